This design comes from an exercise in tuning for small area, a short achievable clock period and few clock cycles on the open sky130 flow, not from production work. The RTL was checked by simulation tests, not by an equivalence proof against the original design. The runs stand in the order in which they began. Some may have run side by side, so a run need not build on the results above it, and the first need not be the original design. Not every run is shown, and edits may drop behaviour that the tests do not exercise. Power is estimated from default activity; no workload was simulated.

**config.mk**
```make
export PLATFORM = sky130hd
export DESIGN_NAME = postfix_stack_evaluator
export DESIGN_NICKNAME = postfix_stack_evaluator
export VERILOG_FILES = /design/flow/design.v
export SDC_FILE = /design/flow/constraint.sdc
export NUM_CORES = 4
export LEC_CHECK = 0
export ABC_CLOCK_PERIOD_IN_PS = 3000
export CAP_MARGIN = 20
export CORE_MARGIN = 2
export CORE_UTILIZATION = 55
export CTS_CLUSTER_DIAMETER = 100
export CTS_CLUSTER_SIZE = 20
export SETUP_SLACK_MARGIN = 5
export SLEW_MARGIN = 20
export TNS_END_PERCENT = 100
```
**standard.sh**
```bash
#!/bin/bash
# synth_recipe.tcl (not shown) runs the flow's synth.tcl, then flattens the netlist and writes it again
# the make line also repeats each setting of config.mk as NAME=value (left out here)
make -C /OpenROAD-flow-scripts/flow DESIGN_CONFIG=/design/flow/config.mk WORK_HOME=/design/flow/orfs CLKGATE_MAP_FILE= SYNTH_SCRIPT=/design/flow/synth_recipe.tcl "${@:-finish}"
```
**flow/run.sh**
```bash
#!/bin/bash
set -euo pipefail
bash standard.sh SETUP_SLACK_MARGIN=6.0 finish > standard.log 2>&1
```
**constraint.sdc**
```tcl
create_clock -name core_clock -period 10.0 [get_ports {clock}]
set_input_delay 2.0000 -clock core_clock [delete_from_list [all_inputs] [get_ports {clock}]]
set_output_delay 2.0000 -clock core_clock [all_outputs]
set_load 0.01 [all_outputs]
```
**design.v**
```verilog
package pse_pkg;
   localparam int STACK_DEPTH = 128;
   localparam int DATA_W      = 32;
   localparam int FUNC_W      = 3;
   localparam int OPND_W      = 31;
   localparam int CNT_W       = $clog2(STACK_DEPTH + 1);
   localparam int CACHE_N     = 9;
   localparam int RING_N      = STACK_DEPTH - CACHE_N;
   localparam int PHASE_W     = $clog2(RING_N);
   localparam int MUL_REGS    = 1;
   localparam logic [FUNC_W-1:0] FUNC_OPERAND = 3'd0;
   localparam logic [FUNC_W-1:0] FUNC_ADD     = 3'd1;
   localparam logic [FUNC_W-1:0] FUNC_SUB     = 3'd2;
   localparam logic [FUNC_W-1:0] FUNC_MUL     = 3'd3;
   localparam logic [FUNC_W-1:0] FUNC_DIV     = 3'd4;
endpackage
module pse_divider
(
   input  logic        clock,
   input  logic        reset,
   input  logic        start,      
   input  logic [31:0] a,
   input  logic [31:0] b,
   output logic        busy,       
   output logic        done,       
   output logic        zdone,      
   output logic [31:0] quotient
);
   function automatic logic [5:0] topbit(input logic [31:0] x);
      logic [15:0] v1; logic [15:0] p1;
      logic [7:0]  v2; logic [15:0] p2;
      logic [3:0]  v3; logic [11:0] p3;
      logic [1:0]  v4; logic [7:0]  p4;
      logic        v5; logic [4:0]  p5;
      for (int i = 0; i < 16; i++) begin
         v1[i] = x[2*i+1] | x[2*i];
         p1[i] = x[2*i+1];
      end
      for (int i = 0; i < 8; i++) begin
         v2[i] = v1[2*i+1] | v1[2*i];
         p2[2*i +: 2] = v1[2*i+1] ? {1'b1, p1[2*i+1]} : {1'b0, p1[2*i]};
      end
      for (int i = 0; i < 4; i++) begin
         v3[i] = v2[2*i+1] | v2[2*i];
         p3[3*i +: 3] = v2[2*i+1] ? {1'b1, p2[2*(2*i+1) +: 2]} : {1'b0, p2[2*(2*i) +: 2]};
      end
      for (int i = 0; i < 2; i++) begin
         v4[i] = v3[2*i+1] | v3[2*i];
         p4[4*i +: 4] = v3[2*i+1] ? {1'b1, p3[3*(2*i+1) +: 3]} : {1'b0, p3[3*(2*i) +: 3]};
      end
      v5 = v4[1] | v4[0];
      p5 = v4[1] ? {1'b1, p4[7:4]} : {1'b0, p4[3:0]};
      topbit = {v5, p5};
   endfunction
   logic              busy_ff, prep_ff, iter_ff, fin_ff;
   logic              neg_ff;
   logic [5:0]        ua_ff, lb_ff;
   logic [3:0]        it_ff;
   logic [31:0]       q_ff, rem_ff, b_ff, qm_ff;
   logic [33:0]       b3_ff;
   logic        sa, sb;
   logic [31:0] ap, bp;
   logic [6:0]  d;
   logic        zero_q;
   logic [3:0]  sh2;
   logic [63:0] rot2;
   logic [31:0] rot, low;
   logic [33:0] r;
   logic [34:0] d1, d2, d3;
   logic [1:0]  digit;
   logic [31:0] rem_next;
   assign sa = a[31];
   assign sb = b[31];
   assign ap = a ^ {32{sa}};
   assign bp = b ^ {32{sb}};
   function automatic logic [5:0] bitlen(input logic [31:0] x, input logic s);
      logic [5:0] t;
      logic       m;
      t = topbit(x);
      m = s && (((x >> 1) & ~x) == 32'd0);
      bitlen = (t[5] ? ({1'b0, t[4:0]} + 6'd1) : 6'd0) + {5'd0, m};
   endfunction
   assign d       = {1'b0, ua_ff} - {1'b0, lb_ff};
   assign zero_q  = d[6];
   assign sh2     = (d[5:0] >= 6'd30) ? 4'd0 : ~d[4:1];
   assign rot2    = {q_ff, q_ff} << {sh2, 1'b0};
   assign rot     = rot2[63:32];
   assign low     = ~(32'hffffffff << {sh2, 1'b0});
   assign r  = {rem_ff, q_ff[31:30]};
   assign d1 = {1'b0, r} - {3'b000, b_ff};
   assign d2 = {1'b0, r} - {2'b00, b_ff, 1'b0};
   assign d3 = {1'b0, r} - {1'b0, b3_ff};
   always_comb begin
      if (!d3[34]) begin
         digit = 2'd3; rem_next = d3[31:0];
      end else if (!d2[34]) begin
         digit = 2'd2; rem_next = d2[31:0];
      end else if (!d1[34]) begin
         digit = 2'd1; rem_next = d1[31:0];
      end else begin
         digit = 2'd0; rem_next = r[31:0];
      end
   end
   assign busy     = busy_ff;
   logic [31:0] qm_next;
   assign qm_next  = (digit != 2'd0) ? {q_ff[29:0], digit - 2'd1} : {qm_ff[29:0], 2'b11};
   assign done     = fin_ff;
   assign zdone    = prep_ff && zero_q;
   assign quotient = neg_ff ? ~qm_ff : q_ff;
   always_ff @(posedge clock) begin
      if (reset) begin
         busy_ff <= 1'b0;
         prep_ff <= 1'b0;
         iter_ff <= 1'b0;
         fin_ff  <= 1'b0;
      end else begin
         busy_ff <= start || (busy_ff && !done && !zdone);
         prep_ff <= start;
         iter_ff <= (prep_ff && !zero_q) || (iter_ff && (it_ff != 4'd0));
         fin_ff  <= iter_ff && (it_ff == 4'd0);
      end
      if (start) begin
         neg_ff <= sa ^ sb;
         ua_ff  <= bitlen(ap, sa);
         lb_ff  <= bitlen(bp, sb);
         q_ff   <= ap + 32'(sa);
         b_ff   <= bp + 32'(sb);
      end else if (prep_ff) begin
         rem_ff <= rot & low;
         q_ff   <= rot & ~low;
         b3_ff  <= {2'b00, b_ff} + {1'b0, b_ff, 1'b0};
         it_ff  <= ~sh2;
      end else begin
         rem_ff <= rem_next;
         q_ff   <= {q_ff[29:0], digit};
         it_ff  <= it_ff - 4'd1;
      end
      if (prep_ff) begin
         qm_ff <= 32'hffffffff;
      end else if (iter_ff) begin
         qm_ff <= qm_next;
      end
   end
endmodule
module pse_mul
(
   input  logic        clock,
   input  logic [31:0] a,
   input  logic [31:0] b,
   output logic [31:0] p
);
   wire bo0, bt0, bn0;
   wire pp0_0;
   wire pp0_1;
   wire pp0_2;
   wire pp0_3;
   wire pp0_4;
   wire pp0_5;
   wire pp0_6;
   wire pp0_7;
   wire pp0_8;
   wire pp0_9;
   wire pp0_10;
   wire pp0_11;
   wire pp0_12;
   wire pp0_13;
   wire pp0_14;
   wire pp0_15;
   wire pp0_16;
   wire pp0_17;
   wire pp0_18;
   wire pp0_19;
   wire pp0_20;
   wire pp0_21;
   wire pp0_22;
   wire pp0_23;
   wire pp0_24;
   wire pp0_25;
   wire pp0_26;
   wire pp0_27;
   wire pp0_28;
   wire pp0_29;
   wire pp0_30;
   wire pp0_31;
   wire bo1, bt1, bn1;
   wire pp1_2;
   wire pp1_3;
   wire pp1_4;
   wire pp1_5;
   wire pp1_6;
   wire pp1_7;
   wire pp1_8;
   wire pp1_9;
   wire pp1_10;
   wire pp1_11;
   wire pp1_12;
   wire pp1_13;
   wire pp1_14;
   wire pp1_15;
   wire pp1_16;
   wire pp1_17;
   wire pp1_18;
   wire pp1_19;
   wire pp1_20;
   wire pp1_21;
   wire pp1_22;
   wire pp1_23;
   wire pp1_24;
   wire pp1_25;
   wire pp1_26;
   wire pp1_27;
   wire pp1_28;
   wire pp1_29;
   wire pp1_30;
   wire pp1_31;
   wire bo2, bt2, bn2;
   wire pp2_4;
   wire pp2_5;
   wire pp2_6;
   wire pp2_7;
   wire pp2_8;
   wire pp2_9;
   wire pp2_10;
   wire pp2_11;
   wire pp2_12;
   wire pp2_13;
   wire pp2_14;
   wire pp2_15;
   wire pp2_16;
   wire pp2_17;
   wire pp2_18;
   wire pp2_19;
   wire pp2_20;
   wire pp2_21;
   wire pp2_22;
   wire pp2_23;
   wire pp2_24;
   wire pp2_25;
   wire pp2_26;
   wire pp2_27;
   wire pp2_28;
   wire pp2_29;
   wire pp2_30;
   wire pp2_31;
   wire bo3, bt3, bn3;
   wire pp3_6;
   wire pp3_7;
   wire pp3_8;
   wire pp3_9;
   wire pp3_10;
   wire pp3_11;
   wire pp3_12;
   wire pp3_13;
   wire pp3_14;
   wire pp3_15;
   wire pp3_16;
   wire pp3_17;
   wire pp3_18;
   wire pp3_19;
   wire pp3_20;
   wire pp3_21;
   wire pp3_22;
   wire pp3_23;
   wire pp3_24;
   wire pp3_25;
   wire pp3_26;
   wire pp3_27;
   wire pp3_28;
   wire pp3_29;
   wire pp3_30;
   wire pp3_31;
   wire bo4, bt4, bn4;
   wire pp4_8;
   wire pp4_9;
   wire pp4_10;
   wire pp4_11;
   wire pp4_12;
   wire pp4_13;
   wire pp4_14;
   wire pp4_15;
   wire pp4_16;
   wire pp4_17;
   wire pp4_18;
   wire pp4_19;
   wire pp4_20;
   wire pp4_21;
   wire pp4_22;
   wire pp4_23;
   wire pp4_24;
   wire pp4_25;
   wire pp4_26;
   wire pp4_27;
   wire pp4_28;
   wire pp4_29;
   wire pp4_30;
   wire pp4_31;
   wire bo5, bt5, bn5;
   wire pp5_10;
   wire pp5_11;
   wire pp5_12;
   wire pp5_13;
   wire pp5_14;
   wire pp5_15;
   wire pp5_16;
   wire pp5_17;
   wire pp5_18;
   wire pp5_19;
   wire pp5_20;
   wire pp5_21;
   wire pp5_22;
   wire pp5_23;
   wire pp5_24;
   wire pp5_25;
   wire pp5_26;
   wire pp5_27;
   wire pp5_28;
   wire pp5_29;
   wire pp5_30;
   wire pp5_31;
   wire bo6, bt6, bn6;
   wire pp6_12;
   wire pp6_13;
   wire pp6_14;
   wire pp6_15;
   wire pp6_16;
   wire pp6_17;
   wire pp6_18;
   wire pp6_19;
   wire pp6_20;
   wire pp6_21;
   wire pp6_22;
   wire pp6_23;
   wire pp6_24;
   wire pp6_25;
   wire pp6_26;
   wire pp6_27;
   wire pp6_28;
   wire pp6_29;
   wire pp6_30;
   wire pp6_31;
   wire bo7, bt7, bn7;
   wire pp7_14;
   wire pp7_15;
   wire pp7_16;
   wire pp7_17;
   wire pp7_18;
   wire pp7_19;
   wire pp7_20;
   wire pp7_21;
   wire pp7_22;
   wire pp7_23;
   wire pp7_24;
   wire pp7_25;
   wire pp7_26;
   wire pp7_27;
   wire pp7_28;
   wire pp7_29;
   wire pp7_30;
   wire pp7_31;
   wire bo8, bt8, bn8;
   wire pp8_16;
   wire pp8_17;
   wire pp8_18;
   wire pp8_19;
   wire pp8_20;
   wire pp8_21;
   wire pp8_22;
   wire pp8_23;
   wire pp8_24;
   wire pp8_25;
   wire pp8_26;
   wire pp8_27;
   wire pp8_28;
   wire pp8_29;
   wire pp8_30;
   wire pp8_31;
   wire bo9, bt9, bn9;
   wire pp9_18;
   wire pp9_19;
   wire pp9_20;
   wire pp9_21;
   wire pp9_22;
   wire pp9_23;
   wire pp9_24;
   wire pp9_25;
   wire pp9_26;
   wire pp9_27;
   wire pp9_28;
   wire pp9_29;
   wire pp9_30;
   wire pp9_31;
   wire bo10, bt10, bn10;
   wire pp10_20;
   wire pp10_21;
   wire pp10_22;
   wire pp10_23;
   wire pp10_24;
   wire pp10_25;
   wire pp10_26;
   wire pp10_27;
   wire pp10_28;
   wire pp10_29;
   wire pp10_30;
   wire pp10_31;
   wire bo11, bt11, bn11;
   wire pp11_22;
   wire pp11_23;
   wire pp11_24;
   wire pp11_25;
   wire pp11_26;
   wire pp11_27;
   wire pp11_28;
   wire pp11_29;
   wire pp11_30;
   wire pp11_31;
   wire bo12, bt12, bn12;
   wire pp12_24;
   wire pp12_25;
   wire pp12_26;
   wire pp12_27;
   wire pp12_28;
   wire pp12_29;
   wire pp12_30;
   wire pp12_31;
   wire bo13, bt13, bn13;
   wire pp13_26;
   wire pp13_27;
   wire pp13_28;
   wire pp13_29;
   wire pp13_30;
   wire pp13_31;
   wire bo14, bt14, bn14;
   wire pp14_28;
   wire pp14_29;
   wire pp14_30;
   wire pp14_31;
   wire bo15, bt15, bn15;
   wire pp15_30;
   wire pp15_31;
   wire s0l13_0, c0l13_0;
   wire s0l13_1, c0l13_1;
   wire s0l13_2, c0l13_2;
   wire s0l13_3, c0l13_3;
   wire s0l13_4, c0l13_4;
   wire s0l13_5, c0l13_5;
   wire s0l13_6, c0l13_6;
   wire s0l13_7, c0l13_7;
   wire s0l13_8, c0l13_8;
   wire s0l13_9, c0l13_9;
   wire s0l13_10, c0l13_10;
   wire s0l13_11, c0l13_11;
   wire s0l13_12, c0l13_12;
   wire s0l13_13, c0l13_13;
   wire s0l13_14, c0l13_14;
   wire s0l13_15, c0l13_15;
   wire s0l13_16, c0l13_16;
   wire s0l13_17, c0l13_17;
   wire s0l13_18, c0l13_18;
   wire s0l13_19, c0l13_19;
   wire s0l9_20, c0l9_20;
   wire s0l9_21, c0l9_21;
   wire s0l9_22, c0l9_22;
   wire s0l9_23, c0l9_23;
   wire s0l9_24, c0l9_24;
   wire s0l9_25, c0l9_25;
   wire s0l9_26, c0l9_26;
   wire s0l9_27, c0l9_27;
   wire s0l9_28, c0l9_28;
   wire s0l9_29, c0l9_29;
   wire s0l9_30, c0l9_30;
   wire s0l9_31, c0l9_31;
   wire s0l9_32, c0l9_32;
   wire s0l9_33, c0l9_33;
   wire s0l9_34, c0l9_34;
   wire s0l9_35, c0l9_35;
   wire s0l9_36, c0l9_36;
   wire s0l9_37, c0l9_37;
   wire s0l9_38, c0l9_38;
   wire s0l9_39, c0l9_39;
   wire s0l9_40, c0l9_40;
   wire s0l9_41, c0l9_41;
   wire s0l9_42, c0l9_42;
   wire s0l9_43, c0l9_43;
   wire s0l9_44, c0l9_44;
   wire s0l9_45, c0l9_45;
   wire s0l9_46, c0l9_46;
   wire s0l9_47, c0l9_47;
   wire s0l9_48, c0l9_48;
   wire s0l9_49, c0l9_49;
   wire s0l9_50, c0l9_50;
   wire s0l9_51, c0l9_51;
   wire s0l9_52, c0l9_52;
   wire s0l9_53, c0l9_53;
   wire s0l9_54, c0l9_54;
   wire s0l9_55, c0l9_55;
   wire s0l9_56, c0l9_56;
   wire s0l9_57, c0l9_57;
   wire s0l9_58, c0l9_58;
   wire s0l9_59, c0l9_59;
   wire s0l9_60, c0l9_60;
   wire s0l9_61, c0l9_61;
   wire s0l9_62, c0l9_62;
   wire s0l9_63, c0l9_63;
   wire s0l9_64, c0l9_64;
   wire s0l9_65, c0l9_65;
   wire s0l9_66, c0l9_66;
   wire s0l9_67, c0l9_67;
   wire s0l9_68, c0l9_68;
   wire s0l9_69, c0l9_69;
   wire s0l9_70, c0l9_70;
   wire s0l9_71, c0l9_71;
   wire s0l6_72, c0l6_72;
   wire s0l6_73, c0l6_73;
   wire s0l6_74, c0l6_74;
   wire s0l6_75, c0l6_75;
   wire s0l6_76, c0l6_76;
   wire s0l6_77, c0l6_77;
   wire s0l6_78, c0l6_78;
   wire s0l6_79, c0l6_79;
   wire s0l6_80, c0l6_80;
   wire s0l6_81, c0l6_81;
   wire s0l6_82, c0l6_82;
   wire s0l6_83, c0l6_83;
   wire s0l6_84, c0l6_84;
   wire s0l6_85, c0l6_85;
   wire s0l6_86, c0l6_86;
   wire s0l6_87, c0l6_87;
   wire s0l6_88, c0l6_88;
   wire s0l6_89, c0l6_89;
   wire s0l6_90, c0l6_90;
   wire s0l6_91, c0l6_91;
   wire s0l6_92, c0l6_92;
   wire s0l6_93, c0l6_93;
   wire s0l6_94, c0l6_94;
   wire s0l6_95, c0l6_95;
   wire s0l6_96, c0l6_96;
   wire s0l6_97, c0l6_97;
   wire s0l6_98, c0l6_98;
   wire s0l6_99, c0l6_99;
   wire s0l6_100, c0l6_100;
   wire s0l6_101, c0l6_101;
   wire s0l6_102, c0l6_102;
   wire s0l6_103, c0l6_103;
   wire s0l6_104, c0l6_104;
   wire s0l6_105, c0l6_105;
   wire s0l6_106, c0l6_106;
   wire s0l6_107, c0l6_107;
   wire s0l6_108, c0l6_108;
   wire s0l6_109, c0l6_109;
   wire s0l6_110, c0l6_110;
   wire s0l6_111, c0l6_111;
   wire s0l6_112, c0l6_112;
   wire s0l6_113, c0l6_113;
   wire s0l6_114, c0l6_114;
   wire s0l6_115, c0l6_115;
   wire s0l6_116, c0l6_116;
   wire s0l6_117, c0l6_117;
   wire s0l6_118, c0l6_118;
   wire s0l6_119, c0l6_119;
   wire s0l6_120, c0l6_120;
   wire s0l6_121, c0l6_121;
   wire s0l6_122, c0l6_122;
   wire s0l6_123, c0l6_123;
   wire s0l6_124, c0l6_124;
   wire s0l6_125, c0l6_125;
   wire s0l6_126, c0l6_126;
   wire s0l6_127, c0l6_127;
   wire s0l6_128, c0l6_128;
   wire s0l6_129, c0l6_129;
   wire s0l6_130, c0l6_130;
   wire s0l6_131, c0l6_131;
   wire s0l4_132, c0l4_132;
   wire s0l4_133, c0l4_133;
   wire s0l4_134, c0l4_134;
   wire s0l4_135, c0l4_135;
   wire s0l4_136, c0l4_136;
   wire s0l4_137, c0l4_137;
   wire s0l4_138, c0l4_138;
   wire s0l4_139, c0l4_139;
   wire s0l4_140, c0l4_140;
   wire s0l4_141, c0l4_141;
   wire s0l4_142, c0l4_142;
   wire s0l4_143, c0l4_143;
   wire s0l4_144, c0l4_144;
   wire s0l4_145, c0l4_145;
   wire s0l4_146, c0l4_146;
   wire s0l4_147, c0l4_147;
   wire s0l4_148, c0l4_148;
   wire s0l4_149, c0l4_149;
   wire s0l4_150, c0l4_150;
   wire s0l4_151, c0l4_151;
   wire s0l4_152, c0l4_152;
   wire s0l4_153, c0l4_153;
   wire s0l4_154, c0l4_154;
   wire s0l4_155, c0l4_155;
   wire s0l4_156, c0l4_156;
   wire s0l4_157, c0l4_157;
   wire s0l4_158, c0l4_158;
   wire s0l4_159, c0l4_159;
   wire s0l4_160, c0l4_160;
   wire s0l4_161, c0l4_161;
   wire s0l4_162, c0l4_162;
   wire s0l4_163, c0l4_163;
   wire s0l4_164, c0l4_164;
   wire s0l4_165, c0l4_165;
   wire s0l4_166, c0l4_166;
   wire s0l4_167, c0l4_167;
   wire s0l4_168, c0l4_168;
   wire s0l4_169, c0l4_169;
   wire s0l4_170, c0l4_170;
   wire s0l4_171, c0l4_171;
   wire s0l4_172, c0l4_172;
   wire s0l4_173, c0l4_173;
   wire s0l4_174, c0l4_174;
   wire s0l4_175, c0l4_175;
   wire s0l4_176, c0l4_176;
   wire s0l4_177, c0l4_177;
   wire s0l4_178, c0l4_178;
   wire s0l4_179, c0l4_179;
   wire s0l4_180, c0l4_180;
   wire s0l4_181, c0l4_181;
   wire szl3_182, czl3_182;
   wire szl3_183, czl3_183;
   wire szl3_184, czl3_184;
   wire szl3_185, czl3_185;
   wire szl3_186, czl3_186;
   wire szl3_187, czl3_187;
   wire szl3_188, czl3_188;
   wire szl3_189, czl3_189;
   wire szl3_190, czl3_190;
   wire szl3_191, czl3_191;
   wire szl3_192, czl3_192;
   wire szl3_193, czl3_193;
   wire szl3_194, czl3_194;
   wire szl3_195, czl3_195;
   wire szl3_196, czl3_196;
   wire szl3_197, czl3_197;
   wire szl3_198, czl3_198;
   wire szl3_199, czl3_199;
   wire szl3_200, czl3_200;
   wire szl3_201, czl3_201;
   wire szl3_202, czl3_202;
   wire szl3_203, czl3_203;
   wire szl3_204, czl3_204;
   wire szl3_205, czl3_205;
   wire szl3_206, czl3_206;
   wire szl3_207, czl3_207;
   wire szl3_208, czl3_208;
   wire szl3_209, czl3_209;
   wire szl2_210, czl2_210;
   wire szl2_211, czl2_211;
   wire szl2_212, czl2_212;
   wire szl2_213, czl2_213;
   wire szl2_214, czl2_214;
   wire szl2_215, czl2_215;
   wire szl2_216, czl2_216;
   wire szl2_217, czl2_217;
   wire szl2_218, czl2_218;
   wire szl2_219, czl2_219;
   wire szl2_220, czl2_220;
   wire szl2_221, czl2_221;
   wire szl2_222, czl2_222;
   wire szl2_223, czl2_223;
   wire szl2_224, czl2_224;
   wire szl2_225, czl2_225;
   wire szl2_226, czl2_226;
   wire szl2_227, czl2_227;
   wire szl2_228, czl2_228;
   wire szl2_229, czl2_229;
   wire szl2_230, czl2_230;
   wire szl2_231, czl2_231;
   wire szl2_232, czl2_232;
   wire szl2_233, czl2_233;
   wire szl2_234, czl2_234;
   wire szl2_235, czl2_235;
   wire szl2_236, czl2_236;
   wire szl2_237, czl2_237;
   wire szl2_238, czl2_238;
   wire szl2_239, czl2_239;
   logic m1_0_0, m1_0_1, m1_1_0, m1_2_0, m1_2_1, m1_2_2, m1_3_0, m1_3_1, m1_4_0, m1_4_1, m1_4_2, m1_4_3, m1_5_0, m1_5_1, m1_5_2, m1_6_0, m1_6_1, m1_6_2, m1_6_3, m1_7_0, m1_7_1, m1_7_2, m1_7_3, m1_8_0, m1_8_1, m1_8_2, m1_8_3, m1_9_0, m1_9_1, m1_9_2, m1_9_3, m1_10_0, m1_10_1, m1_10_2, m1_10_3, m1_11_0, m1_11_1, m1_11_2, m1_11_3, m1_12_0, m1_12_1, m1_12_2, m1_12_3, m1_13_0, m1_13_1, m1_13_2, m1_13_3, m1_14_0, m1_14_1, m1_14_2, m1_14_3, m1_15_0, m1_15_1, m1_15_2, m1_15_3, m1_16_0, m1_16_1, m1_16_2, m1_16_3, m1_17_0, m1_17_1, m1_17_2, m1_17_3, m1_18_0, m1_18_1, m1_18_2, m1_18_3, m1_19_0, m1_19_1, m1_19_2, m1_19_3, m1_20_0, m1_20_1, m1_20_2, m1_20_3, m1_21_0, m1_21_1, m1_21_2, m1_21_3, m1_22_0, m1_22_1, m1_22_2, m1_22_3, m1_23_0, m1_23_1, m1_23_2, m1_23_3, m1_24_0, m1_24_1, m1_24_2, m1_24_3, m1_25_0, m1_25_1, m1_25_2, m1_25_3, m1_26_0, m1_26_1, m1_26_2, m1_26_3, m1_27_0, m1_27_1, m1_27_2, m1_27_3, m1_28_0, m1_28_1, m1_28_2, m1_28_3, m1_29_0, m1_29_1, m1_29_2, m1_29_3, m1_30_0, m1_30_1, m1_30_2, m1_30_3, m1_31_0, m1_31_1, m1_31_2, m1_31_3;
   assign bo0 = b[0] ^ 1'b0;
   assign bt0 = (b[1] & ~b[0] & ~1'b0) | (~b[1] & b[0] & 1'b0);
   assign bn0 = b[1];
   assign pp0_0 = ((bo0 & a[0]) | (bt0 & 1'b0)) ^ bn0;
   assign pp0_1 = ((bo0 & a[1]) | (bt0 & a[0])) ^ bn0;
   assign pp0_2 = ((bo0 & a[2]) | (bt0 & a[1])) ^ bn0;
   assign pp0_3 = ((bo0 & a[3]) | (bt0 & a[2])) ^ bn0;
   assign pp0_4 = ((bo0 & a[4]) | (bt0 & a[3])) ^ bn0;
   assign pp0_5 = ((bo0 & a[5]) | (bt0 & a[4])) ^ bn0;
   assign pp0_6 = ((bo0 & a[6]) | (bt0 & a[5])) ^ bn0;
   assign pp0_7 = ((bo0 & a[7]) | (bt0 & a[6])) ^ bn0;
   assign pp0_8 = ((bo0 & a[8]) | (bt0 & a[7])) ^ bn0;
   assign pp0_9 = ((bo0 & a[9]) | (bt0 & a[8])) ^ bn0;
   assign pp0_10 = ((bo0 & a[10]) | (bt0 & a[9])) ^ bn0;
   assign pp0_11 = ((bo0 & a[11]) | (bt0 & a[10])) ^ bn0;
   assign pp0_12 = ((bo0 & a[12]) | (bt0 & a[11])) ^ bn0;
   assign pp0_13 = ((bo0 & a[13]) | (bt0 & a[12])) ^ bn0;
   assign pp0_14 = ((bo0 & a[14]) | (bt0 & a[13])) ^ bn0;
   assign pp0_15 = ((bo0 & a[15]) | (bt0 & a[14])) ^ bn0;
   assign pp0_16 = ((bo0 & a[16]) | (bt0 & a[15])) ^ bn0;
   assign pp0_17 = ((bo0 & a[17]) | (bt0 & a[16])) ^ bn0;
   assign pp0_18 = ((bo0 & a[18]) | (bt0 & a[17])) ^ bn0;
   assign pp0_19 = ((bo0 & a[19]) | (bt0 & a[18])) ^ bn0;
   assign pp0_20 = ((bo0 & a[20]) | (bt0 & a[19])) ^ bn0;
   assign pp0_21 = ((bo0 & a[21]) | (bt0 & a[20])) ^ bn0;
   assign pp0_22 = ((bo0 & a[22]) | (bt0 & a[21])) ^ bn0;
   assign pp0_23 = ((bo0 & a[23]) | (bt0 & a[22])) ^ bn0;
   assign pp0_24 = ((bo0 & a[24]) | (bt0 & a[23])) ^ bn0;
   assign pp0_25 = ((bo0 & a[25]) | (bt0 & a[24])) ^ bn0;
   assign pp0_26 = ((bo0 & a[26]) | (bt0 & a[25])) ^ bn0;
   assign pp0_27 = ((bo0 & a[27]) | (bt0 & a[26])) ^ bn0;
   assign pp0_28 = ((bo0 & a[28]) | (bt0 & a[27])) ^ bn0;
   assign pp0_29 = ((bo0 & a[29]) | (bt0 & a[28])) ^ bn0;
   assign pp0_30 = ((bo0 & a[30]) | (bt0 & a[29])) ^ bn0;
   assign pp0_31 = ((bo0 & a[31]) | (bt0 & a[30])) ^ bn0;
   assign bo1 = b[2] ^ b[1];
   assign bt1 = (b[3] & ~b[2] & ~b[1]) | (~b[3] & b[2] & b[1]);
   assign bn1 = b[3];
   assign pp1_2 = ((bo1 & a[0]) | (bt1 & 1'b0)) ^ bn1;
   assign pp1_3 = ((bo1 & a[1]) | (bt1 & a[0])) ^ bn1;
   assign pp1_4 = ((bo1 & a[2]) | (bt1 & a[1])) ^ bn1;
   assign pp1_5 = ((bo1 & a[3]) | (bt1 & a[2])) ^ bn1;
   assign pp1_6 = ((bo1 & a[4]) | (bt1 & a[3])) ^ bn1;
   assign pp1_7 = ((bo1 & a[5]) | (bt1 & a[4])) ^ bn1;
   assign pp1_8 = ((bo1 & a[6]) | (bt1 & a[5])) ^ bn1;
   assign pp1_9 = ((bo1 & a[7]) | (bt1 & a[6])) ^ bn1;
   assign pp1_10 = ((bo1 & a[8]) | (bt1 & a[7])) ^ bn1;
   assign pp1_11 = ((bo1 & a[9]) | (bt1 & a[8])) ^ bn1;
   assign pp1_12 = ((bo1 & a[10]) | (bt1 & a[9])) ^ bn1;
   assign pp1_13 = ((bo1 & a[11]) | (bt1 & a[10])) ^ bn1;
   assign pp1_14 = ((bo1 & a[12]) | (bt1 & a[11])) ^ bn1;
   assign pp1_15 = ((bo1 & a[13]) | (bt1 & a[12])) ^ bn1;
   assign pp1_16 = ((bo1 & a[14]) | (bt1 & a[13])) ^ bn1;
   assign pp1_17 = ((bo1 & a[15]) | (bt1 & a[14])) ^ bn1;
   assign pp1_18 = ((bo1 & a[16]) | (bt1 & a[15])) ^ bn1;
   assign pp1_19 = ((bo1 & a[17]) | (bt1 & a[16])) ^ bn1;
   assign pp1_20 = ((bo1 & a[18]) | (bt1 & a[17])) ^ bn1;
   assign pp1_21 = ((bo1 & a[19]) | (bt1 & a[18])) ^ bn1;
   assign pp1_22 = ((bo1 & a[20]) | (bt1 & a[19])) ^ bn1;
   assign pp1_23 = ((bo1 & a[21]) | (bt1 & a[20])) ^ bn1;
   assign pp1_24 = ((bo1 & a[22]) | (bt1 & a[21])) ^ bn1;
   assign pp1_25 = ((bo1 & a[23]) | (bt1 & a[22])) ^ bn1;
   assign pp1_26 = ((bo1 & a[24]) | (bt1 & a[23])) ^ bn1;
   assign pp1_27 = ((bo1 & a[25]) | (bt1 & a[24])) ^ bn1;
   assign pp1_28 = ((bo1 & a[26]) | (bt1 & a[25])) ^ bn1;
   assign pp1_29 = ((bo1 & a[27]) | (bt1 & a[26])) ^ bn1;
   assign pp1_30 = ((bo1 & a[28]) | (bt1 & a[27])) ^ bn1;
   assign pp1_31 = ((bo1 & a[29]) | (bt1 & a[28])) ^ bn1;
   assign bo2 = b[4] ^ b[3];
   assign bt2 = (b[5] & ~b[4] & ~b[3]) | (~b[5] & b[4] & b[3]);
   assign bn2 = b[5];
   assign pp2_4 = ((bo2 & a[0]) | (bt2 & 1'b0)) ^ bn2;
   assign pp2_5 = ((bo2 & a[1]) | (bt2 & a[0])) ^ bn2;
   assign pp2_6 = ((bo2 & a[2]) | (bt2 & a[1])) ^ bn2;
   assign pp2_7 = ((bo2 & a[3]) | (bt2 & a[2])) ^ bn2;
   assign pp2_8 = ((bo2 & a[4]) | (bt2 & a[3])) ^ bn2;
   assign pp2_9 = ((bo2 & a[5]) | (bt2 & a[4])) ^ bn2;
   assign pp2_10 = ((bo2 & a[6]) | (bt2 & a[5])) ^ bn2;
   assign pp2_11 = ((bo2 & a[7]) | (bt2 & a[6])) ^ bn2;
   assign pp2_12 = ((bo2 & a[8]) | (bt2 & a[7])) ^ bn2;
   assign pp2_13 = ((bo2 & a[9]) | (bt2 & a[8])) ^ bn2;
   assign pp2_14 = ((bo2 & a[10]) | (bt2 & a[9])) ^ bn2;
   assign pp2_15 = ((bo2 & a[11]) | (bt2 & a[10])) ^ bn2;
   assign pp2_16 = ((bo2 & a[12]) | (bt2 & a[11])) ^ bn2;
   assign pp2_17 = ((bo2 & a[13]) | (bt2 & a[12])) ^ bn2;
   assign pp2_18 = ((bo2 & a[14]) | (bt2 & a[13])) ^ bn2;
   assign pp2_19 = ((bo2 & a[15]) | (bt2 & a[14])) ^ bn2;
   assign pp2_20 = ((bo2 & a[16]) | (bt2 & a[15])) ^ bn2;
   assign pp2_21 = ((bo2 & a[17]) | (bt2 & a[16])) ^ bn2;
   assign pp2_22 = ((bo2 & a[18]) | (bt2 & a[17])) ^ bn2;
   assign pp2_23 = ((bo2 & a[19]) | (bt2 & a[18])) ^ bn2;
   assign pp2_24 = ((bo2 & a[20]) | (bt2 & a[19])) ^ bn2;
   assign pp2_25 = ((bo2 & a[21]) | (bt2 & a[20])) ^ bn2;
   assign pp2_26 = ((bo2 & a[22]) | (bt2 & a[21])) ^ bn2;
   assign pp2_27 = ((bo2 & a[23]) | (bt2 & a[22])) ^ bn2;
   assign pp2_28 = ((bo2 & a[24]) | (bt2 & a[23])) ^ bn2;
   assign pp2_29 = ((bo2 & a[25]) | (bt2 & a[24])) ^ bn2;
   assign pp2_30 = ((bo2 & a[26]) | (bt2 & a[25])) ^ bn2;
   assign pp2_31 = ((bo2 & a[27]) | (bt2 & a[26])) ^ bn2;
   assign bo3 = b[6] ^ b[5];
   assign bt3 = (b[7] & ~b[6] & ~b[5]) | (~b[7] & b[6] & b[5]);
   assign bn3 = b[7];
   assign pp3_6 = ((bo3 & a[0]) | (bt3 & 1'b0)) ^ bn3;
   assign pp3_7 = ((bo3 & a[1]) | (bt3 & a[0])) ^ bn3;
   assign pp3_8 = ((bo3 & a[2]) | (bt3 & a[1])) ^ bn3;
   assign pp3_9 = ((bo3 & a[3]) | (bt3 & a[2])) ^ bn3;
   assign pp3_10 = ((bo3 & a[4]) | (bt3 & a[3])) ^ bn3;
   assign pp3_11 = ((bo3 & a[5]) | (bt3 & a[4])) ^ bn3;
   assign pp3_12 = ((bo3 & a[6]) | (bt3 & a[5])) ^ bn3;
   assign pp3_13 = ((bo3 & a[7]) | (bt3 & a[6])) ^ bn3;
   assign pp3_14 = ((bo3 & a[8]) | (bt3 & a[7])) ^ bn3;
   assign pp3_15 = ((bo3 & a[9]) | (bt3 & a[8])) ^ bn3;
   assign pp3_16 = ((bo3 & a[10]) | (bt3 & a[9])) ^ bn3;
   assign pp3_17 = ((bo3 & a[11]) | (bt3 & a[10])) ^ bn3;
   assign pp3_18 = ((bo3 & a[12]) | (bt3 & a[11])) ^ bn3;
   assign pp3_19 = ((bo3 & a[13]) | (bt3 & a[12])) ^ bn3;
   assign pp3_20 = ((bo3 & a[14]) | (bt3 & a[13])) ^ bn3;
   assign pp3_21 = ((bo3 & a[15]) | (bt3 & a[14])) ^ bn3;
   assign pp3_22 = ((bo3 & a[16]) | (bt3 & a[15])) ^ bn3;
   assign pp3_23 = ((bo3 & a[17]) | (bt3 & a[16])) ^ bn3;
   assign pp3_24 = ((bo3 & a[18]) | (bt3 & a[17])) ^ bn3;
   assign pp3_25 = ((bo3 & a[19]) | (bt3 & a[18])) ^ bn3;
   assign pp3_26 = ((bo3 & a[20]) | (bt3 & a[19])) ^ bn3;
   assign pp3_27 = ((bo3 & a[21]) | (bt3 & a[20])) ^ bn3;
   assign pp3_28 = ((bo3 & a[22]) | (bt3 & a[21])) ^ bn3;
   assign pp3_29 = ((bo3 & a[23]) | (bt3 & a[22])) ^ bn3;
   assign pp3_30 = ((bo3 & a[24]) | (bt3 & a[23])) ^ bn3;
   assign pp3_31 = ((bo3 & a[25]) | (bt3 & a[24])) ^ bn3;
   assign bo4 = b[8] ^ b[7];
   assign bt4 = (b[9] & ~b[8] & ~b[7]) | (~b[9] & b[8] & b[7]);
   assign bn4 = b[9];
   assign pp4_8 = ((bo4 & a[0]) | (bt4 & 1'b0)) ^ bn4;
   assign pp4_9 = ((bo4 & a[1]) | (bt4 & a[0])) ^ bn4;
   assign pp4_10 = ((bo4 & a[2]) | (bt4 & a[1])) ^ bn4;
   assign pp4_11 = ((bo4 & a[3]) | (bt4 & a[2])) ^ bn4;
   assign pp4_12 = ((bo4 & a[4]) | (bt4 & a[3])) ^ bn4;
   assign pp4_13 = ((bo4 & a[5]) | (bt4 & a[4])) ^ bn4;
   assign pp4_14 = ((bo4 & a[6]) | (bt4 & a[5])) ^ bn4;
   assign pp4_15 = ((bo4 & a[7]) | (bt4 & a[6])) ^ bn4;
   assign pp4_16 = ((bo4 & a[8]) | (bt4 & a[7])) ^ bn4;
   assign pp4_17 = ((bo4 & a[9]) | (bt4 & a[8])) ^ bn4;
   assign pp4_18 = ((bo4 & a[10]) | (bt4 & a[9])) ^ bn4;
   assign pp4_19 = ((bo4 & a[11]) | (bt4 & a[10])) ^ bn4;
   assign pp4_20 = ((bo4 & a[12]) | (bt4 & a[11])) ^ bn4;
   assign pp4_21 = ((bo4 & a[13]) | (bt4 & a[12])) ^ bn4;
   assign pp4_22 = ((bo4 & a[14]) | (bt4 & a[13])) ^ bn4;
   assign pp4_23 = ((bo4 & a[15]) | (bt4 & a[14])) ^ bn4;
   assign pp4_24 = ((bo4 & a[16]) | (bt4 & a[15])) ^ bn4;
   assign pp4_25 = ((bo4 & a[17]) | (bt4 & a[16])) ^ bn4;
   assign pp4_26 = ((bo4 & a[18]) | (bt4 & a[17])) ^ bn4;
   assign pp4_27 = ((bo4 & a[19]) | (bt4 & a[18])) ^ bn4;
   assign pp4_28 = ((bo4 & a[20]) | (bt4 & a[19])) ^ bn4;
   assign pp4_29 = ((bo4 & a[21]) | (bt4 & a[20])) ^ bn4;
   assign pp4_30 = ((bo4 & a[22]) | (bt4 & a[21])) ^ bn4;
   assign pp4_31 = ((bo4 & a[23]) | (bt4 & a[22])) ^ bn4;
   assign bo5 = b[10] ^ b[9];
   assign bt5 = (b[11] & ~b[10] & ~b[9]) | (~b[11] & b[10] & b[9]);
   assign bn5 = b[11];
   assign pp5_10 = ((bo5 & a[0]) | (bt5 & 1'b0)) ^ bn5;
   assign pp5_11 = ((bo5 & a[1]) | (bt5 & a[0])) ^ bn5;
   assign pp5_12 = ((bo5 & a[2]) | (bt5 & a[1])) ^ bn5;
   assign pp5_13 = ((bo5 & a[3]) | (bt5 & a[2])) ^ bn5;
   assign pp5_14 = ((bo5 & a[4]) | (bt5 & a[3])) ^ bn5;
   assign pp5_15 = ((bo5 & a[5]) | (bt5 & a[4])) ^ bn5;
   assign pp5_16 = ((bo5 & a[6]) | (bt5 & a[5])) ^ bn5;
   assign pp5_17 = ((bo5 & a[7]) | (bt5 & a[6])) ^ bn5;
   assign pp5_18 = ((bo5 & a[8]) | (bt5 & a[7])) ^ bn5;
   assign pp5_19 = ((bo5 & a[9]) | (bt5 & a[8])) ^ bn5;
   assign pp5_20 = ((bo5 & a[10]) | (bt5 & a[9])) ^ bn5;
   assign pp5_21 = ((bo5 & a[11]) | (bt5 & a[10])) ^ bn5;
   assign pp5_22 = ((bo5 & a[12]) | (bt5 & a[11])) ^ bn5;
   assign pp5_23 = ((bo5 & a[13]) | (bt5 & a[12])) ^ bn5;
   assign pp5_24 = ((bo5 & a[14]) | (bt5 & a[13])) ^ bn5;
   assign pp5_25 = ((bo5 & a[15]) | (bt5 & a[14])) ^ bn5;
   assign pp5_26 = ((bo5 & a[16]) | (bt5 & a[15])) ^ bn5;
   assign pp5_27 = ((bo5 & a[17]) | (bt5 & a[16])) ^ bn5;
   assign pp5_28 = ((bo5 & a[18]) | (bt5 & a[17])) ^ bn5;
   assign pp5_29 = ((bo5 & a[19]) | (bt5 & a[18])) ^ bn5;
   assign pp5_30 = ((bo5 & a[20]) | (bt5 & a[19])) ^ bn5;
   assign pp5_31 = ((bo5 & a[21]) | (bt5 & a[20])) ^ bn5;
   assign bo6 = b[12] ^ b[11];
   assign bt6 = (b[13] & ~b[12] & ~b[11]) | (~b[13] & b[12] & b[11]);
   assign bn6 = b[13];
   assign pp6_12 = ((bo6 & a[0]) | (bt6 & 1'b0)) ^ bn6;
   assign pp6_13 = ((bo6 & a[1]) | (bt6 & a[0])) ^ bn6;
   assign pp6_14 = ((bo6 & a[2]) | (bt6 & a[1])) ^ bn6;
   assign pp6_15 = ((bo6 & a[3]) | (bt6 & a[2])) ^ bn6;
   assign pp6_16 = ((bo6 & a[4]) | (bt6 & a[3])) ^ bn6;
   assign pp6_17 = ((bo6 & a[5]) | (bt6 & a[4])) ^ bn6;
   assign pp6_18 = ((bo6 & a[6]) | (bt6 & a[5])) ^ bn6;
   assign pp6_19 = ((bo6 & a[7]) | (bt6 & a[6])) ^ bn6;
   assign pp6_20 = ((bo6 & a[8]) | (bt6 & a[7])) ^ bn6;
   assign pp6_21 = ((bo6 & a[9]) | (bt6 & a[8])) ^ bn6;
   assign pp6_22 = ((bo6 & a[10]) | (bt6 & a[9])) ^ bn6;
   assign pp6_23 = ((bo6 & a[11]) | (bt6 & a[10])) ^ bn6;
   assign pp6_24 = ((bo6 & a[12]) | (bt6 & a[11])) ^ bn6;
   assign pp6_25 = ((bo6 & a[13]) | (bt6 & a[12])) ^ bn6;
   assign pp6_26 = ((bo6 & a[14]) | (bt6 & a[13])) ^ bn6;
   assign pp6_27 = ((bo6 & a[15]) | (bt6 & a[14])) ^ bn6;
   assign pp6_28 = ((bo6 & a[16]) | (bt6 & a[15])) ^ bn6;
   assign pp6_29 = ((bo6 & a[17]) | (bt6 & a[16])) ^ bn6;
   assign pp6_30 = ((bo6 & a[18]) | (bt6 & a[17])) ^ bn6;
   assign pp6_31 = ((bo6 & a[19]) | (bt6 & a[18])) ^ bn6;
   assign bo7 = b[14] ^ b[13];
   assign bt7 = (b[15] & ~b[14] & ~b[13]) | (~b[15] & b[14] & b[13]);
   assign bn7 = b[15];
   assign pp7_14 = ((bo7 & a[0]) | (bt7 & 1'b0)) ^ bn7;
   assign pp7_15 = ((bo7 & a[1]) | (bt7 & a[0])) ^ bn7;
   assign pp7_16 = ((bo7 & a[2]) | (bt7 & a[1])) ^ bn7;
   assign pp7_17 = ((bo7 & a[3]) | (bt7 & a[2])) ^ bn7;
   assign pp7_18 = ((bo7 & a[4]) | (bt7 & a[3])) ^ bn7;
   assign pp7_19 = ((bo7 & a[5]) | (bt7 & a[4])) ^ bn7;
   assign pp7_20 = ((bo7 & a[6]) | (bt7 & a[5])) ^ bn7;
   assign pp7_21 = ((bo7 & a[7]) | (bt7 & a[6])) ^ bn7;
   assign pp7_22 = ((bo7 & a[8]) | (bt7 & a[7])) ^ bn7;
   assign pp7_23 = ((bo7 & a[9]) | (bt7 & a[8])) ^ bn7;
   assign pp7_24 = ((bo7 & a[10]) | (bt7 & a[9])) ^ bn7;
   assign pp7_25 = ((bo7 & a[11]) | (bt7 & a[10])) ^ bn7;
   assign pp7_26 = ((bo7 & a[12]) | (bt7 & a[11])) ^ bn7;
   assign pp7_27 = ((bo7 & a[13]) | (bt7 & a[12])) ^ bn7;
   assign pp7_28 = ((bo7 & a[14]) | (bt7 & a[13])) ^ bn7;
   assign pp7_29 = ((bo7 & a[15]) | (bt7 & a[14])) ^ bn7;
   assign pp7_30 = ((bo7 & a[16]) | (bt7 & a[15])) ^ bn7;
   assign pp7_31 = ((bo7 & a[17]) | (bt7 & a[16])) ^ bn7;
   assign bo8 = b[16] ^ b[15];
   assign bt8 = (b[17] & ~b[16] & ~b[15]) | (~b[17] & b[16] & b[15]);
   assign bn8 = b[17];
   assign pp8_16 = ((bo8 & a[0]) | (bt8 & 1'b0)) ^ bn8;
   assign pp8_17 = ((bo8 & a[1]) | (bt8 & a[0])) ^ bn8;
   assign pp8_18 = ((bo8 & a[2]) | (bt8 & a[1])) ^ bn8;
   assign pp8_19 = ((bo8 & a[3]) | (bt8 & a[2])) ^ bn8;
   assign pp8_20 = ((bo8 & a[4]) | (bt8 & a[3])) ^ bn8;
   assign pp8_21 = ((bo8 & a[5]) | (bt8 & a[4])) ^ bn8;
   assign pp8_22 = ((bo8 & a[6]) | (bt8 & a[5])) ^ bn8;
   assign pp8_23 = ((bo8 & a[7]) | (bt8 & a[6])) ^ bn8;
   assign pp8_24 = ((bo8 & a[8]) | (bt8 & a[7])) ^ bn8;
   assign pp8_25 = ((bo8 & a[9]) | (bt8 & a[8])) ^ bn8;
   assign pp8_26 = ((bo8 & a[10]) | (bt8 & a[9])) ^ bn8;
   assign pp8_27 = ((bo8 & a[11]) | (bt8 & a[10])) ^ bn8;
   assign pp8_28 = ((bo8 & a[12]) | (bt8 & a[11])) ^ bn8;
   assign pp8_29 = ((bo8 & a[13]) | (bt8 & a[12])) ^ bn8;
   assign pp8_30 = ((bo8 & a[14]) | (bt8 & a[13])) ^ bn8;
   assign pp8_31 = ((bo8 & a[15]) | (bt8 & a[14])) ^ bn8;
   assign bo9 = b[18] ^ b[17];
   assign bt9 = (b[19] & ~b[18] & ~b[17]) | (~b[19] & b[18] & b[17]);
   assign bn9 = b[19];
   assign pp9_18 = ((bo9 & a[0]) | (bt9 & 1'b0)) ^ bn9;
   assign pp9_19 = ((bo9 & a[1]) | (bt9 & a[0])) ^ bn9;
   assign pp9_20 = ((bo9 & a[2]) | (bt9 & a[1])) ^ bn9;
   assign pp9_21 = ((bo9 & a[3]) | (bt9 & a[2])) ^ bn9;
   assign pp9_22 = ((bo9 & a[4]) | (bt9 & a[3])) ^ bn9;
   assign pp9_23 = ((bo9 & a[5]) | (bt9 & a[4])) ^ bn9;
   assign pp9_24 = ((bo9 & a[6]) | (bt9 & a[5])) ^ bn9;
   assign pp9_25 = ((bo9 & a[7]) | (bt9 & a[6])) ^ bn9;
   assign pp9_26 = ((bo9 & a[8]) | (bt9 & a[7])) ^ bn9;
   assign pp9_27 = ((bo9 & a[9]) | (bt9 & a[8])) ^ bn9;
   assign pp9_28 = ((bo9 & a[10]) | (bt9 & a[9])) ^ bn9;
   assign pp9_29 = ((bo9 & a[11]) | (bt9 & a[10])) ^ bn9;
   assign pp9_30 = ((bo9 & a[12]) | (bt9 & a[11])) ^ bn9;
   assign pp9_31 = ((bo9 & a[13]) | (bt9 & a[12])) ^ bn9;
   assign bo10 = b[20] ^ b[19];
   assign bt10 = (b[21] & ~b[20] & ~b[19]) | (~b[21] & b[20] & b[19]);
   assign bn10 = b[21];
   assign pp10_20 = ((bo10 & a[0]) | (bt10 & 1'b0)) ^ bn10;
   assign pp10_21 = ((bo10 & a[1]) | (bt10 & a[0])) ^ bn10;
   assign pp10_22 = ((bo10 & a[2]) | (bt10 & a[1])) ^ bn10;
   assign pp10_23 = ((bo10 & a[3]) | (bt10 & a[2])) ^ bn10;
   assign pp10_24 = ((bo10 & a[4]) | (bt10 & a[3])) ^ bn10;
   assign pp10_25 = ((bo10 & a[5]) | (bt10 & a[4])) ^ bn10;
   assign pp10_26 = ((bo10 & a[6]) | (bt10 & a[5])) ^ bn10;
   assign pp10_27 = ((bo10 & a[7]) | (bt10 & a[6])) ^ bn10;
   assign pp10_28 = ((bo10 & a[8]) | (bt10 & a[7])) ^ bn10;
   assign pp10_29 = ((bo10 & a[9]) | (bt10 & a[8])) ^ bn10;
   assign pp10_30 = ((bo10 & a[10]) | (bt10 & a[9])) ^ bn10;
   assign pp10_31 = ((bo10 & a[11]) | (bt10 & a[10])) ^ bn10;
   assign bo11 = b[22] ^ b[21];
   assign bt11 = (b[23] & ~b[22] & ~b[21]) | (~b[23] & b[22] & b[21]);
   assign bn11 = b[23];
   assign pp11_22 = ((bo11 & a[0]) | (bt11 & 1'b0)) ^ bn11;
   assign pp11_23 = ((bo11 & a[1]) | (bt11 & a[0])) ^ bn11;
   assign pp11_24 = ((bo11 & a[2]) | (bt11 & a[1])) ^ bn11;
   assign pp11_25 = ((bo11 & a[3]) | (bt11 & a[2])) ^ bn11;
   assign pp11_26 = ((bo11 & a[4]) | (bt11 & a[3])) ^ bn11;
   assign pp11_27 = ((bo11 & a[5]) | (bt11 & a[4])) ^ bn11;
   assign pp11_28 = ((bo11 & a[6]) | (bt11 & a[5])) ^ bn11;
   assign pp11_29 = ((bo11 & a[7]) | (bt11 & a[6])) ^ bn11;
   assign pp11_30 = ((bo11 & a[8]) | (bt11 & a[7])) ^ bn11;
   assign pp11_31 = ((bo11 & a[9]) | (bt11 & a[8])) ^ bn11;
   assign bo12 = b[24] ^ b[23];
   assign bt12 = (b[25] & ~b[24] & ~b[23]) | (~b[25] & b[24] & b[23]);
   assign bn12 = b[25];
   assign pp12_24 = ((bo12 & a[0]) | (bt12 & 1'b0)) ^ bn12;
   assign pp12_25 = ((bo12 & a[1]) | (bt12 & a[0])) ^ bn12;
   assign pp12_26 = ((bo12 & a[2]) | (bt12 & a[1])) ^ bn12;
   assign pp12_27 = ((bo12 & a[3]) | (bt12 & a[2])) ^ bn12;
   assign pp12_28 = ((bo12 & a[4]) | (bt12 & a[3])) ^ bn12;
   assign pp12_29 = ((bo12 & a[5]) | (bt12 & a[4])) ^ bn12;
   assign pp12_30 = ((bo12 & a[6]) | (bt12 & a[5])) ^ bn12;
   assign pp12_31 = ((bo12 & a[7]) | (bt12 & a[6])) ^ bn12;
   assign bo13 = b[26] ^ b[25];
   assign bt13 = (b[27] & ~b[26] & ~b[25]) | (~b[27] & b[26] & b[25]);
   assign bn13 = b[27];
   assign pp13_26 = ((bo13 & a[0]) | (bt13 & 1'b0)) ^ bn13;
   assign pp13_27 = ((bo13 & a[1]) | (bt13 & a[0])) ^ bn13;
   assign pp13_28 = ((bo13 & a[2]) | (bt13 & a[1])) ^ bn13;
   assign pp13_29 = ((bo13 & a[3]) | (bt13 & a[2])) ^ bn13;
   assign pp13_30 = ((bo13 & a[4]) | (bt13 & a[3])) ^ bn13;
   assign pp13_31 = ((bo13 & a[5]) | (bt13 & a[4])) ^ bn13;
   assign bo14 = b[28] ^ b[27];
   assign bt14 = (b[29] & ~b[28] & ~b[27]) | (~b[29] & b[28] & b[27]);
   assign bn14 = b[29];
   assign pp14_28 = ((bo14 & a[0]) | (bt14 & 1'b0)) ^ bn14;
   assign pp14_29 = ((bo14 & a[1]) | (bt14 & a[0])) ^ bn14;
   assign pp14_30 = ((bo14 & a[2]) | (bt14 & a[1])) ^ bn14;
   assign pp14_31 = ((bo14 & a[3]) | (bt14 & a[2])) ^ bn14;
   assign bo15 = b[30] ^ b[29];
   assign bt15 = (b[31] & ~b[30] & ~b[29]) | (~b[31] & b[30] & b[29]);
   assign bn15 = b[31];
   assign pp15_30 = ((bo15 & a[0]) | (bt15 & 1'b0)) ^ bn15;
   assign pp15_31 = ((bo15 & a[1]) | (bt15 & a[0])) ^ bn15;
   assign s0l13_0 = pp0_24 ^ pp1_24;
   assign c0l13_0 = pp0_24 & pp1_24;
   assign s0l13_1 = pp0_25 ^ pp1_25;
   assign c0l13_1 = pp0_25 & pp1_25;
   assign s0l13_2 = pp0_26 ^ pp1_26 ^ pp2_26;
   assign c0l13_2 = (pp0_26 & pp1_26) | (pp0_26 & pp2_26) | (pp1_26 & pp2_26);
   assign s0l13_3 = pp3_26 ^ pp4_26;
   assign c0l13_3 = pp3_26 & pp4_26;
   assign s0l13_4 = pp0_27 ^ pp1_27 ^ pp2_27;
   assign c0l13_4 = (pp0_27 & pp1_27) | (pp0_27 & pp2_27) | (pp1_27 & pp2_27);
   assign s0l13_5 = pp3_27 ^ pp4_27;
   assign c0l13_5 = pp3_27 & pp4_27;
   assign s0l13_6 = pp0_28 ^ pp1_28 ^ pp2_28;
   assign c0l13_6 = (pp0_28 & pp1_28) | (pp0_28 & pp2_28) | (pp1_28 & pp2_28);
   assign s0l13_7 = pp3_28 ^ pp4_28 ^ pp5_28;
   assign c0l13_7 = (pp3_28 & pp4_28) | (pp3_28 & pp5_28) | (pp4_28 & pp5_28);
   assign s0l13_8 = pp6_28 ^ pp7_28;
   assign c0l13_8 = pp6_28 & pp7_28;
   assign s0l13_9 = pp0_29 ^ pp1_29 ^ pp2_29;
   assign c0l13_9 = (pp0_29 & pp1_29) | (pp0_29 & pp2_29) | (pp1_29 & pp2_29);
   assign s0l13_10 = pp3_29 ^ pp4_29 ^ pp5_29;
   assign c0l13_10 = (pp3_29 & pp4_29) | (pp3_29 & pp5_29) | (pp4_29 & pp5_29);
   assign s0l13_11 = pp6_29 ^ pp7_29;
   assign c0l13_11 = pp6_29 & pp7_29;
   assign s0l13_12 = pp0_30 ^ pp1_30 ^ pp2_30;
   assign c0l13_12 = (pp0_30 & pp1_30) | (pp0_30 & pp2_30) | (pp1_30 & pp2_30);
   assign s0l13_13 = pp3_30 ^ pp4_30 ^ pp5_30;
   assign c0l13_13 = (pp3_30 & pp4_30) | (pp3_30 & pp5_30) | (pp4_30 & pp5_30);
   assign s0l13_14 = pp6_30 ^ pp7_30 ^ pp8_30;
   assign c0l13_14 = (pp6_30 & pp7_30) | (pp6_30 & pp8_30) | (pp7_30 & pp8_30);
   assign s0l13_15 = pp9_30 ^ pp10_30;
   assign c0l13_15 = pp9_30 & pp10_30;
   assign s0l13_16 = pp0_31 ^ pp1_31 ^ pp2_31;
   assign c0l13_16 = (pp0_31 & pp1_31) | (pp0_31 & pp2_31) | (pp1_31 & pp2_31);
   assign s0l13_17 = pp3_31 ^ pp4_31 ^ pp5_31;
   assign c0l13_17 = (pp3_31 & pp4_31) | (pp3_31 & pp5_31) | (pp4_31 & pp5_31);
   assign s0l13_18 = pp6_31 ^ pp7_31 ^ pp8_31;
   assign c0l13_18 = (pp6_31 & pp7_31) | (pp6_31 & pp8_31) | (pp7_31 & pp8_31);
   assign s0l13_19 = pp9_31 ^ pp10_31;
   assign c0l13_19 = pp9_31 & pp10_31;
   assign s0l9_20 = pp0_16 ^ pp1_16;
   assign c0l9_20 = pp0_16 & pp1_16;
   assign s0l9_21 = pp0_17 ^ pp1_17;
   assign c0l9_21 = pp0_17 & pp1_17;
   assign s0l9_22 = pp0_18 ^ pp1_18 ^ pp2_18;
   assign c0l9_22 = (pp0_18 & pp1_18) | (pp0_18 & pp2_18) | (pp1_18 & pp2_18);
   assign s0l9_23 = pp3_18 ^ pp4_18;
   assign c0l9_23 = pp3_18 & pp4_18;
   assign s0l9_24 = pp0_19 ^ pp1_19 ^ pp2_19;
   assign c0l9_24 = (pp0_19 & pp1_19) | (pp0_19 & pp2_19) | (pp1_19 & pp2_19);
   assign s0l9_25 = pp3_19 ^ pp4_19;
   assign c0l9_25 = pp3_19 & pp4_19;
   assign s0l9_26 = pp0_20 ^ pp1_20 ^ pp2_20;
   assign c0l9_26 = (pp0_20 & pp1_20) | (pp0_20 & pp2_20) | (pp1_20 & pp2_20);
   assign s0l9_27 = pp3_20 ^ pp4_20 ^ pp5_20;
   assign c0l9_27 = (pp3_20 & pp4_20) | (pp3_20 & pp5_20) | (pp4_20 & pp5_20);
   assign s0l9_28 = pp6_20 ^ pp7_20;
   assign c0l9_28 = pp6_20 & pp7_20;
   assign s0l9_29 = pp0_21 ^ pp1_21 ^ pp2_21;
   assign c0l9_29 = (pp0_21 & pp1_21) | (pp0_21 & pp2_21) | (pp1_21 & pp2_21);
   assign s0l9_30 = pp3_21 ^ pp4_21 ^ pp5_21;
   assign c0l9_30 = (pp3_21 & pp4_21) | (pp3_21 & pp5_21) | (pp4_21 & pp5_21);
   assign s0l9_31 = pp6_21 ^ pp7_21;
   assign c0l9_31 = pp6_21 & pp7_21;
   assign s0l9_32 = pp0_22 ^ pp1_22 ^ pp2_22;
   assign c0l9_32 = (pp0_22 & pp1_22) | (pp0_22 & pp2_22) | (pp1_22 & pp2_22);
   assign s0l9_33 = pp3_22 ^ pp4_22 ^ pp5_22;
   assign c0l9_33 = (pp3_22 & pp4_22) | (pp3_22 & pp5_22) | (pp4_22 & pp5_22);
   assign s0l9_34 = pp6_22 ^ pp7_22 ^ pp8_22;
   assign c0l9_34 = (pp6_22 & pp7_22) | (pp6_22 & pp8_22) | (pp7_22 & pp8_22);
   assign s0l9_35 = pp9_22 ^ pp10_22;
   assign c0l9_35 = pp9_22 & pp10_22;
   assign s0l9_36 = pp0_23 ^ pp1_23 ^ pp2_23;
   assign c0l9_36 = (pp0_23 & pp1_23) | (pp0_23 & pp2_23) | (pp1_23 & pp2_23);
   assign s0l9_37 = pp3_23 ^ pp4_23 ^ pp5_23;
   assign c0l9_37 = (pp3_23 & pp4_23) | (pp3_23 & pp5_23) | (pp4_23 & pp5_23);
   assign s0l9_38 = pp6_23 ^ pp7_23 ^ pp8_23;
   assign c0l9_38 = (pp6_23 & pp7_23) | (pp6_23 & pp8_23) | (pp7_23 & pp8_23);
   assign s0l9_39 = pp9_23 ^ pp10_23;
   assign c0l9_39 = pp9_23 & pp10_23;
   assign s0l9_40 = s0l13_0 ^ pp2_24 ^ pp3_24;
   assign c0l9_40 = (s0l13_0 & pp2_24) | (s0l13_0 & pp3_24) | (pp2_24 & pp3_24);
   assign s0l9_41 = pp4_24 ^ pp5_24 ^ pp6_24;
   assign c0l9_41 = (pp4_24 & pp5_24) | (pp4_24 & pp6_24) | (pp5_24 & pp6_24);
   assign s0l9_42 = pp7_24 ^ pp8_24 ^ pp9_24;
   assign c0l9_42 = (pp7_24 & pp8_24) | (pp7_24 & pp9_24) | (pp8_24 & pp9_24);
   assign s0l9_43 = pp10_24 ^ pp11_24 ^ pp12_24;
   assign c0l9_43 = (pp10_24 & pp11_24) | (pp10_24 & pp12_24) | (pp11_24 & pp12_24);
   assign s0l9_44 = s0l13_1 ^ pp2_25 ^ pp3_25;
   assign c0l9_44 = (s0l13_1 & pp2_25) | (s0l13_1 & pp3_25) | (pp2_25 & pp3_25);
   assign s0l9_45 = pp4_25 ^ pp5_25 ^ pp6_25;
   assign c0l9_45 = (pp4_25 & pp5_25) | (pp4_25 & pp6_25) | (pp5_25 & pp6_25);
   assign s0l9_46 = pp7_25 ^ pp8_25 ^ pp9_25;
   assign c0l9_46 = (pp7_25 & pp8_25) | (pp7_25 & pp9_25) | (pp8_25 & pp9_25);
   assign s0l9_47 = pp10_25 ^ pp11_25 ^ pp12_25;
   assign c0l9_47 = (pp10_25 & pp11_25) | (pp10_25 & pp12_25) | (pp11_25 & pp12_25);
   assign s0l9_48 = s0l13_2 ^ s0l13_3 ^ pp5_26;
   assign c0l9_48 = (s0l13_2 & s0l13_3) | (s0l13_2 & pp5_26) | (s0l13_3 & pp5_26);
   assign s0l9_49 = pp6_26 ^ pp7_26 ^ pp8_26;
   assign c0l9_49 = (pp6_26 & pp7_26) | (pp6_26 & pp8_26) | (pp7_26 & pp8_26);
   assign s0l9_50 = pp9_26 ^ pp10_26 ^ pp11_26;
   assign c0l9_50 = (pp9_26 & pp10_26) | (pp9_26 & pp11_26) | (pp10_26 & pp11_26);
   assign s0l9_51 = pp12_26 ^ pp13_26 ^ bn13;
   assign c0l9_51 = (pp12_26 & pp13_26) | (pp12_26 & bn13) | (pp13_26 & bn13);
   assign s0l9_52 = s0l13_4 ^ s0l13_5 ^ pp5_27;
   assign c0l9_52 = (s0l13_4 & s0l13_5) | (s0l13_4 & pp5_27) | (s0l13_5 & pp5_27);
   assign s0l9_53 = pp6_27 ^ pp7_27 ^ pp8_27;
   assign c0l9_53 = (pp6_27 & pp7_27) | (pp6_27 & pp8_27) | (pp7_27 & pp8_27);
   assign s0l9_54 = pp9_27 ^ pp10_27 ^ pp11_27;
   assign c0l9_54 = (pp9_27 & pp10_27) | (pp9_27 & pp11_27) | (pp10_27 & pp11_27);
   assign s0l9_55 = pp12_27 ^ pp13_27 ^ c0l13_2;
   assign c0l9_55 = (pp12_27 & pp13_27) | (pp12_27 & c0l13_2) | (pp13_27 & c0l13_2);
   assign s0l9_56 = s0l13_6 ^ s0l13_7 ^ s0l13_8;
   assign c0l9_56 = (s0l13_6 & s0l13_7) | (s0l13_6 & s0l13_8) | (s0l13_7 & s0l13_8);
   assign s0l9_57 = pp8_28 ^ pp9_28 ^ pp10_28;
   assign c0l9_57 = (pp8_28 & pp9_28) | (pp8_28 & pp10_28) | (pp9_28 & pp10_28);
   assign s0l9_58 = pp11_28 ^ pp12_28 ^ pp13_28;
   assign c0l9_58 = (pp11_28 & pp12_28) | (pp11_28 & pp13_28) | (pp12_28 & pp13_28);
   assign s0l9_59 = pp14_28 ^ bn14 ^ c0l13_4;
   assign c0l9_59 = (pp14_28 & bn14) | (pp14_28 & c0l13_4) | (bn14 & c0l13_4);
   assign s0l9_60 = s0l13_9 ^ s0l13_10 ^ s0l13_11;
   assign c0l9_60 = (s0l13_9 & s0l13_10) | (s0l13_9 & s0l13_11) | (s0l13_10 & s0l13_11);
   assign s0l9_61 = pp8_29 ^ pp9_29 ^ pp10_29;
   assign c0l9_61 = (pp8_29 & pp9_29) | (pp8_29 & pp10_29) | (pp9_29 & pp10_29);
   assign s0l9_62 = pp11_29 ^ pp12_29 ^ pp13_29;
   assign c0l9_62 = (pp11_29 & pp12_29) | (pp11_29 & pp13_29) | (pp12_29 & pp13_29);
   assign s0l9_63 = pp14_29 ^ c0l13_6 ^ c0l13_7;
   assign c0l9_63 = (pp14_29 & c0l13_6) | (pp14_29 & c0l13_7) | (c0l13_6 & c0l13_7);
   assign s0l9_64 = s0l13_12 ^ s0l13_13 ^ s0l13_14;
   assign c0l9_64 = (s0l13_12 & s0l13_13) | (s0l13_12 & s0l13_14) | (s0l13_13 & s0l13_14);
   assign s0l9_65 = s0l13_15 ^ pp11_30 ^ pp12_30;
   assign c0l9_65 = (s0l13_15 & pp11_30) | (s0l13_15 & pp12_30) | (pp11_30 & pp12_30);
   assign s0l9_66 = pp13_30 ^ pp14_30 ^ pp15_30;
   assign c0l9_66 = (pp13_30 & pp14_30) | (pp13_30 & pp15_30) | (pp14_30 & pp15_30);
   assign s0l9_67 = bn15 ^ c0l13_9 ^ c0l13_10;
   assign c0l9_67 = (bn15 & c0l13_9) | (bn15 & c0l13_10) | (c0l13_9 & c0l13_10);
   assign s0l9_68 = s0l13_16 ^ s0l13_17 ^ s0l13_18;
   assign c0l9_68 = (s0l13_16 & s0l13_17) | (s0l13_16 & s0l13_18) | (s0l13_17 & s0l13_18);
   assign s0l9_69 = s0l13_19 ^ pp11_31 ^ pp12_31;
   assign c0l9_69 = (s0l13_19 & pp11_31) | (s0l13_19 & pp12_31) | (pp11_31 & pp12_31);
   assign s0l9_70 = pp13_31 ^ pp14_31 ^ pp15_31;
   assign c0l9_70 = (pp13_31 & pp14_31) | (pp13_31 & pp15_31) | (pp14_31 & pp15_31);
   assign s0l9_71 = c0l13_12 ^ c0l13_13 ^ c0l13_14;
   assign c0l9_71 = (c0l13_12 & c0l13_13) | (c0l13_12 & c0l13_14) | (c0l13_13 & c0l13_14);
   assign s0l6_72 = pp0_10 ^ pp1_10;
   assign c0l6_72 = pp0_10 & pp1_10;
   assign s0l6_73 = pp0_11 ^ pp1_11;
   assign c0l6_73 = pp0_11 & pp1_11;
   assign s0l6_74 = pp0_12 ^ pp1_12 ^ pp2_12;
   assign c0l6_74 = (pp0_12 & pp1_12) | (pp0_12 & pp2_12) | (pp1_12 & pp2_12);
   assign s0l6_75 = pp3_12 ^ pp4_12;
   assign c0l6_75 = pp3_12 & pp4_12;
   assign s0l6_76 = pp0_13 ^ pp1_13 ^ pp2_13;
   assign c0l6_76 = (pp0_13 & pp1_13) | (pp0_13 & pp2_13) | (pp1_13 & pp2_13);
   assign s0l6_77 = pp3_13 ^ pp4_13;
   assign c0l6_77 = pp3_13 & pp4_13;
   assign s0l6_78 = pp0_14 ^ pp1_14 ^ pp2_14;
   assign c0l6_78 = (pp0_14 & pp1_14) | (pp0_14 & pp2_14) | (pp1_14 & pp2_14);
   assign s0l6_79 = pp3_14 ^ pp4_14 ^ pp5_14;
   assign c0l6_79 = (pp3_14 & pp4_14) | (pp3_14 & pp5_14) | (pp4_14 & pp5_14);
   assign s0l6_80 = pp6_14 ^ pp7_14;
   assign c0l6_80 = pp6_14 & pp7_14;
   assign s0l6_81 = pp0_15 ^ pp1_15 ^ pp2_15;
   assign c0l6_81 = (pp0_15 & pp1_15) | (pp0_15 & pp2_15) | (pp1_15 & pp2_15);
   assign s0l6_82 = pp3_15 ^ pp4_15 ^ pp5_15;
   assign c0l6_82 = (pp3_15 & pp4_15) | (pp3_15 & pp5_15) | (pp4_15 & pp5_15);
   assign s0l6_83 = pp6_15 ^ pp7_15;
   assign c0l6_83 = pp6_15 & pp7_15;
   assign s0l6_84 = s0l9_20 ^ pp2_16 ^ pp3_16;
   assign c0l6_84 = (s0l9_20 & pp2_16) | (s0l9_20 & pp3_16) | (pp2_16 & pp3_16);
   assign s0l6_85 = pp4_16 ^ pp5_16 ^ pp6_16;
   assign c0l6_85 = (pp4_16 & pp5_16) | (pp4_16 & pp6_16) | (pp5_16 & pp6_16);
   assign s0l6_86 = pp7_16 ^ pp8_16 ^ bn8;
   assign c0l6_86 = (pp7_16 & pp8_16) | (pp7_16 & bn8) | (pp8_16 & bn8);
   assign s0l6_87 = s0l9_21 ^ pp2_17 ^ pp3_17;
   assign c0l6_87 = (s0l9_21 & pp2_17) | (s0l9_21 & pp3_17) | (pp2_17 & pp3_17);
   assign s0l6_88 = pp4_17 ^ pp5_17 ^ pp6_17;
   assign c0l6_88 = (pp4_17 & pp5_17) | (pp4_17 & pp6_17) | (pp5_17 & pp6_17);
   assign s0l6_89 = pp7_17 ^ pp8_17 ^ c0l9_20;
   assign c0l6_89 = (pp7_17 & pp8_17) | (pp7_17 & c0l9_20) | (pp8_17 & c0l9_20);
   assign s0l6_90 = s0l9_22 ^ s0l9_23 ^ pp5_18;
   assign c0l6_90 = (s0l9_22 & s0l9_23) | (s0l9_22 & pp5_18) | (s0l9_23 & pp5_18);
   assign s0l6_91 = pp6_18 ^ pp7_18 ^ pp8_18;
   assign c0l6_91 = (pp6_18 & pp7_18) | (pp6_18 & pp8_18) | (pp7_18 & pp8_18);
   assign s0l6_92 = pp9_18 ^ bn9 ^ c0l9_21;
   assign c0l6_92 = (pp9_18 & bn9) | (pp9_18 & c0l9_21) | (bn9 & c0l9_21);
   assign s0l6_93 = s0l9_24 ^ s0l9_25 ^ pp5_19;
   assign c0l6_93 = (s0l9_24 & s0l9_25) | (s0l9_24 & pp5_19) | (s0l9_25 & pp5_19);
   assign s0l6_94 = pp6_19 ^ pp7_19 ^ pp8_19;
   assign c0l6_94 = (pp6_19 & pp7_19) | (pp6_19 & pp8_19) | (pp7_19 & pp8_19);
   assign s0l6_95 = pp9_19 ^ c0l9_22 ^ c0l9_23;
   assign c0l6_95 = (pp9_19 & c0l9_22) | (pp9_19 & c0l9_23) | (c0l9_22 & c0l9_23);
   assign s0l6_96 = s0l9_26 ^ s0l9_27 ^ s0l9_28;
   assign c0l6_96 = (s0l9_26 & s0l9_27) | (s0l9_26 & s0l9_28) | (s0l9_27 & s0l9_28);
   assign s0l6_97 = pp8_20 ^ pp9_20 ^ pp10_20;
   assign c0l6_97 = (pp8_20 & pp9_20) | (pp8_20 & pp10_20) | (pp9_20 & pp10_20);
   assign s0l6_98 = bn10 ^ c0l9_24 ^ c0l9_25;
   assign c0l6_98 = (bn10 & c0l9_24) | (bn10 & c0l9_25) | (c0l9_24 & c0l9_25);
   assign s0l6_99 = s0l9_29 ^ s0l9_30 ^ s0l9_31;
   assign c0l6_99 = (s0l9_29 & s0l9_30) | (s0l9_29 & s0l9_31) | (s0l9_30 & s0l9_31);
   assign s0l6_100 = pp8_21 ^ pp9_21 ^ pp10_21;
   assign c0l6_100 = (pp8_21 & pp9_21) | (pp8_21 & pp10_21) | (pp9_21 & pp10_21);
   assign s0l6_101 = c0l9_26 ^ c0l9_27 ^ c0l9_28;
   assign c0l6_101 = (c0l9_26 & c0l9_27) | (c0l9_26 & c0l9_28) | (c0l9_27 & c0l9_28);
   assign s0l6_102 = s0l9_32 ^ s0l9_33 ^ s0l9_34;
   assign c0l6_102 = (s0l9_32 & s0l9_33) | (s0l9_32 & s0l9_34) | (s0l9_33 & s0l9_34);
   assign s0l6_103 = s0l9_35 ^ pp11_22 ^ bn11;
   assign c0l6_103 = (s0l9_35 & pp11_22) | (s0l9_35 & bn11) | (pp11_22 & bn11);
   assign s0l6_104 = c0l9_29 ^ c0l9_30 ^ c0l9_31;
   assign c0l6_104 = (c0l9_29 & c0l9_30) | (c0l9_29 & c0l9_31) | (c0l9_30 & c0l9_31);
   assign s0l6_105 = s0l9_36 ^ s0l9_37 ^ s0l9_38;
   assign c0l6_105 = (s0l9_36 & s0l9_37) | (s0l9_36 & s0l9_38) | (s0l9_37 & s0l9_38);
   assign s0l6_106 = s0l9_39 ^ pp11_23 ^ c0l9_32;
   assign c0l6_106 = (s0l9_39 & pp11_23) | (s0l9_39 & c0l9_32) | (pp11_23 & c0l9_32);
   assign s0l6_107 = c0l9_33 ^ c0l9_34 ^ c0l9_35;
   assign c0l6_107 = (c0l9_33 & c0l9_34) | (c0l9_33 & c0l9_35) | (c0l9_34 & c0l9_35);
   assign s0l6_108 = s0l9_40 ^ s0l9_41 ^ s0l9_42;
   assign c0l6_108 = (s0l9_40 & s0l9_41) | (s0l9_40 & s0l9_42) | (s0l9_41 & s0l9_42);
   assign s0l6_109 = s0l9_43 ^ bn12 ^ c0l9_36;
   assign c0l6_109 = (s0l9_43 & bn12) | (s0l9_43 & c0l9_36) | (bn12 & c0l9_36);
   assign s0l6_110 = c0l9_37 ^ c0l9_38 ^ c0l9_39;
   assign c0l6_110 = (c0l9_37 & c0l9_38) | (c0l9_37 & c0l9_39) | (c0l9_38 & c0l9_39);
   assign s0l6_111 = s0l9_44 ^ s0l9_45 ^ s0l9_46;
   assign c0l6_111 = (s0l9_44 & s0l9_45) | (s0l9_44 & s0l9_46) | (s0l9_45 & s0l9_46);
   assign s0l6_112 = s0l9_47 ^ c0l13_0 ^ c0l9_40;
   assign c0l6_112 = (s0l9_47 & c0l13_0) | (s0l9_47 & c0l9_40) | (c0l13_0 & c0l9_40);
   assign s0l6_113 = c0l9_41 ^ c0l9_42 ^ c0l9_43;
   assign c0l6_113 = (c0l9_41 & c0l9_42) | (c0l9_41 & c0l9_43) | (c0l9_42 & c0l9_43);
   assign s0l6_114 = s0l9_48 ^ s0l9_49 ^ s0l9_50;
   assign c0l6_114 = (s0l9_48 & s0l9_49) | (s0l9_48 & s0l9_50) | (s0l9_49 & s0l9_50);
   assign s0l6_115 = s0l9_51 ^ c0l13_1 ^ c0l9_44;
   assign c0l6_115 = (s0l9_51 & c0l13_1) | (s0l9_51 & c0l9_44) | (c0l13_1 & c0l9_44);
   assign s0l6_116 = c0l9_45 ^ c0l9_46 ^ c0l9_47;
   assign c0l6_116 = (c0l9_45 & c0l9_46) | (c0l9_45 & c0l9_47) | (c0l9_46 & c0l9_47);
   assign s0l6_117 = s0l9_52 ^ s0l9_53 ^ s0l9_54;
   assign c0l6_117 = (s0l9_52 & s0l9_53) | (s0l9_52 & s0l9_54) | (s0l9_53 & s0l9_54);
   assign s0l6_118 = s0l9_55 ^ c0l13_3 ^ c0l9_48;
   assign c0l6_118 = (s0l9_55 & c0l13_3) | (s0l9_55 & c0l9_48) | (c0l13_3 & c0l9_48);
   assign s0l6_119 = c0l9_49 ^ c0l9_50 ^ c0l9_51;
   assign c0l6_119 = (c0l9_49 & c0l9_50) | (c0l9_49 & c0l9_51) | (c0l9_50 & c0l9_51);
   assign s0l6_120 = s0l9_56 ^ s0l9_57 ^ s0l9_58;
   assign c0l6_120 = (s0l9_56 & s0l9_57) | (s0l9_56 & s0l9_58) | (s0l9_57 & s0l9_58);
   assign s0l6_121 = s0l9_59 ^ c0l13_5 ^ c0l9_52;
   assign c0l6_121 = (s0l9_59 & c0l13_5) | (s0l9_59 & c0l9_52) | (c0l13_5 & c0l9_52);
   assign s0l6_122 = c0l9_53 ^ c0l9_54 ^ c0l9_55;
   assign c0l6_122 = (c0l9_53 & c0l9_54) | (c0l9_53 & c0l9_55) | (c0l9_54 & c0l9_55);
   assign s0l6_123 = s0l9_60 ^ s0l9_61 ^ s0l9_62;
   assign c0l6_123 = (s0l9_60 & s0l9_61) | (s0l9_60 & s0l9_62) | (s0l9_61 & s0l9_62);
   assign s0l6_124 = s0l9_63 ^ c0l13_8 ^ c0l9_56;
   assign c0l6_124 = (s0l9_63 & c0l13_8) | (s0l9_63 & c0l9_56) | (c0l13_8 & c0l9_56);
   assign s0l6_125 = c0l9_57 ^ c0l9_58 ^ c0l9_59;
   assign c0l6_125 = (c0l9_57 & c0l9_58) | (c0l9_57 & c0l9_59) | (c0l9_58 & c0l9_59);
   assign s0l6_126 = s0l9_64 ^ s0l9_65 ^ s0l9_66;
   assign c0l6_126 = (s0l9_64 & s0l9_65) | (s0l9_64 & s0l9_66) | (s0l9_65 & s0l9_66);
   assign s0l6_127 = s0l9_67 ^ c0l13_11 ^ c0l9_60;
   assign c0l6_127 = (s0l9_67 & c0l13_11) | (s0l9_67 & c0l9_60) | (c0l13_11 & c0l9_60);
   assign s0l6_128 = c0l9_61 ^ c0l9_62 ^ c0l9_63;
   assign c0l6_128 = (c0l9_61 & c0l9_62) | (c0l9_61 & c0l9_63) | (c0l9_62 & c0l9_63);
   assign s0l6_129 = s0l9_68 ^ s0l9_69 ^ s0l9_70;
   assign c0l6_129 = (s0l9_68 & s0l9_69) | (s0l9_68 & s0l9_70) | (s0l9_69 & s0l9_70);
   assign s0l6_130 = s0l9_71 ^ c0l13_15 ^ c0l9_64;
   assign c0l6_130 = (s0l9_71 & c0l13_15) | (s0l9_71 & c0l9_64) | (c0l13_15 & c0l9_64);
   assign s0l6_131 = c0l9_65 ^ c0l9_66 ^ c0l9_67;
   assign c0l6_131 = (c0l9_65 & c0l9_66) | (c0l9_65 & c0l9_67) | (c0l9_66 & c0l9_67);
   assign s0l4_132 = pp0_6 ^ pp1_6;
   assign c0l4_132 = pp0_6 & pp1_6;
   assign s0l4_133 = pp0_7 ^ pp1_7;
   assign c0l4_133 = pp0_7 & pp1_7;
   assign s0l4_134 = pp0_8 ^ pp1_8 ^ pp2_8;
   assign c0l4_134 = (pp0_8 & pp1_8) | (pp0_8 & pp2_8) | (pp1_8 & pp2_8);
   assign s0l4_135 = pp3_8 ^ pp4_8;
   assign c0l4_135 = pp3_8 & pp4_8;
   assign s0l4_136 = pp0_9 ^ pp1_9 ^ pp2_9;
   assign c0l4_136 = (pp0_9 & pp1_9) | (pp0_9 & pp2_9) | (pp1_9 & pp2_9);
   assign s0l4_137 = pp3_9 ^ pp4_9;
   assign c0l4_137 = pp3_9 & pp4_9;
   assign s0l4_138 = s0l6_72 ^ pp2_10 ^ pp3_10;
   assign c0l4_138 = (s0l6_72 & pp2_10) | (s0l6_72 & pp3_10) | (pp2_10 & pp3_10);
   assign s0l4_139 = pp4_10 ^ pp5_10 ^ bn5;
   assign c0l4_139 = (pp4_10 & pp5_10) | (pp4_10 & bn5) | (pp5_10 & bn5);
   assign s0l4_140 = s0l6_73 ^ pp2_11 ^ pp3_11;
   assign c0l4_140 = (s0l6_73 & pp2_11) | (s0l6_73 & pp3_11) | (pp2_11 & pp3_11);
   assign s0l4_141 = pp4_11 ^ pp5_11 ^ c0l6_72;
   assign c0l4_141 = (pp4_11 & pp5_11) | (pp4_11 & c0l6_72) | (pp5_11 & c0l6_72);
   assign s0l4_142 = s0l6_74 ^ s0l6_75 ^ pp5_12;
   assign c0l4_142 = (s0l6_74 & s0l6_75) | (s0l6_74 & pp5_12) | (s0l6_75 & pp5_12);
   assign s0l4_143 = pp6_12 ^ bn6 ^ c0l6_73;
   assign c0l4_143 = (pp6_12 & bn6) | (pp6_12 & c0l6_73) | (bn6 & c0l6_73);
   assign s0l4_144 = s0l6_76 ^ s0l6_77 ^ pp5_13;
   assign c0l4_144 = (s0l6_76 & s0l6_77) | (s0l6_76 & pp5_13) | (s0l6_77 & pp5_13);
   assign s0l4_145 = pp6_13 ^ c0l6_74 ^ c0l6_75;
   assign c0l4_145 = (pp6_13 & c0l6_74) | (pp6_13 & c0l6_75) | (c0l6_74 & c0l6_75);
   assign s0l4_146 = s0l6_78 ^ s0l6_79 ^ s0l6_80;
   assign c0l4_146 = (s0l6_78 & s0l6_79) | (s0l6_78 & s0l6_80) | (s0l6_79 & s0l6_80);
   assign s0l4_147 = bn7 ^ c0l6_76 ^ c0l6_77;
   assign c0l4_147 = (bn7 & c0l6_76) | (bn7 & c0l6_77) | (c0l6_76 & c0l6_77);
   assign s0l4_148 = s0l6_81 ^ s0l6_82 ^ s0l6_83;
   assign c0l4_148 = (s0l6_81 & s0l6_82) | (s0l6_81 & s0l6_83) | (s0l6_82 & s0l6_83);
   assign s0l4_149 = c0l6_78 ^ c0l6_79 ^ c0l6_80;
   assign c0l4_149 = (c0l6_78 & c0l6_79) | (c0l6_78 & c0l6_80) | (c0l6_79 & c0l6_80);
   assign s0l4_150 = s0l6_84 ^ s0l6_85 ^ s0l6_86;
   assign c0l4_150 = (s0l6_84 & s0l6_85) | (s0l6_84 & s0l6_86) | (s0l6_85 & s0l6_86);
   assign s0l4_151 = c0l6_81 ^ c0l6_82 ^ c0l6_83;
   assign c0l4_151 = (c0l6_81 & c0l6_82) | (c0l6_81 & c0l6_83) | (c0l6_82 & c0l6_83);
   assign s0l4_152 = s0l6_87 ^ s0l6_88 ^ s0l6_89;
   assign c0l4_152 = (s0l6_87 & s0l6_88) | (s0l6_87 & s0l6_89) | (s0l6_88 & s0l6_89);
   assign s0l4_153 = c0l6_84 ^ c0l6_85 ^ c0l6_86;
   assign c0l4_153 = (c0l6_84 & c0l6_85) | (c0l6_84 & c0l6_86) | (c0l6_85 & c0l6_86);
   assign s0l4_154 = s0l6_90 ^ s0l6_91 ^ s0l6_92;
   assign c0l4_154 = (s0l6_90 & s0l6_91) | (s0l6_90 & s0l6_92) | (s0l6_91 & s0l6_92);
   assign s0l4_155 = c0l6_87 ^ c0l6_88 ^ c0l6_89;
   assign c0l4_155 = (c0l6_87 & c0l6_88) | (c0l6_87 & c0l6_89) | (c0l6_88 & c0l6_89);
   assign s0l4_156 = s0l6_93 ^ s0l6_94 ^ s0l6_95;
   assign c0l4_156 = (s0l6_93 & s0l6_94) | (s0l6_93 & s0l6_95) | (s0l6_94 & s0l6_95);
   assign s0l4_157 = c0l6_90 ^ c0l6_91 ^ c0l6_92;
   assign c0l4_157 = (c0l6_90 & c0l6_91) | (c0l6_90 & c0l6_92) | (c0l6_91 & c0l6_92);
   assign s0l4_158 = s0l6_96 ^ s0l6_97 ^ s0l6_98;
   assign c0l4_158 = (s0l6_96 & s0l6_97) | (s0l6_96 & s0l6_98) | (s0l6_97 & s0l6_98);
   assign s0l4_159 = c0l6_93 ^ c0l6_94 ^ c0l6_95;
   assign c0l4_159 = (c0l6_93 & c0l6_94) | (c0l6_93 & c0l6_95) | (c0l6_94 & c0l6_95);
   assign s0l4_160 = s0l6_99 ^ s0l6_100 ^ s0l6_101;
   assign c0l4_160 = (s0l6_99 & s0l6_100) | (s0l6_99 & s0l6_101) | (s0l6_100 & s0l6_101);
   assign s0l4_161 = c0l6_96 ^ c0l6_97 ^ c0l6_98;
   assign c0l4_161 = (c0l6_96 & c0l6_97) | (c0l6_96 & c0l6_98) | (c0l6_97 & c0l6_98);
   assign s0l4_162 = s0l6_102 ^ s0l6_103 ^ s0l6_104;
   assign c0l4_162 = (s0l6_102 & s0l6_103) | (s0l6_102 & s0l6_104) | (s0l6_103 & s0l6_104);
   assign s0l4_163 = c0l6_99 ^ c0l6_100 ^ c0l6_101;
   assign c0l4_163 = (c0l6_99 & c0l6_100) | (c0l6_99 & c0l6_101) | (c0l6_100 & c0l6_101);
   assign s0l4_164 = s0l6_105 ^ s0l6_106 ^ s0l6_107;
   assign c0l4_164 = (s0l6_105 & s0l6_106) | (s0l6_105 & s0l6_107) | (s0l6_106 & s0l6_107);
   assign s0l4_165 = c0l6_102 ^ c0l6_103 ^ c0l6_104;
   assign c0l4_165 = (c0l6_102 & c0l6_103) | (c0l6_102 & c0l6_104) | (c0l6_103 & c0l6_104);
   assign s0l4_166 = s0l6_108 ^ s0l6_109 ^ s0l6_110;
   assign c0l4_166 = (s0l6_108 & s0l6_109) | (s0l6_108 & s0l6_110) | (s0l6_109 & s0l6_110);
   assign s0l4_167 = c0l6_105 ^ c0l6_106 ^ c0l6_107;
   assign c0l4_167 = (c0l6_105 & c0l6_106) | (c0l6_105 & c0l6_107) | (c0l6_106 & c0l6_107);
   assign s0l4_168 = s0l6_111 ^ s0l6_112 ^ s0l6_113;
   assign c0l4_168 = (s0l6_111 & s0l6_112) | (s0l6_111 & s0l6_113) | (s0l6_112 & s0l6_113);
   assign s0l4_169 = c0l6_108 ^ c0l6_109 ^ c0l6_110;
   assign c0l4_169 = (c0l6_108 & c0l6_109) | (c0l6_108 & c0l6_110) | (c0l6_109 & c0l6_110);
   assign s0l4_170 = s0l6_114 ^ s0l6_115 ^ s0l6_116;
   assign c0l4_170 = (s0l6_114 & s0l6_115) | (s0l6_114 & s0l6_116) | (s0l6_115 & s0l6_116);
   assign s0l4_171 = c0l6_111 ^ c0l6_112 ^ c0l6_113;
   assign c0l4_171 = (c0l6_111 & c0l6_112) | (c0l6_111 & c0l6_113) | (c0l6_112 & c0l6_113);
   assign s0l4_172 = s0l6_117 ^ s0l6_118 ^ s0l6_119;
   assign c0l4_172 = (s0l6_117 & s0l6_118) | (s0l6_117 & s0l6_119) | (s0l6_118 & s0l6_119);
   assign s0l4_173 = c0l6_114 ^ c0l6_115 ^ c0l6_116;
   assign c0l4_173 = (c0l6_114 & c0l6_115) | (c0l6_114 & c0l6_116) | (c0l6_115 & c0l6_116);
   assign s0l4_174 = s0l6_120 ^ s0l6_121 ^ s0l6_122;
   assign c0l4_174 = (s0l6_120 & s0l6_121) | (s0l6_120 & s0l6_122) | (s0l6_121 & s0l6_122);
   assign s0l4_175 = c0l6_117 ^ c0l6_118 ^ c0l6_119;
   assign c0l4_175 = (c0l6_117 & c0l6_118) | (c0l6_117 & c0l6_119) | (c0l6_118 & c0l6_119);
   assign s0l4_176 = s0l6_123 ^ s0l6_124 ^ s0l6_125;
   assign c0l4_176 = (s0l6_123 & s0l6_124) | (s0l6_123 & s0l6_125) | (s0l6_124 & s0l6_125);
   assign s0l4_177 = c0l6_120 ^ c0l6_121 ^ c0l6_122;
   assign c0l4_177 = (c0l6_120 & c0l6_121) | (c0l6_120 & c0l6_122) | (c0l6_121 & c0l6_122);
   assign s0l4_178 = s0l6_126 ^ s0l6_127 ^ s0l6_128;
   assign c0l4_178 = (s0l6_126 & s0l6_127) | (s0l6_126 & s0l6_128) | (s0l6_127 & s0l6_128);
   assign s0l4_179 = c0l6_123 ^ c0l6_124 ^ c0l6_125;
   assign c0l4_179 = (c0l6_123 & c0l6_124) | (c0l6_123 & c0l6_125) | (c0l6_124 & c0l6_125);
   assign s0l4_180 = s0l6_129 ^ s0l6_130 ^ s0l6_131;
   assign c0l4_180 = (s0l6_129 & s0l6_130) | (s0l6_129 & s0l6_131) | (s0l6_130 & s0l6_131);
   assign s0l4_181 = c0l6_126 ^ c0l6_127 ^ c0l6_128;
   assign c0l4_181 = (c0l6_126 & c0l6_127) | (c0l6_126 & c0l6_128) | (c0l6_127 & c0l6_128);
   assign szl3_182 = m1_4_0 ^ m1_4_1;
   assign czl3_182 = m1_4_0 & m1_4_1;
   assign szl3_183 = m1_5_0 ^ m1_5_1;
   assign czl3_183 = m1_5_0 & m1_5_1;
   assign szl3_184 = m1_6_0 ^ m1_6_1 ^ m1_6_2;
   assign czl3_184 = (m1_6_0 & m1_6_1) | (m1_6_0 & m1_6_2) | (m1_6_1 & m1_6_2);
   assign szl3_185 = m1_7_0 ^ m1_7_1 ^ m1_7_2;
   assign czl3_185 = (m1_7_0 & m1_7_1) | (m1_7_0 & m1_7_2) | (m1_7_1 & m1_7_2);
   assign szl3_186 = m1_8_0 ^ m1_8_1 ^ m1_8_2;
   assign czl3_186 = (m1_8_0 & m1_8_1) | (m1_8_0 & m1_8_2) | (m1_8_1 & m1_8_2);
   assign szl3_187 = m1_9_0 ^ m1_9_1 ^ m1_9_2;
   assign czl3_187 = (m1_9_0 & m1_9_1) | (m1_9_0 & m1_9_2) | (m1_9_1 & m1_9_2);
   assign szl3_188 = m1_10_0 ^ m1_10_1 ^ m1_10_2;
   assign czl3_188 = (m1_10_0 & m1_10_1) | (m1_10_0 & m1_10_2) | (m1_10_1 & m1_10_2);
   assign szl3_189 = m1_11_0 ^ m1_11_1 ^ m1_11_2;
   assign czl3_189 = (m1_11_0 & m1_11_1) | (m1_11_0 & m1_11_2) | (m1_11_1 & m1_11_2);
   assign szl3_190 = m1_12_0 ^ m1_12_1 ^ m1_12_2;
   assign czl3_190 = (m1_12_0 & m1_12_1) | (m1_12_0 & m1_12_2) | (m1_12_1 & m1_12_2);
   assign szl3_191 = m1_13_0 ^ m1_13_1 ^ m1_13_2;
   assign czl3_191 = (m1_13_0 & m1_13_1) | (m1_13_0 & m1_13_2) | (m1_13_1 & m1_13_2);
   assign szl3_192 = m1_14_0 ^ m1_14_1 ^ m1_14_2;
   assign czl3_192 = (m1_14_0 & m1_14_1) | (m1_14_0 & m1_14_2) | (m1_14_1 & m1_14_2);
   assign szl3_193 = m1_15_0 ^ m1_15_1 ^ m1_15_2;
   assign czl3_193 = (m1_15_0 & m1_15_1) | (m1_15_0 & m1_15_2) | (m1_15_1 & m1_15_2);
   assign szl3_194 = m1_16_0 ^ m1_16_1 ^ m1_16_2;
   assign czl3_194 = (m1_16_0 & m1_16_1) | (m1_16_0 & m1_16_2) | (m1_16_1 & m1_16_2);
   assign szl3_195 = m1_17_0 ^ m1_17_1 ^ m1_17_2;
   assign czl3_195 = (m1_17_0 & m1_17_1) | (m1_17_0 & m1_17_2) | (m1_17_1 & m1_17_2);
   assign szl3_196 = m1_18_0 ^ m1_18_1 ^ m1_18_2;
   assign czl3_196 = (m1_18_0 & m1_18_1) | (m1_18_0 & m1_18_2) | (m1_18_1 & m1_18_2);
   assign szl3_197 = m1_19_0 ^ m1_19_1 ^ m1_19_2;
   assign czl3_197 = (m1_19_0 & m1_19_1) | (m1_19_0 & m1_19_2) | (m1_19_1 & m1_19_2);
   assign szl3_198 = m1_20_0 ^ m1_20_1 ^ m1_20_2;
   assign czl3_198 = (m1_20_0 & m1_20_1) | (m1_20_0 & m1_20_2) | (m1_20_1 & m1_20_2);
   assign szl3_199 = m1_21_0 ^ m1_21_1 ^ m1_21_2;
   assign czl3_199 = (m1_21_0 & m1_21_1) | (m1_21_0 & m1_21_2) | (m1_21_1 & m1_21_2);
   assign szl3_200 = m1_22_0 ^ m1_22_1 ^ m1_22_2;
   assign czl3_200 = (m1_22_0 & m1_22_1) | (m1_22_0 & m1_22_2) | (m1_22_1 & m1_22_2);
   assign szl3_201 = m1_23_0 ^ m1_23_1 ^ m1_23_2;
   assign czl3_201 = (m1_23_0 & m1_23_1) | (m1_23_0 & m1_23_2) | (m1_23_1 & m1_23_2);
   assign szl3_202 = m1_24_0 ^ m1_24_1 ^ m1_24_2;
   assign czl3_202 = (m1_24_0 & m1_24_1) | (m1_24_0 & m1_24_2) | (m1_24_1 & m1_24_2);
   assign szl3_203 = m1_25_0 ^ m1_25_1 ^ m1_25_2;
   assign czl3_203 = (m1_25_0 & m1_25_1) | (m1_25_0 & m1_25_2) | (m1_25_1 & m1_25_2);
   assign szl3_204 = m1_26_0 ^ m1_26_1 ^ m1_26_2;
   assign czl3_204 = (m1_26_0 & m1_26_1) | (m1_26_0 & m1_26_2) | (m1_26_1 & m1_26_2);
   assign szl3_205 = m1_27_0 ^ m1_27_1 ^ m1_27_2;
   assign czl3_205 = (m1_27_0 & m1_27_1) | (m1_27_0 & m1_27_2) | (m1_27_1 & m1_27_2);
   assign szl3_206 = m1_28_0 ^ m1_28_1 ^ m1_28_2;
   assign czl3_206 = (m1_28_0 & m1_28_1) | (m1_28_0 & m1_28_2) | (m1_28_1 & m1_28_2);
   assign szl3_207 = m1_29_0 ^ m1_29_1 ^ m1_29_2;
   assign czl3_207 = (m1_29_0 & m1_29_1) | (m1_29_0 & m1_29_2) | (m1_29_1 & m1_29_2);
   assign szl3_208 = m1_30_0 ^ m1_30_1 ^ m1_30_2;
   assign czl3_208 = (m1_30_0 & m1_30_1) | (m1_30_0 & m1_30_2) | (m1_30_1 & m1_30_2);
   assign szl3_209 = m1_31_0 ^ m1_31_1 ^ m1_31_2;
   assign czl3_209 = (m1_31_0 & m1_31_1) | (m1_31_0 & m1_31_2) | (m1_31_1 & m1_31_2);
   assign szl2_210 = m1_2_0 ^ m1_2_1;
   assign czl2_210 = m1_2_0 & m1_2_1;
   assign szl2_211 = m1_3_0 ^ m1_3_1;
   assign czl2_211 = m1_3_0 & m1_3_1;
   assign szl2_212 = szl3_182 ^ m1_4_2 ^ m1_4_3;
   assign czl2_212 = (szl3_182 & m1_4_2) | (szl3_182 & m1_4_3) | (m1_4_2 & m1_4_3);
   assign szl2_213 = szl3_183 ^ m1_5_2 ^ czl3_182;
   assign czl2_213 = (szl3_183 & m1_5_2) | (szl3_183 & czl3_182) | (m1_5_2 & czl3_182);
   assign szl2_214 = szl3_184 ^ m1_6_3 ^ czl3_183;
   assign czl2_214 = (szl3_184 & m1_6_3) | (szl3_184 & czl3_183) | (m1_6_3 & czl3_183);
   assign szl2_215 = szl3_185 ^ m1_7_3 ^ czl3_184;
   assign czl2_215 = (szl3_185 & m1_7_3) | (szl3_185 & czl3_184) | (m1_7_3 & czl3_184);
   assign szl2_216 = szl3_186 ^ m1_8_3 ^ czl3_185;
   assign czl2_216 = (szl3_186 & m1_8_3) | (szl3_186 & czl3_185) | (m1_8_3 & czl3_185);
   assign szl2_217 = szl3_187 ^ m1_9_3 ^ czl3_186;
   assign czl2_217 = (szl3_187 & m1_9_3) | (szl3_187 & czl3_186) | (m1_9_3 & czl3_186);
   assign szl2_218 = szl3_188 ^ m1_10_3 ^ czl3_187;
   assign czl2_218 = (szl3_188 & m1_10_3) | (szl3_188 & czl3_187) | (m1_10_3 & czl3_187);
   assign szl2_219 = szl3_189 ^ m1_11_3 ^ czl3_188;
   assign czl2_219 = (szl3_189 & m1_11_3) | (szl3_189 & czl3_188) | (m1_11_3 & czl3_188);
   assign szl2_220 = szl3_190 ^ m1_12_3 ^ czl3_189;
   assign czl2_220 = (szl3_190 & m1_12_3) | (szl3_190 & czl3_189) | (m1_12_3 & czl3_189);
   assign szl2_221 = szl3_191 ^ m1_13_3 ^ czl3_190;
   assign czl2_221 = (szl3_191 & m1_13_3) | (szl3_191 & czl3_190) | (m1_13_3 & czl3_190);
   assign szl2_222 = szl3_192 ^ m1_14_3 ^ czl3_191;
   assign czl2_222 = (szl3_192 & m1_14_3) | (szl3_192 & czl3_191) | (m1_14_3 & czl3_191);
   assign szl2_223 = szl3_193 ^ m1_15_3 ^ czl3_192;
   assign czl2_223 = (szl3_193 & m1_15_3) | (szl3_193 & czl3_192) | (m1_15_3 & czl3_192);
   assign szl2_224 = szl3_194 ^ m1_16_3 ^ czl3_193;
   assign czl2_224 = (szl3_194 & m1_16_3) | (szl3_194 & czl3_193) | (m1_16_3 & czl3_193);
   assign szl2_225 = szl3_195 ^ m1_17_3 ^ czl3_194;
   assign czl2_225 = (szl3_195 & m1_17_3) | (szl3_195 & czl3_194) | (m1_17_3 & czl3_194);
   assign szl2_226 = szl3_196 ^ m1_18_3 ^ czl3_195;
   assign czl2_226 = (szl3_196 & m1_18_3) | (szl3_196 & czl3_195) | (m1_18_3 & czl3_195);
   assign szl2_227 = szl3_197 ^ m1_19_3 ^ czl3_196;
   assign czl2_227 = (szl3_197 & m1_19_3) | (szl3_197 & czl3_196) | (m1_19_3 & czl3_196);
   assign szl2_228 = szl3_198 ^ m1_20_3 ^ czl3_197;
   assign czl2_228 = (szl3_198 & m1_20_3) | (szl3_198 & czl3_197) | (m1_20_3 & czl3_197);
   assign szl2_229 = szl3_199 ^ m1_21_3 ^ czl3_198;
   assign czl2_229 = (szl3_199 & m1_21_3) | (szl3_199 & czl3_198) | (m1_21_3 & czl3_198);
   assign szl2_230 = szl3_200 ^ m1_22_3 ^ czl3_199;
   assign czl2_230 = (szl3_200 & m1_22_3) | (szl3_200 & czl3_199) | (m1_22_3 & czl3_199);
   assign szl2_231 = szl3_201 ^ m1_23_3 ^ czl3_200;
   assign czl2_231 = (szl3_201 & m1_23_3) | (szl3_201 & czl3_200) | (m1_23_3 & czl3_200);
   assign szl2_232 = szl3_202 ^ m1_24_3 ^ czl3_201;
   assign czl2_232 = (szl3_202 & m1_24_3) | (szl3_202 & czl3_201) | (m1_24_3 & czl3_201);
   assign szl2_233 = szl3_203 ^ m1_25_3 ^ czl3_202;
   assign czl2_233 = (szl3_203 & m1_25_3) | (szl3_203 & czl3_202) | (m1_25_3 & czl3_202);
   assign szl2_234 = szl3_204 ^ m1_26_3 ^ czl3_203;
   assign czl2_234 = (szl3_204 & m1_26_3) | (szl3_204 & czl3_203) | (m1_26_3 & czl3_203);
   assign szl2_235 = szl3_205 ^ m1_27_3 ^ czl3_204;
   assign czl2_235 = (szl3_205 & m1_27_3) | (szl3_205 & czl3_204) | (m1_27_3 & czl3_204);
   assign szl2_236 = szl3_206 ^ m1_28_3 ^ czl3_205;
   assign czl2_236 = (szl3_206 & m1_28_3) | (szl3_206 & czl3_205) | (m1_28_3 & czl3_205);
   assign szl2_237 = szl3_207 ^ m1_29_3 ^ czl3_206;
   assign czl2_237 = (szl3_207 & m1_29_3) | (szl3_207 & czl3_206) | (m1_29_3 & czl3_206);
   assign szl2_238 = szl3_208 ^ m1_30_3 ^ czl3_207;
   assign czl2_238 = (szl3_208 & m1_30_3) | (szl3_208 & czl3_207) | (m1_30_3 & czl3_207);
   assign szl2_239 = szl3_209 ^ m1_31_3 ^ czl3_208;
   assign czl2_239 = (szl3_209 & m1_31_3) | (szl3_209 & czl3_208) | (m1_31_3 & czl3_208);
   always_ff @(posedge clock) begin
      m1_0_0 <= pp0_0;
      m1_0_1 <= bn0;
      m1_1_0 <= pp0_1;
      m1_2_0 <= pp0_2;
      m1_2_1 <= pp1_2;
      m1_2_2 <= bn1;
      m1_3_0 <= pp0_3;
      m1_3_1 <= pp1_3;
      m1_4_0 <= pp0_4;
      m1_4_1 <= pp1_4;
      m1_4_2 <= pp2_4;
      m1_4_3 <= bn2;
      m1_5_0 <= pp0_5;
      m1_5_1 <= pp1_5;
      m1_5_2 <= pp2_5;
      m1_6_0 <= s0l4_132;
      m1_6_1 <= pp2_6;
      m1_6_2 <= pp3_6;
      m1_6_3 <= bn3;
      m1_7_0 <= s0l4_133;
      m1_7_1 <= pp2_7;
      m1_7_2 <= pp3_7;
      m1_7_3 <= c0l4_132;
      m1_8_0 <= s0l4_134;
      m1_8_1 <= s0l4_135;
      m1_8_2 <= bn4;
      m1_8_3 <= c0l4_133;
      m1_9_0 <= s0l4_136;
      m1_9_1 <= s0l4_137;
      m1_9_2 <= c0l4_134;
      m1_9_3 <= c0l4_135;
      m1_10_0 <= s0l4_138;
      m1_10_1 <= s0l4_139;
      m1_10_2 <= c0l4_136;
      m1_10_3 <= c0l4_137;
      m1_11_0 <= s0l4_140;
      m1_11_1 <= s0l4_141;
      m1_11_2 <= c0l4_138;
      m1_11_3 <= c0l4_139;
      m1_12_0 <= s0l4_142;
      m1_12_1 <= s0l4_143;
      m1_12_2 <= c0l4_140;
      m1_12_3 <= c0l4_141;
      m1_13_0 <= s0l4_144;
      m1_13_1 <= s0l4_145;
      m1_13_2 <= c0l4_142;
      m1_13_3 <= c0l4_143;
      m1_14_0 <= s0l4_146;
      m1_14_1 <= s0l4_147;
      m1_14_2 <= c0l4_144;
      m1_14_3 <= c0l4_145;
      m1_15_0 <= s0l4_148;
      m1_15_1 <= s0l4_149;
      m1_15_2 <= c0l4_146;
      m1_15_3 <= c0l4_147;
      m1_16_0 <= s0l4_150;
      m1_16_1 <= s0l4_151;
      m1_16_2 <= c0l4_148;
      m1_16_3 <= c0l4_149;
      m1_17_0 <= s0l4_152;
      m1_17_1 <= s0l4_153;
      m1_17_2 <= c0l4_150;
      m1_17_3 <= c0l4_151;
      m1_18_0 <= s0l4_154;
      m1_18_1 <= s0l4_155;
      m1_18_2 <= c0l4_152;
      m1_18_3 <= c0l4_153;
      m1_19_0 <= s0l4_156;
      m1_19_1 <= s0l4_157;
      m1_19_2 <= c0l4_154;
      m1_19_3 <= c0l4_155;
      m1_20_0 <= s0l4_158;
      m1_20_1 <= s0l4_159;
      m1_20_2 <= c0l4_156;
      m1_20_3 <= c0l4_157;
      m1_21_0 <= s0l4_160;
      m1_21_1 <= s0l4_161;
      m1_21_2 <= c0l4_158;
      m1_21_3 <= c0l4_159;
      m1_22_0 <= s0l4_162;
      m1_22_1 <= s0l4_163;
      m1_22_2 <= c0l4_160;
      m1_22_3 <= c0l4_161;
      m1_23_0 <= s0l4_164;
      m1_23_1 <= s0l4_165;
      m1_23_2 <= c0l4_162;
      m1_23_3 <= c0l4_163;
      m1_24_0 <= s0l4_166;
      m1_24_1 <= s0l4_167;
      m1_24_2 <= c0l4_164;
      m1_24_3 <= c0l4_165;
      m1_25_0 <= s0l4_168;
      m1_25_1 <= s0l4_169;
      m1_25_2 <= c0l4_166;
      m1_25_3 <= c0l4_167;
      m1_26_0 <= s0l4_170;
      m1_26_1 <= s0l4_171;
      m1_26_2 <= c0l4_168;
      m1_26_3 <= c0l4_169;
      m1_27_0 <= s0l4_172;
      m1_27_1 <= s0l4_173;
      m1_27_2 <= c0l4_170;
      m1_27_3 <= c0l4_171;
      m1_28_0 <= s0l4_174;
      m1_28_1 <= s0l4_175;
      m1_28_2 <= c0l4_172;
      m1_28_3 <= c0l4_173;
      m1_29_0 <= s0l4_176;
      m1_29_1 <= s0l4_177;
      m1_29_2 <= c0l4_174;
      m1_29_3 <= c0l4_175;
      m1_30_0 <= s0l4_178;
      m1_30_1 <= s0l4_179;
      m1_30_2 <= c0l4_176;
      m1_30_3 <= c0l4_177;
      m1_31_0 <= s0l4_180;
      m1_31_1 <= s0l4_181;
      m1_31_2 <= c0l4_178;
      m1_31_3 <= c0l4_179;
   end
   wire [31:0] ra = {szl2_239, szl2_238, szl2_237, szl2_236, szl2_235, szl2_234, szl2_233, szl2_232, szl2_231, szl2_230, szl2_229, szl2_228, szl2_227, szl2_226, szl2_225, szl2_224, szl2_223, szl2_222, szl2_221, szl2_220, szl2_219, szl2_218, szl2_217, szl2_216, szl2_215, szl2_214, szl2_213, szl2_212, szl2_211, szl2_210, m1_1_0, m1_0_0};
   wire [31:0] rb = {czl2_238, czl2_237, czl2_236, czl2_235, czl2_234, czl2_233, czl2_232, czl2_231, czl2_230, czl2_229, czl2_228, czl2_227, czl2_226, czl2_225, czl2_224, czl2_223, czl2_222, czl2_221, czl2_220, czl2_219, czl2_218, czl2_217, czl2_216, czl2_215, czl2_214, czl2_213, czl2_212, czl2_211, czl2_210, m1_2_2, 1'b0, m1_0_1};
   assign p = ra + rb;
endmodule
module postfix_stack_evaluator
(
   input  logic                     clock,
   input  logic                     reset,
   input  logic                     req_valid,
   output logic                     req_stall,
   input  logic [pse_pkg::FUNC_W-1:0]        req_func,
   input  logic [pse_pkg::OPND_W-1:0]        req_operand,
   input  logic                     req_last,
   output logic                     rsp_valid,
   input  logic                     rsp_stall,
   output logic signed [pse_pkg::DATA_W-1:0] rsp_value,
   output logic                     rsp_divide_by_zero,
   output logic                     rsp_underflow,
   output logic                     rsp_overflow
);
   localparam int K    = pse_pkg::CACHE_N;
   localparam int R    = pse_pkg::RING_N;
   localparam int PW   = pse_pkg::PHASE_W;
   localparam int CW   = pse_pkg::CNT_W;
   localparam int PMAX = 3;                
   localparam int MULS = pse_pkg::MUL_REGS;  
   logic        tr_v, go_ff, stall_ff;
   logic [2:0]  tr_f;
   logic [30:0] tr_o;
   logic        tr_l;
   logic [1:0]  ps_ff, ps_in;             
   logic [CW-1:0] cnt_ff, cnt_in;
   logic          ge1_ff, ge2_ff, ge3_ff;  
   logic          gkm1_ff, gk_ff, gkp1_ff, gkp2_ff, c127_ff;
   logic [31:0]   t_ff [K];
   logic [R*32-1:0] ring_ff;
   logic [PW-1:0] phase_ff, phase_in;
   logic          div0_ff, under_ff, over_ff;
   logic [MULS-1:0] mul_ff;                
   logic        mul_done;
   logic [31:0] product;
   logic        div_start, div_busy, div_done, div_zdone, long_end;
   logic [31:0] quotient;
   logic        pend_v_ff, pend_v_in, pend_res_ff, pend_res_in;
   logic [1:0]  pend_pos_ff, pend_pos_in;
   logic [2:0]  pres_fl_ff;
   logic        rsp_v_ff, q_v_ff;
   logic [31:0] rsp_val_ff, q_val_ff;
   logic [2:0]  rsp_fl_ff, q_fl_ff;
   logic [31:0] a_op, b_op, alu;
   logic        b_zero;
   logic        is_opnd, is_add, is_sub, is_mul, is_div, is_bin, is_pop2, is_long;
   assign is_opnd = (tr_f == pse_pkg::FUNC_OPERAND);
   assign is_add  = (tr_f == pse_pkg::FUNC_ADD);
   assign is_sub  = (tr_f == pse_pkg::FUNC_SUB);
   assign is_mul  = (tr_f == pse_pkg::FUNC_MUL);
   assign is_div  = (tr_f == pse_pkg::FUNC_DIV);
   assign is_bin  = is_add || is_sub || is_mul || is_div;
   assign is_pop2 = tr_f[2] && (tr_f[1:0] != 2'b00);
   assign is_long = is_mul || is_div;
   assign b_op   = t_ff[0];
   assign a_op   = t_ff[1];
   assign b_zero = (b_op == 32'd0);
   assign alu    = is_div ? 32'd0 : (a_op + (b_op ^ {32{is_sub}}) + 32'(is_sub));
   pse_mul u_mul (
      .clock (clock),
      .a     (a_op),
      .b     (b_op),
      .p     (product)
   );
   pse_divider u_divider (
      .clock    (clock),
      .reset    (reset),
      .start    (div_start),
      .a        (a_op),
      .b        (b_op),
      .busy     (div_busy),
      .done     (div_done),
      .zdone    (div_zdone),
      .quotient (quotient)
   );
   logic full, spill_zone, fill_zone;
   logic retire, do_push, do_spill, do_bin, do_pop1, do_over, do_wb, long_start;
   logic produce, clear, tok_produce;
   logic [31:0] res_val, wb_val;
   logic [2:0]  res_fl;
   logic ev_div0, ev_under, ev_over;
   assign full       = cnt_ff[CW-1];                        
   assign spill_zone = !full && gk_ff;
   assign fill_zone  = gkp1_ff;
   assign mul_done = mul_ff[MULS-1];
   assign wb_val   = mul_done ? product : quotient;
   assign do_wb    = mul_done || div_done;
   assign long_end = do_wb || div_zdone;
   always_comb begin
      retire      = 1'b0;
      do_push     = 1'b0;
      do_spill    = 1'b0;
      do_bin      = 1'b0;
      do_pop1     = 1'b0;
      do_over     = 1'b0;
      tok_produce = 1'b0;
      clear       = 1'b0;
      div_start   = 1'b0;
      long_start  = 1'b0;
      ev_div0     = 1'b0;
      ev_under    = 1'b0;
      ev_over     = 1'b0;
      ps_in       = ps_ff;
      res_val     = alu;
      if (go_ff) begin
         if (is_opnd) begin
            if (tr_l) begin
               retire      = 1'b1;
               tok_produce = 1'b1;
               clear       = 1'b1;
               ev_over     = full;
               res_val     = full ? t_ff[0] : {1'b0, tr_o};
            end else if (full) begin
               retire  = 1'b1;
               do_over = 1'b1;
               ev_over = 1'b1;
            end else begin
               retire   = 1'b1;
               do_push  = 1'b1;
               do_spill = spill_zone;
            end
         end else if (is_bin) begin
            retire     = 1'b1;
            do_bin     = 1'b1;
            ev_under   = !ge2_ff;
            ev_div0    = is_div && b_zero;
            div_start  = is_div && !b_zero;
            long_start = is_mul || (is_div && !b_zero);
            if (tr_l) begin
               tok_produce = !long_start;
               clear       = 1'b1;
            end
         end else begin
            if (ps_ff == 2'd2) begin
               retire      = 1'b1;
               tok_produce = 1'b1;
               clear       = 1'b1;
               ps_in       = 2'd0;
               ev_under    = !ge1_ff;
               res_val     = t_ff[0];
            end else begin
               do_pop1  = 1'b1;
               ev_under = !ge1_ff;
               if (ps_ff == 2'd0) begin
                  ps_in = 2'd1;
               end else if (tr_l) begin
                  ps_in = 2'd2;
               end else begin
                  ps_in  = 2'd0;
                  retire = 1'b1;
               end
            end
         end
      end
      if (long_end && pend_res_ff) begin
         res_val = div_zdone ? 32'd0 : wb_val;
      end
   end
   assign produce = tok_produce || (long_end && pend_res_ff);
   assign res_fl  = (long_end && pend_res_ff) ? pres_fl_ff
                  : {div0_ff || ev_div0, under_ff || ev_under, over_ff || ev_over};
   always_comb begin
      pend_v_in   = pend_v_ff && !long_end;
      pend_res_in = pend_res_ff && !long_end;
      pend_pos_in = pend_pos_ff;
      if (do_push) begin
         pend_pos_in = pend_pos_ff + 2'd1;
      end else if (do_bin) begin
         pend_pos_in = pend_pos_ff - 2'd1;
      end
      if (long_start) begin
         pend_v_in   = !tr_l;
         pend_res_in = tr_l;
         pend_pos_in = 2'd0;
      end
   end
   always_comb begin
      cnt_in = cnt_ff;
      if (clear) begin
         cnt_in = '0;
      end else if (do_push) begin
         cnt_in = cnt_ff + CW'(1);
      end else if (do_bin) begin
         cnt_in = ge2_ff ? (cnt_ff - CW'(1)) : CW'(1);
      end else if (do_pop1) begin
         cnt_in = ge1_ff ? (cnt_ff - CW'(1)) : CW'(0);
      end
   end
   assign phase_in = (phase_ff == PW'(R - 1)) ? '0 : phase_ff + PW'(1);
   logic accept, held_next, free_next, q_v_in, rsp_free;
   logic can_next, retires_next;
   logic full_n, spill_zone_n, fill_zone_n, spill_ok_n, fill_ok_n;
   logic [2:0] nf;
   logic       nl, nv;
   logic [1:0] nps;
   assign accept    = req_valid && !stall_ff;
   assign held_next = tr_v && !retire;
   assign nv        = held_next || accept;
   assign nf        = held_next ? tr_f : req_func;
   assign nl        = held_next ? tr_l : req_last;
   assign nps       = held_next ? ps_in : 2'd0;
   assign rsp_free  = !rsp_v_ff || !rsp_stall;
   assign q_v_in    = rsp_free ? 1'b0 : (q_v_ff || produce);
   assign free_next = !pend_v_in && !pend_res_in;
   logic exec, stay;
   assign exec = clear || do_push || do_bin || do_pop1;
   assign stay = !exec;
   always_comb begin
      if (clear) begin
         full_n = 1'b0; spill_zone_n = 1'b0; fill_zone_n = 1'b0;
      end else if (do_push) begin
         full_n = c127_ff; spill_zone_n = gkm1_ff && !c127_ff; fill_zone_n = gk_ff;
      end else if (do_bin || do_pop1) begin
         full_n = 1'b0; spill_zone_n = gkp1_ff; fill_zone_n = gkp2_ff;
      end else begin
         full_n = full; spill_zone_n = spill_zone; fill_zone_n = fill_zone;
      end
   end
   assign spill_ok_n = stay && (phase_in == PW'(cnt_ff - CW'(K)));
   assign fill_ok_n  = stay && (phase_in == PW'(cnt_ff - CW'(K + 1)));
   always_comb begin
      retires_next = 1'b1;
      if (nl && (nf == pse_pkg::FUNC_OPERAND || !nf[2] || nf == pse_pkg::FUNC_DIV)) begin
         can_next = free_next && !q_v_in;
      end else if (nf == pse_pkg::FUNC_OPERAND) begin
         can_next = full_n || ((!pend_v_in || (pend_pos_in != 2'(PMAX))) &&
                               (!spill_zone_n || spill_ok_n));
      end else if (nf == pse_pkg::FUNC_ADD || nf == pse_pkg::FUNC_SUB) begin
         can_next = (!pend_v_in || pend_pos_in[1]) && (!fill_zone_n || fill_ok_n);
      end else if (nf == pse_pkg::FUNC_MUL || nf == pse_pkg::FUNC_DIV) begin
         can_next = free_next && (!fill_zone_n || fill_ok_n);
      end else begin
         retires_next = (nps == 2'd2) || ((nps == 2'd1) && !nl);
         if (nps == 2'd2) begin
            can_next = free_next && !q_v_in;
         end else begin
            can_next = free_next && (nl || !fill_zone_n || fill_ok_n);
         end
      end
   end
   always_ff @(posedge clock) begin
      if (reset) begin
         tr_v     <= 1'b0;
         go_ff    <= 1'b0;
         stall_ff <= 1'b0;
         ps_ff    <= 2'd0;
      end else begin
         tr_v     <= nv;
         go_ff    <= nv && can_next;
         stall_ff <= nv && !(can_next && retires_next);
         ps_ff    <= ps_in;
      end
      if (!stall_ff) begin
         tr_f <= req_func;
         tr_o <= req_operand;
         tr_l <= req_last;
      end
   end
   logic [31:0] ring_in;
   logic        t01_zero, t1_low;
   assign ring_in  = do_spill ? t_ff[K-1] : ring_ff[31:0];
   assign t01_zero = reset || clear;
   assign t1_low   = !ge3_ff;                
   always_ff @(posedge clock) begin
      if (reset) begin
         cnt_ff   <= '0;
         ge1_ff   <= 1'b0;
         ge2_ff   <= 1'b0;
         ge3_ff   <= 1'b0;
         gkm1_ff  <= 1'b0;
         gk_ff    <= 1'b0;
         gkp1_ff  <= 1'b0;
         gkp2_ff  <= 1'b0;
         c127_ff  <= 1'b0;
         div0_ff  <= 1'b0;
         under_ff <= 1'b0;
         over_ff  <= 1'b0;
         phase_ff <= '0;
      end else begin
         cnt_ff   <= cnt_in;
         ge1_ff   <= (cnt_in != '0);
         ge2_ff   <= (cnt_in > CW'(1));
         ge3_ff   <= (cnt_in > CW'(2));
         gkm1_ff  <= (cnt_in >= CW'(K - 1));
         gk_ff    <= (cnt_in >= CW'(K));
         gkp1_ff  <= (cnt_in >= CW'(K + 1));
         gkp2_ff  <= (cnt_in >= CW'(K + 2));
         c127_ff  <= (cnt_in == CW'(127));
         div0_ff  <= !clear && (div0_ff || ev_div0);
         under_ff <= !clear && (under_ff || ev_under);
         over_ff  <= !clear && (over_ff || ev_over);
         phase_ff <= phase_in;
      end
      ring_ff <= {ring_in, ring_ff[R*32-1:32]};
      if (t01_zero) begin
         t_ff[0] <= 32'd0;
      end else if (do_wb && pend_v_ff && (pend_pos_in == 2'd0)) begin
         t_ff[0] <= wb_val;
      end else if (do_push) begin
         t_ff[0] <= {1'b0, tr_o};
      end else if (do_bin) begin
         t_ff[0] <= alu;
      end else if (do_pop1) begin
         t_ff[0] <= t_ff[1];
      end
      for (int i = 1; i < K; i++) begin
         if (i == 1 && t01_zero) begin
            t_ff[i] <= 32'd0;
         end else if (i <= PMAX && do_wb && pend_v_ff && (pend_pos_in == 2'(i))) begin
            t_ff[i] <= wb_val;
         end else if (do_push) begin
            t_ff[i] <= t_ff[i-1];
         end else if (do_bin || do_pop1) begin
            if (i == 1 && t1_low) begin
               t_ff[i] <= 32'd0;
            end else begin
               t_ff[i] <= (i == K - 1) ? ring_ff[31:0] : t_ff[(i + 1) % K];
            end
         end
      end
   end
   always_ff @(posedge clock) begin
      if (reset) begin
         mul_ff      <= '0;
         pend_v_ff   <= 1'b0;
         pend_res_ff <= 1'b0;
      end else begin
         mul_ff      <= MULS'({mul_ff, long_start && is_mul});
         pend_v_ff   <= pend_v_in;
         pend_res_ff <= pend_res_in;
      end
      pend_pos_ff <= pend_pos_in;
      if (long_start) begin
         pres_fl_ff <= res_fl;
      end
   end
   always_ff @(posedge clock) begin
      if (reset) begin
         rsp_v_ff <= 1'b0;
         q_v_ff   <= 1'b0;
      end else begin
         rsp_v_ff <= rsp_free ? (q_v_ff || produce) : 1'b1;
         q_v_ff   <= q_v_in;
      end
      if (rsp_free) begin
         rsp_val_ff <= q_v_ff ? q_val_ff : res_val;
         rsp_fl_ff  <= q_v_ff ? q_fl_ff : res_fl;
      end
      if (!q_v_ff) begin
         q_val_ff <= res_val;
         q_fl_ff  <= res_fl;
      end
   end
   assign req_stall          = stall_ff;
   assign rsp_valid          = rsp_v_ff;
   assign rsp_value          = rsp_val_ff;
   assign rsp_divide_by_zero = rsp_fl_ff[2];
   assign rsp_underflow      = rsp_fl_ff[1];
   assign rsp_overflow       = rsp_fl_ff[0];
endmodule
```
==> results of run 1 <==
cell type report:
| class | instances | share of cell area [%] |
|---|---|---|
| clock inverter | 24 | 0.191 |
| timing repair inverter | 1 | 0.00319 |
| inverter | 350 | 0.878 |
| multi-input combinational | 6704 | 27.9 |
| clock buffer | 324 | 4.71 |
| tap | 3384 | 2.69 |
| sequential | 4543 | 60.6 |
| timing repair buffer | 445 | 3.00 |
| antenna | 13 | 0.0207 |
sequential cells by signal, summed over array words and instances (netlist names), 2 cells and up:
| name | flops |
|---|---|
| pres_fl_ff | 3 |
| cnt_ff | 8 |
| u_divider.b_ff | 32 |
| ring_ff | 3808 |
| u_divider.qm_ff | 32 |
| t_ff | 288 |
| q_fl_ff | 3 |
| tr_f | 3 |
| rsp_val_ff | 32 |
| pend_pos_ff | 2 |
| rsp_fl_ff | 3 |
| u_divider.b3_ff | 34 |
| u_divider.it_ff | 4 |
| u_divider.rem_ff | 32 |
| phase_ff | 7 |
| u_divider.q_ff | 32 |
| q_val_ff | 32 |
| u_divider.ua_ff | 6 |
| tr_o | 31 |
| u_divider.lb_ff | 6 |
| ps_ff | 2 |
kinds of logic (layout without fill, tap and decap cells):
group           Yosys count  count (layout)  synth area share [%]
compound gates         2674            2674                  11.5
xor+xnor                412             412                  2.56
fa+ha+maj               513             513                  5.45
buf+inv                1126            1144                  3.08
flops                  4543            4543                  67.2
mux                     203             203                  1.49
other cells               0              13                     0
simple gates           2899            2902                  8.76
synthesized netlist by cell type, types with 151 or more instances:
library cell,n,area [um2]
dfxtp_1,4131,82700
nand2_1,1433,5380
a21oi_1,887,4440
nor2_1,714,2680
o21ai_0,705,3530
clkbuf_1,523,1960
edfxtp_1,412,12400
inv_1,337,1260
nand3_1,303,1520
xnor2_1,291,2550
ha_1,250,3130
fa_1,195,3900
o211ai_1,181,1360
buf_1,174,653
o22ai_1,151,945
cells in the final DEF (no fill, tap or decap), drive strengths merged, types with 32 or more instances in the layout:
cell,Yosys,layout
inv,339,341
nand2,1434,1434
xor2,121,121
mux2,61,61
o21ai,719,719
nor2,715,716
a211oi,83,83
buf,253,359
a221oi,48,48
clkdlybuf4s50,0,56
o21a,39,39
a31oi,133,133
dfxtp,4131,4131
nand2b,56,56
nor3,109,109
o22ai,151,151
nor4,41,41
a21oi,887,887
xnor2,291,291
a21o,74,74
nand4,35,35
maj3,68,68
nor2b,45,45
o211ai,181,181
nand3,303,303
edfxtp,412,412
fa,195,195
o221ai,32,32
and3,47,49
ha,250,250
clkbuf,523,328
a22oi,57,57
mux2i,142,142
power by group:
group | switching, mW | internal (mW) | total [mW]
clock | 5.62 | 5.29 | 10.9
combinational | 7.90 | 4.62 | 12.5
sequential | 0.714 | 19.2 | 20.0
total | 14.2 | 29.2 | 43.4
through the flow:
step / hold slack (ps) / cells / utilization (%) / total power [mW] / setup WS, ps
5_1_grt: 246 / 15780 / 61.3 / 45.1 / 5800
6_report: 237 / 15788 / 61.3 / 43.4 / 5870
3_5_place_dp: 312 / 15239 / 56.6 / 31.0 / 4600
3_3_place_gp: 310 / 15238 / 56.6 / 30.9 / 4650
4_1_cts: 234 / 15689 / 60.5 / 42.6 / 5960
2_1_floorplan: 310 / 12370 / - / 27.1 / 6040
timing repair:
item | CTS | global route
pin swaps | 57 | 89
endpoints found under the setup margin | 760 | 327
setup buffers | 90 | 80
gates resized for setup | 280 | 278
cloned | 12 | 4
final timing paths:
| check | startpoint | end | slack (ps) | cells past startpoint |
|---|---|---|---|---|
| hold reg to reg | ring_ff[298] | ring_ff[266] | 240 | 0 |
| setup / recovery | u_mul.m1_23_2 | rsp_val_ff[29] | 5870 | 14 |
| setup reg to reg | u_mul.m1_23_2 | rsp_val_ff[29] | 5870 | 14 |
| hold / removal | ring_ff[298] | ring_ff[266] | 240 | 0 |
layer usage:
| layer | wire, um | vias to the layer above |
|---|---|---|
| met5 | 32 | - |
| met4 | 28200 | 6 |
| met3 | 35400 | 1278 |
| met2 | 164000 | 4490 |
| met1 | 161000 | 43612 |
| li1 | - | 41781 |
==> run notes, run 1 <==
crit path max fanout=5; register area=roughly 95,000 um2; first-pass GRT wire length=roughly 570 mm; period utilization=approximately 41%; DRC=0; fraction of layout cells with a size suffix above 1=around 9.0%; Mapped Cells=approximately 12,000; sequential fraction of the synthesis area=around 67%; CTS Root Cell=clkbuf_16; crit-path max cell delay=~560 ps; Critical Path AT=~4800 ps; Worst-Margin Slew=1190 ps; min cycle time layout=about 4100 ps; port bufs=75; Setup Skew=~97 ps; row count=around 190; CP Capture Type=flop; critical-path cell list=fa_1 > fa_2 > ha_4 > and3_4 > or4b_4 > a211oi_4 > o21ai_4 > nand3b_1 > a21oi_2 > xor2_2 > o21ai_4 > buf_12 > a32oi_2 > o221ai_2; vias in the first global route=between 80,000 and 90,000; Post-synth top flop=dfxtp_1; Pleak=between 60 and 70 nW; Final HPWL DP=approximately 250 mm; WS Path Type=reg -> reg; Clk pin slew, worst setup/hold paths=90 ps; WP data required=approximately 11,000 ps; CTS Buf Count=about 290; initial antenna violation count=21; number of max-cap violations=0; vias=~91,000; # fillers=20,102; Die X-Extent=slightly above 500 um; global routing usage on met2=42.5%; Placer Congestion=~1.1; via density per instance=between 5 and 6; endpoints failing hold=0; Worst path most repeated cell=o21ai_4; Distinct cells, synth=100; gr ovfl total=0; die area=~260,000 um2; Final setup viols=0; syn_nets=about 13,000; Power Density=around 280 nW/um2; Crit-path slowest cell=fa_1; largest net degree at the start of global routing=about 240; mapped cell area=around 140,000 um2; synthesis-to-finish area growth=11.1%; unrepaired setup endpoints after global routing=true; GRT busiest layer=met2; # nets final=between 10,000 and 15,000; met1 usage=roughly two fifths; WL/cell=about 25 um; yosys warns=4; drt first pass iters=9; syn avg cell area=11.4 um2; number of flops mapped to enable cells by yosys=approximately 400; Post-Route WL=about 390 mm; Hold Path Class=reg -> reg; Total GRT Usage=roughly 29%; Slew HR=about a fifth; # hold bufs at CTS=0; highest clock rate=242 MHz; I/O pin cnt=76; flops & latches, synth=between 4,000 and 5,000; CTS tree=built; clk sinks=about 4,500; clk buf depth=4; core area=approximately 260,000 um2; dpl cell area=approximately 150,000 um2; Final Max Slew Viols=0; startpoint type of the worst setup path=flop; outcome=complete, no violations; grt met3 use=6.11%; Multi-input gate area=43,900 um2; starting density of the core=a little under three fifths; asr flop ratio synth=0%; delay-heaviest family, CP=adder cells; CTS H-tree depth=5; clk latency of the worst-skew pair=between 900 and 1000 ps; Setup Total Neg Slack=0 ps; CP Buf/Inv Count=1; highest ir drop seen on vdd=slightly below 0.2 mV; Die Span Y=around 510 um; final non-filler cell area=approximately 160,000 um2; Post-DRT Antenna Nets=0; Iteration-0 DRC Markers=roughly 10,000
Testbench counts, summed over its fixed seeds: cycles 16,343.
==> run 2: changes to the inputs <==
--- a/config.mk
+++ b/config.mk
@@ -10,5 +10,5 @@
 export CORE_MARGIN = 2
-export CORE_UTILIZATION = 55
-export CTS_CLUSTER_DIAMETER = 100
-export CTS_CLUSTER_SIZE = 20
+export CORE_UTILIZATION = 50
+export CTS_CLUSTER_DIAMETER = 80
+export CTS_CLUSTER_SIZE = 26
 export SETUP_SLACK_MARGIN = 5
==> run 2 against run 1 <==
Combinational power barely moved; area after synthesis did not move; core utilization fell by 5.7 points; count of clock-buffer cells in the layout fell by 83; critical path type unchanged; sequential share of layout area rose by 0.097 points.
==> run notes, run 2 <==
outcome=complete, no violations; Power Density=270 nW/um2 (-2.1%); cell taking the most area after synthesis=dfxtp_1; # fillers=23,687 (+18%); Critical Path AT=4720 ps (-30 ps); largest net degree at the start of global routing=203 (-14%); port bufs=75 (unchanged); highest ir drop seen on vdd=0.178 mV (-8.2%); sequential fraction of the synthesis area=67.2% (unchanged); biggest regs=ring_ff (3808), t_ff (288), u_divider.b3_ff (34); Setup Total Neg Slack=0 ps (unchanged); Post-Route WL=388 mm (-0.13%); Worst Slack Setup Final=5830 ps (-40.0 ps); crit-path max cell delay=580 ps (+20 ps); Iteration-0 DRC Markers=9,977 (-2.6%); commonest non-fill, non-tap cells in the layout=dfxtp_1 (4,084), nand2_1 (1,424), a21oi_1 (851); clk sinks=4,543 (unchanged); CTS tree=built; Final setup viols=0 (unchanged); # hold bufs at CTS=0 (unchanged); synth cell count leaders=dfxtp_1 (4,131), nand2_1 (1,433), a21oi_1 (887); max reg flops=3,808 (unchanged); Setup Skew=109 ps (+11.2 ps); # nets final=12,795 (-0.15%); reg-to-reg slack, setup=5830 ps (-40 ps); CTS Buf Count=221 (-22%); Post-DRT Antenna Nets=0 (unchanged); drt first pass iters=6 (-3); via density per instance=5.58 (-3.3%); Synth area leaders=dfxtp_1 (58%), edfxtp_1 (8.7%), nand2_1 (3.8%), a21oi_1 (3.1%), fa_1 (2.8%); Mapped Cells=12,370 (unchanged); Final Max Slew Viols=0 (unchanged); Die Span Y=536 um (+4.8%); Crit-path slowest cell=fa_1; CTS Root Cell=clkbuf_16; Hold Path Class=reg -> reg; DP Worst Slack=4700 ps (+99.6 ps); first-pass GRT wire length=561 mm (-1.0%); vias in the first global route=84,801 (-2.8%); syn_nets=12,854 (unchanged); Most flops, register=ring_ff; number of flops mapped to enable cells by yosys=412 (unchanged); DRC=0 (unchanged); count leader, synth=dfxtp_1; I/O pin cnt=76 (unchanged); Clk pin slew, worst setup/hold paths=90 ps (about the same); row count=195 (+4.8%); Post-synth top flop=dfxtp_1; flops & latches, synth=4,543 (unchanged); critical-path cell list=fa_1 > fa_2 > ha_4 > nand4_1 > or4b_1 > a211oi_2 > o21ai_2 > nand3b_1 > a21oi_2 > xor2_1 > o21ai_1 > buf_4 > a32oi_2 > o221ai_2; Pleak=60.9 nW (-0.70%); post-synth top area share=58.5% (unchanged); startpoint type of the worst setup path=flop; CTS H-tree depth=4 (-1); unrepaired setup endpoints after global routing=true; Slew HR=19.3% (-0.65 points); min cycle time layout=4170 ps (+40.0 ps); Total GRT Usage=26.1% (-2.8 points); PnR Total Power=42.4 mW (-2.2%); Distinct cells, synth=100 (unchanged); fraction of layout cells with a size suffix above 1=9.30% (+0.31 points); WS Path Type=reg -> reg; CP Capture Type=flop; most common cell after layout, fill and taps aside=dfxtp_1; WL/cell=24.1 um (-2.2%); vias=90,064 (-1.2%); core area=282,000 um2 (+10%); yosys warns=4 (unchanged); crit path max fanout=3 (-2); endpoints failing hold=0 (unchanged); mapped cell area=141,000 um2 (unchanged); syn avg cell area=11.4 um2 (unchanged); clk latency of the worst-skew pair=930 ps (-40 ps); period utilization=41.7% (+0.40 points); die area=287,000 um2 (+9.9%); starting density of the core=50.2% (-5.0 points); initial antenna violation count=29 (+38%); clk buf depth=4 (unchanged); highest clock rate=240 MHz (-0.96%); gr ovfl total=0 (unchanged); synthesis-to-finish area growth=10.9%; WP data required=10,550 ps (-70 ps); number of max-cap violations=0 (unchanged); Placer Congestion=1.00 (-5.1%); Final HPWL DP=253 mm (+1.9%); asr flop ratio synth=0% (unchanged); Die X-Extent=536 um (+4.8%); Worst-Margin Slew=1210 ps (+13.5 ps)
==> run 2: final timing paths <==
path,to,cells past startpoint,startpoint
min reg2reg,ring_ff[659],0,ring_ff[691]
min,ring_ff[659],0,ring_ff[691]
max reg2reg,rsp_val_ff[29],14,u_mul.m1_18_0
max,rsp_val_ff[29],14,u_mul.m1_18_0
==> run 2: worst max-delay path, delay by kind of cell (launching register included) <==
family / cells / cell delay, ps
flops: 1 / 320
xor+xnor: 1 / 200
buf+inv: 1 / 200
fa+ha+maj: 3 / 1410
compound gates: 6 / 840
simple gates: 3 / 840
==> run 2: layout make-up <==
type	count	area (um2)	area share (%)
Timing Repair Buffer	486	4960	3.16
Inverter	350	1410	0.897
Multi-Input combinational cell	6709	44100	28.1
Antenna cell	4	10.0	0.00638
Tap cell	3743	4680	2.99
Sequential cell	4543	95200	60.7
Clock buffer	241	5660	3.61
Clock inverter	51	821	0.523
==> run 2: metal layers <==
layer  routed length (um)  global-route usage (%)  up-vias
li1                     -                       -    41751
met1               167000                    35.9    43346
met2               163000                    38.7     3951
met3                31900                    4.95     1004
met4                25200                    14.2       12
met5                  249                   0.266        -
==> run 2: timing repair <==
item	4_1_cts	5_1_grt
cloned	9	13
endpoints found under the setup margin	767	315
setup buffers	106	88
pin swaps	78	112
gates resized for setup	339	280
==> run 2: cell families after synthesis <==
group | after synthesis | synth area share [%]
muxes | 203 | 1.49
and+or+nand+nor | 2899 | 8.76
buffers and inverters | 1126 | 3.08
xor gates and xnor gates | 412 | 2.56
DFF | 4543 | 67.2
AOI/OAI and AO/OA | 2674 | 11.5
adders and majority gates | 513 | 5.45
==> run 2: through the flow <==
stage	hold WS, ps	std cells	util [%]	cell area, um2
global placement	310	15614	51.7	146000
finish	283	16127	55.7	157000
CTS	272	16022	54.9	155000
detailed placement	312	15615	51.7	146000
floorplan	310	12370	-	142000
global route	277	16125	55.7	157000
==> run 2: power by group <==
group          internal (mW)  switching, mW  total, mW
logic                   4.71           7.83       12.5
clock network           4.21           5.61       9.81
registers               19.3          0.809       20.1
==> run 3: changes to the inputs <==
--- a/design.v
+++ b/design.v
@@ -1664,2 +1664,12 @@
    assign b_zero = (b_op == 32'd0);
+   logic [31:0] am, bm;
+   logic        q0_fast;
+   assign am = a_op ^ {32{a_op[31]}};
+   assign bm = b_op ^ {32{b_op[31]}};
+   always_comb begin
+      q0_fast = 1'b0;
+      for (int k = 2; k < 32; k += 2) begin
+         if (((am >> (a_op[31] ? (k - 1) : k)) == 32'd0) && ((bm >> k) != 32'd0)) q0_fast = 1'b1;
+      end
+   end
    assign alu    = is_div ? 32'd0 : (a_op + (b_op ^ {32{is_sub}}) + 32'(is_sub));
@@ -1733,4 +1743,4 @@
             ev_div0    = is_div && b_zero;
-            div_start  = is_div && !b_zero;
-            long_start = is_mul || (is_div && !b_zero);
+            div_start  = is_div && !b_zero && !q0_fast;
+            long_start = is_mul || div_start;
             if (tr_l) begin
@@ -1870,2 +1880,18 @@
    assign t1_low   = !ge3_ff;                
+   logic [31:0] t_next [K];
+   always_comb begin
+      for (int i = 0; i < 2; i++) begin
+         t_next[i] = 32'd0;
+      end
+      for (int i = 2; i < K; i++) begin
+         logic sw, sd, su, sh;
+         sw = (i <= PMAX) && do_wb && pend_v_ff && (pend_pos_in == 2'(i));
+         sd = do_push && !sw;
+         su = (do_bin || do_pop1) && !sw;
+         sh = !(do_push || do_bin || do_pop1 || sw);
+         t_next[i] = ({32{sh}} & t_ff[i]) | ({32{sd}} & t_ff[i-1]) |
+                     ({32{su}} & ((i == K - 1) ? ring_ff[31:0] : t_ff[(i + 1) % K])) |
+                     ({32{sw}} & wb_val);
+      end
+   end
    always_ff @(posedge clock) begin
@@ -1912,16 +1938,13 @@
       end
-      for (int i = 1; i < K; i++) begin
-         if (i == 1 && t01_zero) begin
-            t_ff[i] <= 32'd0;
-         end else if (i <= PMAX && do_wb && pend_v_ff && (pend_pos_in == 2'(i))) begin
-            t_ff[i] <= wb_val;
-         end else if (do_push) begin
-            t_ff[i] <= t_ff[i-1];
-         end else if (do_bin || do_pop1) begin
-            if (i == 1 && t1_low) begin
-               t_ff[i] <= 32'd0;
-            end else begin
-               t_ff[i] <= (i == K - 1) ? ring_ff[31:0] : t_ff[(i + 1) % K];
-            end
-         end
+      if (t01_zero) begin
+         t_ff[1] <= 32'd0;
+      end else if (do_wb && pend_v_ff && (pend_pos_in == 2'd1)) begin
+         t_ff[1] <= wb_val;
+      end else if (do_push) begin
+         t_ff[1] <= t_ff[0];
+      end else if (do_bin || do_pop1) begin
+         t_ff[1] <= t1_low ? 32'd0 : t_ff[2];
+      end
+      for (int i = 2; i < K; i++) begin
+         t_ff[i] <= t_next[i];
       end
==> run 3 against run 2 <==
Clock skew down 7.0 ps; area after synthesis fell by 0.92%; worst setup slack worse by 350 ps; die area fell by 0.91%; sequential cell count unchanged; worst hold slack lost 21 ps; core utilization up 1.2 points; sequential share of layout area decreased by 2.2 points; via count increased by 0.52%; sequential power shrank 3%; cell count decreased by 0.60%; largest power group unchanged.
==> run notes, run 3 <==
outcome=complete, no violations; Clk pin slew, worst setup/hold paths=90 ps (about the same); Worst Hold Slack=262 ps (-20.7 ps); GRT busiest layer=met2; global routing usage on met2=37.5% (-1.2 points); Worst Slack Setup Final=5480 ps (-354 ps); syn avg cell area=11.5 um2 (+0.67%); DRC=0 (unchanged); biggest regs=ring_ff (3808), t_ff (288), u_divider.b3_ff (34); DP Worst Slack=4120 ps (-576 ps); unrepaired setup endpoints after global routing=true; # fillers=23,032 (-2.8%); grt met3 use=5.63% (+0.68 points); Power Density=258 nW/um2 (-4.7%); crit path max fanout=4 (+1); vias in the first global route=85,279 (+0.56%); via density per instance=5.65 (+1.1%); reg-to-reg slack, setup=5480 ps (-350 ps); mapped cell area=140,000 um2 (-0.92%); Synth area leaders=dfxtp_1 (62%), edfxtp_1 (4.0%), nand2_1 (3.0%), a21oi_1 (2.9%), ha_1 (2.8%); Setup Skew=102 ps (-6.96 ps); core area=279,000 um2 (-0.94%); initial antenna violation count=28 (-3.4%); WP data required=10,630 ps (+80 ps); cell taking the most area after synthesis=dfxtp_1; die area=285,000 um2 (-0.91%); WS Path Type=reg -> reg; CTS H-tree depth=4 (unchanged); crit path from=u_mul.m1_11_0; clk buf depth=4 (unchanged); row count=194 (-0.51%); # nets final=12,760 (-0.27%); vias=90,534 (+0.52%); CP Capture Type=flop; max reg flops=3,808 (unchanged); Iteration-0 DRC Markers=9,467 (-5.1%); count leader, synth=dfxtp_1; final non-filler cell area=159,000 um2 (+1.3%); worst r2r src=u_mul.m1_11_0; Placer Congestion=0.971 (-3.1%); Post-synth top flop=dfxtp_1; Die Span Y=533 um (-0.46%); commonest non-fill, non-tap cells in the layout=dfxtp_1 (4,301), nand2_1 (1,092), a21oi_1 (769); Total GRT Usage=26.0% (-0.087 points); yosys warns=5 (+1); CTS Buf Count=227 (+2.7%); number of flops mapped to enable cells by yosys=188 (-54%); endpoints failing hold=0 (unchanged); I/O pin cnt=76 (unchanged); Final Max Slew Viols=0 (unchanged); WL/cell=24.1 um (+0.27%); Setup Total Neg Slack=0 ps (unchanged); clk sinks=4,543 (unchanged); synth cell count leaders=dfxtp_1 (4,355), nand2_1 (1,105), a21oi_1 (817); Hold Path Class=reg -> reg; port bufs=75 (unchanged); Most flops, register=ring_ff; Final setup viols=0 (unchanged); most common cell after layout, fill and taps aside=dfxtp_1; synthesis-to-finish area growth=13.3%; Pleak=61.9 nW (+1.6%); gr ovfl total=0 (unchanged); # hold bufs at CTS=0 (unchanged); number of max-cap violations=0 (unchanged); Hold Startpoint=ring_ff[2444]; min cycle time layout=4520 ps (+354 ps); flops & latches, synth=4,543 (unchanged); Critical Path AT=5160 ps (+440 ps); Slew HR=17.8% (-1.4 points); Post-DRT Antenna Nets=0 (unchanged); syn_nets=12,722 (-1.0%); period utilization=45.2% (+3.5 points); dpl cell area=144,000 um2 (-0.95%); post-synth top area share=62.2% (+3.7 points); Die X-Extent=533 um (-0.46%); Mapped Cells=12,175 (-1.6%); largest net degree at the start of global routing=223 (+9.9%); startpoint type of the worst setup path=flop; Distinct cells, synth=103 (+3.0%); starting density of the core=50.2% (about the same); first-pass GRT wire length=561 mm (about the same); met1 usage=36.3% (+0.38 points); PnR Total Power=40.9 mW (-3.5%); highest ir drop seen on vdd=0.210 mV (+18%); clk latency of the worst-skew pair=960 ps (+30 ps); CTS Root Cell=clkbuf_16; sequential fraction of the synthesis area=66.2% (-0.98 points); fraction of layout cells with a size suffix above 1=11.5% (+2.2 points); Final HPWL DP=242 mm (-4.6%); drt first pass iters=7 (+1); Post-Route WL=387 mm (-0.33%); highest clock rate=221 MHz (-7.8%); Worst-Margin Slew=1230 ps (+27.1 ps); CTS tree=built; asr flop ratio synth=0% (unchanged)
run 3: cell types whose count changed in the layout (fill, tap and decap cells not counted), sizes merged, moves of 63 or more:
cell / change
a22oi: +160
nand2: -327
o211ai: +71
edfxtp: -224
ha: +63
a21oi: -68
nor2: -108
dfxtp: +224
run 3: through the flow:
step	utilization [%]	instances
4_1_cts	55.5	15829
2_1_floorplan	-	12175
5_1_grt	56.9	16004
3_3_place_gp	51.7	15398
3_5_place_dp	51.7	15399
6_report	56.9	16031
run 3: power by group:
| group | switching (mW) | internal, mW | total [mW] |
|---|---|---|---|
| logic | 6.84 | 4.54 | 11.4 |
| clock network | 5.77 | 4.34 | 10.1 |
| registers | 0.650 | 18.8 | 19.4 |
| total | 13.3 | 27.7 | 40.9 |
run 3: what timing repair did:
| action | 4_1_cts | 5_1_grt |
|---|---|---|
| gates resized for setup | 509 | 472 |
| setup buffers | 119 | 149 |
| endpoints found under the setup margin | 585 | 347 |
| pin swaps | 84 | 144 |
| endpoints found under the hold margin | 0 | 0 |
| cloned | 19 | 21 |
run 3: area by class of cell:
| type | instances | area, um2 | area share (%) |
|---|---|---|---|
| inverters | 338 | 1380 | 0.866 |
| repair buffers | 540 | 6210 | 3.91 |
| clock buffers | 231 | 5720 | 3.60 |
| well taps | 3724 | 4660 | 2.93 |
| flip-flops and latches | 4543 | 93000 | 58.5 |
| clock inverters | 61 | 1110 | 0.696 |
| diodes | 31 | 77.6 | 0.0488 |
| multi-input cells | 6563 | 46800 | 29.4 |
run 3: worst paths after layout:
check / end / depth (start not counted)
worst max-delay path: rsp_val_ff[24] / 18
worst min-delay path: ring_ff[2412] / 0
worst max register to register: rsp_val_ff[24] / 18
worst min register to register: ring_ff[2412] / 0
run 3: cells by family after synthesis:
kind of cell | synth area share (%)
flops | 66.2
compound gates | 12.3
simple gates | 7.97
buf+inv | 2.95
fa+ha+maj | 6.21
xor+xnor | 2.41
mux | 1.96
run 3: critical path: stages (launching register included):
cell and delay (ps):
dfxtp_1 320, fa_1 550, fa_1 450, ha_4 260
buf_6 130, a211oi_4 270, o21ai_4 120, a211oi_2 330
buf_4 180, buf_4 100, buf_6 90, o31a_1 150
o21ai_1 90, a21oi_2 210, o21bai_1 130, a21oi_2 220
xnor2_2 130, a21oi_4 370, o21ai_1 130
run 3: layer usage:
layer	vias to the layer above	routed length [um]
li1	41724	-
met1	43584	167000
met2	4120	159000
met3	1092	35100
met4	14	25100
met5	-	95
Testbench counts for the RTL of run 3, summed over its fixed seeds: cycles 16,170.
==> run 4: changes to the inputs <==
--- a/design.v
+++ b/design.v
@@ -58,3 +58,3 @@
    logic [3:0]        it_ff;
-   logic [31:0]       q_ff, rem_ff, b_ff, qm_ff;
+   logic [31:0]       q_ff, rem_ff, b_ff;
    logic [33:0]       b3_ff;
@@ -104,7 +104,5 @@
    assign busy     = busy_ff;
-   logic [31:0] qm_next;
-   assign qm_next  = (digit != 2'd0) ? {q_ff[29:0], digit - 2'd1} : {qm_ff[29:0], 2'b11};
    assign done     = fin_ff;
    assign zdone    = prep_ff && zero_q;
-   assign quotient = neg_ff ? ~qm_ff : q_ff;
+   assign quotient = neg_ff ? (~q_ff + 32'd1) : q_ff;
    always_ff @(posedge clock) begin
@@ -137,7 +135,2 @@
       end
-      if (prep_ff) begin
-         qm_ff <= 32'hffffffff;
-      end else if (iter_ff) begin
-         qm_ff <= qm_next;
-      end
    end
@@ -1628,2 +1621,3 @@
    logic        tr_v, go_ff, stall_ff;
+   logic        push_ff, bin_ff, pop1_ff;
    logic [2:0]  tr_f;
@@ -1695,3 +1689,3 @@
    logic produce, clear, tok_produce;
-   logic [31:0] res_val, wb_val;
+   logic [31:0] res_val;
    logic [2:0]  res_fl;
@@ -1702,3 +1696,2 @@
    assign mul_done = mul_ff[MULS-1];
-   assign wb_val   = mul_done ? product : quotient;
    assign do_wb    = mul_done || div_done;
@@ -1707,6 +1700,3 @@
       retire      = 1'b0;
-      do_push     = 1'b0;
       do_spill    = 1'b0;
-      do_bin      = 1'b0;
-      do_pop1     = 1'b0;
       do_over     = 1'b0;
@@ -1735,3 +1725,2 @@
                retire   = 1'b1;
-               do_push  = 1'b1;
                do_spill = spill_zone;
@@ -1740,3 +1729,2 @@
             retire     = 1'b1;
-            do_bin     = 1'b1;
             ev_under   = !ge2_ff;
@@ -1758,3 +1746,2 @@
             end else begin
-               do_pop1  = 1'b1;
                ev_under = !ge1_ff;
@@ -1772,3 +1759,3 @@
       if (long_end && pend_res_ff) begin
-         res_val = div_zdone ? 32'd0 : wb_val;
+         res_val = mul_done ? product : (div_zdone ? 32'd0 : quotient);
       end
@@ -1822,2 +1809,5 @@
    logic exec, stay;
+   assign do_push = push_ff;
+   assign do_bin  = bin_ff;
+   assign do_pop1 = pop1_ff;
    assign exec = clear || do_push || do_bin || do_pop1;
@@ -1861,2 +1851,5 @@
          go_ff    <= 1'b0;
+         push_ff  <= 1'b0;
+         bin_ff   <= 1'b0;
+         pop1_ff  <= 1'b0;
          stall_ff <= 1'b0;
@@ -1866,2 +1859,6 @@
          go_ff    <= nv && can_next;
+         push_ff  <= nv && can_next && (nf == pse_pkg::FUNC_OPERAND) && !nl && !full_n;
+         bin_ff   <= nv && can_next && (nf != pse_pkg::FUNC_OPERAND) &&
+                     (!nf[2] || (nf == pse_pkg::FUNC_DIV));
+         pop1_ff  <= nv && can_next && nf[2] && (nf[1:0] != 2'b00) && (nps != 2'd2);
          stall_ff <= nv && !(can_next && retires_next);
@@ -1887,3 +1884,3 @@
          logic sw, sd, su, sh;
-         sw = (i <= PMAX) && do_wb && pend_v_ff && (pend_pos_in == 2'(i));
+         sw = (i <= PMAX) && div_done && pend_v_ff && (pend_pos_in == 2'(i));
          sd = do_push && !sw;
@@ -1893,3 +1890,3 @@
                      ({32{su}} & ((i == K - 1) ? ring_ff[31:0] : t_ff[(i + 1) % K])) |
-                     ({32{sw}} & wb_val);
+                     ({32{sw}} & quotient);
       end
@@ -1929,4 +1926,6 @@
          t_ff[0] <= 32'd0;
-      end else if (do_wb && pend_v_ff && (pend_pos_in == 2'd0)) begin
-         t_ff[0] <= wb_val;
+      end else if (mul_done && pend_v_ff && (pend_pos_in == 2'd0)) begin
+         t_ff[0] <= product;
+      end else if (div_done && pend_v_ff && (pend_pos_in == 2'd0)) begin
+         t_ff[0] <= quotient;
       end else if (do_push) begin
@@ -1940,4 +1939,6 @@
          t_ff[1] <= 32'd0;
-      end else if (do_wb && pend_v_ff && (pend_pos_in == 2'd1)) begin
-         t_ff[1] <= wb_val;
+      end else if (mul_done && pend_v_ff && (pend_pos_in == 2'd1)) begin
+         t_ff[1] <= product;
+      end else if (div_done && pend_v_ff && (pend_pos_in == 2'd1)) begin
+         t_ff[1] <= quotient;
       end else if (do_push) begin
--- a/config.mk
+++ b/config.mk
@@ -10,5 +10,5 @@
 export CORE_MARGIN = 2
-export CORE_UTILIZATION = 50
-export CTS_CLUSTER_DIAMETER = 80
-export CTS_CLUSTER_SIZE = 26
+export CORE_UTILIZATION = 55
+export CTS_CLUSTER_DIAMETER = 100
+export CTS_CLUSTER_SIZE = 20
 export SETUP_SLACK_MARGIN = 5
==> run 4 against run 3 <==
Core utilization is 5.8 points higher; count of clock-buffer cells in the layout is 80 higher; still clean on timing, DRC and antenna; total power is 12% higher; sequential power hardly changed; synthesized cell count is 2.1% lower; via count is 0.78% higher.
==> run notes, run 4 <==
fraction of layout cells with a size suffix above 1=11.6% (+0.093 points); cell taking the most area after synthesis=dfxtp_1; fin cells=15,402 (-3.9%); internal power=29.7 mW (+7.3%); syn_nets=12,472 (-2.0%); CTS tree=built; Clk pin slew, worst setup/hold paths=90 ps (about the same); post-placement cell count=14,782 (-4.0%); startpoint type of the worst setup path=flop; Post-synth top flop=dfxtp_1; gr ovfl total=0 (unchanged); first-pass GRT wire length=554 mm (-1.4%); highest ir drop seen on vdd=0.196 mV (-6.9%); min cycle time layout=4470 ps (-58.8 ps); Finished Core Util=62.8% (+5.8 points); Setup Skew=90.8 ps (-10.8 ps); most common cell after layout, fill and taps aside=dfxtp_1; yosys warns=5 (unchanged); unrepaired setup endpoints after global routing=true; Most flops, register=ring_ff; worst r2r src=t_ff[0][0]; period utilization=44.7% (-0.59 points); Slew HR=9.96% (-7.9 points); Worst Slack Setup Final=5530 ps (+58.8 ps); count leader, synth=dfxtp_1; commonest non-fill, non-tap cells in the layout=dfxtp_1 (4,281), a21oi_1 (769), o21ai_0 (676), nand2_1 (676), nor2_1 (577); Die Span Y=508 um (-4.8%); drt first pass iters=8 (+1); vias=91,244 (+0.78%); syn avg cell area=11.7 um2 (+1.7%); Worst Setup EP=u_mul.m1_30_0; Critical Path AT=5260 ps (+100 ps); crit path from=t_ff[0][0]; CTS H-tree depth=5 (+1); flops & latches, synth=4,514 (-0.64%); core area=252,000 um2 (-9.8%); starting density of the core=55.4% (+5.2 points); Final HPWL DP=239 mm (-1.2%); R2R depth=7 (-11); Synth area leaders=dfxtp_1 (62%), edfxtp_1 (4.0%), a21oi_1 (2.9%), ha_1 (2.8%), fa_1 (2.8%); Pleak=62.3 nW (+0.59%); asr flop ratio synth=0% (unchanged); clk sinks=4,514 (-0.64%); I/O pin cnt=76 (unchanged); synth cell count leaders=dfxtp_1 (4,326), a21oi_1 (810), o21ai_0 (719); Sw Share=35.4% (+3.0 points); # nets final=12,531 (-1.8%); Clock Power Share=24.0% (-0.7 points); row count=184 (-5.2%); CP Capture Type=flop; crit path max fanout=54 (+50); endpoints failing hold=0 (unchanged); clk latency of the worst-skew pair=970 ps (about the same); Reg power frac=42.5% (-5.0 points); Worst-Margin Slew=1350 ps (+113 ps); # hold bufs at CTS=0 (unchanged); largest net degree at the start of global routing=224 (+0.45%); initial antenna violation count=14 (-50%); Post-DRT Antenna Nets=0 (unchanged); Final setup viols=0 (unchanged); RR Endpoint=u_mul.m1_30_0; Post-Route WL=389 mm (+0.56%); vias in the first global route=85,160 (-0.14%); Total GRT Usage=28.5% (+2.6 points); WS Path Type=reg -> reg; synthesis-to-finish area growth=13.2%; Final Max Slew Viols=0 (unchanged); max reg flops=3,808 (unchanged); Distinct cells, synth=101 (-1.9%); Worst Hold Slack=249 ps (-13.2 ps); Placer Congestion=1.01 (+4.2%); reg-to-reg slack, setup=5530 ps (+60 ps); clk buf depth=4 (unchanged); logic gate share of total power=33.4% (+5.6 points); DP Worst Slack=3800 ps (-319 ps); mapped cell area=140,000 um2 (-0.39%); Die X-Extent=508 um (-4.8%); Mapped Cells=11,925 (-2.1%); port bufs=75 (unchanged); Sw Pwr=16.3 mW (+23%); register area=92,400 um2 (-0.64%); post-synth top area share=62.0% (-0.17 points); Iteration-0 DRC Markers=10,924 (+15%); WP data required=10,790 ps (+160 ps); # fillers=19,483 (-15%); outcome=complete, no violations; CTS Buf Count=285 (+26%); die area=258,000 um2 (-9.4%); number of flops mapped to enable cells by yosys=188 (unchanged); Multi-input gate area=46,400 um2 (-0.69%); Power Density=291 nW/um2 (+13%); CTS Root Cell=clkbuf_16; WL/cell=25.3 um (+4.7%); Hold Path Class=reg -> reg; DRC=0 (unchanged); biggest regs=ring_ff (3808), t_ff (288), u_divider.b3_ff (34); Setup Total Neg Slack=0 ps (unchanged); hold path cells=0 (unchanged); number of max-cap violations=0 (unchanged); via density per instance=5.92 (+4.9%); sequential fraction of the synthesis area=66.1% (-0.16 points); highest clock rate=224 MHz (+1.3%)
## run 4: cell families (layout without fill, tap and decap cells)
kind of cell / count (synthesis) / in the layout / share of synthesized area, %
simple gates: 2329 / 2335 / 7.88
compound gates: 2816 / 2816 / 12.8
xor+xnor: 425 / 425 / 2.67
flops: 4514 / 4514 / 66.1
other cells: 0 / 15 / 0
buf+inv: 1072 / 1180 / 3.01
mux: 171 / 171 / 1.28
fa+ha+maj: 598 / 598 / 6.25
## run 4: layout make-up
class,instances,share of cell area (%)
repair inverters,2,0.0111
inverters,309,0.792
clock buffers,311,4.66
flip-flops and latches,4514,58.4
well taps,3348,2.65
diodes,15,0.0237
clock inverters,31,0.285
multi-input cells,6345,29.4
repair buffers,527,3.76
## run 4: worst min-delay path by stage
| stage | start | end |
|---|---|---|
| after floorplan | ring_ff[32] | ring_ff[0] |
| after global placement | ring_ff[860] | ring_ff[828] |
| after detailed placement | ring_ff[1167] | ring_ff[1135] |
| after CTS | ring_ff[1973] | ring_ff[1941] |
| after global routing | ring_ff[1973] | ring_ff[1941] |
| final | ring_ff[1973] | ring_ff[1941] |
## run 4: worst max-delay path, stage by stage, from the launching register on
cell     delay (ps)
dfxtp_4         490
buf_4           670
a21oi_1          90
a21oi_1         800
fa_1            640
fa_1            590
fa_1            550
fa_1            510
## run 4: routing by layer
| layer | up-vias | part of all wire [%] | track usage, % |
|---|---|---|---|
| li1 | 41361 | - | - |
| met3 | 1276 | 11 | 6.67 |
| met5 | - | 0.033 | 0 |
| met4 | 8 | 6.1 | 13.7 |
| met1 | 43970 | 43 | 41.0 |
| met2 | 4629 | 40 | 40.4 |
## run 4: power by group through the flow
stage	registers, mW	logic, mW	clock network (mW)
2_1_floorplan	19.5	8.29	0
3_3_place_gp	20.0	12.5	0
3_5_place_dp	20.0	12.6	0
4_1_cts	19.5	13.8	11.3
5_1_grt	19.6	16.1	11.9
6_report	19.5	15.4	11.0
## run 4: repair_timing
| item | in CTS | in global routing |
|---|---|---|
| gates cloned | 15 | 32 |
| setup buffers | 111 | 104 |
| gates resized for setup | 413 | 447 |
| setup endpoints to repair | 535 | 257 |
| pin swaps | 74 | 172 |
## run 4: through the flow
stage / total power [mW] / instance area [um2]
final: 46.0 / 158000
after global routing: 47.6 / 158000
after CTS: 44.6 / 154000
after detailed placement: 32.6 / 143000
after global placement: 32.4 / 143000
after floorplan: 27.8 / 140000
Testbench counts for the RTL of run 4, summed over its fixed seeds: cycles 16,170.
==> run 5: changes to the inputs <==
--- a/design.v
+++ b/design.v
@@ -1621,3 +1621,2 @@
    logic        tr_v, go_ff, stall_ff;
-   logic        push_ff, bin_ff, pop1_ff;
    logic [2:0]  tr_f;
@@ -1689,3 +1688,3 @@
    logic produce, clear, tok_produce;
-   logic [31:0] res_val;
+   logic [31:0] res_val, wb_val;
    logic [2:0]  res_fl;
@@ -1696,2 +1695,3 @@
    assign mul_done = mul_ff[MULS-1];
+   assign wb_val   = mul_done ? product : quotient;
    assign do_wb    = mul_done || div_done;
@@ -1700,3 +1700,6 @@
       retire      = 1'b0;
+      do_push     = 1'b0;
       do_spill    = 1'b0;
+      do_bin      = 1'b0;
+      do_pop1     = 1'b0;
       do_over     = 1'b0;
@@ -1725,2 +1728,3 @@
                retire   = 1'b1;
+               do_push  = 1'b1;
                do_spill = spill_zone;
@@ -1729,2 +1733,3 @@
             retire     = 1'b1;
+            do_bin     = 1'b1;
             ev_under   = !ge2_ff;
@@ -1746,2 +1751,3 @@
             end else begin
+               do_pop1  = 1'b1;
                ev_under = !ge1_ff;
@@ -1759,3 +1765,3 @@
       if (long_end && pend_res_ff) begin
-         res_val = mul_done ? product : (div_zdone ? 32'd0 : quotient);
+         res_val = div_zdone ? 32'd0 : wb_val;
       end
@@ -1809,5 +1815,2 @@
    logic exec, stay;
-   assign do_push = push_ff;
-   assign do_bin  = bin_ff;
-   assign do_pop1 = pop1_ff;
    assign exec = clear || do_push || do_bin || do_pop1;
@@ -1851,5 +1854,2 @@
          go_ff    <= 1'b0;
-         push_ff  <= 1'b0;
-         bin_ff   <= 1'b0;
-         pop1_ff  <= 1'b0;
          stall_ff <= 1'b0;
@@ -1859,6 +1859,2 @@
          go_ff    <= nv && can_next;
-         push_ff  <= nv && can_next && (nf == pse_pkg::FUNC_OPERAND) && !nl && !full_n;
-         bin_ff   <= nv && can_next && (nf != pse_pkg::FUNC_OPERAND) &&
-                     (!nf[2] || (nf == pse_pkg::FUNC_DIV));
-         pop1_ff  <= nv && can_next && nf[2] && (nf[1:0] != 2'b00) && (nps != 2'd2);
          stall_ff <= nv && !(can_next && retires_next);
@@ -1884,3 +1880,3 @@
          logic sw, sd, su, sh;
-         sw = (i <= PMAX) && div_done && pend_v_ff && (pend_pos_in == 2'(i));
+         sw = (i <= PMAX) && do_wb && pend_v_ff && (pend_pos_in == 2'(i));
          sd = do_push && !sw;
@@ -1890,3 +1886,3 @@
                      ({32{su}} & ((i == K - 1) ? ring_ff[31:0] : t_ff[(i + 1) % K])) |
-                     ({32{sw}} & quotient);
+                     ({32{sw}} & wb_val);
       end
@@ -1926,6 +1922,4 @@
          t_ff[0] <= 32'd0;
-      end else if (mul_done && pend_v_ff && (pend_pos_in == 2'd0)) begin
-         t_ff[0] <= product;
-      end else if (div_done && pend_v_ff && (pend_pos_in == 2'd0)) begin
-         t_ff[0] <= quotient;
+      end else if (do_wb && pend_v_ff && (pend_pos_in == 2'd0)) begin
+         t_ff[0] <= wb_val;
       end else if (do_push) begin
@@ -1939,6 +1933,4 @@
          t_ff[1] <= 32'd0;
-      end else if (mul_done && pend_v_ff && (pend_pos_in == 2'd1)) begin
-         t_ff[1] <= product;
-      end else if (div_done && pend_v_ff && (pend_pos_in == 2'd1)) begin
-         t_ff[1] <= quotient;
+      end else if (do_wb && pend_v_ff && (pend_pos_in == 2'd1)) begin
+         t_ff[1] <= wb_val;
       end else if (do_push) begin
==> run 5 against run 4 <==
Still clean; sequential power about the same; sequential cell count decreased by 3; global-route usage increased by 0.29 points; routed wire length decreased by 1.1%; clock skew increased by 17 ps; cell count increased by 0.92%; die area decreased by 0.15%; design area decreased by 1.5%; register-to-register slack improved by 90 ps; sequential share of layout area increased by 0.85 points; highest routed layer unchanged.
==> run notes, run 5 <==
Die X-Extent=507 um (about the same); Final setup viols=0 (unchanged); Post-synth top flop=dfxtp_1; CTS Root Cell=clkbuf_16; DRC=0 (unchanged); crit-path max cell delay=590 ps (-210 ps); reg-to-reg slack, setup=5630 ps (+90 ps); Total GRT Usage=28.8% (+0.29 points); unrepaired setup endpoints after global routing=true; critical path depth=14 (+7); biggest regs=ring_ff (3808), t_ff (288), u_divider.b3_ff (34); number of flops mapped to enable cells by yosys=188 (unchanged); R2R depth=14 (+7); CP Capture Type=flop; Most flops, register=ring_ff; clk latency of the worst-skew pair=930 ps (-40 ps); delay-heaviest family, CP=compound AO/OA/AOI/OAI gates; Power Density=265 nW/um2 (-8.7%); Setup Total Neg Slack=0 ps (unchanged); I/O pin cnt=76 (unchanged); sequential fraction of the synthesis area=66.1% (about the same); Multi-input gate area=45,200 um2 (-2.7%); gr ovfl total=0 (unchanged); Crit-path slowest cell=fa_1; Synth area leaders=dfxtp_1 (62%), edfxtp_1 (4.0%), nand2_1 (2.9%), ha_1 (2.8%), fa_1 (2.8%); crit path max fanout=3 (-94%); initial antenna violation count=21 (+7); dpl cell area=143,000 um2 (-0.14%); # nets final=12,692 (+1.3%); asr flop ratio synth=0% (unchanged); clk sinks=4,511 (-0.066%); # fillers=19,488 (+0.026%); WL/cell=24.8 um (-2.0%); Setup Skew=108 ps (+17.0 ps); die area=258,000 um2 (-0.15%); max reg flops=3,808 (unchanged); Clk pin slew, worst setup/hold paths=100 ps (about the same); Final Max Slew Viols=0 (unchanged); min cycle time layout=4370 ps (-94.4 ps); CTS H-tree depth=5 (unchanged); Final HPWL DP=245 mm (+2.8%); number of max-cap violations=0 (unchanged); CP Buf/Inv Count=1 (unchanged); CTS Buf Count=287 (+0.70%); critical-path cell list=fa_1 > fa_1 > ha_4 > a211o_1 > o211ai_1 > o31ai_4 > o311a_4 > o21ai_4 > o21ai_4 > a221oi_2 > buf_4 > mux2i_4 > a31oi_4 > a21o_1; count leader, synth=dfxtp_1; cell taking the most area after synthesis=dfxtp_1; vias=90,336 (-1.0%); endpoints failing hold=0 (unchanged); Placer Congestion=1.01 (-0.15%); port bufs=75 (unchanged); synth cell count leaders=dfxtp_1 (4,323), nand2_1 (1,079), a21oi_1 (767); clk buf depth=4 (unchanged); syn_nets=12,694 (+1.8%); Die Span Y=507 um (about the same); Iteration-0 DRC Markers=10,571 (-3.2%); register area=92,300 um2 (about the same); mapped cell area=139,000 um2 (-0.15%); first-pass GRT wire length=558 mm (+0.74%); highest clock rate=229 MHz (+2.2%); WP data required=10,670 ps (-120 ps); yosys warns=5 (unchanged); starting density of the core=55.4% (about the same); flops & latches, synth=4,511 (-0.066%); Worst Setup EP=rsp_val_ff[29]; RR Endpoint=rsp_val_ff[29]; post-synth top area share=62.1% (about the same); CTS tree=built; drt first pass iters=9 (+1); via density per instance=5.81 (-1.9%); Slew HR=15.8% (+5.8 points); Post-DRT Antenna Nets=0 (unchanged); Distinct cells, synth=100 (-0.99%); Worst Hold Slack=249 ps (+0.478 ps); period utilization=43.7% (-0.94 points); vias in the first global route=85,550 (+0.46%); crit path from=u_mul.m1_7_2; outcome=complete, no violations; highest ir drop seen on vdd=0.197 mV (+0.96%); Hold Path Class=reg -> reg; Post-Route WL=385 mm (-1.1%); row count=184 (unchanged); largest net degree at the start of global routing=217 (-3.1%); worst r2r src=u_mul.m1_7_2; Worst-Margin Slew=1250 ps (-95.7 ps); Critical Path AT=5040 ps (-220 ps); Mapped Cells=12,147 (+1.9%); commonest non-fill, non-tap cells in the layout=dfxtp_1 (4,274), nand2_1 (1,068), a21oi_1 (735); fraction of layout cells with a size suffix above 1=9.92% (-1.6 points); WS Path Type=reg -> reg; final non-filler cell area=156,000 um2 (-1.5%); synthesis-to-finish area growth=11.7%; startpoint type of the worst setup path=flop; syn avg cell area=11.5 um2 (-2.0%); Pleak=61.1 nW (-1.9%); most common cell after layout, fill and taps aside=dfxtp_1; core area=252,000 um2 (about the same)
-- run 5: changes by cell type after synthesis, moves of 60 or more --
| cell | before | now |
|---|---|---|
| a221o_1 | 169 | 11 |
| a221oi_1 | 145 | 43 |
| a22oi_1 | 56 | 250 |
| and3_1 | 263 | 38 |
| nand2_1 | 696 | 1079 |
| o211ai_1 | 155 | 215 |
-- run 5: routing by layer --
metal | vias to the layer above | routed length, um | global-route usage, %
li1 | 41576 | - | -
met1 | 43309 | 165000 | 40.3
met2 | 4400 | 158000 | 41.5
met3 | 1041 | 36000 | 6.24
met4 | 10 | 25900 | 16.1
met5 | - | 69 | 0
-- run 5: layout make-up --
type / instances / area share, %
inverter: 318 / 0.815
tap: 3348 / 2.69
sequential: 4511 / 59.3
clock buffer: 299 / 4.71
clock inverter: 34 / 0.299
antenna: 6 / 0.00964
multi-input combinational: 6564 / 29.0
timing repair buffer: 460 / 3.14
timing repair inverter: 3 / 0.0145
-- run 5: worst min path at each step --
stage | from | endpoint | slack, ps | cells past startpoint
after floorplan | ring_ff[32] | ring_ff[0] | 310 | 0
after global placement | ring_ff[3549] | ring_ff[3517] | 310 | 0
after detailed placement | ring_ff[1484] | ring_ff[1452] | 310 | 0
after CTS | ring_ff[378] | ring_ff[346] | 250 | 0
after global routing | ring_ff[378] | ring_ff[346] | 250 | 0
final | ring_ff[378] | ring_ff[346] | 250 | 0
-- run 5: cell families after synthesis --
group                      share of synthesized area (%)
adders and majority gates                           6.23
and+or+nand+nor                                     8.37
xor gates and xnor gates                            2.55
AOI/OAI and AO/OA                                   12.3
muxes                                               1.45
DFF                                                 66.1
buffers and inverters                               2.95
-- run 5: per-stage QoR --
step	utilization (%)	total power, mW	std cells	setup slack (ps)
floorplan	-	25.8	12147	5490
global placement	56.9	29.0	14997	3460
detailed placement	56.9	29.1	14997	3430
CTS	61.0	40.8	15433	5770
global route	61.9	43.0	15538	5550
finish	61.9	41.3	15543	5630
-- run 5: repair_timing --
action / CTS / global route
hold buffers: 0 / 0
gates resized for setup: 365 / 254
gates cloned: 15 / 13
setup buffers: 88 / 88
pin swaps: 58 / 75
setup endpoints to repair: 542 / 392
-- run 5: power by group --
part	switching [mW]	internal [mW]
logic	6.87	4.12
registers	0.689	18.7
clock network	5.67	5.33
total	13.2	28.1
Testbench counts for the RTL of run 5, summed over its fixed seeds: cycles 16,170.
==> run 6: changes to the inputs <==
--- a/design.v
+++ b/design.v
@@ -1621,2 +1621,3 @@
    logic        tr_v, go_ff, stall_ff;
+   logic        push_ff, bin_ff, pop1_ff;
    logic [2:0]  tr_f;
@@ -1688,3 +1689,3 @@
    logic produce, clear, tok_produce;
-   logic [31:0] res_val, wb_val;
+   logic [31:0] res_val;
    logic [2:0]  res_fl;
@@ -1695,3 +1696,2 @@
    assign mul_done = mul_ff[MULS-1];
-   assign wb_val   = mul_done ? product : quotient;
    assign do_wb    = mul_done || div_done;
@@ -1700,6 +1700,3 @@
       retire      = 1'b0;
-      do_push     = 1'b0;
       do_spill    = 1'b0;
-      do_bin      = 1'b0;
-      do_pop1     = 1'b0;
       do_over     = 1'b0;
@@ -1728,3 +1725,2 @@
                retire   = 1'b1;
-               do_push  = 1'b1;
                do_spill = spill_zone;
@@ -1733,3 +1729,2 @@
             retire     = 1'b1;
-            do_bin     = 1'b1;
             ev_under   = !ge2_ff;
@@ -1751,3 +1746,2 @@
             end else begin
-               do_pop1  = 1'b1;
                ev_under = !ge1_ff;
@@ -1765,3 +1759,3 @@
       if (long_end && pend_res_ff) begin
-         res_val = div_zdone ? 32'd0 : wb_val;
+         res_val = mul_done ? product : (div_zdone ? 32'd0 : quotient);
       end
@@ -1815,2 +1809,5 @@
    logic exec, stay;
+   assign do_push = push_ff;
+   assign do_bin  = bin_ff;
+   assign do_pop1 = pop1_ff;
    assign exec = clear || do_push || do_bin || do_pop1;
@@ -1854,2 +1851,5 @@
          go_ff    <= 1'b0;
+         push_ff  <= 1'b0;
+         bin_ff   <= 1'b0;
+         pop1_ff  <= 1'b0;
          stall_ff <= 1'b0;
@@ -1859,2 +1859,6 @@
          go_ff    <= nv && can_next;
+         push_ff  <= nv && can_next && (nf == pse_pkg::FUNC_OPERAND) && !nl && !full_n;
+         bin_ff   <= nv && can_next && (nf != pse_pkg::FUNC_OPERAND) &&
+                     (!nf[2] || (nf == pse_pkg::FUNC_DIV));
+         pop1_ff  <= nv && can_next && nf[2] && (nf[1:0] != 2'b00) && (nps != 2'd2);
          stall_ff <= nv && !(can_next && retires_next);
@@ -1873,18 +1877,2 @@
    assign t1_low   = !ge3_ff;                
-   logic [31:0] t_next [K];
-   always_comb begin
-      for (int i = 0; i < 2; i++) begin
-         t_next[i] = 32'd0;
-      end
-      for (int i = 2; i < K; i++) begin
-         logic sw, sd, su, sh;
-         sw = (i <= PMAX) && do_wb && pend_v_ff && (pend_pos_in == 2'(i));
-         sd = do_push && !sw;
-         su = (do_bin || do_pop1) && !sw;
-         sh = !(do_push || do_bin || do_pop1 || sw);
-         t_next[i] = ({32{sh}} & t_ff[i]) | ({32{sd}} & t_ff[i-1]) |
-                     ({32{su}} & ((i == K - 1) ? ring_ff[31:0] : t_ff[(i + 1) % K])) |
-                     ({32{sw}} & wb_val);
-      end
-   end
    always_ff @(posedge clock) begin
@@ -1922,4 +1910,6 @@
          t_ff[0] <= 32'd0;
-      end else if (do_wb && pend_v_ff && (pend_pos_in == 2'd0)) begin
-         t_ff[0] <= wb_val;
+      end else if (mul_done && pend_v_ff && (pend_pos_in == 2'd0)) begin
+         t_ff[0] <= product;
+      end else if (div_done && pend_v_ff && (pend_pos_in == 2'd0)) begin
+         t_ff[0] <= quotient;
       end else if (do_push) begin
@@ -1933,4 +1923,6 @@
          t_ff[1] <= 32'd0;
-      end else if (do_wb && pend_v_ff && (pend_pos_in == 2'd1)) begin
-         t_ff[1] <= wb_val;
+      end else if (mul_done && pend_v_ff && (pend_pos_in == 2'd1)) begin
+         t_ff[1] <= product;
+      end else if (div_done && pend_v_ff && (pend_pos_in == 2'd1)) begin
+         t_ff[1] <= quotient;
       end else if (do_push) begin
@@ -1941,3 +1933,9 @@
       for (int i = 2; i < K; i++) begin
-         t_ff[i] <= t_next[i];
+         if (i <= PMAX && div_done && pend_v_ff && (pend_pos_in == 2'(i))) begin
+            t_ff[i] <= quotient;
+         end else if (do_push) begin
+            t_ff[i] <= t_ff[i-1];
+         end else if (do_bin || do_pop1) begin
+            t_ff[i] <= (i == K - 1) ? ring_ff[31:0] : t_ff[(i + 1) % K];
+         end
       end
==> run 6 against run 5 <==
Largest power group unchanged; critical endpoint is now rsp_val_ff[22]; core utilization rose by 0.47 points; still clean on timing, DRC and antenna; cell count is 1.7% lower; critical path type unchanged; total power up 12%.
==> run notes, run 6 <==
flops & latches, synth=4,514 (+0.067%); multiplexer share of the synthesized area=3.11% (+1.7 points); Synth area leaders=dfxtp_1 (58%), edfxtp_1 (8.8%), ha_1 (2.8%), fa_1 (2.8%), a21oi_1 (2.6%); WS Path Type=reg -> reg; CP Capture Type=flop; simple-gate portion of the synthesized area=6.94% (-1.4 points); mapped cell area=141,000 um2 (+1.4%); Hold Path Class=reg -> reg; gr ovfl total=0 (unchanged); worst r2r src=u_mul.m1_20_2; post-synth top area share=58.1% (-4.0 points); Final Max Slew Viols=0 (unchanged); main combinational cell family by area after synthesis=compound AO/OA/AOI/OAI gates; Iteration-0 DRC Markers=10,194 (-3.6%); Distinct cells, synth=107 (+7.0%); Mapped Cells=11,672 (-3.9%); RR Endpoint=rsp_val_ff[22]; CP Buf/Inv Count=2 (+1); reg-to-reg slack, setup=5770 ps (+150 ps); CTS Root Cell=clkbuf_16; Crit-path slowest cell=fa_1; Clk pin slew, worst setup/hold paths=90 ps (about the same); xor and xnor area share after synthesis=2.56% (+0.012 points); clk sinks=4,514 (+0.067%); CTS tree=built; Total GRT Usage=28.6% (-0.23 points); outcome=complete, no violations; via density per instance=5.88 (+1.2%); critical-path cell list=fa_1 > fa_1 > ha_1 > nand4_1 > a211oi_4 > or2_4 > buf_6 > a21oi_2 > xor2_1 > buf_6 > nor2_4 > a211oi_4 > o31ai_2; hold endpoint=ring_ff[3121]; Slew HR=15.3% (-0.45 points); starting density of the core=55.2% (-0.25 points); number of flops mapped to enable cells by yosys=412 (+120%); Metal-1 WL=167 mm (+1.5%); fraction of layout cells with a size suffix above 1=13.0% (+3.1 points); min cycle time layout=4230 ps (-145 ps); Power Density=290 nW/um2 (+9.3%); port bufs=75 (unchanged); drt first pass iters=10 (+1); Die X-Extent=511 um (+0.68%); first-pass GRT wire length=560 mm (+0.41%); initial antenna violation count=19 (-9.5%); Setup Total Neg Slack=0 ps (unchanged); clk latency of the worst-skew pair=990 ps (+60 ps); cell taking the most area after synthesis=dfxtp_1; WL/cell=25.4 um (+2.8%); syn avg cell area=12.1 um2 (+5.5%); R2R depth=13 (-1); synthesis-to-finish area growth=13.0%; vias=89,818 (-0.57%); Die Span Y=511 um (+0.68%); unrepaired setup endpoints after global routing=true; row count=186 (+1.1%); Worst Slack Setup Final=5770 ps (+145 ps); asr flop ratio synth=0% (unchanged); CTS Buf Count=287 (unchanged); highest ir drop seen on vdd=0.201 mV (+1.9%); period utilization=42.3% (-1.5 points); core area=256,000 um2 (+1.8%); # hold bufs at CTS=0 (unchanged); Max Used Layer=met5; highest clock rate=237 MHz (+3.4%); Setup Skew=84.0 ps (-23.9 ps); Pleak=61.2 nW (+0.25%); Post-DRT Antenna Nets=0 (unchanged); yosys warns=4 (-1); I/O pin cnt=76 (unchanged); syn_nets=12,219 (-3.7%); crit path from=u_mul.m1_20_2; Post-Route WL=389 mm (+0.98%); Final setup viols=0 (unchanged); die area=261,000 um2 (+1.4%); commonest non-fill, non-tap cells in the layout=dfxtp_1 (4,051), a21oi_1 (709), nand2_1 (655); vias in the first global route=84,696 (-1.0%); delay-heaviest family, CP=adder cells; Most flops, register=ring_ff; sequential fraction of the synthesis area=66.9% (+0.74 points); Post-synth top flop=dfxtp_1; # nets final=12,351 (-2.7%); startpoint type of the worst setup path=flop; met3 wire length=38.3 mm (+6.4%); endpoints failing hold=0 (unchanged); synth cell count leaders=dfxtp_1 (4,102), a21oi_1 (739), o21ai_0 (693); most common cell after layout, fill and taps aside=dfxtp_1; hold path cells=0 (unchanged); max reg flops=3,808 (unchanged); Critical Path AT=4870 ps (-170 ps); biggest regs=ring_ff (3808), t_ff (288), u_divider.b3_ff (34); Placer Congestion=0.966 (-4.4%); clk buf depth=4 (unchanged); DR WL met2=157 mm (-0.71%); DRC=0 (unchanged); Hold Startpoint=ring_ff[3153]; CTS H-tree depth=5 (unchanged); largest net degree at the start of global routing=114 (-47%); Final HPWL DP=243 mm (-1.2%); crit path max fanout=5 (+2); Worst Hold Slack=256 ps (+6.57 ps); crit-path max cell delay=510 ps (-80 ps); WP data required=10,650 ps (-20 ps); count leader, synth=dfxtp_1; DP Worst Slack=3050 ps (-381 ps); adder-cell area share of the yosys netlist=6.23% (-0.0063 points); number of max-cap violations=0 (unchanged); Worst-Margin Slew=1260 ps (+6.73 ps); Compound-Gate Fraction of Synth Area=11.5% (-0.81 points)
run 6: cell count changes in the layout (fill, tap and decap cells not counted), moves of 49 or more:
cell | before | now
a22oi_1 | 248 | 30
mux2_2 | 68 | 225
edfxtp_1 | 188 | 412
o211ai_1 | 215 | 166
nand2_1 | 1068 | 655
mux2i_1 | 100 | 156
a31oi_1 | 106 | 53
dfxtp_1 | 4274 | 4051
run 6: cell families (layout without fill, tap and decap cells):
family | count (synthesis) | count (layout)
AND/OR/NAND/NOR | 2119 | 2129
AO/OA/AOI/OAI | 2594 | 2595
XOR/XNOR | 412 | 412
flip-flops | 4514 | 4514
buffers and inverters | 1017 | 1206
multiplexers | 410 | 410
adder cells (fa/ha/maj) | 606 | 606
other | 0 | 17
run 6: repair_timing:
item | in CTS | in global routing
pin swaps | 106 | 128
setup endpoints to repair | 569 | 463
setup buffers | 139 | 94
gates cloned | 17 | 20
resized for setup | 452 | 337
run 6: area by class of cell:
class / instances / area, um2
diodes: 17 / 42.5
clock buffers: 326 / 7530
clock inverters: 31 / 379
fillers: 19691 / 96500
inverters: 304 / 1230
multi-input cells: 6152 / 45700
flip-flops and latches: 4514 / 94600
well taps: 3384 / 4230
repair buffers: 544 / 5950
repair inverters: 1 / 8.76
run 6: worst max-delay path by stage:
stage                endpoint  slack, ps  depth (start not counted)
6_report       rsp_val_ff[22]       5770                         13
5_1_grt        rsp_val_ff[31]       5730                         17
4_1_cts        rsp_val_ff[24]       5740                         17
3_5_place_dp      t_ff[3][24]       3050                         13
3_3_place_gp      t_ff[3][21]       3230                         12
2_1_floorplan      t_ff[3][0]       6000                         18
run 6: stage by stage:
step,total power [mW],utilization [%],area (um2),std cells
6_report,46.4,62.3,160000,15273
5_1_grt,48.0,62.3,160000,15257
4_1_cts,45.2,61.3,157000,15141
3_5_place_dp,32.9,56.8,145000,14628
3_3_place_gp,32.7,56.8,145000,14628
2_1_floorplan,27.9,-,142000,11672
run 6: routing by layer:
metal	vias to the layer above	GRT usage, %
li1	40640	-
met1	43503	39.6
met2	4448	40.3
met3	1217	7.77
met4	10	16.2
met5	-	0
run 6: where the power goes:
part           switching, mW  total (mW)  internal (mW)
combinational           9.58        15.3           5.70
sequential             0.883        20.0           19.2
clock                   5.67        11.1           5.38
total                   16.1        46.4           30.2
Testbench counts for the RTL of run 6, summed over its fixed seeds: cycles 16,170.
==> run 7: changes to the inputs <==
==> design.v: back to that of run 1 <==
==> flow/run.sh (replaced) <==
#!/bin/bash
set -euo pipefail
bash standard.sh SETUP_SLACK_MARGIN=6.3 finish > standard.log 2>&1
==> run 7 against run 6 <==
First-iteration DRC count increased by 7.8%; sequential cell count increased by 29; combinational power is about 10% lower; still clean on timing, DRC and antenna; count of clock-buffer cells in the layout down 1; highest routed layer unchanged; core utilization rose by 0.67 points; via count is 4.0% higher.
==> run notes, run 7 <==
flops & latches, synth=4,543 (+0.64%); Finished Core Util=63.0% (+0.67 points); DRC=0 (unchanged); critical-path cell list=fa_1 > fa_1 > ha_4 > nand4_1 > or4b_4 > a211oi_4 > o21ai_2 > nand3b_1 > a21oi_2 > xor2_2 > o21ai_4 > buf_12 > nor2_4 > a31oi_1; die area=261,000 um2 (about the same); post-synth top area share=58.5% (+0.35 points); Setup Total Neg Slack=0 ps (unchanged); clk sinks=4,543 (+0.64%); Most flops, register=ring_ff; # hold bufs at CTS=0 (unchanged); Clk pin slew, worst setup/hold paths=90 ps (about the same); outcome=complete, no violations; Final setup viols=0 (unchanged); via density per instance=5.85 (-0.51%); Final Max Slew Viols=0 (unchanged); row count=186 (unchanged); CTS Buf Count=288 (+0.35%); sequential fraction of the synthesis area=67.2% (+0.34 points); Iteration-0 DRC Markers=10,985 (+7.8%); WL/cell=25.1 um (-1.5%); Final HPWL DP=243 mm (+0.14%); period utilization=41.7% (-0.51 points); crit-path max cell delay=580 ps (+70 ps); Worst path most repeated cell=fa_1; syn_nets=12,854 (+5.2%); Total GRT Usage=29.3% (+0.70 points); Post-synth top flop=dfxtp_1; CP Capture Type=flop; syn avg cell area=11.4 um2 (-5.5%); CTS H-tree depth=5 (unchanged); Post-Route WL=400 mm (+2.9%); cell taking the most area after synthesis=dfxtp_1; most common cell after layout, fill and taps aside=dfxtp_1; Placer Congestion=1.04 (+7.7%); Crit-path slowest cell=fa_1; fraction of layout cells with a size suffix above 1=12.3% (-0.66 points); core area=256,000 um2 (unchanged); min cycle time layout=4170 ps (-50.7 ps); unrepaired setup endpoints after global routing=true; count leader, synth=dfxtp_1; highest clock rate=240 MHz (+1.2%); first-pass GRT wire length=575 mm (+2.7%); Power Density=277 nW/um2 (-4.5%); clk buf depth=4 (unchanged); synth cell count leaders=dfxtp_1 (4,131), nand2_1 (1,433), a21oi_1 (887); yosys warns=4 (unchanged); endpoints failing hold=0 (unchanged); asr flop ratio synth=0% (unchanged); PnR Total Power=44.7 mW (-3.5%); synthesis-to-finish area growth=14.1%; vias in the first global route=88,313 (+4.3%); clk latency of the worst-skew pair=990 ps (about the same); port bufs=75 (unchanged); Die Span Y=511 um (about the same); biggest regs=ring_ff (3808), t_ff (288), u_divider.b3_ff (34); Synth area leaders=dfxtp_1 (58%), edfxtp_1 (8.7%), nand2_1 (3.8%), a21oi_1 (3.1%), fa_1 (2.8%); mapped cell area=141,000 um2 (about the same); startpoint type of the worst setup path=flop; highest ir drop seen on vdd=0.193 mV (-3.9%); initial antenna violation count=23 (+4); Setup Skew=85.6 ps (+1.56 ps); largest net degree at the start of global routing=161 (+41%); Distinct cells, synth=100 (-6.5%); number of max-cap violations=0 (unchanged); I/O pin cnt=76 (unchanged); max reg flops=3,808 (unchanged); CTS Root Cell=clkbuf_16; starting density of the core=55.2% (about the same); Hold Path Class=reg -> reg; commonest non-fill, non-tap cells in the layout=dfxtp_1 (4,078), nand2_1 (1,394), a21oi_1 (826); vias=93,389 (+4.0%); number of flops mapped to enable cells by yosys=412 (unchanged); # fillers=19,809 (+0.60%); Slew HR=19.0% (+3.7 points); Mapped Cells=12,370 (+6.0%); WS Path Type=reg -> reg; drt first pass iters=8 (-2); Post-DRT Antenna Nets=0 (unchanged); Die X-Extent=511 um (about the same); Pleak=63.1 nW (+3.1%); reg-to-reg slack, setup=5830 ps (+50 ps); CTS tree=built; crit path max fanout=3 (-2); gr ovfl total=0 (unchanged); Worst Hold Slack=252 ps (-3.64 ps); Worst-Margin Slew=1210 ps (-42.7 ps); Critical Path AT=4910 ps (+40 ps); # nets final=12,985 (+5.1%); WP data required=10,730 ps (+80 ps)
run 7: per-stage QoR:
stage	cell area, um2	setup slack [ps]	std cells
6_report	161000	5830	15962
5_1_grt	161000	5800	15949
4_1_cts	158000	6060	15796
3_5_place_dp	145000	4430	15237
3_3_place_gp	145000	4510	15237
2_1_floorplan	142000	6300	12370
run 7: power by group:
part / internal, mW / switching (mW)
Combinational: 5.31 / 8.39
Sequential: 19.2 / 0.740
Clock: 5.40 / 5.65
Total: 30.0 / 14.8
run 7: logic make-up after synthesis:
family                     count (synthesis)  synth area share (%)
and+or+nand+nor                         2899                  8.76
buffers and inverters                   1126                  3.08
AOI/OAI and AO/OA                       2674                  11.5
xor gates and xnor gates                 412                  2.56
muxes                                    203                  1.49
adders and majority gates                513                  5.45
DFF                                     4543                  67.2
run 7: final cells by class:
type	count	area, um2	share of cell area (%)
Clock inverter	27	324	0.201
Antenna cell	15	37.5	0.0232
Clock buffer	325	7570	4.69
Sequential cell	4543	95200	59.0
Tap cell	3384	4230	2.62
Timing Repair Buffer	608	7130	4.42
Inverter	350	1460	0.902
Multi-Input combinational cell	6710	45500	28.2
run 7: final timing paths:
check / from / endpoint / cells past startpoint
max reg2reg: u_mul.m1_18_0 / t_ff[3][29] / 14
max: u_mul.m1_18_0 / t_ff[3][29] / 14
min reg2reg: ring_ff[1515] / ring_ff[1483] / 0
min: ring_ff[1515] / ring_ff[1483] / 0
run 7: what timing repair did:
item | CTS | global route
endpoints found under the setup margin | 786 | 555
gates cloned | 34 | 24
pin swaps | 147 | 151
setup buffers | 173 | 127
gates resized for setup | 664 | 481
run 7: critical path, delay by kind of cell, from the launching register on:
kind,cells,cell delay (ps)
AO/OA/AOI/OAI,5,960
XOR/XNOR,1,170
adder cells (fa/ha/maj),3,1410
buffers and inverters,1,160
flip-flops,1,330
AND/OR/NAND/NOR,4,920
run 7: layer usage:
layer,track usage (%),up-vias,part of all wire (%)
met5,0,-,0.035
met4,17.4,8,7.3
met3,7.58,1413,11
met2,42.5,5207,41
met1,39.5,44573,41
li1,-,42188,-
Testbench counts for the RTL of run 7, summed over its fixed seeds: cycles 16,343.
==> run 8: changes to the inputs <==
==> flow/run.sh (replaced) <==
#!/bin/bash
set -euo pipefail
bash standard.sh SETUP_SLACK_MARGIN=5.8 finish > standard.log 2>&1
==> run 8 against run 7 <==
Still clean on timing, DRC and antenna; combinational power fell by 16%; first-iteration DRC count fell by 9.3%; worst setup slack got worse by 3.4 ps; sequential share of layout area rose by 2.5 points.
==> run notes, run 8 <==
endpoints failing hold=0 (unchanged); R2R depth=14 (unchanged); yosys warns=4 (unchanged); Worst-Margin Slew=1170 ps (-49.1 ps); clk latency of the worst-skew pair=940 ps (-50 ps); unrepaired setup endpoints after global routing=true; crit path max fanout=5 (+2); hold path cells=0 (unchanged); Final Max Slew Viols=0 (unchanged); cell taking the most area after synthesis=dfxtp_1; crit-path max cell delay=680 ps (+100 ps); # fillers=20,322 (+2.6%); syn_nets=12,854 (unchanged); Total GRT Usage=28.2% (-1.1 points); core area=256,000 um2 (unchanged); # nets final=12,717 (-2.1%); CTS H-tree depth=5 (unchanged); Hold Startpoint=ring_ff[2323]; Die X-Extent=511 um (unchanged); vias=89,888 (-3.7%); Synth area leaders=dfxtp_1 (58%), edfxtp_1 (8.7%), nand2_1 (3.8%), a21oi_1 (3.1%), fa_1 (2.8%); RR Endpoint=rsp_val_ff[29]; via density per instance=5.73 (-2.1%); critical-path cell list=fa_1 > fa_1 > ha_4 > a21oi_2 > o21ai_1 > a311oi_2 > o22a_2 > nand3b_1 > a21oi_1 > xor2_1 > o21ai_2 > buf_4 > a32oi_1 > o221ai_1; CP Capture Type=flop; Mapped Cells=12,370 (unchanged); initial antenna violation count=19 (-17%); synth cell count leaders=dfxtp_1 (4,131), nand2_1 (1,433), a21oi_1 (887); port bufs=75 (unchanged); Final setup viols=0 (unchanged); fraction of layout cells with a size suffix above 1=7.19% (-5.2 points); mapped cell area=141,000 um2 (unchanged); CTS Root Cell=clkbuf_16; clk sinks=4,543 (unchanged); Iteration-0 DRC Markers=9,964 (-9.3%); commonest non-fill, non-tap cells in the layout=dfxtp_1 (4,089), nand2_1 (1,424), a21oi_1 (873); Post-DRT Antenna Nets=0 (unchanged); syn avg cell area=11.4 um2 (unchanged); Post-synth top flop=dfxtp_1; DRC=0 (unchanged); Worst path most repeated cell=fa_1; Die Span Y=511 um (unchanged); Most flops, register=ring_ff; Clk pin slew, worst setup/hold paths=90 ps (about the same); starting density of the core=55.2% (unchanged); row count=186 (unchanged); min cycle time layout=4180 ps (+3.35 ps); CTS Buf Count=283 (-1.7%); biggest regs=ring_ff (3808), t_ff (288), u_divider.b3_ff (34); hold endpoint=ring_ff[2291]; flops & latches, synth=4,543 (unchanged); sequential fraction of the synthesis area=67.2% (unchanged); largest net degree at the start of global routing=108 (-33%); WS Path Type=reg -> reg; Slew HR=21.5% (+2.5 points); Pleak=60.5 nW (-4.2%); Post-Route WL=379 mm (-5.2%); WL/cell=24.2 um (-3.6%); vias in the first global route=85,844 (-2.8%); number of flops mapped to enable cells by yosys=412 (unchanged); Setup Total Neg Slack=0 ps (unchanged); asr flop ratio synth=0% (unchanged); period utilization=41.8% (about the same); Placer Congestion=1.04 (+0.35%); most common cell after layout, fill and taps aside=dfxtp_1; # hold bufs at CTS=0 (unchanged); I/O pin cnt=76 (unchanged); Setup Skew=101 ps (+15.4 ps); Distinct cells, synth=100 (unchanged); Hold Path Class=reg -> reg; Crit-path slowest cell=fa_1; die area=261,000 um2 (unchanged); drt first pass iters=9 (+1); CP Buf/Inv Count=1 (unchanged); reg-to-reg slack, setup=5820 ps (about the same); worst r2r src=u_mul.m1_18_2; CTS tree=built; Power Density=274 nW/um2 (-1.1%); first-pass GRT wire length=557 mm (-3.2%); max reg flops=3,808 (unchanged); WP data required=10,620 ps (-110 ps); delay-heaviest family, CP=compound AO/OA/AOI/OAI gates; clk buf depth=4 (unchanged); gr ovfl total=0 (unchanged); Critical Path AT=4800 ps (-110 ps); post-synth top area share=58.5% (unchanged); Final HPWL DP=244 mm (+0.49%); number of max-cap violations=0 (unchanged); Worst Hold Slack=252 ps (-0.198 ps); highest ir drop seen on vdd=0.200 mV (+3.3%); highest clock rate=239 MHz (about the same); outcome=complete, no violations; synthesis-to-finish area growth=9.36%; startpoint type of the worst setup path=flop; count leader, synth=dfxtp_1
-- run 8: how the worst max path moves through the flow --
stage                  startpoint                  end  slack, ps  cells past startpoint
CTS                 u_mul.m1_21_2       rsp_val_ff[29]       5750                     16
global placement       t_ff[0][6]          t_ff[3][22]       4580                     11
floorplan                 tr_f[2]       rsp_val_ff[30]       5810                     16
global route        u_mul.m1_18_2       rsp_val_ff[29]       5700                     14
finish              u_mul.m1_18_2       rsp_val_ff[29]       5820                     14
detailed placement     t_ff[0][6]  u_divider.b3_ff[14]       4490                      9
-- run 8: cell type report --
class | count | area, um2 | share of cell area, %
flip-flops and latches | 4543 | 95200 | 61.5
multi-input cells | 6704 | 42900 | 27.7
clock buffers | 320 | 7360 | 4.76
well taps | 3384 | 4230 | 2.74
repair buffers | 349 | 3380 | 2.18
inverters | 350 | 1390 | 0.898
clock inverters | 25 | 293 | 0.189
diodes | 11 | 27.5 | 0.0178
repair inverters | 2 | 13.8 | 0.00890
-- run 8: routing by layer --
metal | track usage (%) | vias up | part of all wire (%)
li1 | - | 41579 | -
met1 | 38.6 | 42951 | 42
met2 | 41.4 | 4189 | 42
met3 | 5.79 | 1149 | 8.9
met4 | 17.1 | 20 | 7.0
met5 | 0 | - | 0.055
-- run 8: report_power, final --
group	internal (mW)	leakage [nW]	switching, mW
clock network	5.25	3.75	5.63
logic	4.18	19.4	7.32
registers	19.2	37.3	0.784
-- run 8: kinds of logic after synthesis --
family                     Yosys count  share of synthesized area (%)
AOI/OAI and AO/OA                 2674                           11.5
xor gates and xnor gates           412                           2.56
adders and majority gates          513                           5.45
muxes                              203                           1.49
DFF                               4543                           67.2
buffers and inverters             1126                           3.08
and+or+nand+nor                   2899                           8.76
-- run 8: through the flow --
| step | worst slack (ps) | area [um2] | power [mW] | utilization (%) | std cells |
|---|---|---|---|---|---|
| after floorplan | 5810 | 141000 | 27.1 | - | 12370 |
| after global placement | 4580 | 145000 | 30.8 | 56.6 | 15232 |
| after detailed placement | 4490 | 145000 | 30.9 | 56.6 | 15234 |
| after CTS | 5750 | 154000 | 42.0 | 60.0 | 15625 |
| after global routing | 5700 | 155000 | 44.2 | 60.4 | 15684 |
| final | 5820 | 155000 | 42.4 | 60.4 | 15688 |
-- run 8: timing repair --
item,CTS,global route
gates resized for setup,117,130
gates cloned,5,5
endpoints found under the setup margin,571,252
pin swaps,13,33
setup buffers,41,47

## static timing again, ports no longer ideal
Ports are ideal in the flow. The routed layouts listed here were re-timed in OpenROAD.
Step 1 (the two cells are an assumption about what drives the block):
set clk [get_ports {clock}]
set_driving_cell -lib_cell sky130_fd_sc_hd__clkbuf_16 $clk
set_driving_cell -lib_cell sky130_fd_sc_hd__buf_2 [delete_from_list [all_inputs] $clk]
Step 2 moves the port delays by t, midway between the first and last clock arrival at a register: inputs arrive t later, outputs are due t later. That takes back most of the time a late clock gives input paths.
Slacks: no drivers / after step 1 / after step 2; pairs: no drivers / after step 1.
| run | t, ns | setup WS [ns] | worst register clock-pin slew, ns |
|---|---|---|---|
| run 1 | 1.020 | 5.870 / 5.870 / 5.568 | 0.10 / 0.10 |
| run 2 | 0.978 | 5.830 / 5.830 / 5.332 | 0.11 / 0.11 |
| run 3 | 1.020 | 5.476 / 5.476 / 5.476 | 0.11 / 0.11 |
| run 4 | 1.034 | 5.535 / 5.535 / 5.207 | 0.09 / 0.09 |
| run 5 | 1.002 | 5.629 / 5.629 / 5.131 | 0.10 / 0.10 |
| run 6 | 1.038 | 5.774 / 5.774 / 5.318 | 0.10 / 0.10 |
| run 7 | 1.032 | 5.825 / 5.825 / 5.557 | 0.10 / 0.10 |
| run 8 | 1.002 | 5.822 / 5.722 / 5.576 | 0.10 / 0.10 |
After both steps every run listed still meets setup and hold.
